Context: an optimization exercise on an open-source flow, tuned for small area, a short achievable clock period and few clock cycles. The choices shown serve that exercise and are no tape-out recipe.
At most, simulation tests tie the RTL to the original design; equivalence was not proved.
Order is by start time. A run may have started before the one above it ended, and the first run may already hold edits.
The series may have gaps, and a smaller design here may also do less where the tests do not look.
Only the layout flow was run in runs 1, 5, 6, 10, 18 to 21 and 25; the RTL was not checked for function there.
Power and IR drop assume default switching activity.

**design.v**
```verilog
package eed_pkg;
  localparam int MAX_LEN = 64;
  localparam int LEN_W   = $clog2(MAX_LEN + 1);
  localparam int OUT_W   = 7;
  localparam int CHAR_W  = 8;
  localparam int FUNC_W  = 2;
  localparam logic [LEN_W-1:0] MAX_CNT = LEN_W'(MAX_LEN);
  localparam logic [FUNC_W-1:0] FN_REF    = 2'd0;
  localparam logic [FUNC_W-1:0] FN_TYPED  = 2'd1;
  localparam logic [FUNC_W-1:0] FN_FINISH = 2'd2;
  typedef struct packed {
    logic              chr;        
    logic              tok;        
    logic [CHAR_W-1:0] ch;
    logic [LEN_W-1:0]  cost_new;   
    logic [LEN_W-1:0]  cost_old;   
  } link_t;
  localparam int LINK_W = 2 + CHAR_W + 2 * LEN_W;
  typedef struct packed {
    logic              wr;
    logic [LEN_W-1:0]  count;
    logic [CHAR_W-1:0] ch;
  } bcast_t;
endpackage
import eed_pkg::*;
module eed_head (
  input  logic              clk,
  input  logic              rst,
  input  logic              acc,
  input  logic [FUNC_W-1:0] func,
  input  logic [CHAR_W-1:0] char_code,
  input  logic              clear,
  output eed_pkg::link_t link_o,
  output eed_pkg::bcast_t bc,
  output logic [LEN_W-1:0]  ref_count,
  output logic [LEN_W-1:0]  typed_count,
  output logic              error_flag
);
  assign bc.wr    = acc && (func == FN_REF) && (typed_count == '0) && (ref_count != MAX_CNT);
  assign bc.count = ref_count;
  assign bc.ch    = char_code;
  always_ff @(posedge clk) begin
    if (rst) begin
      ref_count   <= '0;
      typed_count <= '0;
      error_flag  <= 1'b0;
      link_o      <= '0;
    end else begin
      link_o.chr      <= 1'b0;
      link_o.tok      <= 1'b0;
      link_o.ch       <= char_code;
      link_o.cost_old <= typed_count;
      link_o.cost_new <= typed_count + LEN_W'(1);
      if (clear) begin
        ref_count   <= '0;
        typed_count <= '0;
        error_flag  <= 1'b0;
      end else if (acc) begin
        unique case (func)
          FN_REF: begin
            if (bc.wr) begin
              ref_count <= ref_count + LEN_W'(1);
            end else begin
              error_flag <= 1'b1;
            end
          end
          FN_TYPED: begin
            if (typed_count == MAX_CNT) begin
              error_flag <= 1'b1;
            end else begin
              typed_count <= typed_count + LEN_W'(1);
              link_o.chr  <= 1'b1;
            end
          end
          FN_FINISH: begin
            link_o.tok      <= 1'b1;
            link_o.cost_new <= typed_count;
          end
          default: begin
          end
        endcase
      end
    end
  end
endmodule
import eed_pkg::*;
module eed_cell (
  input  logic             clk,
  input  logic             rst,
  input  logic [LEN_W-1:0] cell_index,
  input  eed_pkg::bcast_t bc,
  input  eed_pkg::link_t link_i,
  output eed_pkg::link_t link_o
);
  logic [CHAR_W-1:0] ref_ch;
  logic [LEN_W-1:0]  cost;
  logic [LEN_W-1:0]  min_ab;
  logic [LEN_W-1:0]  min_abc;
  logic [LEN_W-1:0]  fresh;
  logic [LEN_W-1:0]  init_cost;
  logic              live;
  assign init_cost = cell_index + LEN_W'(1);
  assign live      = cell_index < bc.count;
  always_comb begin
    min_ab  = (cost < link_i.cost_new) ? cost : link_i.cost_new;
    min_abc = (min_ab < link_i.cost_old) ? min_ab : link_i.cost_old;
    if (ref_ch == link_i.ch) begin
      fresh = link_i.cost_old;
    end else begin
      fresh = min_abc + LEN_W'(1);
    end
  end
  always_ff @(posedge clk) begin
    if (bc.wr && (bc.count == cell_index)) begin
      ref_ch <= bc.ch;
    end
  end
  always_ff @(posedge clk) begin
    if (rst) begin
      cost   <= init_cost;
      link_o <= '0;
    end else begin
      link_o.chr      <= link_i.chr;
      link_o.tok      <= link_i.tok;
      link_o.ch       <= link_i.ch;
      link_o.cost_new <= link_i.cost_new;
      link_o.cost_old <= link_i.cost_old;
      if (link_i.chr) begin
        cost            <= fresh;
        link_o.cost_new <= fresh;
        link_o.cost_old <= cost;
      end else if (link_i.tok) begin
        cost <= init_cost;
        if (live) begin
          link_o.cost_new <= cost;
        end
      end
    end
  end
endmodule
import eed_pkg::*;
module edit_distance_engine_unit (
  input  logic              clk,
  input  logic              rst,
  input  logic              in_valid,
  output logic              in_ready,
  input  logic [FUNC_W-1:0] in_func,
  input  logic [CHAR_W-1:0] in_char_code,
  output logic              out_valid,
  input  logic              out_ready,
  output logic [OUT_W-1:0]  out_distance,
  output logic [OUT_W-1:0]  out_ref_length,
  output logic [OUT_W-1:0]  out_typed_length,
  output logic              out_error
);
  logic [MAX_LEN:0][LINK_W-1:0] links;
  eed_pkg::link_t   link_end;
  eed_pkg::bcast_t  bc;
  logic             acc;
  logic             busy;
  logic             tok_done;
  logic [LEN_W-1:0] ref_count;
  logic [LEN_W-1:0] typed_count;
  logic             error_flag;
  logic             pend_valid;
  logic [LEN_W-1:0] pend_dist;
  logic [LEN_W-1:0] pend_ref;
  logic [LEN_W-1:0] pend_typed;
  logic             pend_err;
  logic             pend_move;
  logic             res_valid;
  logic [OUT_W-1:0] res_dist;
  logic [OUT_W-1:0] res_ref;
  logic [OUT_W-1:0] res_typed;
  logic             res_err;
  assign in_ready    = !busy;
  assign acc         = in_valid && !busy;
  assign link_end    = links[MAX_LEN];
  assign tok_done    = link_end.tok;
  assign pend_move   = pend_valid && (!res_valid || out_ready);
  eed_head u_head (
    .clk         (clk),
    .rst         (rst),
    .acc         (acc),
    .func        (in_func),
    .char_code   (in_char_code),
    .clear       (tok_done),
    .link_o      (links[0]),
    .bc          (bc),
    .ref_count   (ref_count),
    .typed_count (typed_count),
    .error_flag  (error_flag)
  );
  for (genvar i = 0; i < MAX_LEN; i++) begin : g_cell
    eed_cell u_cell (
      .clk        (clk),
      .rst        (rst),
      .cell_index (LEN_W'(i)),
      .bc         (bc),
      .link_i     (links[i]),
      .link_o     (links[i+1])
    );
  end
  always_ff @(posedge clk) begin
    if (rst) begin
      busy <= 1'b0;
    end else if (acc && (in_func == FN_FINISH)) begin
      busy <= 1'b1;
    end else if (pend_move) begin
      busy <= 1'b0;
    end
  end
  always_ff @(posedge clk) begin
    if (rst) begin
      pend_valid <= 1'b0;
    end else if (tok_done) begin
      pend_valid <= 1'b1;
    end else if (pend_move) begin
      pend_valid <= 1'b0;
    end
  end
  always_ff @(posedge clk) begin
    if (tok_done) begin
      pend_dist  <= link_end.cost_new;
      pend_ref   <= ref_count;
      pend_typed <= typed_count;
      pend_err   <= error_flag;
    end
  end
  always_ff @(posedge clk) begin
    if (rst) begin
      res_valid <= 1'b0;
    end else if (pend_move) begin
      res_valid <= 1'b1;
    end else if (out_ready) begin
      res_valid <= 1'b0;
    end
  end
  always_ff @(posedge clk) begin
    if (pend_move) begin
      res_dist  <= pend_dist;
      res_ref   <= pend_ref;
      res_typed <= pend_typed;
      res_err   <= pend_err;
    end
  end
  assign out_valid        = res_valid;
  assign out_distance     = res_dist;
  assign out_ref_length   = res_ref;
  assign out_typed_length = res_typed;
  assign out_error        = res_err;
endmodule
```
**run.sh**
```bash
#!/bin/bash
# synth_recipe.tcl (not shown) runs the flow's synth.tcl, then flattens the netlist and writes it again
# the make line also repeats each setting of config.mk as NAME=value (left out here)
make -C /OpenROAD-flow-scripts/flow DESIGN_CONFIG=/design/flow/config.mk WORK_HOME=/design/flow/orfs CLKGATE_MAP_FILE= SYNTH_SCRIPT=/design/flow/synth_recipe.tcl finish
```
**config.mk**
```make
export PLATFORM = sky130hd
export DESIGN_NAME = edit_distance_engine_unit
export DESIGN_NICKNAME = edit_distance_engine_unit
export VERILOG_FILES = /design/flow/design.v
export SDC_FILE = /design/flow/constraint.sdc
export NUM_CORES = 4
export LEC_CHECK = 0
export CAP_MARGIN = 20
export CORE_MARGIN = 2
export CORE_UTILIZATION = 40
export SLEW_MARGIN = 20
```
**constraint.sdc**
```tcl
create_clock -name core_clock -period 6.0 [get_ports {clk}]
set_input_delay 1.2000 -clock core_clock [delete_from_list [all_inputs] [get_ports {clk}]]
set_output_delay 1.2000 -clock core_clock [all_outputs]
set_load 0.01 [all_outputs]
```
==> results of run 1 <==
## repair_timing
action                     in CTS  in global routing
setup endpoints to repair       0                 11
resized for setup               0                  7
setup buffers                   0                  0
## state kept, by name, summed over array words and instances (netlist names)
signal                flops
res_dist                  7
u_head.error_flag         1
u_head.link_o            24
u_head.ref_count          7
pend_err                  1
res_ref                   7
g_cell.u_cell.ref_ch    512
pend_valid                1
g_cell.u_cell.link_o   1520
u_head.typed_count        7
res_err                   1
res_typed                 7
busy                      1
res_valid                 1
g_cell.u_cell.cost      448
pend_typed                7
pend_ref                  7
pend_dist                 7
## synthesized netlist by cell type, drive strengths merged, types with 417 or more instances
cell type  number
ha            838
o21ai         998
inv           999
nor2b         662
mux2i         901
xor2          417
edfxtp        556
nor2         1442
clkbuf        635
nand3         572
nand2        1327
dfxtp        2010
a21oi        1005
## final cells by class
cell class / instances / area (um^2)
Multi-Input combinational cell: 11882 / 79100
Antenna cell: 10 / 25.0
Clock inverter: 143 / 1750
Fill cell: 34750 / 197000
Tap cell: 4751 / 5940
Sequential cell: 2566 / 56900
Clock buffer: 380 / 7890
Inverter: 1008 / 3790
Timing Repair Buffer: 293 / 2420
## cell families after synthesis
family,after synthesis,synth area share [%]
AND/OR/NAND/NOR,5450,18.5
AO/OA/AOI/OAI,3599,16.0
flip-flops,2566,40.0
buffers and inverters,1718,4.55
multiplexers,1235,8.97
adder cells (fa/ha/maj),838,7.36
XOR/XNOR,760,4.67
## per-stage QoR
step           power (mW)  worst slack, ns  cell area (um^2)
6_report             36.4            0.456            158000
5_1_grt              37.4          0.00860            158000
4_1_cts              36.7            0.443            158000
3_5_place_dp         18.7            0.505            148000
3_3_place_gp         18.7            0.518            148000
2_1_floorplan        18.4            0.524            142000
## cell usage in the layout, fill, tap and decap left out, types with 369 or more instances in the layout
| cell type | n |
|---|---|
| o21ai_0 | 957 |
| nor2b_1 | 661 |
| nand2_1 | 1324 |
| dfxtp_1 | 2007 |
| ha_1 | 838 |
| nand3_1 | 572 |
| nor3_1 | 369 |
| a21oi_1 | 997 |
| inv_1 | 997 |
| xor2_1 | 417 |
| nor2_1 | 1438 |
| mux2i_1 | 901 |
| edfxtp_1 | 556 |
## final timing paths
| check | start | endpoint | slack (ns) | cells past startpoint |
|---|---|---|---|---|
| worst max-delay path | g_cell[1].u_cell.cost[4] | g_cell[1].u_cell.link_o[13] | 0.46 | 21 |
| worst min-delay path | g_cell[63].u_cell.link_o[11] | pend_dist[4] | 0.40 | 0 |
| worst max register to register | g_cell[1].u_cell.cost[4] | g_cell[1].u_cell.link_o[13] | 0.46 | 21 |
| worst min register to register | g_cell[63].u_cell.link_o[11] | pend_dist[4] | 0.40 | 0 |
## routing by layer
layer  vias to the layer above  global-route usage [%]  routed length [um]
li1                      57172                       -                   -
met1                     54658                    29.9              189000
met2                      2825                    33.9              178000
met3                       598                    2.49               19800
met4                         8                    6.23               11000
met5                         -                       0                  54
## power groups by stage
stage	combinational [mW]	clock, mW	sequential [mW]
detailed placement	0.702	0	18.0
finish	0.702	18.0	17.7
floorplan	0.423	0	18.0
CTS	0.703	18.4	17.7
global placement	0.697	0	18.0
global route	0.767	19.0	17.7
==> results.json, run 1 <==
{
  "path_buf_inv": 1,
  "period_needed_ns": 5.54,
  "gp_congestion": 0.927,
  "fin_crit_sh_pct": 92.4,
  "p_comb_share_pct": 1.9,
  "p_sw_share_pct": 22.2,
  "numCtsBuffers": 285,
  "dr.pass1.iters": 6,
  "dp_hpwl_mm": 287,
  "cp_slowest_cell": "a2111oi_0",
  "clock_latency_ns": 0.92,
  "postRouteAntennaNets": 0,
  "finalSetupViolCount": 0,
  "endpoint_kind": "flop",
  "grt_max_degree": 177,
  "crit_chain": "ha_1 -> a2111oi_0 -> o21ai_0 -> nand2_1 -> buf_4 -> o21ai_0 -> ha_1 -> a21o_1 -> a21o_1 -> a21o_1 -> or3_1 -> nor3_1 -> a211o_1 -> mux2_2 -> ha_1 -> and3_1 -> nand4_1 -> o31ai_1 -> xor2_1 -> a221oi_1 -> a21oi_1",
  "drive_gt1_share_pct": 7.69,
  "maxSlewHeadroom_pct": 25.6,
  "path_delay_family": "compound AO/OA/AOI/OAI gates",
  "path_max_fanout": 16,
  "yosysUniqueCellTypes": 96,
  "required_ns": 6.76,
  "syn_inst": 16166,
  "core_um2": 355000,
  "clockBufferDepth": 4,
  "drv_slew": 0,
  "io_pins": 38,
  "grt_pass1_vias": 109995,
  "yosysTopAreaCell": "dfxtp_1",
  "yosysWarningCount": 3,
  "hold_viol": 0,
  "worstHoldPathType": "flop to flop",
  "fmax_ghz": 0.180,
  "syn_area_um2": 142000,
  "synthFlopType": "dfxtp_1",
  "syn_nets": 17018,
  "pwr-share-seq_pct": 48.6,
  "rows": 219,
  "tritoncts": "done",
  "grt.overflow.total": 0,
  "slowest_delay_ns": 0.50,
  "dp_cells": 20500,
  "yosysSeqAreaShare_pct": 40.0,
  "hold_ws_ns": 0.404,
  "start_util_pct": 40.1,
  "status": "no timing/DRC/antenna violations",
  "worst_ep_arrival_time_ns": 6.31,
  "ir_drop_uv": 210,
  "clk_pin_slew_ns": 0.07,
  "synth_seq_cells": 2566,
  "io_buffers": 37,
  "postSynthAreaPerCell_um2": 8.81,
  "drt_iter0_markers": 8787,
  "p_switching_mw": 8.08,
  "track_usage_pct": 21.2,
  "drc": 0,
  "rsz0062_at_grt": "no",
  "maxCapViolCount": 0,
  "final_core_util_pct": 44.5,
  "worstMarginPinSlew_ns": 1.11,
  "ys_async_sr_fraction_pct": 0,
  "synth_top_area_share_pct": 28.2,
  "pwr_density_cell_nw_per_um2": 230,
  "cts_max_level": 5,
  "dieArea_um2": 361000,
  "routed_via_density": 5.48,
  "skew_ns": 0.0501,
  "area_growth_pct": 10.9,
  "antenna_found_initial": 17,
  "internal-power_mw": 28.3,
  "vias": 115261,
  "wl_per_cell_um": 18.9,
  "layout.nets": 16888,
  "cts-root-buf": "clkbuf_16",
  "grt_first_pass_wirelength_mm": 630,
  "path_class": "flop to flop",
  "power_frac_clock_pct": 49.5,
  "setup_tns_ns": 0,
  "wirelength_mm": 397,
  "cts_hold_buffers": 0,
  "crit_path_start_kind": "flop",
  "die_h_um": 601,
  "leakagePower_nw": 60.6,
  "synth_edf_count": 556,
  "synth.area.top_cells": "dfxtp_1 (28%), edfxtp_1 (12%), ha_1 (7.4%)",
  "die_w_um": 601,
  "cts.sinks": 2566,
  "finalNonFillerCells": 21033
}
==> run 2, diff against run 1 <==
==> design.v (replaced) <==
package eed_pkg;
  localparam int MAX_LEN = 64;
  localparam int LEN_W   = $clog2(MAX_LEN + 1);
  localparam int OUT_W   = 7;
  localparam int CHAR_W  = 8;
  localparam int FUNC_W  = 2;
  localparam logic [LEN_W-1:0] MAX_CNT = LEN_W'(MAX_LEN);
  localparam logic [FUNC_W-1:0] FN_REF    = 2'd0;
  localparam logic [FUNC_W-1:0] FN_TYPED  = 2'd1;
  localparam logic [FUNC_W-1:0] FN_FINISH = 2'd2;
endpackage
import eed_pkg::*;
module edit_distance_engine_unit (
  input  logic              clk,
  input  logic              rst,
  input  logic              in_valid,
  output logic              in_ready,
  input  logic [FUNC_W-1:0] in_func,
  input  logic [CHAR_W-1:0] in_char_code,
  output logic              out_valid,
  input  logic              out_ready,
  output logic [OUT_W-1:0]  out_distance,
  output logic [OUT_W-1:0]  out_ref_length,
  output logic [OUT_W-1:0]  out_typed_length,
  output logic              out_error
);
  localparam int N = MAX_LEN;
  localparam int R_W = 2 * LEN_W + 1;
  logic             rdy;
  logic             acc;
  logic [LEN_W-1:0] ref_count;
  logic [LEN_W-1:0] typed_count;
  logic             error_flag;
  logic             ref_ok, typ_ok, fin_in;
  assign in_ready = rdy;
  assign acc      = in_valid && rdy;
  assign ref_ok   = acc && (in_func == FN_REF) && (typed_count == '0) && (ref_count != MAX_CNT);
  assign typ_ok   = acc && (in_func == FN_TYPED) && (typed_count != MAX_CNT);
  assign fin_in   = acc && (in_func == FN_FINISH);
  always_ff @(posedge clk) begin
    if (rst) begin
      ref_count   <= '0;
      typed_count <= '0;
      error_flag  <= 1'b0;
    end else if (fin_in) begin
      ref_count   <= '0;
      typed_count <= '0;
      error_flag  <= 1'b0;
    end else begin
      if (ref_ok) ref_count <= ref_count + LEN_W'(1);
      if (typ_ok) typed_count <= typed_count + LEN_W'(1);
      if (acc && ((in_func == FN_REF && !ref_ok) || (in_func == FN_TYPED && !typ_ok)))
        error_flag <= 1'b1;
    end
  end
  logic              w1, t1, f1;
  logic [CHAR_W-1:0] c1;
  logic [R_W-1:0]    r1;
  always_ff @(posedge clk) begin
    if (rst) begin
      w1 <= 1'b0;
      t1 <= 1'b0;
      f1 <= 1'b0;
    end else begin
      w1 <= ref_ok;
      t1 <= typ_ok;
      f1 <= fin_in;
    end
  end
  always_ff @(posedge clk) begin
    c1 <= in_char_code;
    r1 <= {ref_count, typed_count, error_flag};
  end
  logic [N-1:0][CHAR_W-1:0] ref_ch;
  logic [N-1:0]             eq2;
  logic                     w2, t2, f2;
  logic [R_W-1:0]           r2;
  always_ff @(posedge clk) begin
    if (w1) begin
      ref_ch <= {c1, ref_ch[N-1:1]};
    end
  end
  always_ff @(posedge clk) begin
    for (int i = 0; i < N; i++) begin
      eq2[i] <= (ref_ch[i] == c1);
    end
    r2 <= r1;
  end
  always_ff @(posedge clk) begin
    if (rst) begin
      w2 <= 1'b0;
      t2 <= 1'b0;
      f2 <= 1'b0;
    end else begin
      w2 <= w1;
      t2 <= t1;
      f2 <= f1;
    end
  end
  logic [N-1:0]     pv, mv;
  logic [N-1:0]     xv, xh, ph, mh, sum, pv_n, mv_n;
  logic             ph_top, mh_top;    
  logic [LEN_W-1:0] score;
  logic [LEN_W-1:0] score_n;
  always_comb begin
    xv   = eq2 | mv;
    sum  = (eq2 & pv) + pv;
    xh   = (sum ^ pv) | eq2;
    ph   = mv | ~(xh | pv);
    mh   = pv & xh;
    pv_n = {mh[N-2:0], 1'b0} | ~(xv | {ph[N-2:0], 1'b1});
    mv_n = {ph[N-2:0], 1'b1} & xv;
  end
  always_ff @(posedge clk) begin
    if (rst || f2) begin
      pv <= '0;
      mv <= '1;
    end else if (t2) begin
      pv <= pv_n;
      mv <= mv_n;
    end else if (w2) begin
      pv <= {1'b1, pv[N-1:1]};
      mv <= {1'b0, mv[N-1:1]};
    end
  end
  always_ff @(posedge clk) begin
    if (rst) begin
      ph_top <= 1'b0;
      mh_top <= 1'b0;
    end else begin
      ph_top <= t2 && ph[N-1];
      mh_top <= t2 && mh[N-1];
    end
  end
  always_comb begin
    score_n = score;
    if (ph_top || w2) score_n = score + LEN_W'(1);
    else if (mh_top)  score_n = score - LEN_W'(1);
  end
  always_ff @(posedge clk) begin
    if (rst || f2) begin
      score <= '0;
    end else begin
      score <= score_n;
    end
  end
  logic             res_valid, hold_valid;
  logic [R_W+LEN_W-1:0] res_d, hold_d, new_d;
  logic             pop;
  logic             res_valid_n, hold_valid_n;
  logic [2:0]       busy_n;
  assign new_d = {score_n, r2};
  assign pop   = res_valid && out_ready;
  always_comb begin
    res_valid_n  = res_valid;
    hold_valid_n = hold_valid;
    if (pop || !res_valid) begin
      if (hold_valid) begin
        res_valid_n  = 1'b1;
        hold_valid_n = f2;
      end else begin
        res_valid_n  = f2;
      end
    end else if (f2) begin
      hold_valid_n = 1'b1;
    end
  end
  always_ff @(posedge clk) begin
    if (rst) begin
      res_valid  <= 1'b0;
      hold_valid <= 1'b0;
    end else begin
      res_valid  <= res_valid_n;
      hold_valid <= hold_valid_n;
    end
  end
  always_ff @(posedge clk) begin
    if (pop || !res_valid) begin
      if (hold_valid) begin
        res_d <= hold_d;
      end else if (f2) begin
        res_d <= new_d;
      end
    end
    if (f2 && (hold_valid || (res_valid && !pop))) begin
      hold_d <= new_d;
    end
  end
  assign busy_n = 3'(fin_in) + 3'(f1) + 3'(res_valid_n) + 3'(hold_valid_n);
  always_ff @(posedge clk) begin
    if (rst) begin
      rdy <= 1'b1;
    end else begin
      rdy <= (busy_n <= 3'd1);
    end
  end
  assign out_valid        = res_valid;
  assign out_distance     = res_d[R_W+LEN_W-1 -: LEN_W];
  assign out_ref_length   = res_d[R_W-1 -: LEN_W];
  assign out_typed_length = res_d[LEN_W:1];
  assign out_error        = res_d[0];
endmodule
==> run 2 against run 1 <==
Die area shrank 74%. Critical path depth shrank 9. Via count shrank 80%. Fmax grew 63%. Combinational power shrank about 40%. Cell count shrank 80%. Critical path type unchanged. Critical endpoint is now pv[45]. Highest routed layer unchanged.
==> results.json, run 2 <==
{
  "start_util_pct": 40.2,
  "clock_latency_ns": 0.64,
  "path_max_fanout": 7,
  "seqCellArea_um2": 22000,
  "io_buffers": 37,
  "cts_hold_buffers": 0,
  "worstHoldPathType": "flop to flop",
  "rows": 111,
  "drc": 0,
  "yosysSeqAreaShare_pct": 59.9,
  "layout.nets": 3032,
  "syn_inst": 3032,
  "ir_drop_uv": 221,
  "synth.area.top_cells": "edfxtp_1 (46%), dfxtp_1 (14%), xnor2_1 (12%)",
  "syn_area_um2": 36600,
  "hold_viol": 0,
  "crit_chain": "nor2b_1 -> ha_1 -> a211o_1 -> a21oi_1 -> o41a_1 -> o22a_1 -> nand2_1 -> a31o_2 -> and2_2 -> a2111o_1 -> a21oi_1 -> a2111oi_0",
  "wirelength_mm": 78.4,
  "dp_cells": 4105,
  "cts-root-buf": "clkbuf_16",
  "path_buf_inv": 0,
  "crit_path_start_kind": "flop",
  "postRouteAntennaNets": 0,
  "total_power_mw": 12.1,
  "synth_seq_cells": 819,
  "cp_slowest_cell": "a2111o_1",
  "largest-register": "ref_ch",
  "numCtsBuffers": 89,
  "die_h_um": 307,
  "required_ns": 6.48,
  "fmax_ghz": 0.293,
  "dp_hpwl_mm": 49.6,
  "worstMarginPinSlew_ns": 1.24,
  "drive_gt1_share_pct": 7.85,
  "cts.sinks": 819,
  "path_class": "flop to flop",
  "grt_max_degree": 188,
  "status": "no timing/DRC/antenna violations",
  "rsz0062_at_grt": "no",
  "yosysMostFrequentCell": "edfxtp_1",
  "multi_input_area_um2": 13700,
  "dieArea_um2": 94000,
  "area_growth_pct": 12.0,
  "die_w_um": 307,
  "finalNonFillerCells": 4267,
  "layout_commonest_cell": "edfxtp_1",
  "leakagePower_nw": 12.3,
  "synthFlopType": "edfxtp_1",
  "grt_first_pass_wirelength_mm": 126,
  "dr.pass1.iters": 5,
  "yosysWarningCount": 1,
  "drv_slew": 0,
  "antenna_found_initial": 2,
  "io_pins": 38,
  "vias": 23067,
  "final_cell_mix": "edfxtp_1 (556), xnor2_1 (521), dfxtp_1 (251), nor2_1 (214), nand4_1 (140)",
  "yosysTopAreaCell": "edfxtp_1",
  "wl_per_cell_um": 18.4,
  "post_cts_buffers": 0,
  "maxSlewHeadroom_pct": 17.1,
  "final_core_util_pct": 45.0,
  "grt.overflow.total": 0,
  "worst_ep_arrival_time_ns": 3.88,
  "ys_async_sr_fraction_pct": 0,
  "routed_via_density": 5.41,
  "pwr_density_cell_nw_per_um2": 295,
  "core_um2": 91200,
  "endpoint_kind": "flop",
  "postSynthAreaPerCell_um2": 12.1,
  "slowest_delay_ns": 0.46,
  "diodes": 0,
  "yosysUniqueCellTypes": 98,
  "path_delay_family": "compound AO/OA/AOI/OAI gates",
  "setup_tns_ns": 0,
  "worst_path_most_repeated_cell": "a21oi_1",
  "ys_top_cells_by_count": "edfxtp_1 (556), xnor2_1 (521), dfxtp_1 (263)",
  "largest_register_ffs": 512,
  "tritoncts": "done",
  "pre_cts_slack_ns": 2.46,
  "synth_top_area_share_pct": 45.6,
  "track_usage_pct": 16.6,
  "cts_resized": 0,
  "drt_iter0_markers": 1853,
  "clk_pin_slew_ns": 0.06,
  "grt_pass1_vias": 22543,
  "num-fill-cells": 8235,
  "maxCapViolCount": 0,
  "cts_max_level": 3,
  "finalSetupViolCount": 0,
  "fin_crit_sh_pct": 56.8,
  "period_needed_ns": 3.41,
  "clockBufferDepth": 3,
  "skew_ns": 0.0272,
  "synth_edf_count": 556,
  "gp_congestion": 0.884,
  "worst_slack_ns": 2.59,
  "syn_nets": 3054
}
[run 2: cell types whose count changed in the layout (fill, tap and decap cells not counted), moves of 408 or more]
cell,delta
nand3_1,-555
nor2b_1,-631
nand2_1,-1219
o21ai_0,-834
mux2i_1,-856
nor2_1,-1224
inv_1,-925
xor2_1,-408
ha_1,-831
dfxtp_1,-1756
a21oi_1,-859
[run 2: through the flow]
stage                     instance area (um^2)  hold slack [ns]
after floorplan                          36600            0.310
after global placement                   38100            0.310
after detailed placement                 38100            0.312
after CTS                                41000            0.320
after global routing                     41000            0.320
final                                    41000            0.322
[run 2: power by group]
group | total [mW] | internal (mW) | switching (mW)
Combinational | 0.419 | 0.198 | 0.221
Sequential | 6.18 | 6.06 | 0.126
Clock | 5.49 | 3.24 | 2.26
[run 2: path summary, 6_finish.rpt]
kind	slack (ns)	to	from	depth (start not counted)
worst min register to register	0.32	r2[9]	r1[9]	0
worst min-delay path	0.32	r2[9]	r1[9]	0
worst max-delay path	2.59	pv[45]	pv[1]	12
worst max register to register	2.59	pv[45]	pv[1]	12
[run 2: cell families after synthesis]
logic type	synth area share [%]
multiplexers	1.97
AO/OA/AOI/OAI	11.3
AND/OR/NAND/NOR	10.5
buffers and inverters	2.61
flip-flops	59.9
XOR/XNOR	12.7
adder cells (fa/ha/maj)	0.959
[run 2: cell type report]
class | instances | share of cell area, %
Inverter | 73 | 0.671
Clock inverter | 50 | 1.16
Timing Repair Buffer | 57 | 1.39
Tap cell | 1186 | 3.62
Sequential cell | 819 | 53.6
Clock buffer | 112 | 6.04
Multi-Input combinational cell | 1970 | 33.5
[run 2: worst register-to-register path: stages (launching register included)]
cell	delay, ns
dfxtp_1	0.36
nor2b_1	0.16
ha_1	0.19
a211o_1	0.29
a21oi_1	0.25
o41a_1	0.37
o22a_1	0.23
nand2_1	0.16
a31o_2	0.31
and2_2	0.24
a2111o_1	0.46
a21oi_1	0.14
a2111oi_0	0.08
[run 2: routing by layer]
layer | GRT usage (%) | vias to the layer above | part of all wire [%]
li1 | - | 11143 | -
met4 | 4.66 | 2 | 2.1
met1 | 23.7 | 11308 | 48
met3 | 3.23 | 125 | 4.8
met2 | 25.7 | 489 | 45
met5 | 0 | - | 0.017
Testbench counts for the RTL of run 2, summed over its fixed seeds: cycles 28,351.
==> run 3, diff against run 2 <==
--- a/config.mk
+++ b/config.mk
@@ -9,3 +9,5 @@
 export CORE_MARGIN = 2
 export CORE_UTILIZATION = 40
+export CTS_BUF_LIST = sky130_fd_sc_hd__clkbuf_4
+export CTS_CLUSTER_SIZE = 30
 export SLEW_MARGIN = 20
==> run 3 against run 2 <==
Still clean. Via count up 3.7%. Combinational power barely moved. Setup slack gained 0.015 ns. Largest cell class unchanged.
==> results.json, run 3 <==
{
  "grt_first_pass_wirelength_mm": 128,
  "yosysUniqueCellTypes": 98,
  "numCtsBuffers": 213,
  "layout_commonest_cell": "edfxtp_1",
  "dp_hpwl_mm": 49.6,
  "tritoncts": "done",
  "die_w_um": 307,
  "fin_crit_sh_pct": 56.5,
  "use_met1_pct": 23.4,
  "post_cts_buffers": 0,
  "met2_usage_pct": 25.7,
  "clockBufferDepth": 3,
  "syn_area_um2": 36600,
  "postRouteAntennaNets": 0,
  "syn_inst": 3032,
  "cts_hold_buffers": 0,
  "drc": 0,
  "core_um2": 91200,
  "period_needed_ns": 3.39,
  "postSynthAreaPerCell_um2": 12.1,
  "wl_per_cell_um": 17.7,
  "synth_seq_cells": 819,
  "num-fill-cells": 8408,
  "start_util_pct": 40.2,
  "synth_top_area_share_pct": 45.6,
  "routed_via_density": 5.31,
  "dr.pass1.iters": 7,
  "gp_congestion": 0.884,
  "ir_drop_uv": 130,
  "yosysMostFrequentCell": "edfxtp_1",
  "layout.nets": 3156,
  "ys_top_cells_by_count": "edfxtp_1 (556), xnor2_1 (521), dfxtp_1 (263)",
  "cts_max_level": 4,
  "startpoint": "pv[1]",
  "io_pins": 38,
  "synthFlopType": "edfxtp_1",
  "drive_gt1_share_pct": 13.6,
  "crit_path_start_kind": "flop",
  "dieArea_um2": 94000,
  "hold_viol": 0,
  "final_cell_mix": "edfxtp_1 (556), xnor2_1 (521), clkbuf_4 (323), dfxtp_1 (251), nor2_1 (214)",
  "clock_latency_ns": 1.11,
  "syn_nets": 3054,
  "worst_ep_arrival_time_ns": 4.31,
  "yosysTopAreaCell": "edfxtp_1",
  "path_max_fanout": 7,
  "rsz0062_at_grt": "no",
  "reg2reg_slack_ns": 2.61,
  "grt.busiest_layer": "met2",
  "worstHoldPathType": "flop to flop",
  "path_class": "flop to flop",
  "worstMarginPinSlew_ns": 1.12,
  "place_area_um2": 38100,
  "synth_edf_count": 556,
  "design_area_um2": 40900,
  "status": "no timing/DRC/antenna violations",
  "maxCapViolCount": 0,
  "timing.rr.start": "pv[1]",
  "die_h_um": 307,
  "rows": 111,
  "clk_pin_slew_ns": 0.07,
  "leakagePower_nw": 12.5,
  "io_buffers": 37,
  "cts.sinks": 819,
  "skew_ns": 0.0881,
  "grt.overflow.total": 0,
  "r2r_end": "pv[45]",
  "grt_max_degree": 188,
  "wirelength_mm": 79.7,
  "grt_pass1_vias": 23694,
  "fmax_ghz": 0.295,
  "cts-root-buf": "clkbuf_4",
  "track_usage_pct": 17.0,
  "setup_tns_ns": 0,
  "drt_iter0_markers": 1755,
  "crit_end": "pv[45]",
  "finalSetupViolCount": 0,
  "yosysWarningCount": 1,
  "maxSlewHeadroom_pct": 25.2,
  "largest_register_ffs": 512,
  "cts_resized": 0,
  "endpoint_kind": "flop",
  "reg2regPathDepth": 12,
  "largest-register": "ref_ch",
  "ys_async_sr_fraction_pct": 0,
  "yosysSeqAreaShare_pct": 59.9,
  "drv_slew": 0,
  "vias": 23911,
  "grt_use_met3_pct": 4.14,
  "antenna_found_initial": 4,
  "synth.area.top_cells": "edfxtp_1 (46%), dfxtp_1 (14%), xnor2_1 (12%)",
  "area_growth_pct": 11.6,
  "pwr_density_cell_nw_per_um2": 281,
  "required_ns": 6.92
}
==> run 3: cell counts after synthesis <==
No cell type changed its count.
==> run 3: worst max-delay path: stages (launching register included) <==
cell	delay, ns
dfxtp_1	0.37
nor2b_1	0.16
ha_1	0.19
a211o_1	0.29
a21oi_1	0.26
o41a_1	0.37
o22a_1	0.23
nand2_1	0.16
a31o_2	0.31
and2_2	0.24
a2111o_1	0.46
a21oi_1	0.14
a2111oi_0	0.08
==> run 3: cell type report <==
class                           instances  area [um^2]  area share, %
Multi-Input combinational cell       1970        13700           33.6
Tap cell                             1186         1480           3.63
Clock inverter                         66          385          0.942
Sequential cell                       819        22000           53.8
Inverter                               73          275          0.673
Timing Repair Buffer                   57          571           1.40
Antenna cell                            5         12.5         0.0306
Clock buffer                          323         2420           5.93
==> run 3: metal layers <==
metal  part of all wire [%]  vias up  wire [um]
met5                  0.016        -         13
met4                    2.8        2       2210
met3                    5.6      166       4450
met2                     44      630      35300
met1                     47    11581      37700
li1                       -    11532          -
==> run 3: worst min-delay path by stage <==
| stage | from | endpoint | slack (ns) | cells past startpoint |
|---|---|---|---|---|
| final | r1[11] | r2[11] | 0.31 | 0 |
| after global routing | r1[9] | r2[9] | 0.32 | 0 |
| after CTS | r1[9] | r2[9] | 0.32 | 0 |
| after detailed placement | r1[6] | r2[6] | 0.31 | 0 |
| after global placement | r1[6] | r2[6] | 0.31 | 0 |
| after floorplan | r1[0] | r2[0] | 0.31 | 0 |
==> run 3: kinds of logic after synthesis <==
kind of cell	count (synthesis)	share of synthesized area, %
flip-flops	819	59.9
AND/OR/NAND/NOR	721	10.5
AO/OA/AOI/OAI	618	11.3
XOR/XNOR	530	12.7
buffers and inverters	243	2.61
multiplexers	69	1.97
adder cells (fa/ha/maj)	32	0.959
==> run 3: stage by stage <==
| stage | util (%) | power, mW | cells | setup slack [ns] | hold slack (ns) |
|---|---|---|---|---|---|
| after floorplan | - | 6.61 | 3032 | 1.80 | 0.310 |
| after global placement | 41.7 | 6.72 | 4105 | 2.47 | 0.310 |
| after detailed placement | 41.7 | 6.73 | 4105 | 2.46 | 0.312 |
| after CTS | 44.8 | 11.7 | 4494 | 2.62 | 0.317 |
| after global routing | 44.8 | 12.1 | 4499 | 2.33 | 0.322 |
| final | 44.8 | 11.5 | 4499 | 2.61 | 0.312 |
==> run 3: report_power, final <==
group	internal, mW	total (mW)	switching, mW
clock network	2.59	4.91	2.32
registers	6.05	6.18	0.126
logic	0.198	0.418	0.220
==> run 4, diff against run 3 <==
--- a/config.mk
+++ b/config.mk
@@ -6,4 +6,5 @@
 export NUM_CORES = 4
 export LEC_CHECK = 0
+export ABC_CLOCK_PERIOD_IN_PS = 2500
 export CAP_MARGIN = 20
 export CORE_MARGIN = 2
@@ -11,3 +12,4 @@
 export CTS_BUF_LIST = sky130_fd_sc_hd__clkbuf_4
 export CTS_CLUSTER_SIZE = 30
+export SETUP_SLACK_MARGIN = 3.3
 export SLEW_MARGIN = 20
==> run 4 against run 3 <==
Non-clock buffer count rose by 63. Largest cell class unchanged. Power rose by 2.1%. Clock power rose by 4.7%. Largest power group unchanged. Highest routed layer is now met4. Fmax rose by 12%. Critical endpoint is now pv[51]. Critical path depth fell by 1. Via count rose by 1.7%.
==> results.json, run 4 <==
{
  "status": "no timing/DRC/antenna violations",
  "worstMarginPinSlew_ns": 1.11,
  "setup_tns_ns": 0,
  "pre_cts_slack_ns": 2.36,
  "yosysTopAreaCell": "edfxtp_1",
  "finalSetupViolCount": 0,
  "drc": 0,
  "endpoint_kind": "flop",
  "rsz0062_at_grt": "yes",
  "final_core_util_pct": 46.5,
  "largest_register_ffs": 512,
  "reg2reg_slack_ns": 2.98,
  "ys_top_cells_by_count": "edfxtp_1 (556), xnor2_1 (521), dfxtp_1 (263)",
  "synth_top_area_share_pct": 45.6,
  "numCtsBuffers": 217,
  "p_comb_share_pct": 3.6,
  "syn_inst": 3032,
  "io_buffers": 37,
  "dp_cells": 4105,
  "layout.nets": 3223,
  "syn_nets": 3054,
  "synth.area.top_cells": "edfxtp_1 (46%), dfxtp_1 (14%), xnor2_1 (12%)",
  "wl_per_cell_um": 17.9,
  "cts-root-buf": "clkbuf_4",
  "routed_via_density": 5.32,
  "rows": 111,
  "ir_drop_uv": 153,
  "hold_viol": 0,
  "worst_slack_ns": 2.98,
  "track_usage_pct": 17.3,
  "maxSlewHeadroom_pct": 26.3,
  "p_sw_share_pct": 23.1,
  "grt.overflow.total": 0,
  "dp_hpwl_mm": 49.4,
  "cts_max_level": 4,
  "cts.sinks": 819,
  "yosysSeqAreaShare_pct": 59.9,
  "synth_edf_count": 556,
  "maxCapViolCount": 0,
  "crit_end": "pv[51]",
  "clockBufferDepth": 3,
  "yosysWarningCount": 1,
  "tritoncts": "done",
  "wirelength_mm": 82.0,
  "startpoint": "pv[36]",
  "core_um2": 91200,
  "drv_slew": 0,
  "ys_async_sr_fraction_pct": 0,
  "final_cell_mix": "edfxtp_1 (556), xnor2_1 (521), clkbuf_4 (336), nor2_1 (203), dfxtp_1 (196)",
  "pwr_density_cell_nw_per_um2": 277,
  "worstHoldPathType": "flop to flop",
  "area_growth_pct": 15.8,
  "required_ns": 7.00,
  "internal-power_mw": 9.03,
  "drive_gt1_share_pct": 21.7,
  "p_switching_mw": 2.72,
  "reg2regPathDepth": 11,
  "clock_latency_ns": 1.10,
  "synthFlopType": "edfxtp_1",
  "yosysMostFrequentCell": "edfxtp_1",
  "grt_pass1_vias": 23909,
  "layout_commonest_cell": "edfxtp_1",
  "skew_ns": 0.0777,
  "leakagePower_nw": 13.2,
  "gp_congestion": 0.860,
  "crit_path_start_kind": "flop",
  "worst_ep_arrival_time_ns": 4.02,
  "pwr-share-seq_pct": 52.6,
  "period_needed_ns": 3.02,
  "yosysUniqueCellTypes": 98,
  "timing.rr.start": "pv[36]",
  "grt_first_pass_wirelength_mm": 130,
  "antenna_found_initial": 5,
  "die_w_um": 307,
  "vias": 24326,
  "r2r_end": "pv[51]",
  "path_max_fanout": 7,
  "grt_max_degree": 150,
  "fmax_ghz": 0.331,
  "fin_crit_sh_pct": 50.3,
  "synth_seq_cells": 819,
  "syn_area_um2": 36600,
  "clk_pin_slew_ns": 0.08,
  "largest-register": "ref_ch",
  "dieArea_um2": 94000,
  "io_pins": 38,
  "start_util_pct": 40.2,
  "die_h_um": 307,
  "postRouteAntennaNets": 0,
  "dr.pass1.iters": 5,
  "path_class": "flop to flop",
  "postSynthAreaPerCell_um2": 12.1,
  "power_frac_clock_pct": 43.7,
  "drt_iter0_markers": 2078,
  "finalNonFillerCells": 4572
}
run 4: power groups by stage:
stage / registers, mW / clock network (mW) / logic (mW)
finish: 6.18 / 5.14 / 0.424
global route: 6.19 / 5.63 / 0.469
CTS: 6.18 / 5.33 / 0.425
detailed placement: 6.31 / 0 / 0.420
global placement: 6.31 / 0 / 0.415
floorplan: 6.25 / 0 / 0.360
run 4: logic make-up after synthesis:
kind of cell	after synthesis	share of synthesized area, %
simple gates	721	10.5
buf+inv	243	2.61
compound gates	618	11.3
xor+xnor	530	12.7
flops	819	59.9
mux	69	1.97
fa+ha+maj	32	0.959
run 4: area by class of cell:
class | count | area, um^2
multi-input combinational | 1970 | 14600
sequential | 819 | 22100
clock buffer | 336 | 2520
fill | 8232 | 48800
inverter | 73 | 282
antenna | 5 | 12.5
tap | 1186 | 1480
timing repair buffer | 120 | 961
clock inverter | 63 | 438
run 4: what timing repair did:
item | in CTS | in global routing
cloned | 0 | 0
hold buffers | 0 | 0
setup buffers | 36 | 27
gates resized for setup | 248 | 111
endpoints found under the setup margin | 128 | 103
pin swaps | 73 | 58
run 4: layer usage:
layer / part of all wire, % / track usage, % / vias to the layer above
met5: 0 / 0 / -
met4: 2.2 / 6.45 / 0
li1: - / - / 11674
met1: 48 / 24.1 / 11859
met2: 45 / 26.2 / 654
met3: 5.4 / 3.85 / 139
run 4: metrics by stage:
step	hold WS, ns	instance area (um^2)	power, mW
2_1_floorplan	0.310	36700	6.61
3_3_place_gp	0.311	38100	6.72
3_5_place_dp	0.312	38100	6.73
4_1_cts	0.328	41800	11.9
5_1_grt	0.328	42400	12.3
6_report	0.326	42400	11.7
run 4: worst max-delay path: stages, from the launching register on:
cell	delay, ns
dfxtp_1	0.44
nor4bb_1	0.53
and4_1	0.39
and2_1	0.25
nand2_1	0.07
nor2_1	0.16
a32oi_4	0.11
buf_6	0.16
a21oi_4	0.24
nor2_4	0.06
maj3_2	0.30
a211oi_1	0.21
run 4: worst min path at each step:
| stage | to | cells after the start | start |
|---|---|---|---|
| 2_1_floorplan | r2[0] | 0 | r1[0] |
| 3_3_place_gp | r2[13] | 0 | r1[13] |
| 3_5_place_dp | r2[5] | 0 | r1[5] |
| 4_1_cts | r2[5] | 0 | r1[5] |
| 5_1_grt | r2[9] | 0 | r1[9] |
| 6_report | r2[12] | 0 | r1[12] |
==> run 5, diff against run 4 <==
==> design.v (replaced) <==
package eed_pkg;
  localparam int MAX_LEN = 64;
  localparam int LEN_W   = $clog2(MAX_LEN + 1);
  localparam int OUT_W   = 7;
  localparam int CHAR_W  = 8;
  localparam int FUNC_W  = 2;
  localparam logic [LEN_W-1:0] MAX_CNT = LEN_W'(MAX_LEN);
  localparam logic [FUNC_W-1:0] FN_REF    = 2'd0;
  localparam logic [FUNC_W-1:0] FN_TYPED  = 2'd1;
  localparam logic [FUNC_W-1:0] FN_FINISH = 2'd2;
endpackage
import eed_pkg::*;
module edit_distance_engine_unit (
  input  logic              clk,
  input  logic              rst,
  input  logic              in_valid,
  output logic              in_ready,
  input  logic [FUNC_W-1:0] in_func,
  input  logic [CHAR_W-1:0] in_char_code,
  output logic              out_valid,
  input  logic              out_ready,
  output logic [OUT_W-1:0]  out_distance,
  output logic [OUT_W-1:0]  out_ref_length,
  output logic [OUT_W-1:0]  out_typed_length,
  output logic              out_error
);
  localparam int N   = MAX_LEN;
  localparam int NS  = 2;             
  localparam int SW  = N / NS;        
  localparam int L   = NS + 1;        
  localparam int R_W = 2 * LEN_W + 1;
  localparam int Q_W = R_W + LEN_W;
  logic             rdy;
  logic             acc;
  logic [LEN_W-1:0] ref_count;
  logic [LEN_W-1:0] typed_count;
  logic             error_flag;
  logic             ref_ok, typ_ok, fin_in;
  assign in_ready = rdy;
  assign acc      = in_valid && rdy;
  assign ref_ok   = acc && (in_func == FN_REF) && (typed_count == '0) && (ref_count != MAX_CNT);
  assign typ_ok   = acc && (in_func == FN_TYPED) && (typed_count != MAX_CNT);
  assign fin_in   = acc && (in_func == FN_FINISH);
  always_ff @(posedge clk) begin
    if (rst) begin
      ref_count   <= '0;
      typed_count <= '0;
      error_flag  <= 1'b0;
    end else if (fin_in) begin
      ref_count   <= '0;
      typed_count <= '0;
      error_flag  <= 1'b0;
    end else begin
      if (ref_ok) ref_count <= ref_count + LEN_W'(1);
      if (typ_ok) typed_count <= typed_count + LEN_W'(1);
      if (acc && ((in_func == FN_REF && !ref_ok) || (in_func == FN_TYPED && !typ_ok)))
        error_flag <= 1'b1;
    end
  end
  logic [L:1]          ws, ts, fs, ks;
  logic [L:1][NS-1:0]  sh;
  logic [NS-1:0]       sh_in;
  logic [L:1][R_W-1:0] rs;
  logic [3:1][CHAR_W-1:0] cs;
  always_comb begin
    for (int q = 0; q < NS; q++) begin
      sh_in[q] = (ref_count >= LEN_W'((NS - 1 - q) * SW));
    end
  end
  always_ff @(posedge clk) begin
    if (rst) begin
      ws <= '0;
      ts <= '0;
      fs <= '0;
    end else begin
      ws <= {ws[L-1:1], ref_ok};
      ts <= {ts[L-1:1], typ_ok};
      fs <= {fs[L-1:1], fin_in};
    end
  end
  always_ff @(posedge clk) begin
    ks <= {ks[L-1:1], rst};
    sh <= {sh[L-1:1], sh_in};
    rs <= {rs[L-1:1], {ref_count, typed_count, error_flag}};
    cs <= {cs[2:1], in_char_code};
  end
  logic [N-1:0][CHAR_W-1:0] ref_ch;
  always_ff @(posedge clk) begin
    if (ws[1]) begin
      ref_ch <= {cs[1], ref_ch[N-1:1]};
    end
  end
  logic [NS:0] cy_r, ph_r, mh_r;    
  assign cy_r[0] = 1'b0;
  assign ph_r[0] = 1'b1;
  assign mh_r[0] = 1'b0;
  for (genvar q = 0; q < NS; q++) begin : g_slice
    localparam int ES = (q < 2) ? q : 2;    
    logic [SW-1:0] eq, pv, mv;
    logic [SW-1:0] eq_c;
    logic [SW-1:0] xv, xh, ph, mh, phs, mhs, pv_n, mv_n;
    logic [SW:0]   sum;
    always_comb begin
      for (int i = 0; i < SW; i++) begin
        eq_c[i] = (ref_ch[q * SW + i] == cs[1 + ES]);
      end
    end
    if (q <= 2) begin : g_eq
      always_ff @(posedge clk) eq <= eq_c;
    end else begin : g_eqd
      logic [q-2:0][SW-1:0] eqd;
      always_ff @(posedge clk) begin
        eqd[0] <= eq_c;
        for (int d = 1; d <= q - 2; d++) eqd[d] <= eqd[d-1];
      end
      assign eq = eqd[q-2];
    end
    always_comb begin
      xv   = eq | mv;
      sum  = {1'b0, eq & pv} + {1'b0, pv} + {{SW{1'b0}}, cy_r[q]};
      xh   = (sum[SW-1:0] ^ pv) | eq;
      ph   = mv | ~(xh | pv);
      mh   = pv & xh;
      phs  = {ph[SW-2:0], ph_r[q]};
      mhs  = {mh[SW-2:0], mh_r[q]};
      pv_n = mhs | ~(xv | phs);
      mv_n = phs & xv;
    end
    always_ff @(posedge clk) begin
      if (fs[2 + q] || ks[2 + q]) begin
        pv <= '0;
        mv <= '1;
      end else if (ts[2 + q]) begin
        pv <= pv_n;
        mv <= mv_n;
      end else if (ws[2 + q]) begin
        pv <= {sh[2 + q][q], pv[SW-1:1]};
        mv <= {!sh[2 + q][q], mv[SW-1:1]};
      end
    end
    always_ff @(posedge clk) begin
      cy_r[q + 1] <= sum[SW];
      ph_r[q + 1] <= ts[2 + q] && ph[SW-1];
      mh_r[q + 1] <= ts[2 + q] && mh[SW-1];
    end
  end
  logic [LEN_W-1:0] score;
  logic [LEN_W-1:0] score_n;
  always_comb begin
    score_n = score;
    if (ph_r[NS] || ws[L]) score_n = score + LEN_W'(1);
    else if (mh_r[NS])     score_n = score - LEN_W'(1);
  end
  always_ff @(posedge clk) begin
    if (fs[L] || ks[L]) begin
      score <= '0;
    end else begin
      score <= score_n;
    end
  end
  logic             res_valid, hold_valid;
  logic [Q_W-1:0]   res_d, hold_d, new_d;
  logic             push, pop;
  logic             res_valid_n, hold_valid_n;
  logic [3:0]       busy_n;
  assign push  = fs[L];
  assign new_d = {score_n, rs[L]};
  assign pop   = res_valid && out_ready;
  always_comb begin
    res_valid_n  = res_valid;
    hold_valid_n = hold_valid;
    if (pop || !res_valid) begin
      if (hold_valid) begin
        res_valid_n  = 1'b1;
        hold_valid_n = push;
      end else begin
        res_valid_n  = push;
      end
    end else if (push) begin
      hold_valid_n = 1'b1;
    end
  end
  always_ff @(posedge clk) begin
    if (rst) begin
      res_valid  <= 1'b0;
      hold_valid <= 1'b0;
    end else begin
      res_valid  <= res_valid_n;
      hold_valid <= hold_valid_n;
    end
  end
  always_ff @(posedge clk) begin
    if (pop || !res_valid) begin
      if (hold_valid) begin
        res_d <= hold_d;
      end else if (push) begin
        res_d <= new_d;
      end
    end
    if (push && (hold_valid || (res_valid && !pop))) begin
      hold_d <= new_d;
    end
  end
  always_comb begin
    busy_n = 4'(fin_in) + 4'(res_valid_n) + 4'(hold_valid_n);
    for (int s = 1; s < L; s++) busy_n = busy_n + 4'(fs[s]);
  end
  always_ff @(posedge clk) begin
    if (rst) begin
      rdy <= 1'b1;
    end else begin
      rdy <= (busy_n <= 4'd1);
    end
  end
  assign out_valid        = res_valid;
  assign out_distance     = res_d[Q_W-1 -: LEN_W];
  assign out_ref_length   = res_d[R_W-1 -: LEN_W];
  assign out_typed_length = res_d[LEN_W:1];
  assign out_error        = res_d[0];
endmodule
--- a/config.mk
+++ b/config.mk
@@ -6,10 +6,8 @@
 export NUM_CORES = 4
 export LEC_CHECK = 0
-export ABC_CLOCK_PERIOD_IN_PS = 2500
+export ABC_CLOCK_PERIOD_IN_PS = 2000
 export CAP_MARGIN = 20
 export CORE_MARGIN = 2
 export CORE_UTILIZATION = 40
-export CTS_BUF_LIST = sky130_fd_sc_hd__clkbuf_4
-export CTS_CLUSTER_SIZE = 30
-export SETUP_SLACK_MARGIN = 3.3
+export SETUP_SLACK_MARGIN = 3.8
 export SLEW_MARGIN = 20
==> run 5 against run 4 <==
Still clean on timing, DRC and antenna. Die area shrank 0.14%. Power grew 6.3%. Critical path depth is the same. Synthesized cell count shrank 0.20%. Critical endpoint is now g_slice[0].pv[31]. Largest cell class unchanged.
==> results.json, run 5 <==
{
  "worst_path_most_repeated_cell": "a221o_1",
  "worst_ep_arrival_time_ns": 3.21,
  "ir_drop_uv": 179,
  "crit_path_start_kind": "flop",
  "layout_commonest_cell": "edfxtp_1",
  "cts_max_level": 3,
  "path_class": "flop to flop",
  "grt_max_degree": 180,
  "yosysUniqueCellTypes": 79,
  "vias": 23515,
  "drc": 0,
  "hold_viol": 0,
  "postRouteAntennaNets": 0,
  "finalSetupViolCount": 0,
  "yosysTopAreaCell": "edfxtp_1",
  "leakagePower_nw": 13.1,
  "grt_first_pass_wirelength_mm": 124,
  "path_delay_family": "compound AO/OA/AOI/OAI gates",
  "grt_pass1_vias": 23238,
  "status": "no timing/DRC/antenna violations",
  "period_needed_ns": 2.69,
  "skew_ns": 0.0239,
  "routed_via_density": 5.39,
  "drive_gt1_share_pct": 18.6,
  "wl_per_cell_um": 17.9,
  "yosysSeqAreaShare_pct": 61.9,
  "p_comb_share_pct": 3.2,
  "drt_iter0_markers": 1769,
  "synth_seq_cells": 853,
  "slowest_delay_ns": 0.34,
  "setup_tns_ns": 0,
  "place_area_um2": 38200,
  "yosysWarningCount": 1,
  "crit_chain": "and2_4 -> ha_4 -> a211o_1 -> a221o_1 -> a22o_1 -> nand4_1 -> nand2_2 -> a31o_4 -> a221o_1 -> o22ai_1 -> a31oi_1",
  "synth_edf_count": 556,
  "cts-root-buf": "clkbuf_16",
  "yosysMostFrequentCell": "edfxtp_1",
  "worstMarginPinSlew_ns": 1.11,
  "required_ns": 6.52,
  "fmax_ghz": 0.371,
  "ys_top_cells_by_count": "edfxtp_1 (556), xnor2_1 (519), dfxtp_1 (297)",
  "clk_pin_slew_ns": 0.06,
  "dr.pass1.iters": 5,
  "cts.sinks": 853,
  "numCtsBuffers": 92,
  "synthFlopType": "edfxtp_1",
  "postSynthAreaPerCell_um2": 12.1,
  "internal-power_mw": 9.79,
  "drv_slew": 0,
  "io_pins": 38,
  "ys_async_sr_fraction_pct": 0,
  "fin_crit_sh_pct": 44.9,
  "core_um2": 90300,
  "cp_slowest_cell": "a221o_1",
  "track_usage_pct": 16.2,
  "cts_hold_buffers": 0,
  "design_area_um2": 43200,
  "start_util_pct": 40.5,
  "rsz0062_at_grt": "yes",
  "path_max_fanout": 3,
  "maxCapViolCount": 0,
  "pwr_density_cell_nw_per_um2": 289,
  "syn_area_um2": 36600,
  "p_switching_mw": 2.70,
  "layout.nets": 3132,
  "die_w_um": 306,
  "final_cell_mix": "edfxtp_1 (556), xnor2_1 (519), dfxtp_1 (225), nor2_1 (203), nand4_1 (142)",
  "syn_nets": 3051,
  "antenna_found_initial": 4,
  "io_buffers": 37,
  "rows": 110,
  "synth_top_area_share_pct": 45.6,
  "largest_register_ffs": 512,
  "die_h_um": 306,
  "worstHoldPathType": "flop to flop",
  "syn_inst": 3026,
  "dp_hpwl_mm": 46.5,
  "synth.area.top_cells": "edfxtp_1 (46%), dfxtp_1 (16%), xnor2_1 (12%)",
  "largest-register": "ref_ch",
  "area_growth_pct": 17.9,
  "path_buf_inv": 0,
  "grt.overflow.total": 0,
  "clock_latency_ns": 0.66,
  "p_sw_share_pct": 21.6,
  "tritoncts": "done",
  "power_frac_clock_pct": 45.5,
  "wirelength_mm": 78.1,
  "maxSlewHeadroom_pct": 26.1,
  "pwr-share-seq_pct": 51.3,
  "clockBufferDepth": 3,
  "endpoint_kind": "flop",
  "dieArea_um2": 93900,
  "gp_congestion": 0.868
}
-- run 5: cell count changes in the layout (fill, tap and decap cells not counted), moves of 17 or more --
cell,change
clkbuf_1,+20
buf_6,+24
o21a_1,-21
clkbuf_16,+94
a21o_1,-17
o21ai_1,+21
dfxtp_1,+29
clkinv_1,-19
clkbuf_4,-335
inv_1,+21
-- run 5: cells by family (layout without fill, tap and decap cells) --
kind of cell               count (synthesis)  count (layout)  synth area share (%)
DFF                                      853             853                  61.9
and+or+nand+nor                          683             683                  9.33
AOI/OAI and AO/OA                        593             593                  10.3
xor gates and xnor gates                 528             528                  12.6
buffers and inverters                    262             421                  2.72
muxes                                     78              78                  2.22
adders and majority gates                 29              29                 0.896
other                                      0               1                     0
-- run 5: metal layers --
layer,GRT usage (%),up-vias,wire (um)
met5,0,-,0
met2,25.1,601,35400
li1,-,11162,-
met3,2.51,141,4010
met1,23.1,11611,36900
met4,5.32,0,1750
-- run 5: path summary, 6_finish.rpt --
path / from / endpoint / slack (ns) / depth (start not counted)
setup / recovery: g_slice[0].pv[0] / g_slice[0].pv[31] / 3.31 / 11
hold / removal: rs[17] / rs[32] / 0.32 / 0
setup reg to reg: g_slice[0].pv[0] / g_slice[0].pv[31] / 3.31 / 11
hold reg to reg: rs[17] / rs[32] / 0.32 / 0
-- run 5: power by group through the flow --
stage	sequential (mW)	clock (mW)	combinational, mW
after floorplan	6.48	0	0.345
after global placement	6.54	0	0.381
after detailed placement	6.54	0	0.390
after CTS	6.41	5.84	0.399
after global routing	6.42	6.08	0.443
final	6.41	5.68	0.401
-- run 5: timing repair --
| action | CTS | global route |
|---|---|---|
| pin swaps | 111 | 97 |
| gates cloned | 0 | 0 |
| setup buffers | 58 | 41 |
| gates resized for setup | 251 | 168 |
| setup endpoints to repair | 536 | 158 |
-- run 5: layout make-up --
cell class | instances | area, um^2
Tap cell | 1176 | 1470
Clock buffer | 120 | 2510
Timing Repair Buffer | 154 | 1330
Clock inverter | 52 | 552
Fill cell | 7881 | 47100
Inverter | 95 | 357
Sequential cell | 853 | 22800
Antenna cell | 1 | 2.50
Multi-Input combinational cell | 1911 | 14100
-- run 5: worst register-to-register path, cell delays in order (launching register included) --
cell and delay, ns:
dfxtp_2 0.32, and2_4 0.16, ha_4 0.14, a211o_1 0.24, a221o_1 0.34, a22o_1 0.27
nand4_1 0.13, nand2_2 0.10, a31o_4 0.25, a221o_1 0.33, o22ai_1 0.17, a31oi_1 0.10
-- run 5: metrics by stage --
step,utilization [%],instances,total power [mW],hold WS [ns],worst slack (ns)
floorplan,-,3026,6.82,0.310,1.80
global placement,42.4,4090,6.92,0.311,2.70
detailed placement,42.4,4090,6.93,0.312,2.78
CTS,46.8,4320,12.7,0.321,3.27
global route,47.8,4361,12.9,0.326,3.21
finish,47.8,4362,12.5,0.320,3.31
==> run 6, diff against run 5 <==
--- a/design.v
+++ b/design.v
@@ -26,5 +26,5 @@
 );
   localparam int N   = MAX_LEN;
-  localparam int NS  = 2;             
+  localparam int NS  = 4;             
   localparam int SW  = N / NS;        
   localparam int L   = NS + 1;        
@@ -109,10 +109,11 @@
       always_ff @(posedge clk) eq <= eq_c;
     end else begin : g_eqd
-      logic [q-2:0][SW-1:0] eqd;
+      localparam int DD = q - 1;
+      logic [SW-1:0] eqd [DD];
       always_ff @(posedge clk) begin
         eqd[0] <= eq_c;
-        for (int d = 1; d <= q - 2; d++) eqd[d] <= eqd[d-1];
-      end
-      assign eq = eqd[q-2];
+        for (int d = 1; d < DD; d++) eqd[d] <= eqd[d-1];
+      end
+      assign eq = eqd[DD-1];
     end
     always_comb begin
==> run 6 against run 5 <==
Die area increased by 2.2%. Sequential share of layout area rose by 2.8 points. Register-to-register slack improved by 0.02 ns. Cell area up 0.90%. Clock-buffer cell count grew 19. Clock skew fell by 0.00059 ns. Critical endpoint is now rdy. Global-route usage is 0.28 points lower. Cell count fell by 0.32%. First-iteration DRC count fell by 2.2%. Utilization is 1.0 points lower. Area after synthesis is 2.2% higher. Fmax down 7.3%.
==> results.json, run 6 <==
{
  "layout.nets": 3040,
  "syn_area_um2": 37400,
  "largest-register": "ref_ch",
  "synthFlopType": "edfxtp_1",
  "core_um2": 93000,
  "drv_slew": 0,
  "routed_via_density": 5.23,
  "path_max_fanout": 2,
  "syn_inst": 2918,
  "area_growth_pct": 16.4,
  "clockBufferDepth": 3,
  "leakagePower_nw": 13.6,
  "io_buffers": 37,
  "worst_ep_arrival_time_ns": 3.47,
  "dp_hpwl_mm": 46.5,
  "period_needed_ns": 2.90,
  "io_pins": 38,
  "path_class": "primary input to flop",
  "grt_first_pass_wirelength_mm": 124,
  "yosysUniqueCellTypes": 77,
  "yosysSeqAreaShare_pct": 64.5,
  "largest_register_ffs": 512,
  "place_area_um2": 39200,
  "design_area_um2": 43500,
  "num-fill-cells": 8160,
  "tritoncts": "done",
  "syn_nets": 2949,
  "drc": 0,
  "die_h_um": 310,
  "postSynthAreaPerCell_um2": 12.8,
  "dr.pass1.iters": 5,
  "ys_async_sr_fraction_pct": 0,
  "required_ns": 6.57,
  "grt_pass1_vias": 22553,
  "vias": 22744,
  "reg2reg_slack_ns": 3.33,
  "cts-root-buf": "clkbuf_16",
  "die_w_um": 310,
  "synth_edf_count": 556,
  "antenna_found_initial": 2,
  "ir_drop_uv": 220,
  "track_usage_pct": 15.9,
  "finalSetupViolCount": 0,
  "maxCapViolCount": 0,
  "worstMarginPinSlew_ns": 1.07,
  "cts_hold_buffers": 0,
  "fmax_ghz": 0.345,
  "setup_tns_ns": 0,
  "postRouteAntennaNets": 0,
  "pwr_density_cell_nw_per_um2": 302,
  "status": "no timing/DRC/antenna violations",
  "yosysTopAreaCell": "edfxtp_1",
  "crit_path_start_kind": "primary input",
  "yosysWarningCount": 2,
  "synth_top_area_share_pct": 44.6,
  "rsz0062_at_grt": "yes",
  "start_util_pct": 40.2,
  "drt_iter0_markers": 1730,
  "grt.overflow.total": 0,
  "skew_ns": 0.0233,
  "cts_max_level": 3,
  "worstHoldPathType": "flop to flop",
  "gp_congestion": 0.836,
  "wirelength_mm": 77.4,
  "hold_ws_ns": 0.322,
  "synth_seq_cells": 928,
  "grt_max_degree": 198,
  "yosysMostFrequentCell": "edfxtp_1",
  "wl_per_cell_um": 17.8,
  "final_cell_mix": "edfxtp_1 (556), xnor2_1 (518), dfxtp_1 (341), nor2_1 (191), nand4_1 (137)",
  "drive_gt1_share_pct": 15.5,
  "synth.area.top_cells": "edfxtp_1 (45%), dfxtp_1 (20%), xnor2_1 (12%)",
  "diodes": 0,
  "hold_viol": 0,
  "clk_pin_slew_ns": 0.06,
  "rows": 112,
  "total_power_mw": 13.2,
  "fin_crit_sh_pct": 48.4,
  "top_regs": "ref_ch x512, rs x75",
  "dieArea_um2": 96000,
  "clock_latency_ns": 0.65,
  "ys_top_cells_by_count": "edfxtp_1 (556), xnor2_1 (518), dfxtp_1 (372)",
  "maxSlewHeadroom_pct": 28.7,
  "numCtsBuffers": 97,
  "layout_commonest_cell": "edfxtp_1",
  "cts.sinks": 928,
  "endpoint_kind": "flop"
}
## run 6: metal layers
metal  up-vias  track usage, %  wire [um]  part of all wire (%)
li1      10815               -          -                     -
met1     11326            22.4      36800                    48
met2       473            25.2      35900                    46
met3       130            2.55       3050                   3.9
met4         0            4.80       1600                   2.1
met5         -               0          0                     0
## run 6: what timing repair did
item,CTS,global route
setup buffers,45,20
pin swaps,86,58
gates resized for setup,226,77
gates cloned,3,1
setup endpoints to repair,154,122
## run 6: worst paths after layout
kind / startpoint / cells after the start / endpoint
worst max-delay path: in_valid / 10 / rdy
worst min register to register: rs[50] / 0 / rs[65]
worst max register to register: g_slice[3].pv[0] / 11 / g_slice[3].mv[11]
worst min-delay path: rs[50] / 0 / rs[65]
## run 6: power by group
part / internal (mW) / total (mW) / switching (mW) / leakage, nW
registers: 6.78 / 6.87 / 0.0861 / 7.68
clock network: 3.37 / 5.87 / 2.50 / 1.57
logic: 0.195 / 0.427 / 0.232 / 4.34
total: 10.3 / 13.2 / 2.82 / 13.6
## run 6: logic make-up after synthesis
family / count (synthesis) / share of synthesized area, %
AOI/OAI and AO/OA: 499 / 9.02
xor gates and xnor gates: 528 / 12.4
adders and majority gates: 30 / 1.00
buffers and inverters: 219 / 2.21
DFF: 928 / 64.5
muxes: 95 / 2.66
and+or+nand+nor: 619 / 8.21
## run 6: critical path, stage by stage
cell and delay (ns):
buf_8 0.09, nand4b_1 0.13, inv_2 0.06, fa_1 0.53
inv_1 0.05, fa_1 0.45, fa_2 0.35, inv_2 0.06
fa_1 0.41, o21bai_1 0.13
## run 6: final cells by class
class,count,area (um^2),area share (%)
repair inverters,3,18.8,0.0431
well taps,1254,1570,3.60
clock inverters,45,320,0.736
repair buffers,133,1150,2.65
clock buffers,139,2850,6.53
multi-input cells,1772,13100,30.2
flip-flops and latches,928,24200,55.6
inverters,74,293,0.672
## run 6: metrics by stage
stage	util [%]	setup WS, ns	std cells
floorplan	-	1.80	2918
global placement	42.1	1.91	4094
detailed placement	42.1	1.80	4095
CTS	46.3	3.09	4327
global route	46.8	3.06	4348
finish	46.8	3.10	4348
==> run 7, diff against run 6 <==
--- a/design.v
+++ b/design.v
@@ -36,5 +36,5 @@
   logic [LEN_W-1:0] typed_count;
   logic             error_flag;
-  logic             ref_ok, typ_ok, fin_in;
+  logic             ref_ok, typ_ok, fin_in, err_in;
   assign in_ready = rdy;
   assign acc      = in_valid && rdy;
@@ -42,4 +42,5 @@
   assign typ_ok   = acc && (in_func == FN_TYPED) && (typed_count != MAX_CNT);
   assign fin_in   = acc && (in_func == FN_FINISH);
+  assign err_in   = acc && ((in_func == FN_REF && !ref_ok) || (in_func == FN_TYPED && !typ_ok));
   always_ff @(posedge clk) begin
     if (rst) begin
@@ -54,12 +55,10 @@
       if (ref_ok) ref_count <= ref_count + LEN_W'(1);
       if (typ_ok) typed_count <= typed_count + LEN_W'(1);
-      if (acc && ((in_func == FN_REF && !ref_ok) || (in_func == FN_TYPED && !typ_ok)))
-        error_flag <= 1'b1;
-    end
-  end
-  logic [L:1]          ws, ts, fs, ks;
+      if (err_in) error_flag <= 1'b1;
+    end
+  end
+  logic [L:1]          ws, ts, fs, es, ks;
   logic [L:1][NS-1:0]  sh;
   logic [NS-1:0]       sh_in;
-  logic [L:1][R_W-1:0] rs;
   logic [3:1][CHAR_W-1:0] cs;
   always_comb begin
@@ -73,8 +72,10 @@
       ts <= '0;
       fs <= '0;
+      es <= '0;
     end else begin
       ws <= {ws[L-1:1], ref_ok};
       ts <= {ts[L-1:1], typ_ok};
       fs <= {fs[L-1:1], fin_in};
+      es <= {es[L-1:1], err_in};
     end
   end
@@ -82,5 +83,4 @@
     ks <= {ks[L-1:1], rst};
     sh <= {sh[L-1:1], sh_in};
-    rs <= {rs[L-1:1], {ref_count, typed_count, error_flag}};
     cs <= {cs[2:1], in_char_code};
   end
@@ -100,5 +100,4 @@
     logic [SW-1:0] eq_c;
     logic [SW-1:0] xv, xh, ph, mh, phs, mhs, pv_n, mv_n;
-    logic [SW:0]   sum;
     always_comb begin
       for (int i = 0; i < SW; i++) begin
@@ -117,8 +116,27 @@
       assign eq = eqd[DD-1];
     end
+    localparam int LG = $clog2(SW);
+    logic [(LG+1)*SW-1:0] gg, pp;
+    logic [SW:0]         cy;
     always_comb begin
+      gg[SW-1:0] = eq & pv;
+      pp[SW-1:0] = pv;
+      for (int l = 0; l < LG; l++) begin
+        for (int i = 0; i < SW; i++) begin
+          if (i >= (1 << l)) begin
+            gg[(l+1)*SW + i] = gg[l*SW + i] | (pp[l*SW + i] & gg[l*SW + i - (1 << l)]);
+            pp[(l+1)*SW + i] = pp[l*SW + i] & pp[l*SW + i - (1 << l)];
+          end else begin
+            gg[(l+1)*SW + i] = gg[l*SW + i];
+            pp[(l+1)*SW + i] = pp[l*SW + i];
+          end
+        end
+      end
+      cy[0] = cy_r[q];
+      for (int i = 0; i < SW; i++) begin
+        cy[i+1] = gg[LG*SW + i] | (pp[LG*SW + i] & cy_r[q]);
+      end
       xv   = eq | mv;
-      sum  = {1'b0, eq & pv} + {1'b0, pv} + {{SW{1'b0}}, cy_r[q]};
-      xh   = (sum[SW-1:0] ^ pv) | eq;
+      xh   = cy[SW-1:0] | eq;
       ph   = mv | ~(xh | pv);
       mh   = pv & xh;
@@ -141,7 +159,20 @@
     end
     always_ff @(posedge clk) begin
-      cy_r[q + 1] <= sum[SW];
+      cy_r[q + 1] <= cy[SW];
       ph_r[q + 1] <= ts[2 + q] && ph[SW-1];
       mh_r[q + 1] <= ts[2 + q] && mh[SW-1];
+    end
+  end
+  logic [LEN_W-1:0] ref_len, typed_len;
+  logic             err_len;
+  always_ff @(posedge clk) begin
+    if (fs[L] || ks[L]) begin
+      ref_len   <= '0;
+      typed_len <= '0;
+      err_len   <= 1'b0;
+    end else begin
+      if (ws[L]) ref_len <= ref_len + LEN_W'(1);
+      if (ts[L]) typed_len <= typed_len + LEN_W'(1);
+      if (es[L]) err_len <= 1'b1;
     end
   end
@@ -164,7 +195,6 @@
   logic             push, pop;
   logic             res_valid_n, hold_valid_n;
-  logic [3:0]       busy_n;
   assign push  = fs[L];
-  assign new_d = {score_n, rs[L]};
+  assign new_d = {score_n, ref_len, typed_len, err_len};
   assign pop   = res_valid && out_ready;
   always_comb begin
@@ -203,7 +233,13 @@
     end
   end
-  always_comb begin
-    busy_n = 4'(fin_in) + 4'(res_valid_n) + 4'(hold_valid_n);
-    for (int s = 1; s < L; s++) busy_n = busy_n + 4'(fs[s]);
+  logic [L+1:0] held_n;
+  logic         held_none, held_one;
+  assign held_n = {fs[L-1:1], res_valid_n, hold_valid_n};
+  always_comb begin
+    held_none = (held_n == '0);
+    held_one  = held_none;
+    for (int s = 0; s < L + 1; s++) begin
+      if (held_n == (L+2)'(1) << s) held_one = 1'b1;
+    end
   end
   always_ff @(posedge clk) begin
@@ -211,5 +247,5 @@
       rdy <= 1'b1;
     end else begin
-      rdy <= (busy_n <= 4'd1);
+      rdy <= fin_in ? held_none : held_one;
     end
   end
==> run 7 against run 6 <==
Still clean. Wire length is 2.1% lower. Non-clock buffer count is 47 lower. Cell count is 3.0% lower. Hold slack better by 0.0029 ns. Die area is 2.9% lower. Utilization is 0.86 points lower. First-iteration DRC count is 15% higher. Clock skew is 0.0026 ns lower. Via count is 0.93% lower. Area after synthesis is 2.9% lower. Cell area is 5.1% lower. Global-route usage hardly changed.
==> results.json, run 7 <==
{
  "status": "no timing/DRC/antenna violations",
  "yosysSeqAreaShare_pct": 63.4,
  "period_needed_ns": 2.41,
  "die_w_um": 305,
  "final_core_util_pct": 45.9,
  "skew_ns": 0.0207,
  "maxCapViolCount": 0,
  "core_um2": 90000,
  "cts_max_level": 3,
  "grt_max_degree": 181,
  "maxSlewHeadroom_pct": 27.3,
  "synthFlopType": "edfxtp_1",
  "area_growth_pct": 13.8,
  "synth_seq_cells": 872,
  "numCtsBuffers": 93,
  "synth_edf_count": 556,
  "largest_register_ffs": 512,
  "postRouteAntennaNets": 0,
  "min_from": "g_slice[3].g_eqd.eqd[0][1]",
  "rsz0062_at_grt": "yes",
  "grt.overflow.total": 0,
  "endpoint_kind": "output port",
  "cts-root-buf": "clkbuf_16",
  "yosysMostFrequentCell": "edfxtp_1",
  "die_h_um": 305,
  "path_max_fanout": 1,
  "syn_area_um2": 36300,
  "grt_first_pass_wirelength_mm": 121,
  "total_power_mw": 12.7,
  "routed_via_density": 5.34,
  "hold-path-endpoint": "g_slice[3].g_eqd.eqd[1][1]",
  "io_buffers": 37,
  "ys_async_sr_fraction_pct": 0,
  "synth_top_area_share_pct": 46.0,
  "cts_hold_buffers": 0,
  "crit_path_start_kind": "flop",
  "fin_crit_sh_pct": 40.1,
  "path_delay_family": "flip-flops",
  "yosysWarningCount": 2,
  "clk_pin_slew_ns": 0.06,
  "layout.nets": 2986,
  "rows": 110,
  "place_area_um2": 37900,
  "finalSetupViolCount": 0,
  "cp_slowest_cell": "edfxtp_1",
  "clockBufferDepth": 3,
  "path_buf_inv": 1,
  "path_class": "flop to output port",
  "leakagePower_nw": 12.8,
  "postSynthAreaPerCell_um2": 12.4,
  "largest-register": "ref_ch",
  "reg2reg_slack_ns": 3.83,
  "hold_viol": 0,
  "drive_gt1_share_pct": 11.0,
  "slowest_delay_ns": 0.41,
  "required_ns": 4.80,
  "wirelength_mm": 75.8,
  "crit_chain": "buf_2",
  "drc": 0,
  "diodes": 0,
  "worstHoldPathType": "flop to flop",
  "drv_slew": 0,
  "dp_cells": 4023,
  "worstMarginPinSlew_ns": 1.09,
  "design_area_um2": 41300,
  "dr.pass1.iters": 6,
  "final_cell_mix": "edfxtp_1 (556), xnor2_1 (525), dfxtp_1 (298), nor2_1 (196), o21ai_0 (158)",
  "dieArea_um2": 93200,
  "top_regs": "ref_ch x512, g_slice.mv x64, g_slice.pv x64",
  "drt_iter0_markers": 1988,
  "syn_nets": 2955,
  "ys_top_cells_by_count": "edfxtp_1 (556), xnor2_1 (526), dfxtp_1 (316)",
  "layout_commonest_cell": "edfxtp_1",
  "ir_drop_uv": 232,
  "yosysTopAreaCell": "edfxtp_1",
  "grt_pass1_vias": 22339,
  "fmax_ghz": 0.415,
  "syn_inst": 2933,
  "start_util_pct": 40.3,
  "dp_hpwl_mm": 45.6,
  "setup_tns_ns": 0,
  "gp_congestion": 0.825,
  "reg2regPathDepth": 7,
  "tritoncts": "done",
  "wl_per_cell_um": 18.0,
  "whs_path_depth": 0,
  "timing.rr.start": "g_slice[3].g_eqd.eqd[1][0]",
  "yosysUniqueCellTypes": 80,
  "antenna_found_initial": 2,
  "pwr_density_cell_nw_per_um2": 307,
  "r2r_end": "g_slice[3].pv[14]",
  "pre_cts_slack_ns": 2.57,
  "vias": 22533,
  "synth.area.top_cells": "edfxtp_1 (46%), dfxtp_1 (17%), xnor2_1 (13%)",
  "io_pins": 38,
  "finalNonFillerCells": 4218,
  "worst_slack_ns": 3.59,
  "clock_latency_ns": 0.64,
  "cts.sinks": 872,
  "worst_ep_arrival_time_ns": 1.21,
  "hold_ws_ns": 0.325,
  "track_usage_pct": 15.9
}
==> run 7: changes by cell type in the layout (fill, tap and decap cells not counted), sizes merged, moves of 21 or more <==
cell	before	now
a21oi	118	143
o21ai	109	170
o221ai	36	15
nand2	84	115
dfxtp	372	316
buf	122	73
mux2i	61	37
==> run 7: logic make-up (layout without fill, tap and decap cells) <==
kind of cell	Yosys count	after routing	share of synthesized area, %
AOI/OAI and AO/OA	556	556	9.67
xor gates and xnor gates	536	536	12.9
adders and majority gates	21	21	0.637
buffers and inverters	235	343	2.47
DFF	872	872	63.4
muxes	81	81	2.38
and+or+nand+nor	632	633	8.53
==> run 7: final cells by class <==
| type | count | area [um^2] |
|---|---|---|
| clock inverter | 34 | 319 |
| timing repair buffer | 86 | 762 |
| fill | 7978 | 48700 |
| clock buffer | 139 | 2800 |
| sequential | 872 | 23100 |
| timing repair inverter | 1 | 5.00 |
| tap | 1176 | 1470 |
| multi-input combinational | 1827 | 12600 |
| inverter | 83 | 317 |
==> run 7: timing repair <==
action | CTS | global route
setup buffers | 12 | 6
endpoints found under the setup margin | 558 | 103
endpoints found under the hold margin | 0 | 0
gates cloned | 3 | 1
pin swaps | 10 | 12
resized for setup | 128 | 31
==> run 7: routing by layer <==
layer  up-vias  track usage [%]  part of all wire, %
met2       569             25.1                   46
met1     11132             22.8                   48
met4         0             4.55                  1.8
met5         -                0                    0
li1      10723                -                    -
met3       109             2.27                  4.8
==> run 7: power by group <==
part / internal [mW] / leakage [nW] / switching, mW / total (mW)
Combinational: 0.187 / 4.03 / 0.209 / 0.396
Sequential: 6.41 / 7.23 / 0.102 / 6.51
Clock: 3.44 / 1.54 / 2.33 / 5.78
Total: 10.0 / 12.8 / 2.65 / 12.7
==> run 7: worst max path at each step <==
stage,start,endpoint,slack [ns],cells after the start
5_1_grt,res_d[15],out_distance[0],3.55,1
4_1_cts,res_d[15],out_distance[0],3.54,1
3_5_place_dp,in_func[1],ref_count[3],2.57,6
6_report,res_d[15],out_distance[0],3.59,1
2_1_floorplan,ws[1],ref_ch[0],1.80,0
3_3_place_gp,in_func[1],ref_count[3],2.63,6
Testbench counts for the RTL of run 7, summed over its fixed seeds: cycles 28,719.
==> run 8, diff against run 7 <==
--- a/config.mk
+++ b/config.mk
@@ -6,8 +6,8 @@
 export NUM_CORES = 4
 export LEC_CHECK = 0
-export ABC_CLOCK_PERIOD_IN_PS = 2000
+export ABC_CLOCK_PERIOD_IN_PS = 1500
 export CAP_MARGIN = 20
 export CORE_MARGIN = 2
 export CORE_UTILIZATION = 40
-export SETUP_SLACK_MARGIN = 3.8
+export SETUP_SLACK_MARGIN = 4.2
 export SLEW_MARGIN = 20
==> run 8 against run 7 <==
Still clean. Clock power about the same. Clock skew rose by 0.0059 ns. Synthesized cell count unchanged. Critical path type unchanged. Largest cell class unchanged. Largest power group unchanged. Highest routed layer unchanged.
==> results.json, run 8 <==
{
  "path_buf_inv": 1,
  "path_delay_family": "flip-flops",
  "maxSlewHeadroom_pct": 53.0,
  "pre_cts_slack_ns": 2.56,
  "period_needed_ns": 2.40,
  "endpoint_kind": "output port",
  "io_pins": 38,
  "routed_via_density": 5.36,
  "area_growth_pct": 18.0,
  "yosysMostFrequentCell": "edfxtp_1",
  "diodes": 0,
  "wirelength_mm": 78.2,
  "cts.sinks": 872,
  "yosysUniqueCellTypes": 80,
  "cp_slowest_cell": "edfxtp_1",
  "final_cell_mix": "edfxtp_1 (556), xnor2_1 (521), dfxtp_1 (239), nor2_1 (187), nand4_1 (142)",
  "finalSetupViolCount": 0,
  "synth_seq_cells": 872,
  "grt_first_pass_wirelength_mm": 123,
  "reg2regPathDepth": 7,
  "core_um2": 90000,
  "clk_pin_slew_ns": 0.06,
  "cts-root-buf": "clkbuf_16",
  "seqCellArea_um2": 23200,
  "hold-path-endpoint": "g_slice[3].g_eqd.eqd[1][6]",
  "yosysTopAreaCell": "edfxtp_1",
  "fin_crit_sh_pct": 40.0,
  "ys_async_sr_fraction_pct": 0,
  "synth_edf_count": 556,
  "drt_iter0_markers": 1961,
  "fmax_ghz": 0.416,
  "worst_ep_arrival_time_ns": 1.20,
  "total_power_mw": 12.7,
  "cts_max_level": 3,
  "antenna_found_initial": 1,
  "dieArea_um2": 93200,
  "worstHoldPathType": "flop to flop",
  "reg2reg_slack_ns": 3.99,
  "slowest_delay_ns": 0.40,
  "largest_register_ffs": 512,
  "synth.area.top_cells": "edfxtp_1 (46%), dfxtp_1 (17%), xnor2_1 (13%)",
  "yosysWarningCount": 2,
  "clockBufferDepth": 3,
  "top_regs": "ref_ch x512, g_slice.mv x64, g_slice.pv x64",
  "grt_max_degree": 157,
  "grt.overflow.total": 0,
  "skew_ns": 0.0266,
  "required_ns": 4.80,
  "num-fill-cells": 7845,
  "ys_top_cells_by_count": "edfxtp_1 (556), xnor2_1 (526), dfxtp_1 (316)",
  "dp_hpwl_mm": 45.6,
  "multi_input_area_um2": 13400,
  "layout_commonest_cell": "edfxtp_1",
  "min_from": "g_slice[3].g_eqd.eqd[0][6]",
  "rsz0062_at_grt": "yes",
  "syn_area_um2": 36300,
  "worstMarginPinSlew_ns": 0.705,
  "dr.pass1.iters": 5,
  "postRouteAntennaNets": 0,
  "crit_path_start_kind": "flop",
  "whs_path_depth": 0,
  "worst_slack_ns": 3.60,
  "syn_inst": 2933,
  "layout.nets": 3054,
  "path_max_fanout": 1,
  "synth_top_area_share_pct": 46.0,
  "design_area_um2": 42900,
  "largest-register": "ref_ch",
  "drive_gt1_share_pct": 18.2,
  "vias": 22995,
  "setup_tns_ns": 0,
  "rows": 110,
  "postSynthAreaPerCell_um2": 12.4,
  "path_class": "flop to output port",
  "tritoncts": "done",
  "leakagePower_nw": 13.4,
  "io_buffers": 37,
  "gp_congestion": 0.809,
  "timing.rr.start": "ws[5]",
  "drc": 0,
  "drv_slew": 0,
  "die_w_um": 305,
  "clock_latency_ns": 0.65,
  "maxCapViolCount": 0,
  "pwr_density_cell_nw_per_um2": 297,
  "grt_pass1_vias": 22480,
  "die_h_um": 305,
  "syn_nets": 2955,
  "yosysSeqAreaShare_pct": 63.4,
  "synthFlopType": "edfxtp_1",
  "crit_chain": "buf_2",
  "hold_viol": 0,
  "r2r_end": "res_d[21]",
  "start_util_pct": 40.3,
  "place_area_um2": 38000,
  "numCtsBuffers": 93,
  "status": "no timing/DRC/antenna violations",
  "ir_drop_uv": 225,
  "wl_per_cell_um": 18.2,
  "track_usage_pct": 16.2
}
[run 8: worst max path at each step]
| stage | startpoint | end | slack (ns) | cells after the start |
|---|---|---|---|---|
| floorplan | ws[1] | ref_ch[0] | 1.80 | 0 |
| global placement | in_func[1] | ref_count[3] | 2.62 | 6 |
| detailed placement | in_func[1] | ref_count[3] | 2.56 | 6 |
| CTS | res_d[17] | out_distance[2] | 3.53 | 1 |
| global route | res_d[17] | out_distance[2] | 3.56 | 1 |
| finish | res_d[13] | out_ref_length[5] | 3.60 | 1 |
[run 8: routing by layer]
metal	global-route usage, %	wire length, um	up-vias
met5	0	0	-
met4	4.95	1430	0
met3	2.33	3570	106
met2	25.3	35900	562
met1	23.3	37200	11489
li1	-	-	10838
[run 8: metrics by stage]
| stage | cells | hold slack, ns | util [%] |
|---|---|---|---|
| global route | 4287 | 0.334 | 47.6 |
| CTS | 4246 | 0.329 | 46.6 |
| global placement | 4027 | 0.316 | 42.2 |
| detailed placement | 4027 | 0.316 | 42.2 |
| finish | 4287 | 0.326 | 47.6 |
| floorplan | 2933 | 0.310 | - |
[run 8: cells by family after synthesis]
family / after synthesis / synth area share (%)
DFF: 872 / 63.4
and+or+nand+nor: 632 / 8.53
AOI/OAI and AO/OA: 556 / 9.67
xor gates and xnor gates: 536 / 12.9
buffers and inverters: 235 / 2.47
muxes: 81 / 2.38
adders and majority gates: 21 / 0.637
[run 8: where the power goes]
part | total, mW | switching [mW] | leakage [nW] | internal [mW]
Clock | 5.80 | 2.37 | 1.52 | 3.43
Sequential | 6.49 | 0.0928 | 7.26 | 6.40
Combinational | 0.426 | 0.228 | 4.59 | 0.197
[run 8: what timing repair did]
| action | 4_1_cts | 5_1_grt |
|---|---|---|
| setup buffers | 39 | 40 |
| pin swaps | 50 | 88 |
| hold buffers | 0 | 0 |
| gates cloned | 6 | 1 |
| gates resized for setup | 272 | 167 |
| endpoints found under the setup margin | 653 | 249 |
[run 8: layout make-up]
type                       instances  area share, %
clock inverter                    47           1.14
clock buffer                     127           6.06
timing repair inverter             1         0.0175
inverter                          83          0.753
multi-input combinational       1829           31.2
timing repair buffer             152           3.25
tap                             1176           3.43
sequential                       872           54.1
==> run 9, diff against run 8 <==
--- a/config.mk
+++ b/config.mk
@@ -6,8 +6,11 @@
 export NUM_CORES = 4
 export LEC_CHECK = 0
-export ABC_CLOCK_PERIOD_IN_PS = 1500
+export ABC_CLOCK_PERIOD_IN_PS = 2000
 export CAP_MARGIN = 20
 export CORE_MARGIN = 2
 export CORE_UTILIZATION = 40
-export SETUP_SLACK_MARGIN = 4.2
+export CTS_BUF_LIST = sky130_fd_sc_hd__clkbuf_16
+export CTS_CLUSTER_DIAMETER = 120
+export CTS_CLUSTER_SIZE = 30
+export SETUP_SLACK_MARGIN = 3.8
 export SLEW_MARGIN = 20
==> run 9 against run 8 <==
Wire length decreased by 5.7%. Sequential share of layout area increased by 4.6 points. Combinational power decreased by 7.0%. Global-route usage decreased by 0.74 points. Flip-flop and latch count unchanged. Cell count decreased by 4.2%. Power decreased by 23%. Critical path type unchanged. Critical endpoint is now out_distance[0]. Largest cell class unchanged. Highest routed layer unchanged.
==> results.json, run 9 <==
{
  "grt_max_degree": 181,
  "ir_drop_uv": 182,
  "slowest_delay_ns": 0.43,
  "start_util_pct": 40.3,
  "yosysSeqAreaShare_pct": 63.4,
  "track_usage_pct": 15.4,
  "clock_latency_ns": 0.60,
  "cp_num_cells": 1,
  "finalNonFillerCells": 4106,
  "synth_edf_count": 556,
  "largest_register_ffs": 512,
  "rows": 110,
  "final_cell_mix": "edfxtp_1 (556), xnor2_1 (525), dfxtp_1 (295), nor2_1 (196), o21ai_0 (159)",
  "required_ns": 4.80,
  "crit_path_start_kind": "flop",
  "drive_gt1_share_pct": 8.05,
  "ys_top_cells_by_count": "edfxtp_1 (556), xnor2_1 (526), dfxtp_1 (316)",
  "cp_slowest_cell": "edfxtp_1",
  "path_buf_inv": 1,
  "syn_area_um2": 36300,
  "clockBufferDepth": 3,
  "largest-register": "ref_ch",
  "yosysWarningCount": 2,
  "routed_via_density": 5.37,
  "period_needed_ns": 2.39,
  "drv_slew": 0,
  "maxCapViolCount": 0,
  "whs_path_depth": 0,
  "worstHoldPathType": "flop to flop",
  "yosysTopAreaCell": "edfxtp_1",
  "leakagePower_nw": 11.9,
  "die_h_um": 305,
  "top_regs": "ref_ch x512, g_slice.mv x64, g_slice.pv x64",
  "diodes": 0,
  "drc": 0,
  "crit_chain": "buf_2",
  "fmax_ghz": 0.418,
  "core_um2": 90000,
  "cts-root-buf": "clkbuf_16",
  "io_buffers": 37,
  "endpoint_kind": "output port",
  "synth_seq_cells": 872,
  "status": "no timing/DRC/antenna violations",
  "synthFlopType": "edfxtp_1",
  "clk_pin_slew_ns": 0.12,
  "yosysMostFrequentCell": "edfxtp_1",
  "worstMarginPinSlew_ns": 1.09,
  "cts_hold_buffers": 0,
  "syn_inst": 2933,
  "dieArea_um2": 93200,
  "ys_async_sr_fraction_pct": 0,
  "path_delay_family": "flip-flops",
  "rsz0062_at_grt": "yes",
  "vias": 22036,
  "final_core_util_pct": 43.6,
  "pwr_density_cell_nw_per_um2": 251,
  "tritoncts": "done",
  "path_class": "flop to output port",
  "layout.nets": 2926,
  "maxSlewHeadroom_pct": 27.3,
  "wirelength_mm": 73.7,
  "dr.pass1.iters": 5,
  "postSynthAreaPerCell_um2": 12.4,
  "wl_per_cell_um": 18.0,
  "postRouteAntennaNets": 0,
  "worst_ep_arrival_time_ns": 1.19,
  "yosysUniqueCellTypes": 80,
  "cts_max_level": 2,
  "layout_commonest_cell": "edfxtp_1",
  "drt_iter0_markers": 1878,
  "gp_congestion": 0.825,
  "antenna_found_initial": 2,
  "setup_tns_ns": 0,
  "fin_crit_sh_pct": 39.9,
  "grt_pass1_vias": 21618,
  "grt.overflow.total": 0,
  "skew_ns": 0.0238,
  "syn_nets": 2955,
  "reg2regPathDepth": 5,
  "hold_viol": 0,
  "synth.area.top_cells": "edfxtp_1 (46%), dfxtp_1 (17%), xnor2_1 (13%)",
  "area_growth_pct": 8.10,
  "dp_hpwl_mm": 45.6,
  "worst_slack_ns": 3.61,
  "finalSetupViolCount": 0,
  "cts.sinks": 872,
  "io_pins": 38,
  "synth_top_area_share_pct": 46.0,
  "numCtsBuffers": 35,
  "pre_cts_slack_ns": 2.57,
  "dp_cells": 4023,
  "die_w_um": 305,
  "total_power_mw": 9.85,
  "grt_first_pass_wirelength_mm": 119,
  "path_max_fanout": 1
}
## run 9: cell counts after synthesis
No cell type changed its count.
## run 9: routing by layer
metal,share of wire (%),track usage (%),vias to the layer above
met4,1.2,2.58,0
met1,48,22.7,11005
li1,-,-,10505
met3,4.2,1.86,61
met2,46,24.8,465
met5,0,0,-
## run 9: stage by stage
| stage | hold slack, ns | instance area, um^2 |
|---|---|---|
| 2_1_floorplan | 0.310 | 36400 |
| 3_3_place_gp | 0.314 | 37900 |
| 3_5_place_dp | 0.312 | 37900 |
| 4_1_cts | 0.317 | 39100 |
| 5_1_grt | 0.322 | 39300 |
| 6_report | 0.317 | 39300 |
## run 9: layout make-up
type	instances	area, um^2
timing repair inverter	1	5.00
multi-input combinational	1828	12600
timing repair buffer	83	721
inverter	83	317
sequential	872	23100
clock buffer	37	926
tap	1176	1470
clock inverter	26	120
fill	8191	50800
## run 9: final timing paths
check	from	endpoint	slack, ns
min reg2reg	g_slice[3].g_eqd.eqd[0][1]	g_slice[3].g_eqd.eqd[1][1]	0.32
max	res_d[15]	out_distance[0]	3.61
min	g_slice[3].g_eqd.eqd[0][1]	g_slice[3].g_eqd.eqd[1][1]	0.32
max reg2reg	g_slice[0].pv[3]	g_slice[0].pv[15]	3.88
## run 9: timing repair
item                                    CTS  global route
resized for setup                       126            33
endpoints found under the setup margin  558           117
setup buffers                            13             2
cloned                                    3             2
pin swaps                                15            10
## run 9: cells by family after synthesis
| logic type | Yosys count | share of synthesized area (%) |
|---|---|---|
| AO/OA/AOI/OAI | 556 | 9.67 |
| AND/OR/NAND/NOR | 632 | 8.53 |
| adder cells (fa/ha/maj) | 21 | 0.637 |
| flip-flops | 872 | 63.4 |
| buffers and inverters | 235 | 2.47 |
| multiplexers | 81 | 2.38 |
| XOR/XNOR | 536 | 12.9 |
## run 9: report_power, final
group	total, mW	switching [mW]	internal (mW)
registers	6.50	0.103	6.40
logic	0.396	0.209	0.187
clock network	2.95	1.80	1.15
total	9.85	2.11	7.74
==> run 10, diff against run 9 <==
--- a/design.v
+++ b/design.v
@@ -26,6 +26,5 @@
 );
   localparam int N   = MAX_LEN;
-  localparam int NS  = 4;             
-  localparam int SW  = N / NS;        
+  localparam int NS  = 3;             
   localparam int L   = NS + 1;        
   localparam int R_W = 2 * LEN_W + 1;
@@ -64,5 +63,5 @@
   always_comb begin
     for (int q = 0; q < NS; q++) begin
-      sh_in[q] = (ref_count >= LEN_W'((NS - 1 - q) * SW));
+      sh_in[q] = (ref_count >= LEN_W'(N - (q + 1) * N / NS));
     end
   end
@@ -96,4 +95,6 @@
   assign mh_r[0] = 1'b0;
   for (genvar q = 0; q < NS; q++) begin : g_slice
+    localparam int LO = q * N / NS;          
+    localparam int SW = (q + 1) * N / NS - LO;   
     localparam int ES = (q < 2) ? q : 2;    
     logic [SW-1:0] eq, pv, mv;
@@ -102,5 +103,5 @@
     always_comb begin
       for (int i = 0; i < SW; i++) begin
-        eq_c[i] = (ref_ch[q * SW + i] == cs[1 + ES]);
+        eq_c[i] = (ref_ch[LO + i] == cs[1 + ES]);
       end
     end
@@ -221,12 +222,13 @@
     end
   end
-  always_ff @(posedge clk) begin
-    if (pop || !res_valid) begin
-      if (hold_valid) begin
-        res_d <= hold_d;
-      end else if (push) begin
-        res_d <= new_d;
-      end
-    end
+  logic res_keep, res_from_hold, res_from_new;
+  assign res_from_hold = (pop || !res_valid) && hold_valid;
+  assign res_from_new  = (pop || !res_valid) && !hold_valid && push;
+  assign res_keep      = !res_from_hold && !res_from_new;
+  always_ff @(posedge clk) begin
+    res_d <= ({Q_W{res_keep}} & res_d) | ({Q_W{res_from_hold}} & hold_d)
+           | ({Q_W{res_from_new}} & new_d);
+  end
+  always_ff @(posedge clk) begin
     if (push && (hold_valid || (res_valid && !pop))) begin
       hold_d <= new_d;
==> run 10 against run 9 <==
Sequential power shrank 3%. Hold slack gained 0.021 ns. Still clean on timing, DRC and antenna. Combinational power grew 43%. Die area grew 0.54%. Largest cell class unchanged. Highest routed layer unchanged. Fmax grew 3.2%. Critical path type unchanged. Critical path depth is the same. Flip-flop and latch count shrank 28.
==> results.json, run 10 <==
{
  "status": "no timing/DRC/antenna violations",
  "routed_via_density": 5.41,
  "crit_chain": "buf_6",
  "reg2regPathDepth": 7,
  "path_max_fanout": 2,
  "endpoint_kind": "output port",
  "place_area_um2": 38000,
  "pwr_density_cell_nw_per_um2": 244,
  "reg2reg_slack_ns": 3.87,
  "cts_max_level": 2,
  "grt_use_met3_pct": 2.18,
  "finalSetupViolCount": 0,
  "use_met1_pct": 24.7,
  "yosysSeqAreaShare_pct": 60.9,
  "die_h_um": 306,
  "postSynthAreaPerCell_um2": 11.9,
  "r2r_end": "mh_r[2]",
  "yosysTopAreaCell": "edfxtp_1",
  "yosysWarningCount": 1,
  "clk_pin_slew_ns": 0.12,
  "grt.busiest_layer": "met2",
  "ys_async_sr_fraction_pct": 0,
  "hold_viol": 0,
  "cp_slowest_cell": "dfxtp_4",
  "min_from": "sh[1]",
  "synth_edf_count": 534,
  "syn_nets": 3089,
  "worstHoldPathType": "flop to flop",
  "drc": 0,
  "numCtsBuffers": 34,
  "vias": 22964,
  "period_needed_ns": 2.32,
  "leakagePower_nw": 11.9,
  "grt.overflow.total": 0,
  "drt_iter0_markers": 2090,
  "synth.area.top_cells": "edfxtp_1 (44%), dfxtp_1 (17%), xnor2_1 (13%)",
  "path_buf_inv": 1,
  "crit_path_start_kind": "flop",
  "design_area_um2": 39900,
  "io_pins": 38,
  "core_um2": 90300,
  "largest-register": "ref_ch",
  "slowest_delay_ns": 0.41,
  "start_util_pct": 40.4,
  "yosysUniqueCellTypes": 91,
  "clockBufferDepth": 3,
  "grt_pass1_vias": 22038,
  "maxCapViolCount": 0,
  "met2_usage_pct": 25.2,
  "layout_commonest_cell": "edfxtp_1",
  "synth_top_area_share_pct": 43.9,
  "timing.rr.start": "g_slice[1].eq[0]",
  "ir_drop_uv": 184,
  "area_growth_pct": 9.15,
  "cts.sinks": 844,
  "worst_ep_arrival_time_ns": 1.12,
  "maxSlewHeadroom_pct": 26.4,
  "required_ns": 4.80,
  "skew_ns": 0.0183,
  "path_class": "flop to output port",
  "dp_hpwl_mm": 49.0,
  "track_usage_pct": 16.4,
  "gp_congestion": 0.832,
  "wl_per_cell_um": 18.5,
  "antenna_found_initial": 4,
  "die_w_um": 306,
  "grt_max_degree": 174,
  "clock_latency_ns": 0.59,
  "cts-root-buf": "clkbuf_16",
  "whs_path_depth": 0,
  "io_buffers": 37,
  "rows": 110,
  "synth_seq_cells": 844,
  "path_delay_family": "flip-flops",
  "syn_area_um2": 36500,
  "fmax_ghz": 0.431,
  "yosysMostFrequentCell": "edfxtp_1",
  "largest_register_ffs": 512,
  "layout.nets": 3065,
  "fin_crit_sh_pct": 38.6,
  "rsz0062_at_grt": "yes",
  "final_cell_mix": "edfxtp_1 (534), xnor2_1 (523), dfxtp_1 (245), nor2_1 (203), a21oi_1 (178)",
  "wirelength_mm": 78.3,
  "ys_top_cells_by_count": "edfxtp_1 (534), xnor2_1 (526), dfxtp_1 (310)",
  "setup_tns_ns": 0,
  "tritoncts": "done",
  "diodes": 0,
  "drv_slew": 0,
  "dr.pass1.iters": 5,
  "syn_inst": 3066,
  "synthFlopType": "edfxtp_1",
  "dieArea_um2": 93700,
  "postRouteAntennaNets": 0,
  "hold-path-endpoint": "sh[4]",
  "grt_first_pass_wirelength_mm": 125,
  "worstMarginPinSlew_ns": 1.10,
  "drive_gt1_share_pct": 10.5
}
==> run 10: cell count changes after synthesis, moves of 13 or more <==
| cell | previous run | this run |
|---|---|---|
| o22ai_1 | 39 | 68 |
| a21oi_1 | 143 | 179 |
| o31ai_1 | 5 | 22 |
| nor3_1 | 73 | 54 |
| a211oi_1 | 19 | 32 |
| mux2_2 | 44 | 18 |
| buf_1 | 28 | 48 |
| nand2_1 | 115 | 95 |
| edfxtp_1 | 556 | 534 |
==> run 10: area by class of cell <==
type                            count  area (um^2)
Inverter                           84          320
Fill cell                        8312        50400
Sequential cell                   844        22400
Clock inverter                     26          123
Clock buffer                       35          876
Multi-Input combinational cell   1953        13600
Tap cell                         1176         1470
Timing Repair Buffer              125         1120
==> run 10: how the worst max path moves through the flow <==
stage,endpoint,start,cells after the start
2_1_floorplan,ref_ch[0],ws[1],0
3_3_place_gp,ref_count[4],in_func[1],7
3_5_place_dp,typed_count[5],in_func[1],7
4_1_cts,out_distance[6],res_d[21],1
5_1_grt,out_distance[6],res_d[21],1
6_report,out_distance[6],res_d[21],1
==> run 10: timing repair <==
action / 4_1_cts / 5_1_grt
gates resized for setup: 198 / 82
hold buffers: 0 / 0
gates cloned: 2 / 1
pin swaps: 6 / 17
endpoints found under the setup margin: 105 / 107
setup buffers: 34 / 13
==> run 10: power by group <==
| group | internal [mW] | total, mW | switching (mW) |
|---|---|---|---|
| logic | 0.270 | 0.565 | 0.294 |
| registers | 6.22 | 6.32 | 0.0989 |
| clock network | 1.10 | 2.86 | 1.76 |
| total | 7.59 | 9.74 | 2.16 |
==> run 10: stage by stage <==
step | utilization, % | worst slack, ns | instances | hold slack, ns | total power, mW
final | 44.1 | 3.68 | 4243 | 0.338 | 9.74
after global routing | 44.1 | 3.64 | 4243 | 0.347 | 10.1
after CTS | 43.8 | 3.64 | 4229 | 0.342 | 9.88
after detailed placement | 42.1 | 2.90 | 4132 | 0.315 | 6.98
after global placement | 42.1 | 2.92 | 4132 | 0.311 | 6.97
after floorplan | - | 1.80 | 3066 | 0.310 | 6.81
==> run 10: routing by layer <==
layer / vias to the layer above / routed length, um / part of all wire (%)
li1: 11127 / - / -
met2: 421 / 35000 / 45
met3: 63 / 3350 / 4.3
met1: 11353 / 38900 / 50
met4: 0 / 1080 / 1.4
met5: - / 0 / 0
==> run 10: logic make-up (layout without fill, tap and decap cells) <==
logic type | after synthesis | in the layout | synth area share (%)
AOI/OAI and AO/OA | 695 | 696 | 12.3
xor gates and xnor gates | 538 | 538 | 12.9
adders and majority gates | 17 | 17 | 0.528
buffers and inverters | 271 | 270 | 2.88
DFF | 844 | 844 | 60.9
muxes | 56 | 56 | 1.60
and+or+nand+nor | 645 | 646 | 8.86
==> run 11, diff against run 10 <==
--- a/design.v
+++ b/design.v
@@ -26,5 +26,6 @@
 );
   localparam int N   = MAX_LEN;
-  localparam int NS  = 3;             
+  localparam int NS  = 4;             
+  localparam int SW  = N / NS;        
   localparam int L   = NS + 1;        
   localparam int R_W = 2 * LEN_W + 1;
@@ -63,5 +64,5 @@
   always_comb begin
     for (int q = 0; q < NS; q++) begin
-      sh_in[q] = (ref_count >= LEN_W'(N - (q + 1) * N / NS));
+      sh_in[q] = (ref_count >= LEN_W'((NS - 1 - q) * SW));
     end
   end
@@ -95,6 +96,4 @@
   assign mh_r[0] = 1'b0;
   for (genvar q = 0; q < NS; q++) begin : g_slice
-    localparam int LO = q * N / NS;          
-    localparam int SW = (q + 1) * N / NS - LO;   
     localparam int ES = (q < 2) ? q : 2;    
     logic [SW-1:0] eq, pv, mv;
@@ -103,5 +102,5 @@
     always_comb begin
       for (int i = 0; i < SW; i++) begin
-        eq_c[i] = (ref_ch[LO + i] == cs[1 + ES]);
+        eq_c[i] = (ref_ch[q * SW + i] == cs[1 + ES]);
       end
     end
--- a/config.mk
+++ b/config.mk
@@ -11,6 +11,6 @@
 export CORE_UTILIZATION = 40
 export CTS_BUF_LIST = sky130_fd_sc_hd__clkbuf_16
-export CTS_CLUSTER_DIAMETER = 120
-export CTS_CLUSTER_SIZE = 30
+export CTS_CLUSTER_DIAMETER = 100
+export CTS_CLUSTER_SIZE = 24
 export SETUP_SLACK_MARGIN = 3.8
 export SLEW_MARGIN = 20
==> run 11 against run 10 <==
Flip-flop and latch count increased by 28. Via count fell by 0.89%. Die area is 0.18% lower. Sequential share of layout area grew 1.2 points. Power is 6.0% higher. Hold slack got worse by 0.0032 ns. Wire length down 2.3%. Non-clock buffer count is 18 lower. Largest cell class unchanged. Critical endpoint is now out_distance[0]. Cell area hardly changed. Clock power grew 17%.
==> results.json, run 11 <==
{
  "rows": 110,
  "finalNonFillerCells": 4201,
  "io_buffers": 37,
  "grt.overflow.total": 0,
  "use_met1_pct": 23.6,
  "pwr_density_cell_nw_per_um2": 259,
  "ys_async_sr_fraction_pct": 0,
  "whs_path_depth": 0,
  "cts_hold_buffers": 0,
  "status": "no timing/DRC/antenna violations",
  "io_pins": 38,
  "timing.rr.start": "ws[1]",
  "dr.pass1.iters": 5,
  "grt_use_met3_pct": 1.87,
  "yosysWarningCount": 2,
  "syn_area_um2": 36400,
  "path_buf_inv": 1,
  "worstMarginPinSlew_ns": 1.13,
  "crit_path_start_kind": "flop",
  "fmax_ghz": 0.431,
  "syn_nets": 3016,
  "synth_top_area_share_pct": 44.0,
  "yosysMostFrequentCell": "edfxtp_1",
  "maxSlewHeadroom_pct": 24.6,
  "layout.nets": 3011,
  "top_regs": "ref_ch x512, g_slice.mv x64, g_slice.pv x64",
  "path_delay_family": "flip-flops",
  "antenna_found_initial": 4,
  "cts_max_level": 2,
  "r2r_end": "ref_ch[335]",
  "grt_first_pass_wirelength_mm": 124,
  "numCtsBuffers": 44,
  "worstHoldPathType": "flop to flop",
  "track_usage_pct": 16.0,
  "grt_max_degree": 177,
  "synth_edf_count": 534,
  "setup_tns_ns": 0,
  "num-fill-cells": 8069,
  "ys_top_cells_by_count": "edfxtp_1 (534), xnor2_1 (521), dfxtp_1 (338)",
  "routed_via_density": 5.42,
  "period_needed_ns": 2.32,
  "diodes": 0,
  "finalSetupViolCount": 0,
  "ir_drop_uv": 207,
  "reg2reg_slack_ns": 3.90,
  "seqCellArea_um2": 22900,
  "dp_hpwl_mm": 47.7,
  "hold-path-endpoint": "g_slice[3].g_eqd.eqd[1][3]",
  "cts.sinks": 872,
  "die_h_um": 306,
  "leakagePower_nw": 11.9,
  "min_from": "g_slice[3].g_eqd.eqd[0][3]",
  "crit_chain": "buf_6",
  "yosysTopAreaCell": "edfxtp_1",
  "cp_slowest_cell": "dfxtp_4",
  "core_um2": 90100,
  "wirelength_mm": 76.5,
  "hold_viol": 0,
  "grt_pass1_vias": 22238,
  "path_class": "flop to output port",
  "dp_cells": 4075,
  "synth_seq_cells": 872,
  "met2_usage_pct": 25.5,
  "slowest_delay_ns": 0.37,
  "drive_gt1_share_pct": 9.45,
  "die_w_um": 306,
  "syn_inst": 2994,
  "clk_pin_slew_ns": 0.10,
  "largest-register": "ref_ch",
  "tritoncts": "done",
  "drc": 0,
  "cts-root-buf": "clkbuf_16",
  "start_util_pct": 40.4,
  "final_cell_mix": "edfxtp_1 (534), xnor2_1 (521), dfxtp_1 (292), nor2_1 (178), o21ai_0 (151)",
  "maxCapViolCount": 0,
  "grt.busiest_layer": "met2",
  "synth.area.top_cells": "edfxtp_1 (44%), dfxtp_1 (19%), xnor2_1 (13%)",
  "dieArea_um2": 93600,
  "multi_input_area_um2": 12900,
  "vias": 22760,
  "drv_slew": 0,
  "fin_crit_sh_pct": 38.6,
  "gp_congestion": 0.825,
  "rsz0062_at_grt": "yes",
  "clock_latency_ns": 0.63,
  "synthFlopType": "edfxtp_1",
  "endpoint_kind": "output port",
  "postSynthAreaPerCell_um2": 12.2,
  "yosysUniqueCellTypes": 79,
  "clockBufferDepth": 3,
  "worst_ep_arrival_time_ns": 1.12,
  "layout_commonest_cell": "edfxtp_1",
  "wl_per_cell_um": 18.2,
  "reg2regPathDepth": 1,
  "area_growth_pct": 9.41,
  "path_max_fanout": 3,
  "largest_register_ffs": 512,
  "drt_iter0_markers": 1966,
  "postRouteAntennaNets": 0,
  "required_ns": 4.80,
  "yosysSeqAreaShare_pct": 62.6,
  "skew_ns": 0.0313
}
run 11: worst max-delay path by stage:
stage | start | endpoint | cells after the start
after global placement | in_func[1] | ref_count[6] | 7
after global routing | res_d[15] | out_distance[0] | 1
after floorplan | ws[1] | ref_ch[0] | 0
final | res_d[15] | out_distance[0] | 1
after detailed placement | in_func[1] | ref_count[6] | 7
after CTS | res_d[15] | out_distance[0] | 1
run 11: layout make-up:
type / count / area share (%)
timing repair buffer: 107 / 2.38
timing repair inverter: 1 / 0.0188
inverter: 83 / 0.809
clock inverter: 38 / 0.606
multi-input combinational: 1880 / 32.4
clock buffer: 44 / 2.76
tap: 1176 / 3.69
sequential: 872 / 57.4
run 11: stage by stage:
| stage | instance area (um^2) | util, % | hold WS [ns] | worst slack [ns] | power [mW] |
|---|---|---|---|---|---|
| finish | 39900 | 44.2 | 0.334 | 3.68 | 10.3 |
| global route | 39900 | 44.2 | 0.339 | 3.64 | 10.7 |
| CTS | 39600 | 44.0 | 0.335 | 3.44 | 10.5 |
| detailed placement | 38000 | 42.1 | 0.312 | 2.66 | 7.09 |
| global placement | 38000 | 42.1 | 0.315 | 2.72 | 7.08 |
| floorplan | 36500 | - | 0.310 | 1.80 | 6.95 |
run 11: report_power, final:
group          leakage (nW)  switching [mW]  internal [mW]
combinational          3.94           0.232          0.231
sequential             7.22           0.118           6.39
clock                 0.764            1.95           1.41
total                  11.9            2.29           8.04
run 11: metal layers:
metal / up-vias / part of all wire [%] / wire length (um)
met4: 0 / 1.4 / 1100
met1: 11277 / 48 / 37000
met3: 74 / 3.9 / 3020
li1: 10887 / - / -
met5: - / 0 / 0
met2: 522 / 46 / 35400
run 11: logic make-up (layout without fill, tap and decap cells):
logic type,count (synthesis),in the layout,synth area share [%]
AO/OA/AOI/OAI,615,616,10.7
XOR/XNOR,537,537,12.9
adder cells (fa/ha/maj),23,23,0.687
buffers and inverters,245,273,2.56
flip-flops,872,872,62.6
multiplexers,57,57,1.64
AND/OR/NAND/NOR,645,647,8.92
run 11: what timing repair did:
action                                 CTS  global route
setup buffers                           24            16
gates cloned                             2             2
pin swaps                                7             9
gates resized for setup                170            43
endpoints found under the hold margin    0             0
setup endpoints to repair              113           113
Testbench counts for the RTL of run 11, summed over its fixed seeds: cycles 28,719.
==> run 12, diff against run 11 <==
--- a/config.mk
+++ b/config.mk
@@ -11,6 +11,6 @@
 export CORE_UTILIZATION = 40
 export CTS_BUF_LIST = sky130_fd_sc_hd__clkbuf_16
-export CTS_CLUSTER_DIAMETER = 100
-export CTS_CLUSTER_SIZE = 24
+export CTS_CLUSTER_DIAMETER = 120
+export CTS_CLUSTER_SIZE = 30
 export SETUP_SLACK_MARGIN = 3.8
 export SLEW_MARGIN = 20
==> run 12 against run 11 <==
Combinational power about the same. Global-route usage down 0.096 points. Fmax increased by 0.54%. Utilization is 0.37 points lower. Highest routed layer unchanged.
==> results.json, run 12 <==
{
  "cts-root-buf": "clkbuf_16",
  "fmax_ghz": 0.434,
  "layout.nets": 3001,
  "clk_pin_slew_ns": 0.11,
  "cts.sinks": 872,
  "path_buf_inv": 1,
  "top_regs": "ref_ch x512, g_slice.mv x64, g_slice.pv x64",
  "synthFlopType": "edfxtp_1",
  "required_ns": 4.80,
  "p_sw_share_pct": 21.8,
  "rows": 110,
  "final_cell_mix": "edfxtp_1 (534), xnor2_1 (521), dfxtp_1 (295), nor2_1 (178), o21ai_0 (151)",
  "cp_slowest_cell": "dfxtp_4",
  "synth_edf_count": 534,
  "wirelength_mm": 76.0,
  "crit_chain": "buf_6",
  "yosysMostFrequentCell": "edfxtp_1",
  "grt_max_degree": 177,
  "synth.area.top_cells": "edfxtp_1 (44%), dfxtp_1 (19%), xnor2_1 (13%)",
  "postRouteAntennaNets": 0,
  "tritoncts": "done",
  "hold_viol": 0,
  "slowest_delay_ns": 0.38,
  "setup_tns_ns": 0,
  "syn_nets": 3016,
  "leakagePower_nw": 11.7,
  "dp_hpwl_mm": 47.7,
  "routed_via_density": 5.41,
  "pwr-share-seq_pct": 65.9,
  "period_needed_ns": 2.31,
  "drt_iter0_markers": 1877,
  "final_core_util_pct": 43.9,
  "ys_async_sr_fraction_pct": 0,
  "dr.pass1.iters": 5,
  "drv_slew": 0,
  "numCtsBuffers": 35,
  "syn_area_um2": 36400,
  "reg2reg_slack_ns": 3.88,
  "cts_hold_buffers": 0,
  "cts_max_level": 2,
  "status": "no timing/DRC/antenna violations",
  "yosysTopAreaCell": "edfxtp_1",
  "p_comb_share_pct": 4.7,
  "worst_ep_arrival_time_ns": 1.11,
  "fin_crit_sh_pct": 38.4,
  "crit_path_start_kind": "flop",
  "yosysSeqAreaShare_pct": 62.6,
  "core_um2": 90100,
  "path_delay_family": "flip-flops",
  "num-fill-cells": 8100,
  "synth_top_area_share_pct": 44.0,
  "layout_commonest_cell": "edfxtp_1",
  "drive_gt1_share_pct": 8.82,
  "clockBufferDepth": 3,
  "area_growth_pct": 8.49,
  "pwr_density_cell_nw_per_um2": 250,
  "path_max_fanout": 3,
  "ys_top_cells_by_count": "edfxtp_1 (534), xnor2_1 (521), dfxtp_1 (338)",
  "grt_first_pass_wirelength_mm": 123,
  "p_switching_mw": 2.15,
  "postSynthAreaPerCell_um2": 12.2,
  "wl_per_cell_um": 18.2,
  "track_usage_pct": 15.9,
  "largest-register": "ref_ch",
  "path_class": "flop to output port",
  "drc": 0,
  "skew_ns": 0.0527,
  "grt_pass1_vias": 22115,
  "dieArea_um2": 93600,
  "worstMarginPinSlew_ns": 1.10,
  "die_h_um": 306,
  "diodes": 0,
  "worstHoldPathType": "flop to flop",
  "maxCapViolCount": 0,
  "io_pins": 38,
  "rsz0062_at_grt": "yes",
  "ir_drop_uv": 170,
  "clock_latency_ns": 0.60,
  "internal-power_mw": 7.73,
  "finalSetupViolCount": 0,
  "yosysWarningCount": 2,
  "gp_congestion": 0.825,
  "maxSlewHeadroom_pct": 26.8,
  "vias": 22619,
  "endpoint_kind": "output port",
  "power_frac_clock_pct": 29.4,
  "yosysUniqueCellTypes": 79,
  "synth_seq_cells": 872,
  "start_util_pct": 40.4,
  "antenna_found_initial": 3,
  "grt.overflow.total": 0,
  "syn_inst": 2994,
  "largest_register_ffs": 512,
  "io_buffers": 37,
  "die_w_um": 306
}
run 12: cells by family (layout without fill, tap and decap cells):
logic type / Yosys count / after routing / synth area share [%]
simple gates: 645 / 646 / 8.92
fa+ha+maj: 23 / 23 / 0.687
xor+xnor: 537 / 537 / 12.9
mux: 57 / 57 / 1.64
compound gates: 615 / 616 / 10.7
flops: 872 / 872 / 62.6
buf+inv: 245 / 253 / 2.56
run 12: path summary, 6_finish.rpt:
kind / startpoint / depth (start not counted) / end
min: sh[2] / 0 / sh[6]
max reg2reg: ws[1] / 1 / ref_ch[511]
max: res_d[15] / 1 / out_distance[0]
min reg2reg: sh[2] / 0 / sh[6]
run 12: metal layers:
layer	part of all wire [%]	global-route usage, %	vias up
li1	-	-	10868
met1	49	23.7	11196
met2	46	25.3	486
met3	3.7	1.61	69
met4	1.5	2.90	0
met5	0	0	-
run 12: repair_timing:
item | 4_1_cts | 5_1_grt
resized for setup | 170 | 39
setup buffers | 24 | 16
pin swaps | 7 | 12
endpoints found under the setup margin | 113 | 112
cloned | 2 | 1
run 12: power groups by stage:
| stage | registers [mW] | logic [mW] | clock network, mW |
|---|---|---|---|
| detailed placement | 6.65 | 0.439 | 0 |
| floorplan | 6.61 | 0.338 | 0 |
| global route | 6.53 | 0.507 | 3.22 |
| finish | 6.51 | 0.461 | 2.90 |
| global placement | 6.65 | 0.429 | 0 |
| CTS | 6.52 | 0.464 | 3.03 |
run 12: metrics by stage:
step	total power [mW]	hold WS (ns)	cell area [um^2]	worst slack (ns)	instances
3_3_place_gp	7.08	0.315	38000	2.72	4075
6_report	9.88	0.338	39500	3.69	4180
2_1_floorplan	6.95	0.310	36500	1.80	2994
3_5_place_dp	7.09	0.312	38000	2.66	4075
5_1_grt	10.3	0.345	39500	3.65	4180
4_1_cts	10.0	0.341	39300	3.45	4163
run 12: final cells by class:
type                       count  area (um^2)  share of cell area, %
timing repair inverter         1         7.51                 0.0190
sequential                   872        22900                   57.8
clock buffer                  35          876                   2.21
inverter                      83          323                  0.816
timing repair buffer         107          968                   2.45
clock inverter                27          133                  0.335
tap                         1176         1470                   3.72
multi-input combinational   1879        12900                   32.6
==> run 13, diff against run 12 <==
--- a/config.mk
+++ b/config.mk
@@ -9,5 +9,5 @@
 export CAP_MARGIN = 20
 export CORE_MARGIN = 2
-export CORE_UTILIZATION = 40
+export CORE_UTILIZATION = 80
 export CTS_BUF_LIST = sky130_fd_sc_hd__clkbuf_16
 export CTS_CLUSTER_DIAMETER = 120
==> run 13 against run 12 <==
Global-route usage grew 17 points. Wire length grew 3.1%. Setup slack gained 0.036 ns. Cell area shrank 2.0%. Clock-buffer cell count grew 1. Critical path depth is the same. Clock power is essentially flat. Clock skew shrank 0.020 ns. Largest cell class unchanged. Largest power group unchanged.
==> results.json, run 13 <==
{
  "status": "no timing/DRC/antenna violations",
  "skew_ns": 0.0324,
  "area_growth_pct": 6.37,
  "p_sw_share_pct": 21.6,
  "internal-power_mw": 7.76,
  "fin_crit_sh_pct": 37.8,
  "required_ns": 4.80,
  "worstMarginPinSlew_ns": 1.16,
  "top_regs": "ref_ch x512, g_slice.mv x64, g_slice.pv x64",
  "routed_via_density": 6.70,
  "path_max_fanout": 2,
  "die_h_um": 217,
  "crit_end": "out_ref_length[6]",
  "leakagePower_nw": 11.7,
  "postSynthAreaPerCell_um2": 12.2,
  "yosysSeqAreaShare_pct": 62.6,
  "io_pins": 38,
  "syn_area_um2": 36400,
  "yosysWarningCount": 2,
  "met2_usage_pct": 53.3,
  "core_um2": 45200,
  "ys_async_sr_fraction_pct": 0,
  "vias": 24068,
  "drc": 0,
  "p_comb_share_pct": 4.5,
  "syn_nets": 3016,
  "endpoint_kind": "output port",
  "clock_latency_ns": 0.60,
  "r2r_end": "res_d[15]",
  "dp_hpwl_mm": 48.1,
  "wirelength_mm": 78.3,
  "layout.nets": 2990,
  "die_w_um": 217,
  "drive_gt1_share_pct": 8.52,
  "synth.area.top_cells": "edfxtp_1 (44%), dfxtp_1 (19%), xnor2_1 (13%)",
  "cts_hold_buffers": 0,
  "grt.busiest_layer": "met2",
  "clockBufferDepth": 3,
  "gp_congestion": 0.901,
  "rsz0062_at_grt": "yes",
  "design_area_um2": 38800,
  "worstHoldPathType": "flop to flop",
  "yosysUniqueCellTypes": 79,
  "grt.overflow.total": 0,
  "cp_slowest_cell": "dfxtp_2",
  "cts_max_level": 2,
  "setup_tns_ns": 0,
  "final_cell_mix": "edfxtp_1 (534), xnor2_1 (521), dfxtp_1 (288), nor2_1 (181), o21ai_0 (152)",
  "maxCapViolCount": 0,
  "min_from": "sh[5]",
  "track_usage_pct": 32.4,
  "finalSetupViolCount": 0,
  "postRouteAntennaNets": 0,
  "slowest_delay_ns": 0.37,
  "path_buf_inv": 1,
  "largest-register": "ref_ch",
  "place_area_um2": 37200,
  "yosysMostFrequentCell": "edfxtp_1",
  "dr.pass1.iters": 6,
  "pwr_density_cell_nw_per_um2": 255,
  "yosysTopAreaCell": "edfxtp_1",
  "grt_use_met3_pct": 3.60,
  "drt_iter0_markers": 3158,
  "dieArea_um2": 47300,
  "use_met1_pct": 46.8,
  "cts.sinks": 872,
  "maxSlewHeadroom_pct": 22.7,
  "synthFlopType": "edfxtp_1",
  "layout_commonest_cell": "edfxtp_1",
  "clk_pin_slew_ns": 0.11,
  "drv_slew": 0,
  "hold_viol": 0,
  "ys_top_cells_by_count": "edfxtp_1 (534), xnor2_1 (521), dfxtp_1 (338)",
  "reg2reg_slack_ns": 3.86,
  "path_class": "flop to output port",
  "grt_first_pass_wirelength_mm": 122,
  "rows": 78,
  "period_needed_ns": 2.27,
  "fmax_ghz": 0.441,
  "p_switching_mw": 2.14,
  "cp_num_cells": 1,
  "total_power_mw": 9.90,
  "startpoint": "res_d[14]",
  "numCtsBuffers": 35,
  "syn_inst": 2994,
  "antenna_found_initial": 0,
  "timing.rr.start": "hold_valid",
  "largest_register_ffs": 512,
  "crit_path_start_kind": "flop",
  "diodes": 0,
  "synth_edf_count": 534,
  "num-fill-cells": 2193,
  "grt_pass1_vias": 22714,
  "cts-root-buf": "clkbuf_16",
  "wl_per_cell_um": 21.8,
  "pwr-share-seq_pct": 66.3,
  "synth_seq_cells": 872,
  "start_util_pct": 80.7,
  "io_buffers": 37,
  "ir_drop_uv": 394,
  "power_frac_clock_pct": 29.2,
  "grt_max_degree": 129,
  "synth_top_area_share_pct": 44.0,
  "reg2regPathDepth": 4,
  "crit_chain": "buf_6",
  "tritoncts": "done",
  "path_delay_family": "flip-flops",
  "worst_ep_arrival_time_ns": 1.07
}
[run 13: layer usage]
metal / vias to the layer above / part of all wire [%]
li1: 10826 / -
met2: 1308 / 49
met1: 11786 / 41
met3: 148 / 8.3
met4: 0 / 2.2
met5: - / 0
[run 13: worst min path at each step]
stage | endpoint | slack, ns | depth (start not counted)
after floorplan | g_slice[3].g_eqd.eqd[1][0] | 0.31 | 0
after global placement | g_slice[3].g_eqd.eqd[1][4] | 0.31 | 0
after detailed placement | ks[2] | 0.31 | 0
after CTS | ks[2] | 0.33 | 0
after global routing | sh[9] | 0.34 | 0
final | sh[9] | 0.33 | 0
[run 13: timing repair]
action / 4_1_cts / 5_1_grt
pin swaps: 7 / 9
gates resized for setup: 159 / 33
setup endpoints to repair: 158 / 111
cloned: 1 / 2
setup buffers: 25 / 15
hold endpoints to repair: 0 / 0
[run 13: cells by family after synthesis]
group	after synthesis	share of synthesized area, %
AOI/OAI and AO/OA	615	10.7
xor gates and xnor gates	537	12.9
adders and majority gates	23	0.687
buffers and inverters	245	2.56
DFF	872	62.6
muxes	57	1.64
and+or+nand+nor	645	8.92
[run 13: final cells by class]
type | count | area (um^2) | area share, %
clock buffer | 36 | 901 | 2.32
clock inverter | 27 | 145 | 0.374
inverter | 83 | 324 | 0.836
multi-input combinational | 1879 | 12900 | 33.2
sequential | 872 | 22900 | 59.0
tap | 600 | 751 | 1.94
timing repair buffer | 96 | 902 | 2.33
timing repair inverter | 1 | 5.00 | 0.0129
[run 13: stage by stage]
step           util, %  cells  worst slack [ns]  hold WS (ns)
2_1_floorplan        -   2994              1.80         0.310
3_5_place_dp      82.3   3487              2.70         0.313
4_1_cts           85.2   3576              3.55         0.329
6_report          85.8   3594              3.73         0.330
5_1_grt           85.8   3594              3.68         0.340
3_3_place_gp      82.3   3487              2.78         0.312
[run 13: power by group through the flow]
stage | Clock [mW] | Sequential, mW | Combinational (mW)
2_1_floorplan | 0 | 6.61 | 0.338
3_3_place_gp | 0 | 6.69 | 0.365
3_5_place_dp | 0 | 6.70 | 0.393
4_1_cts | 2.92 | 6.56 | 0.426
5_1_grt | 3.10 | 6.58 | 0.476
6_report | 2.89 | 6.56 | 0.442
==> run 14, diff against run 13 <==
--- a/config.mk
+++ b/config.mk
@@ -6,11 +6,11 @@
 export NUM_CORES = 4
 export LEC_CHECK = 0
-export ABC_CLOCK_PERIOD_IN_PS = 2000
+export ABC_CLOCK_PERIOD_IN_PS = 1800
 export CAP_MARGIN = 20
 export CORE_MARGIN = 2
-export CORE_UTILIZATION = 80
+export CORE_UTILIZATION = 65
 export CTS_BUF_LIST = sky130_fd_sc_hd__clkbuf_16
 export CTS_CLUSTER_DIAMETER = 120
 export CTS_CLUSTER_SIZE = 30
-export SETUP_SLACK_MARGIN = 3.8
+export SETUP_SLACK_MARGIN = 4.0
 export SLEW_MARGIN = 20
==> run 14 against run 13 <==
First-iteration DRC count fell by 34%. Clock power barely moved. Cell count rose by 5.3%. Via count fell by 3.4%. Utilization fell by 14 points. Setup slack improved by 0.025 ns. Register-to-register slack improved by 0.13 ns. Non-clock buffer count rose by 41. Global-route usage fell by 7.0 points. Cell area rose by 2.5%. Clock-buffer cell count did not move. Critical path type unchanged. Highest routed layer unchanged.
==> results.json, run 14 <==
{
  "path_delay_family": "flip-flops",
  "dieArea_um2": 58000,
  "leakagePower_nw": 12.0,
  "drc": 0,
  "antenna_found_initial": 0,
  "maxCapViolCount": 0,
  "syn_inst": 2994,
  "yosysTopAreaCell": "edfxtp_1",
  "cts_hold_buffers": 0,
  "design_area_um2": 39800,
  "synth_edf_count": 534,
  "grt_max_degree": 172,
  "path_max_fanout": 2,
  "worstHoldPathType": "flop to flop",
  "period_needed_ns": 2.24,
  "synthFlopType": "edfxtp_1",
  "die_h_um": 241,
  "syn_nets": 3016,
  "routed_via_density": 6.14,
  "gp_congestion": 0.845,
  "yosysMostFrequentCell": "edfxtp_1",
  "crit_path_start_kind": "flop",
  "synth_top_area_share_pct": 44.0,
  "syn_area_um2": 36400,
  "top_regs": "ref_ch x512, g_slice.mv x64, g_slice.pv x64",
  "min_from": "g_slice[3].g_eqd.eqd[0][14]",
  "io_buffers": 37,
  "rows": 86,
  "path_buf_inv": 1,
  "ir_drop_uv": 250,
  "crit_chain": "buf_6",
  "postSynthAreaPerCell_um2": 12.2,
  "numCtsBuffers": 35,
  "status": "no timing/DRC/antenna violations",
  "ys_top_cells_by_count": "edfxtp_1 (534), xnor2_1 (521), dfxtp_1 (338)",
  "yosysSeqAreaShare_pct": 62.6,
  "yosysWarningCount": 2,
  "drt_iter0_markers": 2079,
  "wirelength_mm": 75.1,
  "die_w_um": 241,
  "postRouteAntennaNets": 0,
  "pwr_density_cell_nw_per_um2": 249,
  "slowest_delay_ns": 0.35,
  "cts_max_level": 2,
  "num-fill-cells": 3847,
  "cts.sinks": 872,
  "cts-root-buf": "clkbuf_16",
  "cp_slowest_cell": "dfxtp_2",
  "endpoint_kind": "output port",
  "clock_latency_ns": 0.60,
  "largest_register_ffs": 512,
  "fin_crit_sh_pct": 37.4,
  "place_area_um2": 37500,
  "multi_input_area_um2": 13200,
  "tritoncts": "done",
  "layout_commonest_cell": "edfxtp_1",
  "grt_first_pass_wirelength_mm": 118,
  "drive_gt1_share_pct": 12.1,
  "core_um2": 55300,
  "worst_ep_arrival_time_ns": 1.04,
  "seqCellArea_um2": 22900,
  "synth.area.top_cells": "edfxtp_1 (44%), dfxtp_1 (19%), xnor2_1 (13%)",
  "finalSetupViolCount": 0,
  "dp_hpwl_mm": 45.7,
  "area_growth_pct": 9.08,
  "setup_tns_ns": 0,
  "total_power_mw": 9.91,
  "fmax_ghz": 0.446,
  "ys_async_sr_fraction_pct": 0,
  "required_ns": 4.80,
  "grt.overflow.total": 0,
  "clk_pin_slew_ns": 0.11,
  "worstMarginPinSlew_ns": 1.13,
  "final_cell_mix": "edfxtp_1 (534), xnor2_1 (520), dfxtp_1 (263), nor2_1 (177)",
  "track_usage_pct": 25.5,
  "maxSlewHeadroom_pct": 24.4,
  "grt_pass1_vias": 22015,
  "drv_slew": 0,
  "hold_viol": 0,
  "largest-register": "ref_ch",
  "wl_per_cell_um": 19.8,
  "dr.pass1.iters": 7,
  "layout.nets": 3031,
  "timing.rr.start": "g_slice[1].pv[1]",
  "synth_seq_cells": 872,
  "clockBufferDepth": 3,
  "startpoint": "res_d[11]",
  "io_pins": 38,
  "vias": 23246,
  "rsz0062_at_grt": "yes",
  "start_util_pct": 65.9,
  "yosysUniqueCellTypes": 79,
  "path_class": "flop to output port",
  "skew_ns": 0.0387
}
-- run 14: cell counts after synthesis --
Identical to the previous run, type by type.
-- run 14: kinds of logic after synthesis --
family	count (synthesis)	share of synthesized area [%]
DFF	872	62.6
and+or+nand+nor	645	8.92
AOI/OAI and AO/OA	615	10.7
xor gates and xnor gates	537	12.9
buffers and inverters	245	2.56
muxes	57	1.64
adders and majority gates	23	0.687
-- run 14: where the power goes --
group / switching [mW] / internal (mW)
registers: 0.141 / 6.39
clock network: 1.79 / 1.13
logic: 0.213 / 0.241
total: 2.15 / 7.76
-- run 14: layer usage --
metal / global-route usage [%] / vias to the layer above / wire length [um]
li1: - / 10936 / -
met4: 5.46 / 0 / 1280
met2: 40.4 / 686 / 34700
met1: 38.5 / 11529 / 35100
met3: 2.58 / 95 / 3950
met5: 0 / - / 0
-- run 14: cell type report --
cell class | instances | area share [%]
Clock inverter | 28 | 0.374
Sequential cell | 872 | 57.7
Multi-Input combinational cell | 1879 | 33.1
Tap cell | 748 | 2.35
Inverter | 83 | 0.824
Antenna cell | 1 | 0.00629
Clock buffer | 36 | 2.27
Timing Repair Buffer | 137 | 3.40
Timing Repair inverter | 1 | 0.0189
-- run 14: path summary, 6_finish.rpt --
kind                                 end  slack [ns]  depth (start not counted)
max                    out_ref_length[3]        3.76                          1
min          g_slice[3].g_eqd.eqd[1][14]        0.34                          0
max reg2reg            g_slice[1].pv[15]        3.99                          7
min reg2reg  g_slice[3].g_eqd.eqd[1][14]        0.34                          0
-- run 14: per-stage QoR --
stage / cells / worst slack [ns] / hold WS (ns) / utilization, %
6_report: 3785 / 3.76 / 0.337 / 71.9
5_1_grt: 3784 / 3.71 / 0.341 / 71.9
3_5_place_dp: 3641 / 2.69 / 0.313 / 67.8
2_1_floorplan: 2994 / 1.80 / 0.310 / -
3_3_place_gp: 3641 / 2.75 / 0.313 / 67.8
4_1_cts: 3753 / 3.72 / 0.338 / 70.9
-- run 14: what timing repair did --
action	in CTS	in global routing
endpoints found under the setup margin	389	237
cloned	4	2
pin swaps	22	34
gates resized for setup	204	84
setup buffers	44	28
endpoints found under the hold margin	0	0
==> run 15, diff against run 14 <==
--- a/config.mk
+++ b/config.mk
@@ -6,5 +6,5 @@
 export NUM_CORES = 4
 export LEC_CHECK = 0
-export ABC_CLOCK_PERIOD_IN_PS = 1800
+export ABC_AREA = 1
 export CAP_MARGIN = 20
 export CORE_MARGIN = 2
@@ -13,4 +13,4 @@
 export CTS_CLUSTER_DIAMETER = 120
 export CTS_CLUSTER_SIZE = 30
-export SETUP_SLACK_MARGIN = 4.0
+export SETUP_SLACK_MARGIN = 3.8
 export SLEW_MARGIN = 20
==> run 15 against run 14 <==
Still clean on timing, DRC and antenna. Flip-flop and latch count unchanged. Non-clock buffer count down 55. First-iteration DRC count up 9.4%. Critical path type unchanged. Largest cell class unchanged.
==> results.json, run 15 <==
{
  "dp_hpwl_mm": 50.9,
  "seqCellArea_um2": 22900,
  "track_usage_pct": 25.6,
  "grt_first_pass_wirelength_mm": 124,
  "vias": 25323,
  "drc": 0,
  "synth.area.top_cells": "edfxtp_1 (43%), dfxtp_1 (18%), xnor2_1 (11%)",
  "cts.sinks": 872,
  "yosysWarningCount": 2,
  "setup_tns_ns": 0,
  "final_cell_mix": "nand2_1 (631), edfxtp_1 (534), xnor2_1 (488), inv_1 (342), dfxtp_1 (302)",
  "path_buf_inv": 1,
  "ir_drop_uv": 194,
  "required_ns": 4.80,
  "postSynthAreaPerCell_um2": 10.3,
  "drv_slew": 0,
  "cp_slowest_cell": "dfxtp_4",
  "largest_register_ffs": 512,
  "endpoint_kind": "output port",
  "reg2reg_slack_ns": 3.89,
  "syn_nets": 3677,
  "dr.pass1.iters": 5,
  "path_max_fanout": 2,
  "layout_commonest_cell": "nand2_1",
  "cts_max_level": 2,
  "maxSlewHeadroom_pct": 18.7,
  "io_buffers": 37,
  "ys_top_cells_by_count": "nand2_1 (632), edfxtp_1 (534), xnor2_1 (488)",
  "grt_max_degree": 220,
  "die_w_um": 245,
  "synth_top_area_share_pct": 42.6,
  "cts_hold_buffers": 0,
  "die_h_um": 245,
  "worstHoldPathType": "flop to flop",
  "pwr_density_cell_nw_per_um2": 248,
  "worst_ep_arrival_time_ns": 1.06,
  "dieArea_um2": 59900,
  "antenna_found_initial": 2,
  "hold_viol": 0,
  "rows": 88,
  "period_needed_ns": 2.26,
  "skew_ns": 0.0216,
  "leakagePower_nw": 13.8,
  "wl_per_cell_um": 17.5,
  "numCtsBuffers": 35,
  "layout.nets": 3658,
  "cts-root-buf": "clkbuf_16",
  "fin_crit_sh_pct": 37.6,
  "postRouteAntennaNets": 0,
  "yosysUniqueCellTypes": 52,
  "yosysTopAreaCell": "edfxtp_1",
  "drive_gt1_share_pct": 5.73,
  "crit_chain": "buf_6",
  "path_delay_family": "flip-flops",
  "fmax_ghz": 0.443,
  "yosysSeqAreaShare_pct": 60.5,
  "grt.overflow.total": 0,
  "ys_async_sr_fraction_pct": 0,
  "rsz0062_at_grt": "yes",
  "core_um2": 57500,
  "syn_inst": 3655,
  "synth_edf_count": 534,
  "crit_path_start_kind": "flop",
  "status": "no timing/DRC/antenna violations",
  "top_regs": "ref_ch x512, g_slice.mv x64, g_slice.pv x64",
  "finalSetupViolCount": 0,
  "tritoncts": "done",
  "yosysMostFrequentCell": "nand2_1",
  "grt_pass1_vias": 23937,
  "place_area_um2": 38700,
  "clockBufferDepth": 3,
  "num-fill-cells": 4304,
  "gp_congestion": 0.900,
  "synth_seq_cells": 872,
  "clock_latency_ns": 0.59,
  "multi_input_area_um2": 13100,
  "design_area_um2": 40000,
  "wirelength_mm": 77.7,
  "maxCapViolCount": 0,
  "area_growth_pct": 6.24,
  "synthFlopType": "edfxtp_1",
  "syn_area_um2": 37700,
  "routed_via_density": 5.72,
  "dp_cells": 4347,
  "path_class": "flop to output port",
  "finalNonFillerCells": 4428,
  "io_pins": 38,
  "largest-register": "ref_ch",
  "drt_iter0_markers": 2274,
  "slowest_delay_ns": 0.36,
  "start_util_pct": 65.6,
  "worstMarginPinSlew_ns": 1.22,
  "clk_pin_slew_ns": 0.11,
  "diodes": 0
}
==> run 15: power breakdown <==
part	total [mW]	switching, mW	internal [mW]
combinational	0.525	0.293	0.232
sequential	6.49	0.0832	6.41
clock	2.90	1.77	1.13
==> run 15: repair_timing <==
action	CTS	global route
gates cloned	1	1
setup endpoints to repair	116	151
setup buffers	10	4
resized for setup	155	23
pin swaps	2	7
==> run 15: area by class of cell <==
type                            instances  share of cell area [%]
Tap cell                              765                    2.39
Multi-Input combinational cell       2317                    32.8
Timing Repair Buffer                   82                    1.97
Clock buffer                           36                    2.25
Clock inverter                         28                   0.384
Inverter                              328                    3.11
Sequential cell                       872                    57.1
==> run 15: kinds of logic (layout without fill, tap and decap cells) <==
kind of cell | count (synthesis) | in the layout | share of synthesized area [%]
AND/OR/NAND/NOR | 1312 | 1313 | 15.4
flip-flops | 872 | 872 | 60.5
XOR/XNOR | 506 | 506 | 11.8
AO/OA/AOI/OAI | 489 | 490 | 7.02
buffers and inverters | 468 | 474 | 5.00
adder cells (fa/ha/maj) | 8 | 8 | 0.266
==> run 15: through the flow <==
step                      worst slack, ns  utilization, %  power (mW)  hold WS (ns)
after floorplan                      1.79               -        6.98         0.310
after detailed placement             2.52            67.3        7.13         0.312
final                                3.74            69.6        9.91         0.337
after CTS                            3.60            69.4        9.98         0.338
after global placement               2.51            67.3        7.11         0.312
after global routing                 3.68            69.6        10.3         0.342
==> run 15: routing by layer <==
layer	share of wire, %	GRT usage (%)	routed length, um
met1	48	39.0	37100
met2	46	40.3	35500
met3	5.1	2.71	3990
met4	1.4	5.15	1080
met5	0	0	0
==> run 15: final timing paths <==
| path | startpoint | endpoint | depth (start not counted) |
|---|---|---|---|
| setup reg to reg | ws[2] | g_slice[0].mv[0] | 5 |
| hold / removal | g_slice[3].g_eqd.eqd[0][8] | g_slice[3].g_eqd.eqd[1][8] | 0 |
| setup / recovery | rdy | in_ready | 1 |
| hold reg to reg | g_slice[3].g_eqd.eqd[0][8] | g_slice[3].g_eqd.eqd[1][8] | 0 |
==> run 16, diff against run 15 <==
--- a/config.mk
+++ b/config.mk
@@ -6,5 +6,5 @@
 export NUM_CORES = 4
 export LEC_CHECK = 0
-export ABC_AREA = 1
+export ABC_CLOCK_PERIOD_IN_PS = 2200
 export CAP_MARGIN = 20
 export CORE_MARGIN = 2
@@ -13,4 +13,4 @@
 export CTS_CLUSTER_DIAMETER = 120
 export CTS_CLUSTER_SIZE = 30
-export SETUP_SLACK_MARGIN = 3.8
+export SETUP_SLACK_MARGIN = 3.6
 export SLEW_MARGIN = 20
==> run 16 against run 15 <==
Still clean. Cell count down 16%. Sequential power about the same. Clock-buffer cell count unchanged. Wire length down 6.5%. Global-route usage down 0.69 points. Critical path depth up 2. Utilization up 0.17 points. Die area down 3.2%. Largest cell class unchanged. Largest power group unchanged.
==> results.json, run 16 <==
{
  "yosysUniqueCellTypes": 79,
  "grt_first_pass_wirelength_mm": 116,
  "hold_viol": 0,
  "leakagePower_nw": 11.6,
  "required_ns": 6.23,
  "cp_slowest_cell": "a21boi_4",
  "rsz0062_at_grt": "yes",
  "syn_area_um2": 36400,
  "path_max_fanout": 23,
  "pwr_density_cell_nw_per_um2": 255,
  "cts-root-buf": "clkbuf_16",
  "skew_ns": 0.0431,
  "area_growth_pct": 5.93,
  "postRouteAntennaNets": 0,
  "design_area_um2": 38600,
  "worstMarginPinSlew_ns": 1.12,
  "io_pins": 38,
  "period_needed_ns": 2.43,
  "io_buffers": 37,
  "vias": 22933,
  "top_regs": "ref_ch x512, g_slice.mv x64, g_slice.pv x64",
  "drc": 0,
  "synth_top_area_share_pct": 44.0,
  "top_layer_used": "met4",
  "yosysWarningCount": 2,
  "synth_edf_count": 534,
  "postSynthAreaPerCell_um2": 12.2,
  "crit_chain": "clkdlybuf4s50_1 -> nand2b_2 -> a21boi_4",
  "wirelength_mm": 72.6,
  "path_buf_inv": 1,
  "core_um2": 55300,
  "diodes": 0,
  "worstHoldPathType": "flop to flop",
  "dr_wl_met2_mm": 33.8,
  "clock_latency_ns": 0.60,
  "met3_length_mm": 3.38,
  "fmax_ghz": 0.411,
  "path_class": "primary input to flop",
  "clk_pin_slew_ns": 0.11,
  "gp_congestion": 0.820,
  "wl_per_cell_um": 19.5,
  "grt_pass1_vias": 21822,
  "maxCapViolCount": 0,
  "ir_drop_uv": 246,
  "dieArea_um2": 58000,
  "yosysMostFrequentCell": "edfxtp_1",
  "grt_max_degree": 203,
  "ys_async_sr_fraction_pct": 0,
  "dr.pass1.iters": 5,
  "place_area_um2": 37400,
  "rows": 86,
  "slowest_delay_ns": 0.64,
  "crit_path_start_kind": "primary input",
  "layout_commonest_cell": "edfxtp_1",
  "ys_top_cells_by_count": "edfxtp_1 (534), xnor2_1 (521), dfxtp_1 (338)",
  "status": "no timing/DRC/antenna violations",
  "setup_tns_ns": 0,
  "numCtsBuffers": 35,
  "cts_max_level": 2,
  "fin_crit_sh_pct": 40.6,
  "clockBufferDepth": 3,
  "endpoint_kind": "flop",
  "finalSetupViolCount": 0,
  "final_cell_mix": "edfxtp_1 (534), xnor2_1 (521), dfxtp_1 (299), nor2_1 (181), o21ai_0 (153)",
  "tritoncts": "done",
  "die_w_um": 241,
  "largest_register_ffs": 512,
  "start_util_pct": 65.9,
  "routed_via_density": 6.15,
  "worst_slack_ns": 3.57,
  "drv_slew": 0,
  "drt_iter0_markers": 1976,
  "pre_cts_slack_ns": 2.68,
  "drive_gt1_share_pct": 7.05,
  "yosysSeqAreaShare_pct": 62.6,
  "yosysTopAreaCell": "edfxtp_1",
  "largest-register": "ref_ch",
  "grt.overflow.total": 0,
  "path_delay_family": "compound AO/OA/AOI/OAI gates",
  "syn_nets": 3016,
  "dp_hpwl_mm": 46.6,
  "synthFlopType": "edfxtp_1",
  "die_h_um": 241,
  "antenna_found_initial": 2,
  "maxSlewHeadroom_pct": 25.6,
  "syn_inst": 2994,
  "cts.sinks": 872,
  "wl_met1_mm": 34.5,
  "synth_seq_cells": 872,
  "track_usage_pct": 24.9,
  "layout.nets": 2974,
  "synth.area.top_cells": "edfxtp_1 (44%), dfxtp_1 (19%), xnor2_1 (13%)",
  "worst_ep_arrival_time_ns": 2.66
}
[run 16: logic make-up after synthesis]
group,count (synthesis),synth area share (%)
xor gates and xnor gates,537,12.9
adders and majority gates,23,0.687
DFF,872,62.6
buffers and inverters,245,2.56
and+or+nand+nor,645,8.92
muxes,57,1.64
AOI/OAI and AO/OA,615,10.7
[run 16: per-layer routing]
layer  vias to the layer above  global-route usage, %
li1                      10800                      -
met1                     11429                   37.7
met2                       635                   39.9
met3                        69                   2.34
met4                         0                   4.96
met5                         -                      0
[run 16: stage by stage]
stage	hold slack, ns	std cells	utilization (%)	total power [mW]
2_1_floorplan	0.310	2994	-	6.95
3_3_place_gp	0.312	3644	67.6	7.06
3_5_place_dp	0.312	3644	67.6	7.08
4_1_cts	0.338	3713	69.7	9.93
5_1_grt	0.342	3727	69.8	10.2
6_report	0.333	3727	69.8	9.86
[run 16: layout make-up]
type                            count  area, um^2
Tap cell                          748         936
Clock inverter                     28         149
Multi-Input combinational cell   1877       12800
Fill cell                        3980       16700
Timing Repair Buffer               83         696
Clock buffer                       36         901
Sequential cell                   872       22900
Inverter                           83         318
[run 16: repair_timing]
action,in CTS,in global routing
gates resized for setup,96,17
endpoints found under the hold margin,0,0
endpoints found under the setup margin,84,89
hold buffers,0,0
setup buffers,5,14
gates cloned,0,0
pin swaps,6,4
[run 16: worst paths after layout]
path | startpoint | to | slack (ns) | cells past startpoint
hold / removal | ks[1] | ks[2] | 0.33 | 0
setup / recovery | out_ready | hold_d[20] | 3.57 | 3
hold reg to reg | ks[1] | ks[2] | 0.33 | 0
setup reg to reg | ws[1] | ref_ch[170] | 3.75 | 1
[run 16: where the power goes]
group	internal (mW)	switching, mW
sequential	6.40	0.127
clock	1.13	1.77
combinational	0.214	0.216
==> run 17, diff against run 16 <==
--- a/config.mk
+++ b/config.mk
@@ -6,5 +6,5 @@
 export NUM_CORES = 4
 export LEC_CHECK = 0
-export ABC_CLOCK_PERIOD_IN_PS = 2200
+export ABC_CLOCK_PERIOD_IN_PS = 2000
 export CAP_MARGIN = 20
 export CORE_MARGIN = 2
@@ -13,4 +13,4 @@
 export CTS_CLUSTER_DIAMETER = 120
 export CTS_CLUSTER_SIZE = 30
-export SETUP_SLACK_MARGIN = 3.6
+export SETUP_SLACK_MARGIN = 3.8
 export SLEW_MARGIN = 20
==> run 17 against run 16 <==
Critical path depth is 2 lower. Area after synthesis stayed put. Non-clock buffer count is 14 higher. Still clean on timing, DRC and antenna. Power is 0.18% higher. Largest power group unchanged.
==> results.json, run 17 <==
{
  "rsz0062_at_grt": "yes",
  "gp_congestion": 0.863,
  "postRouteAntennaNets": 0,
  "yosysWarningCount": 2,
  "synth_top_area_share_pct": 44.0,
  "path_max_fanout": 3,
  "worstMarginPinSlew_ns": 1.11,
  "pwr_density_cell_nw_per_um2": 254,
  "dr.pass1.iters": 5,
  "syn_nets": 3016,
  "grt_pass1_vias": 21818,
  "vias": 22873,
  "crit_chain": "buf_6",
  "tritoncts": "done",
  "period_needed_ns": 2.27,
  "fmax_ghz": 0.441,
  "dieArea_um2": 58000,
  "clk_pin_slew_ns": 0.11,
  "track_usage_pct": 24.8,
  "antenna_found_initial": 1,
  "grt_max_degree": 205,
  "endpoint_kind": "output port",
  "clockBufferDepth": 3,
  "cts.sinks": 872,
  "synth_seq_cells": 872,
  "postSynthAreaPerCell_um2": 12.2,
  "path_class": "flop to output port",
  "synth.area.top_cells": "edfxtp_1 (44%), dfxtp_1 (19%), xnor2_1 (13%)",
  "start_util_pct": 65.9,
  "yosysSeqAreaShare_pct": 62.6,
  "synth_edf_count": 534,
  "yosysUniqueCellTypes": 79,
  "maxCapViolCount": 0,
  "rows": 86,
  "cts_max_level": 2,
  "finalSetupViolCount": 0,
  "final_core_util_pct": 70.4,
  "final_cell_mix": "edfxtp_1 (534), xnor2_1 (521), dfxtp_1 (291), nor2_1 (181), o21ai_0 (151)",
  "worstHoldPathType": "flop to flop",
  "syn_inst": 2994,
  "grt_first_pass_wirelength_mm": 116,
  "yosysTopAreaCell": "edfxtp_1",
  "layout.nets": 2990,
  "ys_top_cells_by_count": "edfxtp_1 (534), xnor2_1 (521), dfxtp_1 (338)",
  "wl_per_cell_um": 19.4,
  "required_ns": 4.80,
  "wirelength_mm": 72.5,
  "cp_slowest_cell": "dfxtp_4",
  "ir_drop_uv": 273,
  "worst_ep_arrival_time_ns": 1.07,
  "hold_ws_ns": 0.330,
  "drv_slew": 0,
  "status": "no timing/DRC/antenna violations",
  "maxSlewHeadroom_pct": 25.6,
  "crit_path_start_kind": "flop",
  "routed_via_density": 6.11,
  "clock_latency_ns": 0.60,
  "grt.overflow.total": 0,
  "cts-root-buf": "clkbuf_16",
  "path_delay_family": "flip-flops",
  "layout_commonest_cell": "edfxtp_1",
  "diodes": 0,
  "drt_iter0_markers": 1941,
  "die_h_um": 241,
  "fin_crit_sh_pct": 37.8,
  "io_buffers": 37,
  "largest-register": "ref_ch",
  "core_um2": 55300,
  "syn_area_um2": 36400,
  "area_growth_pct": 6.88,
  "leakagePower_nw": 11.7,
  "path_buf_inv": 1,
  "io_pins": 38,
  "dp_hpwl_mm": 45.7,
  "hold_viol": 0,
  "yosysMostFrequentCell": "edfxtp_1",
  "setup_tns_ns": 0,
  "largest_register_ffs": 512,
  "ys_async_sr_fraction_pct": 0,
  "top_regs": "ref_ch x512, g_slice.mv x64, g_slice.pv x64",
  "drc": 0,
  "pre_cts_slack_ns": 2.72,
  "worst_slack_ns": 3.73,
  "slowest_delay_ns": 0.38,
  "die_w_um": 241,
  "drive_gt1_share_pct": 8.38,
  "skew_ns": 0.0449,
  "numCtsBuffers": 35,
  "synthFlopType": "edfxtp_1"
}
==> run 17: cells by family (layout without fill, tap and decap cells) <==
logic type | count (synthesis) | count (layout) | share of synthesized area (%)
flip-flops | 872 | 872 | 62.6
XOR/XNOR | 537 | 537 | 12.9
multiplexers | 57 | 57 | 1.64
AND/OR/NAND/NOR | 645 | 645 | 8.92
AO/OA/AOI/OAI | 615 | 616 | 10.7
buffers and inverters | 245 | 245 | 2.56
adder cells (fa/ha/maj) | 23 | 23 | 0.687
==> run 17: layout make-up <==
class | instances | area (um^2)
flip-flops and latches | 872 | 22900
fillers | 3988 | 16400
multi-input cells | 1878 | 12900
well taps | 748 | 936
repair buffers | 97 | 907
clock buffers | 36 | 901
inverters | 83 | 323
clock inverters | 28 | 149
repair inverters | 1 | 5.00
==> run 17: report_power, final <==
part           switching, mW  leakage, nW  internal, mW
combinational          0.218         3.89         0.232
clock                   1.77        0.600          1.13
sequential             0.128         7.22          6.40
total                   2.12         11.7          7.76
==> run 17: per-layer routing <==
layer  vias to the layer above  GRT usage (%)  part of all wire, %  wire length, um
li1                      10838              -                    -                -
met3                        64           2.69                  4.8             3480
met5                         -              0                    0                0
met1                     11338           37.3                   48            34700
met4                         0           4.51                  1.2              835
met2                       633           39.8                   46            33500
==> run 17: worst paths after layout <==
check	startpoint	end	slack, ns	depth (start not counted)
worst max-delay path	res_valid	out_valid	3.73	1
worst min-delay path	ks[1]	ks[2]	0.33	0
worst max register to register	g_slice[1].eq[0]	g_slice[1].pv[15]	3.90	6
worst min register to register	ks[1]	ks[2]	0.33	0
==> run 17: timing repair <==
| action | CTS | global route |
|---|---|---|
| gates cloned | 1 | 1 |
| setup buffers | 27 | 8 |
| pin swaps | 7 | 12 |
| hold buffers | 0 | 0 |
| setup endpoints to repair | 381 | 447 |
| resized for setup | 156 | 38 |
==> run 17: stage by stage <==
| stage | area [um^2] | total power [mW] | cells |
|---|---|---|---|
| after floorplan | 36500 | 6.95 | 2994 |
| after global placement | 37400 | 7.06 | 3642 |
| after detailed placement | 37400 | 7.08 | 3642 |
| after CTS | 38800 | 9.97 | 3734 |
| after global routing | 39000 | 10.2 | 3743 |
| final | 39000 | 9.88 | 3743 |
==> run 17: worst reg2reg max path, delay by kind of cell, from the launching register on <==
family	cells	cell delay, ns
flops	1	0.38
simple gates	2	0.66
compound gates	4	1.00
==> run 18, diff against run 17 <==
--- a/design.v
+++ b/design.v
@@ -28,5 +28,5 @@
   localparam int NS  = 4;             
   localparam int SW  = N / NS;        
-  localparam int L   = NS + 1;        
+  localparam int L   = NS;            
   localparam int R_W = 2 * LEN_W + 1;
   localparam int Q_W = R_W + LEN_W;
@@ -61,5 +61,6 @@
   logic [L:1][NS-1:0]  sh;
   logic [NS-1:0]       sh_in;
-  logic [3:1][CHAR_W-1:0] cs;
+  logic [2:0][CHAR_W-1:0] cs;       
+  logic [2:1][CHAR_W-1:0] cs_r;
   always_comb begin
     for (int q = 0; q < NS; q++) begin
@@ -83,10 +84,11 @@
     ks <= {ks[L-1:1], rst};
     sh <= {sh[L-1:1], sh_in};
-    cs <= {cs[2:1], in_char_code};
-  end
+    cs_r <= cs[1:0];
+  end
+  assign cs = {cs_r, in_char_code};
   logic [N-1:0][CHAR_W-1:0] ref_ch;
   always_ff @(posedge clk) begin
-    if (ws[1]) begin
-      ref_ch <= {cs[1], ref_ch[N-1:1]};
+    if (ref_ok) begin
+      ref_ch <= {in_char_code, ref_ch[N-1:1]};
     end
   end
@@ -102,5 +104,5 @@
     always_comb begin
       for (int i = 0; i < SW; i++) begin
-        eq_c[i] = (ref_ch[q * SW + i] == cs[1 + ES]);
+        eq_c[i] = (ref_ch[q * SW + i] == cs[ES]);
       end
     end
@@ -147,19 +149,19 @@
     end
     always_ff @(posedge clk) begin
-      if (fs[2 + q] || ks[2 + q]) begin
+      if (fs[1 + q] || ks[1 + q]) begin
         pv <= '0;
         mv <= '1;
-      end else if (ts[2 + q]) begin
+      end else if (ts[1 + q]) begin
         pv <= pv_n;
         mv <= mv_n;
-      end else if (ws[2 + q]) begin
-        pv <= {sh[2 + q][q], pv[SW-1:1]};
-        mv <= {!sh[2 + q][q], mv[SW-1:1]};
+      end else if (ws[1 + q]) begin
+        pv <= {sh[1 + q][q], pv[SW-1:1]};
+        mv <= {!sh[1 + q][q], mv[SW-1:1]};
       end
     end
     always_ff @(posedge clk) begin
       cy_r[q + 1] <= cy[SW];
-      ph_r[q + 1] <= ts[2 + q] && ph[SW-1];
-      mh_r[q + 1] <= ts[2 + q] && mh[SW-1];
+      ph_r[q + 1] <= ts[1 + q] && ph[SW-1];
+      mh_r[q + 1] <= ts[1 + q] && mh[SW-1];
     end
   end
==> run 18 against run 17 <==
Still clean. Critical path depth up 11. Power up 3.4%. Clock-buffer cell count fell by 1. Via count rose by 5.6%. Fmax is 11% lower. Critical endpoint is now ref_ch[5]. Largest cell class unchanged.
==> results.json, run 18 <==
{
  "status": "no timing/DRC/antenna violations",
  "reg2regPathDepth": 11,
  "syn_inst": 2960,
  "path_delay_family": "buffers and inverters",
  "grt_first_pass_wirelength_mm": 130,
  "pwr_density_cell_nw_per_um2": 242,
  "num-fill-cells": 3404,
  "hold_ws_ns": 0.338,
  "hold_viol": 0,
  "leakagePower_nw": 13.3,
  "io_buffers": 37,
  "yosysTopAreaCell": "edfxtp_1",
  "path_class": "primary input to flop",
  "synth_seq_cells": 856,
  "io_pins": 38,
  "rsz0062_at_grt": "yes",
  "synth.area.top_cells": "edfxtp_1 (44%), dfxtp_1 (18%), xnor2_1 (13%)",
  "drive_gt1_share_pct": 13.8,
  "clockBufferDepth": 3,
  "syn_area_um2": 36300,
  "ys_top_cells_by_count": "edfxtp_1 (534), xnor2_1 (522), dfxtp_1 (322)",
  "grt_pass1_vias": 23167,
  "ir_drop_uv": 293,
  "vias": 24164,
  "drc": 0,
  "worstMarginPinSlew_ns": 1.14,
  "yosysSeqAreaShare_pct": 62.0,
  "slowest_delay_ns": 0.27,
  "routed_via_density": 6.23,
  "final_cell_mix": "edfxtp_1 (534), xnor2_1 (520), dfxtp_1 (285), nor2_1 (192), o21ai_0 (164)",
  "maxSlewHeadroom_pct": 24.2,
  "synthFlopType": "edfxtp_1",
  "start_util_pct": 65.8,
  "cts_max_level": 2,
  "grt_use_met3_pct": 3.32,
  "ys_async_sr_fraction_pct": 0,
  "cts-root-buf": "clkbuf_16",
  "cts.sinks": 856,
  "core_um2": 55100,
  "layout.nets": 3124,
  "numCtsBuffers": 34,
  "postRouteAntennaNets": 0,
  "path_max_fanout": 6,
  "worst_ep_arrival_time_ns": 2.88,
  "area_growth_pct": 16.4,
  "use_met1_pct": 42.1,
  "tritoncts": "done",
  "design_area_um2": 42200,
  "required_ns": 6.33,
  "gp_congestion": 0.896,
  "syn_nets": 2982,
  "r2r_end": "ref_ch[28]",
  "endpoint_kind": "flop",
  "largest-register": "ref_ch",
  "fmax_ghz": 0.391,
  "rows": 86,
  "drv_slew": 0,
  "yosysMostFrequentCell": "edfxtp_1",
  "top_regs": "ref_ch x512, g_slice.mv x64, g_slice.pv x64",
  "die_h_um": 240,
  "crit_path_start_kind": "primary input",
  "dr.pass1.iters": 6,
  "layout_commonest_cell": "edfxtp_1",
  "synth_top_area_share_pct": 44.2,
  "crit_chain": "buf_6 -> nand3b_1 -> nor3_4 -> and4_4 -> buf_16 -> buf_12 -> buf_12 -> buf_16 -> buf_12 -> buf_12 -> buf_12 -> buf_16",
  "drt_iter0_markers": 2311,
  "grt.busiest_layer": "met2",
  "largest_register_ffs": 512,
  "skew_ns": 0.0337,
  "yosysWarningCount": 2,
  "antenna_found_initial": 1,
  "cp_slowest_cell": "and4_4",
  "die_w_um": 240,
  "grt.overflow.total": 0,
  "crit_end": "ref_ch[5]",
  "dieArea_um2": 57700,
  "clock_latency_ns": 0.62,
  "worst_path_most_repeated_cell": "buf_12",
  "cp_num_cells": 12,
  "timing.rr.start": "typed_count[0]",
  "setup_tns_ns": 0,
  "wl_per_cell_um": 21.7,
  "final_core_util_pct": 76.6,
  "cts_hold_buffers": 0,
  "yosysUniqueCellTypes": 83,
  "grt_max_degree": 59,
  "met2_usage_pct": 46.2,
  "period_needed_ns": 2.56,
  "worstHoldPathType": "flop to flop",
  "finalSetupViolCount": 0,
  "startpoint": "in_func[1]",
  "track_usage_pct": 28.8,
  "synth_edf_count": 534,
  "wirelength_mm": 84.2,
  "path_buf_inv": 9,
  "postSynthAreaPerCell_um2": 12.3,
  "min_from": "g_slice[3].g_eqd.eqd[0][3]",
  "clk_pin_slew_ns": 0.11,
  "maxCapViolCount": 0,
  "place_area_um2": 37200,
  "reg2reg_slack_ns": 3.62,
  "dp_hpwl_mm": 46.1,
  "fin_crit_sh_pct": 42.6
}
## run 18: changes by cell type after synthesis, moves of 12 or more
| cell | delta |
|---|---|
| buf_2 | +24 |
| dfxtp_1 | -16 |
| o22ai_1 | -20 |
| clkbuf_1 | -26 |
| nand2_1 | -12 |
| nor3_1 | -12 |
## run 18: final cells by class
type                            instances  area (um^2)  share of cell area (%)
Timing Repair Buffer                  260         4370                    10.4
Clock inverter                         25          111                   0.264
Timing Repair inverter                  1         7.51                  0.0178
Multi-Input combinational cell       1876        13100                    31.0
Tap cell                              748          936                    2.22
Sequential cell                       856        22500                    53.4
Clock buffer                           35          876                    2.07
Antenna cell                            2         5.00                  0.0119
Inverter                               73          284                   0.673
## run 18: power breakdown
part | switching (mW) | internal [mW]
logic | 0.373 | 0.474
clock network | 1.76 | 1.09
registers | 0.153 | 6.35
## run 18: stage by stage
stage          instances  setup slack [ns]  power (mW)
6_report            3876              3.44        10.2
5_1_grt             3876              3.41        10.5
3_5_place_dp        3614              2.18        7.18
3_3_place_gp        3614              2.20        7.16
4_1_cts             3851              3.50        10.2
2_1_floorplan       2960              2.32        7.00
## run 18: repair_timing
item,4_1_cts,5_1_grt
setup endpoints to repair,628,594
resized for setup,293,30
cloned,66,5
setup buffers,111,18
pin swaps,8,8
## run 18: cell families after synthesis
logic type | count (synthesis) | share of synthesized area [%]
flip-flops | 856 | 62.0
AND/OR/NAND/NOR | 616 | 8.50
buffers and inverters | 232 | 2.51
AO/OA/AOI/OAI | 621 | 11.2
XOR/XNOR | 538 | 13.0
adder cells (fa/ha/maj) | 25 | 0.749
multiplexers | 72 | 2.08
## run 18: layer usage
layer	wire [um]	share of wire [%]	up-vias
met2	39900	47	875
li1	-	-	11123
met1	37200	44	12075
met3	5340	6.3	91
met5	0	0	-
met4	1650	2.0	0
## run 18: how the worst min path moves through the flow
stage,endpoint,depth (start not counted)
2_1_floorplan,g_slice[3].g_eqd.eqd[1][0],0
3_3_place_gp,g_slice[3].g_eqd.eqd[1][1],0
3_5_place_dp,g_slice[3].g_eqd.eqd[1][3],0
4_1_cts,g_slice[3].g_eqd.eqd[1][3],0
5_1_grt,g_slice[3].g_eqd.eqd[1][3],0
6_report,g_slice[3].g_eqd.eqd[1][3],0
==> run 19, diff against run 18 <==
--- a/config.mk
+++ b/config.mk
@@ -11,6 +11,6 @@
 export CORE_UTILIZATION = 65
 export CTS_BUF_LIST = sky130_fd_sc_hd__clkbuf_16
-export CTS_CLUSTER_DIAMETER = 120
-export CTS_CLUSTER_SIZE = 30
+export CTS_CLUSTER_DIAMETER = 60
+export CTS_CLUSTER_SIZE = 40
 export SETUP_SLACK_MARGIN = 3.8
 export SLEW_MARGIN = 20
==> run 19 against run 18 <==
Cell area down 2.3%. Clock skew grew 0.0046 ns. Critical path depth down 1. Utilization shrank 1.8 points. Synthesized cell count is the same. Global-route usage decreased by 1.8 points. Non-clock buffer count fell by 88. Sequential power about the same. Flip-flop and latch count did not move. Critical path type unchanged.
==> results.json, run 19 <==
{
  "synth_comb_area_leader": "XOR/XNOR gates",
  "clk_pin_slew_ns": 0.12,
  "post_synth_fa_ha_maj_area_fraction_pct": 0.749,
  "ir_drop_uv": 361,
  "pre_cts_slack_ns": 2.18,
  "drive_gt1_share_pct": 12.6,
  "io_pins": 38,
  "diodes": 0,
  "finalSetupViolCount": 0,
  "numCtsBuffers": 49,
  "start_util_pct": 65.8,
  "yosys.area_share.simple_pct": 8.50,
  "yosysMostFrequentCell": "edfxtp_1",
  "synth_xor_area_share_pct": 13.0,
  "cts_hold_buffers": 0,
  "vias": 23624,
  "skew_ns": 0.0384,
  "cts_max_level": 2,
  "final_cell_mix": "edfxtp_1 (534), xnor2_1 (522), dfxtp_1 (285), nor2_1 (192), o21ai_0 (164)",
  "dp_hpwl_mm": 46.1,
  "worstMarginPinSlew_ns": 1.14,
  "fmax_ghz": 0.425,
  "path_delay_family": "buffers and inverters",
  "slowest_delay_ns": 0.30,
  "area_growth_pct": 13.7,
  "worstHoldPathType": "flop to flop",
  "synth_mux_area_share_pct": 2.08,
  "synth_top_area_share_pct": 44.2,
  "tritoncts": "done",
  "synthFlopType": "edfxtp_1",
  "seqCellArea_um2": 22500,
  "postRouteAntennaNets": 0,
  "fin_crit_sh_pct": 39.3,
  "rsz0062_at_grt": "yes",
  "yosysWarningCount": 2,
  "setup_tns_ns": 0,
  "maxCapViolCount": 0,
  "maxSlewHeadroom_pct": 23.7,
  "grt_max_degree": 59,
  "routed_via_density": 6.19,
  "synth_seq_cells": 856,
  "cp_slowest_cell": "and4_4",
  "pwr_density_cell_nw_per_um2": 275,
  "crit_path_start_kind": "primary input",
  "grt_pass1_vias": 22356,
  "multi_input_area_um2": 13100,
  "layout_commonest_cell": "edfxtp_1",
  "postSynthAreaPerCell_um2": 12.3,
  "antenna_found_initial": 0,
  "grt_first_pass_wirelength_mm": 123,
  "die_h_um": 240,
  "rows": 86,
  "track_usage_pct": 27.0,
  "dp_cells": 3614,
  "num-fill-cells": 3584,
  "worst_ep_arrival_time_ns": 2.74,
  "grt.overflow.total": 0,
  "syn_nets": 2982,
  "top_regs": "ref_ch x512, g_slice.mv x64, g_slice.pv x64",
  "dr.pass1.iters": 6,
  "drc": 0,
  "syn_area_um2": 36300,
  "path_max_fanout": 6,
  "wirelength_mm": 79.2,
  "yosysSeqAreaShare_pct": 62.0,
  "path_class": "primary input to flop",
  "hold_viol": 0,
  "clock_latency_ns": 0.65,
  "leakagePower_nw": 12.8,
  "largest_register_ffs": 512,
  "drv_slew": 0,
  "cts.sinks": 856,
  "status": "no timing/DRC/antenna violations",
  "timing.rr.start": "typed_count[0]",
  "worst_path_most_repeated_cell": "buf_12",
  "drt_iter0_markers": 2061,
  "min_from": "sh[6]",
  "cts-root-buf": "clkbuf_16",
  "syn_inst": 2960,
  "startpoint": "in_func[1]",
  "required_ns": 6.39,
  "crit_chain": "buf_6 -> nand3b_1 -> nor3_4 -> and4_4 -> buf_12 -> buf_16 -> buf_12 -> buf_12 -> buf_8 -> buf_6 -> buf_16",
  "hold_ws_ns": 0.335,
  "gp_congestion": 0.896,
  "io_buffers": 37,
  "ys_async_sr_fraction_pct": 0,
  "clockBufferDepth": 3,
  "synth.area.top_cells": "edfxtp_1 (44%), dfxtp_1 (18%), xnor2_1 (13%)",
  "finalNonFillerCells": 3819,
  "ys_top_cells_by_count": "edfxtp_1 (534), xnor2_1 (522), dfxtp_1 (322)",
  "yosysUniqueCellTypes": 83,
  "core_um2": 55100,
  "dieArea_um2": 57700,
  "synth-compound-area-share_pct": 11.2,
  "die_w_um": 240,
  "period_needed_ns": 2.36,
  "largest-register": "ref_ch",
  "endpoint_kind": "flop",
  "path_buf_inv": 8,
  "worst_slack_ns": 3.64,
  "synth_edf_count": 534,
  "wl_per_cell_um": 20.7,
  "yosysTopAreaCell": "edfxtp_1",
  "layout.nets": 3052
}
## run 19: cell counts after synthesis
No cell type changed its count.
## run 19: worst paths after layout
path                      end  slack (ns)  cells past startpoint
setup reg to reg  ref_ch[270]        3.86                     10
setup / recovery  ref_ch[270]        3.64                     11
hold reg to reg        sh[10]        0.33                      0
hold / removal         sh[10]        0.33                      0
## run 19: power breakdown
group / total [mW] / switching (mW) / leakage [nW] / internal (mW)
Combinational: 0.712 / 0.338 / 4.72 / 0.375
Sequential: 6.50 / 0.148 / 7.15 / 6.35
Clock: 4.11 / 2.32 / 0.938 / 1.79
Total: 11.3 / 2.81 / 12.8 / 8.52
## run 19: through the flow
stage / power [mW] / util, % / instance area (um^2)
after floorplan: 7.00 / - / 36300
after detailed placement: 7.18 / 67.6 / 37200
after global placement: 7.16 / 67.6 / 37200
final: 11.3 / 74.9 / 41200
after CTS: 11.4 / 74.0 / 40700
after global routing: 11.7 / 74.9 / 41200
## run 19: area by class of cell
| type | count | share of cell area, % |
|---|---|---|
| flip-flops and latches | 856 | 54.6 |
| multi-input cells | 1877 | 31.7 |
| repair buffers | 172 | 5.95 |
| clock buffers | 51 | 3.09 |
| well taps | 748 | 2.27 |
| clock inverters | 41 | 1.66 |
| inverters | 73 | 0.689 |
| repair inverters | 1 | 0.0182 |
## run 19: logic make-up (layout without fill, tap and decap cells)
family,count (synthesis),after routing
DFF,856,856
adders and majority gates,25,25
and+or+nand+nor,616,620
xor gates and xnor gates,538,538
muxes,72,72
buffers and inverters,232,338
AOI/OAI and AO/OA,621,622
## run 19: timing repair
action | in CTS | in global routing
setup endpoints to repair | 620 | 330
gates resized for setup | 221 | 25
setup buffers | 55 | 17
cloned | 30 | 10
pin swaps | 6 | 5
## run 19: routing by layer
layer	wire length, um	part of all wire [%]	global-route usage (%)
met1	36300	46	40.6
met2	37000	47	42.8
met3	4480	5.7	3.01
met4	1380	1.7	6.04
met5	0	0	0
==> run 20, diff against run 19 <==
--- a/design.v
+++ b/design.v
@@ -28,5 +28,5 @@
   localparam int NS  = 4;             
   localparam int SW  = N / NS;        
-  localparam int L   = NS;            
+  localparam int L   = NS + 1;        
   localparam int R_W = 2 * LEN_W + 1;
   localparam int Q_W = R_W + LEN_W;
@@ -61,6 +61,5 @@
   logic [L:1][NS-1:0]  sh;
   logic [NS-1:0]       sh_in;
-  logic [2:0][CHAR_W-1:0] cs;       
-  logic [2:1][CHAR_W-1:0] cs_r;
+  logic [3:1][CHAR_W-1:0] cs;
   always_comb begin
     for (int q = 0; q < NS; q++) begin
@@ -84,11 +83,10 @@
     ks <= {ks[L-1:1], rst};
     sh <= {sh[L-1:1], sh_in};
-    cs_r <= cs[1:0];
-  end
-  assign cs = {cs_r, in_char_code};
+    cs <= {cs[2:1], in_char_code};
+  end
   logic [N-1:0][CHAR_W-1:0] ref_ch;
   always_ff @(posedge clk) begin
-    if (ref_ok) begin
-      ref_ch <= {in_char_code, ref_ch[N-1:1]};
+    if (ws[1]) begin
+      ref_ch <= {cs[1], ref_ch[N-1:1]};
     end
   end
@@ -104,5 +102,5 @@
     always_comb begin
       for (int i = 0; i < SW; i++) begin
-        eq_c[i] = (ref_ch[q * SW + i] == cs[ES]);
+        eq_c[i] = (ref_ch[q * SW + i] == cs[1 + ES]);
       end
     end
@@ -126,7 +124,7 @@
       for (int l = 0; l < LG; l++) begin
         for (int i = 0; i < SW; i++) begin
-          if (i >= (1 << l)) begin
-            gg[(l+1)*SW + i] = gg[l*SW + i] | (pp[l*SW + i] & gg[l*SW + i - (1 << l)]);
-            pp[(l+1)*SW + i] = pp[l*SW + i] & pp[l*SW + i - (1 << l)];
+          if (((i >> l) & 1) == 1) begin
+            gg[(l+1)*SW + i] = gg[l*SW + i] | (pp[l*SW + i] & gg[l*SW + ((i >> l) << l) - 1]);
+            pp[(l+1)*SW + i] = pp[l*SW + i] & pp[l*SW + ((i >> l) << l) - 1];
           end else begin
             gg[(l+1)*SW + i] = gg[l*SW + i];
@@ -149,19 +147,19 @@
     end
     always_ff @(posedge clk) begin
-      if (fs[1 + q] || ks[1 + q]) begin
+      if (fs[2 + q] || ks[2 + q]) begin
         pv <= '0;
         mv <= '1;
-      end else if (ts[1 + q]) begin
+      end else if (ts[2 + q]) begin
         pv <= pv_n;
         mv <= mv_n;
-      end else if (ws[1 + q]) begin
-        pv <= {sh[1 + q][q], pv[SW-1:1]};
-        mv <= {!sh[1 + q][q], mv[SW-1:1]};
+      end else if (ws[2 + q]) begin
+        pv <= {sh[2 + q][q], pv[SW-1:1]};
+        mv <= {!sh[2 + q][q], mv[SW-1:1]};
       end
     end
     always_ff @(posedge clk) begin
       cy_r[q + 1] <= cy[SW];
-      ph_r[q + 1] <= ts[1 + q] && ph[SW-1];
-      mh_r[q + 1] <= ts[1 + q] && mh[SW-1];
+      ph_r[q + 1] <= ts[2 + q] && ph[SW-1];
+      mh_r[q + 1] <= ts[2 + q] && mh[SW-1];
     end
   end
--- a/config.mk
+++ b/config.mk
@@ -11,6 +11,6 @@
 export CORE_UTILIZATION = 65
 export CTS_BUF_LIST = sky130_fd_sc_hd__clkbuf_16
-export CTS_CLUSTER_DIAMETER = 60
-export CTS_CLUSTER_SIZE = 40
+export CTS_CLUSTER_DIAMETER = 120
+export CTS_CLUSTER_SIZE = 30
 export SETUP_SLACK_MARGIN = 3.8
 export SLEW_MARGIN = 20
==> run 20 against run 19 <==
Still clean. Non-clock buffer count is 59 lower. Sequential power is 0.6% higher. Critical path depth is 4 lower. Synthesized cell count is 2.2% lower. Clock-buffer cell count is 16 lower. Wire length is 11% lower. Largest cell class unchanged. Highest routed layer is now met5.
==> results.json, run 20 <==
{
  "whs_path_depth": 0,
  "drive_gt1_share_pct": 8.88,
  "endpoint_kind": "flop",
  "maxCapViolCount": 0,
  "skew_ns": 0.0383,
  "finalSetupViolCount": 0,
  "setup_tns_ns": 0,
  "syn_nets": 2916,
  "synth.area.top_cells": "edfxtp_1 (44%), dfxtp_1 (19%), xnor2_1 (13%)",
  "largest_register_ffs": 512,
  "hold_viol": 0,
  "die_w_um": 240,
  "diodes": 0,
  "worst_ep_arrival_time_ns": 2.77,
  "track_usage_pct": 24.4,
  "layout_commonest_cell": "edfxtp_1",
  "layout.nets": 2925,
  "top_regs": "ref_ch x512, g_slice.mv x64, g_slice.pv x64",
  "yosysUniqueCellTypes": 80,
  "path_class": "primary input to flop",
  "dieArea_um2": 57400,
  "hold-path-endpoint": "g_slice[3].g_eqd.eqd[1][4]",
  "reg2regPathDepth": 7,
  "postSynthAreaPerCell_um2": 12.5,
  "final_core_util_pct": 70.5,
  "wl_per_cell_um": 19.2,
  "io_pins": 38,
  "synth_seq_cells": 872,
  "antenna_found_initial": 4,
  "clock_latency_ns": 0.60,
  "clockBufferDepth": 3,
  "yosysWarningCount": 2,
  "num-fill-cells": 3875,
  "grt_first_pass_wirelength_mm": 113,
  "grt_pass1_vias": 21191,
  "pwr_density_cell_nw_per_um2": 254,
  "synth_edf_count": 534,
  "reg2reg_slack_ns": 3.88,
  "crit_path_start_kind": "primary input",
  "cts-root-buf": "clkbuf_16",
  "cts.sinks": 872,
  "numCtsBuffers": 35,
  "ys_async_sr_fraction_pct": 0,
  "postRouteAntennaNets": 0,
  "yosysMostFrequentCell": "edfxtp_1",
  "tritoncts": "done",
  "fin_crit_sh_pct": 37.5,
  "yosysSeqAreaShare_pct": 63.2,
  "cts_hold_buffers": 0,
  "seqCellArea_um2": 22900,
  "routed_via_density": 6.07,
  "start_util_pct": 65.6,
  "synthFlopType": "edfxtp_1",
  "core_um2": 55000,
  "grt_max_degree": 208,
  "worstMarginPinSlew_ns": 1.14,
  "final_cell_mix": "edfxtp_1 (534), xnor2_1 (519), dfxtp_1 (295), nor2_1 (190), nand4_1 (143)",
  "yosysTopAreaCell": "edfxtp_1",
  "vias": 22313,
  "area_growth_pct": 7.51,
  "syn_inst": 2894,
  "path_max_fanout": 4,
  "clk_pin_slew_ns": 0.11,
  "r2r_end": "g_slice[2].pv[11]",
  "fmax_ghz": 0.444,
  "min_from": "g_slice[3].g_eqd.eqd[0][4]",
  "wirelength_mm": 70.6,
  "rows": 86,
  "dr.pass1.iters": 5,
  "total_power_mw": 9.86,
  "cts_max_level": 2,
  "syn_area_um2": 36100,
  "die_h_um": 240,
  "synth_top_area_share_pct": 44.5,
  "gp_congestion": 0.823,
  "leakagePower_nw": 11.8,
  "drt_iter0_markers": 1715,
  "rsz0062_at_grt": "yes",
  "drv_slew": 0,
  "period_needed_ns": 2.25,
  "ys_top_cells_by_count": "edfxtp_1 (534), xnor2_1 (519), dfxtp_1 (338)",
  "grt.overflow.total": 0,
  "drc": 0,
  "required_ns": 6.52,
  "io_buffers": 37,
  "maxSlewHeadroom_pct": 23.8,
  "timing.rr.start": "g_slice[2].pv[5]",
  "worstHoldPathType": "flop to flop",
  "ir_drop_uv": 234,
  "status": "no timing/DRC/antenna violations",
  "largest-register": "ref_ch",
  "multi_input_area_um2": 12600,
  "dp_hpwl_mm": 43.7
}
-- run 20: kinds of logic (layout without fill, tap and decap cells) --
family,count (synthesis),after routing,share of synthesized area (%)
multiplexers,73,73,2.10
buffers and inverters,213,246,2.26
AND/OR/NAND/NOR,627,627,8.85
AO/OA/AOI/OAI,546,547,9.72
adder cells (fa/ha/maj),28,28,0.833
flip-flops,872,872,63.2
XOR/XNOR,535,535,13.0
-- run 20: final cells by class --
| cell class | instances | area share [%] |
|---|---|---|
| multi-input cells | 1810 | 32.5 |
| repair buffers | 113 | 2.75 |
| inverters | 69 | 0.694 |
| clock inverters | 27 | 0.342 |
| well taps | 748 | 2.41 |
| repair inverters | 2 | 0.0258 |
| clock buffers | 35 | 2.26 |
| flip-flops and latches | 872 | 59.0 |
-- run 20: metrics by stage --
step	area (um^2)	hold slack, ns	cells	setup WS (ns)
after CTS	38400	0.338	3651	3.62
after detailed placement	37100	0.313	3558	2.68
after floorplan	36100	0.310	2894	1.80
after global placement	37100	0.311	3558	2.73
after global routing	38800	0.342	3676	3.71
final	38800	0.338	3676	3.75
-- run 20: what timing repair did --
| item | in CTS | in global routing |
|---|---|---|
| cloned | 1 | 3 |
| setup buffers | 30 | 20 |
| gates resized for setup | 170 | 32 |
| pin swaps | 9 | 13 |
| setup endpoints to repair | 315 | 298 |
-- run 20: worst max-delay path by stage --
| stage | startpoint | cells after the start | endpoint |
|---|---|---|---|
| after CTS | rdy | 1 | in_ready |
| final | in_func[1] | 7 | ref_count[6] |
| after floorplan | ws[1] | 0 | ref_ch[0] |
| after detailed placement | in_valid | 7 | ref_count[6] |
| after global routing | res_d[0] | 1 | out_error |
| after global placement | in_valid | 7 | ref_count[5] |
-- run 20: worst max-delay path, stage by stage --
cell      delay, ns
buf_6          0.09
nand3b_4       0.14
or3_4          0.35
a211oi_4       0.25
nand4_1        0.22
or3_4          0.38
a21oi_2        0.13
-- run 20: metal layers --
metal | share of wire (%) | GRT usage [%] | vias to the layer above
li1 | - | - | 10533
met1 | 47 | 36.8 | 11090
met2 | 46 | 38.2 | 591
met3 | 5.0 | 2.89 | 93
met4 | 1.7 | 5.81 | 6
met5 | 0.055 | 0 | -
-- run 20: power by group --
part | total (mW) | internal (mW) | leakage, nW | switching (mW)
logic | 0.456 | 0.243 | 3.98 | 0.213
registers | 6.54 | 6.40 | 7.20 | 0.140
clock network | 2.87 | 1.10 | 0.580 | 1.77
==> run 21, diff against run 20 <==
--- a/design.v
+++ b/design.v
@@ -35,25 +35,33 @@
   logic [LEN_W-1:0] ref_count;
   logic [LEN_W-1:0] typed_count;
-  logic             error_flag;
   logic             ref_ok, typ_ok, fin_in, err_in;
-  assign in_ready = rdy;
-  assign acc      = in_valid && rdy;
-  assign ref_ok   = acc && (in_func == FN_REF) && (typed_count == '0) && (ref_count != MAX_CNT);
-  assign typ_ok   = acc && (in_func == FN_TYPED) && (typed_count != MAX_CNT);
-  assign fin_in   = acc && (in_func == FN_FINISH);
-  assign err_in   = acc && ((in_func == FN_REF && !ref_ok) || (in_func == FN_TYPED && !typ_ok));
-  always_ff @(posedge clk) begin
-    if (rst) begin
+  logic             can_ref, typed_room;
+  logic             clr;
+  logic [LEN_W-1:0] ref_inc, typed_inc;
+  assign in_ready  = rdy;
+  assign acc       = in_valid && rdy;
+  assign ref_ok    = acc && (in_func == FN_REF) && can_ref;
+  assign typ_ok    = acc && (in_func == FN_TYPED) && typed_room;
+  assign fin_in    = acc && (in_func == FN_FINISH);
+  assign err_in    = acc && ((in_func == FN_REF && !can_ref) || (in_func == FN_TYPED && !typed_room));
+  assign clr       = rst || fin_in;
+  assign ref_inc   = ref_count + LEN_W'(1);
+  assign typed_inc = typed_count + LEN_W'(1);
+  always_ff @(posedge clk) begin
+    if (clr) begin
       ref_count   <= '0;
       typed_count <= '0;
-      error_flag  <= 1'b0;
-    end else if (fin_in) begin
-      ref_count   <= '0;
-      typed_count <= '0;
-      error_flag  <= 1'b0;
-    end else begin
-      if (ref_ok) ref_count <= ref_count + LEN_W'(1);
-      if (typ_ok) typed_count <= typed_count + LEN_W'(1);
-      if (err_in) error_flag <= 1'b1;
+      can_ref     <= 1'b1;
+      typed_room  <= 1'b1;
+    end else begin
+      if (ref_ok) begin
+        ref_count <= ref_inc;
+        if (ref_count == MAX_CNT - LEN_W'(1)) can_ref <= 1'b0;
+      end
+      if (typ_ok) begin
+        typed_count <= typed_inc;
+        can_ref     <= 1'b0;
+        if (typed_count == MAX_CNT - LEN_W'(1)) typed_room <= 1'b0;
+      end
     end
   end
@@ -124,7 +132,7 @@
       for (int l = 0; l < LG; l++) begin
         for (int i = 0; i < SW; i++) begin
-          if (((i >> l) & 1) == 1) begin
-            gg[(l+1)*SW + i] = gg[l*SW + i] | (pp[l*SW + i] & gg[l*SW + ((i >> l) << l) - 1]);
-            pp[(l+1)*SW + i] = pp[l*SW + i] & pp[l*SW + ((i >> l) << l) - 1];
+          if (i >= (1 << l)) begin
+            gg[(l+1)*SW + i] = gg[l*SW + i] | (pp[l*SW + i] & gg[l*SW + i - (1 << l)]);
+            pp[(l+1)*SW + i] = pp[l*SW + i] & pp[l*SW + i - (1 << l)];
           end else begin
             gg[(l+1)*SW + i] = gg[l*SW + i];
==> run 21 against run 20 <==
Critical path depth is 6 lower. Global-route usage hardly changed. Fmax down 0.77%. Area after synthesis is 0.29% lower. Synthesized cell count grew 0.52%. Sequential share of layout area up 0.39 points. Largest power group unchanged. Power barely moved. Cell count is 1.1% lower. Clock-buffer cell count stayed put. Clock skew decreased by 0.0035 ns. Combinational power increased by 2%. Setup slack lost 0.018 ns. Still clean.
==> results.json, run 21 <==
{
  "period_needed_ns": 2.27,
  "total_power_mw": 9.85,
  "antenna_found_initial": 2,
  "cts_hold_buffers": 0,
  "grt_max_degree": 134,
  "ys_top_cells_by_count": "edfxtp_1 (534), xnor2_1 (522), dfxtp_1 (340)",
  "layout_commonest_cell": "edfxtp_1",
  "largest-register": "ref_ch",
  "clockBufferDepth": 3,
  "synth_seq_cells": 874,
  "maxSlewHeadroom_pct": 25.4,
  "die_w_um": 239,
  "p_switching_mw": 2.11,
  "synth.area.top_cells": "edfxtp_1 (45%), dfxtp_1 (19%), xnor2_1 (13%)",
  "pre_cts_slack_ns": 2.85,
  "routed_via_density": 6.08,
  "p_sw_share_pct": 21.4,
  "syn_inst": 2909,
  "wirelength_mm": 69.7,
  "drv_slew": 0,
  "syn_area_um2": 36000,
  "die_h_um": 239,
  "worst_ep_arrival_time_ns": 1.07,
  "skew_ns": 0.0349,
  "fmax_ghz": 0.441,
  "io_buffers": 37,
  "clock_latency_ns": 0.60,
  "endpoint_kind": "output port",
  "worstMarginPinSlew_ns": 1.12,
  "maxCapViolCount": 0,
  "fin_crit_sh_pct": 37.8,
  "clk_pin_slew_ns": 0.11,
  "syn_nets": 2930,
  "hold_viol": 0,
  "pwr-share-seq_pct": 66.2,
  "postRouteAntennaNets": 0,
  "yosysSeqAreaShare_pct": 63.5,
  "dieArea_um2": 57200,
  "path_class": "flop to output port",
  "pwr_density_cell_nw_per_um2": 255,
  "tritoncts": "done",
  "drive_gt1_share_pct": 9.44,
  "design_area_um2": 38600,
  "grt_pass1_vias": 21110,
  "path_max_fanout": 3,
  "final_core_util_pct": 70.3,
  "postSynthAreaPerCell_um2": 12.4,
  "top_regs": "ref_ch x512, g_slice.mv x64, g_slice.pv x64",
  "status": "no timing/DRC/antenna violations",
  "ys_async_sr_fraction_pct": 0,
  "power_frac_clock_pct": 29.1,
  "grt_first_pass_wirelength_mm": 113,
  "finalSetupViolCount": 0,
  "track_usage_pct": 24.4,
  "cts-root-buf": "clkbuf_16",
  "drc": 0,
  "start_util_pct": 65.5,
  "dp_hpwl_mm": 43.9,
  "worst_slack_ns": 3.73,
  "core_um2": 54900,
  "synth_edf_count": 534,
  "setup_tns_ns": 0,
  "rsz0062_at_grt": "yes",
  "yosysWarningCount": 2,
  "yosysTopAreaCell": "edfxtp_1",
  "gp_congestion": 0.824,
  "yosysUniqueCellTypes": 82,
  "place_area_um2": 37000,
  "leakagePower_nw": 11.9,
  "crit_path_start_kind": "flop",
  "layout.nets": 2929,
  "cts.sinks": 874,
  "ir_drop_uv": 246,
  "rows": 86,
  "crit_chain": "clkbuf_2",
  "io_pins": 38,
  "required_ns": 4.80,
  "worstHoldPathType": "flop to flop",
  "grt.overflow.total": 0,
  "cts_max_level": 2,
  "reg2reg_slack_ns": 3.89,
  "dr.pass1.iters": 5,
  "yosysMostFrequentCell": "edfxtp_1",
  "synth_top_area_share_pct": 44.6,
  "largest_register_ffs": 512,
  "drt_iter0_markers": 1910,
  "numCtsBuffers": 35,
  "internal-power_mw": 7.74,
  "wl_per_cell_um": 19.2,
  "area_growth_pct": 7.32,
  "vias": 22104,
  "path_delay_family": "flip-flops",
  "synthFlopType": "edfxtp_1",
  "slowest_delay_ns": 0.37,
  "p_comb_share_pct": 4.7,
  "diodes": 0,
  "path_buf_inv": 1,
  "cp_slowest_cell": "dfxtp_4",
  "final_cell_mix": "edfxtp_1 (534), xnor2_1 (522), dfxtp_1 (293), nor2_1 (187), o21ai_0 (152)"
}
==> run 21: cell types whose count changed after synthesis, moves of 11 or more <==
| cell | previous run | this run |
|---|---|---|
| a21oi_1 | 132 | 143 |
| mux2i_1 | 52 | 29 |
| nand2_1 | 83 | 96 |
| o211ai_1 | 33 | 16 |
| o21ai_0 | 137 | 155 |
| o22ai_1 | 56 | 73 |
==> run 21: area by class of cell <==
class	instances	area, um^2
flip-flops and latches	874	22900
fillers	3873	16300
multi-input cells	1809	12500
repair buffers	108	1010
well taps	704	881
clock buffers	35	876
inverters	79	305
clock inverters	27	133
repair inverters	1	5.00
==> run 21: logic make-up (layout without fill, tap and decap cells) <==
logic type,after synthesis,count (layout),share of synthesized area [%]
AOI/OAI and AO/OA,576,577,10.1
xor gates and xnor gates,536,536,13.1
adders and majority gates,26,26,0.773
buffers and inverters,227,250,2.38
DFF,874,874,63.5
muxes,60,60,1.78
and+or+nand+nor,610,610,8.40
==> run 21: worst paths after layout <==
kind,cells past startpoint,start,to
worst max register to register,7,g_slice[3].pv[5],ph_r[4]
worst min-delay path,0,g_slice[3].g_eqd.eqd[0][3],g_slice[3].g_eqd.eqd[1][3]
worst max-delay path,1,rdy,in_ready
worst min register to register,0,g_slice[3].g_eqd.eqd[0][3],g_slice[3].g_eqd.eqd[1][3]
==> run 21: metrics by stage <==
step / std cells / hold WS [ns]
after global placement: 3532 / 0.310
after floorplan: 2909 / 0.310
final: 3637 / 0.336
after CTS: 3627 / 0.338
after global routing: 3637 / 0.342
after detailed placement: 3532 / 0.313
==> run 21: power by group through the flow <==
stage	Clock, mW	Sequential, mW	Combinational [mW]
floorplan	0	6.62	0.337
global placement	0	6.66	0.414
detailed placement	0	6.67	0.427
CTS	2.96	6.53	0.454
global route	3.14	6.54	0.511
finish	2.86	6.52	0.466
==> run 21: repair_timing <==
item                       in CTS  in global routing
gates resized for setup       158                 37
gates cloned                    1                  1
setup endpoints to repair     137                161
setup buffers                  32                  6
pin swaps                       9                  9
hold endpoints to repair        0                  0
==> run 21: per-layer routing <==
layer | vias to the layer above | GRT usage [%] | wire length, um
met5 | - | 0 | 0
met4 | 0 | 5.98 | 1220
met3 | 77 | 2.73 | 3060
met2 | 534 | 38.1 | 32200
met1 | 10988 | 37.0 | 33300
li1 | 10505 | - | -
==> run 22, diff against run 21 <==
--- a/design.v
+++ b/design.v
@@ -132,7 +132,7 @@
       for (int l = 0; l < LG; l++) begin
         for (int i = 0; i < SW; i++) begin
-          if (i >= (1 << l)) begin
-            gg[(l+1)*SW + i] = gg[l*SW + i] | (pp[l*SW + i] & gg[l*SW + i - (1 << l)]);
-            pp[(l+1)*SW + i] = pp[l*SW + i] & pp[l*SW + i - (1 << l)];
+          if (((i >> l) & 1) == 1) begin
+            gg[(l+1)*SW + i] = gg[l*SW + i] | (pp[l*SW + i] & gg[l*SW + ((i >> l) << l) - 1]);
+            pp[(l+1)*SW + i] = pp[l*SW + i] & pp[l*SW + ((i >> l) << l) - 1];
           end else begin
             gg[(l+1)*SW + i] = gg[l*SW + i];
==> run 22 against run 21 <==
Still clean. Sequential power barely moved. Setup slack improved by 0.026 ns. Die area rose by 0.33%. First-iteration DRC count fell by 6.7%. Combinational power barely moved. Critical path depth did not move. Fmax rose by 1.2%. Non-clock buffer count fell by 11. Critical path type unchanged. Largest power group unchanged. Highest routed layer unchanged.
==> results.json, run 22 <==
{
  "grt_first_pass_wirelength_mm": 111,
  "postRouteAntennaNets": 0,
  "yosysSeqAreaShare_pct": 63.3,
  "io_pins": 38,
  "gp_congestion": 0.813,
  "dr.pass1.iters": 7,
  "ys_top_cells_by_count": "edfxtp_1 (534), xnor2_1 (519), dfxtp_1 (340)",
  "crit_chain": "buf_6",
  "synth.area.top_cells": "edfxtp_1 (44%), dfxtp_1 (19%), xnor2_1 (13%)",
  "tritoncts": "done",
  "antenna_found_initial": 1,
  "worst_ep_arrival_time_ns": 1.04,
  "crit_path_start_kind": "flop",
  "syn_inst": 2887,
  "largest-register": "ref_ch",
  "fin_crit_sh_pct": 37.4,
  "drt_iter0_markers": 1782,
  "core_um2": 55000,
  "syn_nets": 2908,
  "worstHoldPathType": "flop to flop",
  "path_delay_family": "flip-flops",
  "clk_pin_slew_ns": 0.11,
  "wl_per_cell_um": 18.8,
  "synth_edf_count": 534,
  "syn_area_um2": 36100,
  "fmax_ghz": 0.446,
  "cp_slowest_cell": "dfxtp_2",
  "leakagePower_nw": 11.7,
  "wirelength_mm": 68.6,
  "diodes": 0,
  "clockBufferDepth": 3,
  "design_area_um2": 38600,
  "top_regs": "ref_ch x512, g_slice.mv x64, g_slice.pv x64",
  "required_ns": 4.80,
  "cts.sinks": 874,
  "yosysMostFrequentCell": "edfxtp_1",
  "finalSetupViolCount": 0,
  "ir_drop_uv": 205,
  "clock_latency_ns": 0.58,
  "drc": 0,
  "routed_via_density": 6.00,
  "grt_max_degree": 213,
  "drive_gt1_share_pct": 8.41,
  "multi_input_area_um2": 12600,
  "yosysUniqueCellTypes": 81,
  "synth_seq_cells": 874,
  "yosysTopAreaCell": "edfxtp_1",
  "grt_pass1_vias": 20894,
  "worstMarginPinSlew_ns": 1.21,
  "endpoint_kind": "output port",
  "path_max_fanout": 3,
  "rsz0062_at_grt": "yes",
  "pwr_density_cell_nw_per_um2": 255,
  "io_buffers": 37,
  "postSynthAreaPerCell_um2": 12.5,
  "numCtsBuffers": 35,
  "rows": 86,
  "ys_async_sr_fraction_pct": 0,
  "cts_max_level": 2,
  "dieArea_um2": 57400,
  "area_growth_pct": 6.94,
  "setup_tns_ns": 0,
  "cts_hold_buffers": 0,
  "die_h_um": 240,
  "path_class": "flop to output port",
  "synth_top_area_share_pct": 44.5,
  "grt.overflow.total": 0,
  "maxCapViolCount": 0,
  "period_needed_ns": 2.24,
  "largest_register_ffs": 512,
  "layout.nets": 2898,
  "final_cell_mix": "edfxtp_1 (534), xnor2_1 (519), dfxtp_1 (297), nor2_1 (176), nand4_1 (145)",
  "start_util_pct": 65.6,
  "vias": 21894,
  "maxSlewHeadroom_pct": 19.7,
  "seqCellArea_um2": 22900,
  "status": "no timing/DRC/antenna violations",
  "skew_ns": 0.0333,
  "die_w_um": 240,
  "cts-root-buf": "clkbuf_16",
  "drv_slew": 0,
  "layout_commonest_cell": "edfxtp_1",
  "yosysWarningCount": 2,
  "dp_hpwl_mm": 42.8,
  "track_usage_pct": 24.0,
  "slowest_delay_ns": 0.37,
  "num-fill-cells": 3840,
  "place_area_um2": 37100,
  "synthFlopType": "edfxtp_1",
  "hold_viol": 0,
  "path_buf_inv": 1
}
-- run 22: cell count changes after synthesis, sizes merged, moves of 16 or more --
cell,before,now
mux2i,29,53
o22ai,73,52
a21oi,146,123
inv,77,49
o211ai,17,33
-- run 22: cell type report --
type	count	area share [%]
clock inverters	27	0.344
repair inverters	2	0.0324
flip-flops and latches	874	59.4
well taps	748	2.43
repair buffers	97	2.31
clock buffers	35	2.27
inverters	50	0.525
multi-input cells	1817	32.7
-- run 22: cell families after synthesis --
family                   share of synthesized area [%]
AO/OA/AOI/OAI                                     9.78
multiplexers                                      2.41
buffers and inverters                             2.08
AND/OR/NAND/NOR                                   8.71
XOR/XNOR                                          13.0
adder cells (fa/ha/maj)                          0.690
flip-flops                                        63.3
-- run 22: path summary, 6_finish.rpt --
path	from	endpoint	slack (ns)	depth (start not counted)
worst min register to register	g_slice[3].g_eqd.eqd[0][10]	g_slice[3].g_eqd.eqd[1][10]	0.34	0
worst max-delay path	res_d[11]	out_ref_length[3]	3.76	1
worst min-delay path	g_slice[3].g_eqd.eqd[0][10]	g_slice[3].g_eqd.eqd[1][10]	0.34	0
worst max register to register	g_slice[3].g_eqd.eqd[1][4]	g_slice[3].pv[13]	3.91	7
-- run 22: through the flow --
stage	power, mW	util (%)	setup WS (ns)	hold WS (ns)	cells
detailed placement	7.09	67.5	2.88	0.315	3551
floorplan	6.96	-	1.80	0.310	2887
CTS	9.93	69.9	3.72	0.342	3640
global route	10.2	70.2	3.72	0.348	3650
finish	9.84	70.2	3.76	0.337	3650
global placement	7.08	67.5	2.86	0.312	3551
-- run 22: per-layer routing --
| metal | global-route usage (%) | up-vias | wire length [um] |
|---|---|---|---|
| met2 | 38.2 | 500 | 32000 |
| met5 | 0 | - | 0 |
| met1 | 35.9 | 10855 | 32500 |
| met3 | 2.39 | 69 | 3020 |
| li1 | - | 10470 | - |
| met4 | 5.66 | 0 | 1130 |
-- run 22: power breakdown --
group,switching [mW],internal (mW),total [mW]
Clock,1.75,1.10,2.85
Combinational,0.230,0.234,0.464
Sequential,0.114,6.41,6.52
-- run 22: worst register-to-register path, cell delays in order, from the launching register on --
cell      delay, ns
dfxtp_2        0.36
a21oi_2        0.17
o22ai_1        0.11
a2111o_1       0.42
o21bai_1       0.19
a31o_1         0.24
maj3_2         0.31
o21a_1         0.16
-- run 22: repair_timing --
item | in CTS | in global routing
endpoints found under the setup margin | 76 | 79
gates resized for setup | 156 | 22
setup buffers | 25 | 8
cloned | 2 | 1
pin swaps | 3 | 4
Testbench counts for the RTL of run 22, summed over its fixed seeds: cycles 28,719.
==> run 23, diff against run 22 <==
--- a/config.mk
+++ b/config.mk
@@ -6,5 +6,5 @@
 export NUM_CORES = 4
 export LEC_CHECK = 0
-export ABC_CLOCK_PERIOD_IN_PS = 2000
+export ABC_CLOCK_PERIOD_IN_PS = 3000
 export CAP_MARGIN = 20
 export CORE_MARGIN = 2
==> run 23 against run 22 <==
Critical path depth is the same. Synthesized cell count is the same. Global-route usage is the same. Cell area is the same. Power is the same. Clock-buffer cell count is the same. Die area is the same. Largest cell class unchanged. Utilization is the same. Via count is the same. Clock power is essentially flat. Setup slack is the same. Still clean on timing, DRC and antenna.
==> results.json, run 23 <==
{
  "worst_slack_ns": 3.76,
  "path_max_fanout": 3,
  "rows": 86,
  "postRouteAntennaNets": 0,
  "p_comb_share_pct": 4.7,
  "cts_max_level": 2,
  "yosysUniqueCellTypes": 81,
  "hold_viol": 0,
  "synth_edf_count": 534,
  "yosysTopAreaCell": "edfxtp_1",
  "worstMarginPinSlew_ns": 1.21,
  "pwr-share-seq_pct": 66.3,
  "die_w_um": 240,
  "dp_hpwl_mm": 42.8,
  "tritoncts": "done",
  "area_growth_pct": 6.94,
  "endpoint_kind": "output port",
  "drc": 0,
  "io_pins": 38,
  "grt_first_pass_wirelength_mm": 111,
  "final_cell_mix": "edfxtp_1 (534), xnor2_1 (519), dfxtp_1 (297), nor2_1 (176), nand4_1 (145)",
  "layout_commonest_cell": "edfxtp_1",
  "ys_top_cells_by_count": "edfxtp_1 (534), xnor2_1 (519), dfxtp_1 (340)",
  "pre_cts_slack_ns": 2.88,
  "synth_top_area_share_pct": 44.5,
  "synth_seq_cells": 874,
  "cts.sinks": 874,
  "numCtsBuffers": 35,
  "power_frac_clock_pct": 29.0,
  "slowest_delay_ns": 0.37,
  "crit_path_start_kind": "flop",
  "drt_iter0_markers": 1782,
  "finalSetupViolCount": 0,
  "vias": 21894,
  "wirelength_mm": 68.6,
  "reg2reg_slack_ns": 3.91,
  "postSynthAreaPerCell_um2": 12.5,
  "antenna_found_initial": 1,
  "yosysMostFrequentCell": "edfxtp_1",
  "largest_register_ffs": 512,
  "maxSlewHeadroom_pct": 19.7,
  "status": "no timing/DRC/antenna violations",
  "rsz0062_at_grt": "yes",
  "internal-power_mw": 7.74,
  "dieArea_um2": 57400,
  "path_class": "flop to output port",
  "synthFlopType": "edfxtp_1",
  "period_needed_ns": 2.24,
  "num-fill-cells": 3840,
  "layout.nets": 2898,
  "fmax_ghz": 0.446,
  "track_usage_pct": 24.0,
  "drv_slew": 0,
  "worst_ep_arrival_time_ns": 1.04,
  "grt.overflow.total": 0,
  "ir_drop_uv": 205,
  "ys_async_sr_fraction_pct": 0,
  "cts-root-buf": "clkbuf_16",
  "leakagePower_nw": 11.7,
  "top_regs": "ref_ch x512, g_slice.mv x64, g_slice.pv x64",
  "crit_chain": "buf_6",
  "clk_pin_slew_ns": 0.11,
  "worstHoldPathType": "flop to flop",
  "synth.area.top_cells": "edfxtp_1 (44%), dfxtp_1 (19%), xnor2_1 (13%)",
  "gp_congestion": 0.813,
  "io_buffers": 37,
  "yosysWarningCount": 2,
  "wl_per_cell_um": 18.8,
  "grt_pass1_vias": 20894,
  "maxCapViolCount": 0,
  "clockBufferDepth": 3,
  "start_util_pct": 65.6,
  "drive_gt1_share_pct": 8.41,
  "yosysSeqAreaShare_pct": 63.3,
  "syn_area_um2": 36100,
  "required_ns": 4.80,
  "dr.pass1.iters": 7,
  "syn_nets": 2908,
  "skew_ns": 0.0333,
  "path_delay_family": "flip-flops",
  "syn_inst": 2887,
  "die_h_um": 240,
  "path_buf_inv": 1,
  "pwr_density_cell_nw_per_um2": 255,
  "core_um2": 55000,
  "fin_crit_sh_pct": 37.4,
  "cp_slowest_cell": "dfxtp_2",
  "routed_via_density": 6.00,
  "clock_latency_ns": 0.58,
  "largest-register": "ref_ch",
  "setup_tns_ns": 0,
  "cts_hold_buffers": 0,
  "diodes": 0,
  "p_switching_mw": 2.10,
  "grt_max_degree": 213,
  "p_sw_share_pct": 21.3
}
-- run 23: through the flow --
stage	cells	instance area, um^2	utilization (%)	hold slack [ns]	power, mW
3_5_place_dp	3551	37100	67.5	0.315	7.09
6_report	3650	38600	70.2	0.337	9.84
4_1_cts	3640	38400	69.9	0.342	9.93
5_1_grt	3650	38600	70.2	0.348	10.2
2_1_floorplan	2887	36200	-	0.310	6.96
3_3_place_gp	3551	37100	67.5	0.312	7.08
-- run 23: what timing repair did --
action / 4_1_cts / 5_1_grt
pin swaps: 3 / 4
setup buffers: 25 / 8
endpoints found under the setup margin: 76 / 79
gates resized for setup: 156 / 22
gates cloned: 2 / 1
-- run 23: layout make-up --
class / instances / area (um^2) / share of cell area (%)
Clock buffer: 35 / 876 / 2.27
Clock inverter: 27 / 133 / 0.344
Inverter: 50 / 203 / 0.525
Multi-Input combinational cell: 1817 / 12600 / 32.7
Sequential cell: 874 / 22900 / 59.4
Tap cell: 748 / 936 / 2.43
Timing Repair Buffer: 97 / 890 / 2.31
Timing Repair inverter: 2 / 12.5 / 0.0324
-- run 23: worst paths after layout --
path / cells past startpoint / endpoint / startpoint
setup / recovery: 1 / out_ref_length[3] / res_d[11]
hold / removal: 0 / g_slice[3].g_eqd.eqd[1][10] / g_slice[3].g_eqd.eqd[0][10]
setup reg to reg: 7 / g_slice[3].pv[13] / g_slice[3].g_eqd.eqd[1][4]
hold reg to reg: 0 / g_slice[3].g_eqd.eqd[1][10] / g_slice[3].g_eqd.eqd[0][10]
-- run 23: kinds of logic (layout without fill, tap and decap cells) --
kind of cell	Yosys count	in the layout	synth area share [%]
multiplexers	83	83	2.41
XOR/XNOR	536	536	13.0
AO/OA/AOI/OAI	549	550	9.78
adder cells (fa/ha/maj)	23	23	0.690
AND/OR/NAND/NOR	625	625	8.71
buffers and inverters	197	211	2.08
flip-flops	874	874	63.3
-- run 23: layer usage --
metal,track usage (%),wire length [um],up-vias
met5,0,0,-
met4,5.66,1130,0
met3,2.39,3020,69
met2,38.2,32000,500
met1,35.9,32500,10855
li1,-,-,10470
-- run 23: power by group through the flow --
stage                     logic (mW)  registers, mW  clock network (mW)
after CTS                      0.460           6.52                2.94
after floorplan                0.336           6.62                   0
after detailed placement       0.433           6.66                   0
after global placement         0.420           6.66                   0
final                          0.464           6.52                2.85
after global routing           0.511           6.54                3.12
==> run 24, diff against run 23 <==
--- a/config.mk
+++ b/config.mk
@@ -6,5 +6,5 @@
 export NUM_CORES = 4
 export LEC_CHECK = 0
-export ABC_CLOCK_PERIOD_IN_PS = 3000
+export ABC_CLOCK_PERIOD_IN_PS = 2000
 export CAP_MARGIN = 20
 export CORE_MARGIN = 2
@@ -13,4 +13,4 @@
 export CTS_CLUSTER_DIAMETER = 120
 export CTS_CLUSTER_SIZE = 30
-export SETUP_SLACK_MARGIN = 3.8
+export SETUP_SLACK_MARGIN = 3.7
 export SLEW_MARGIN = 20
==> run 24 against run 23 <==
Clock power is 2% higher. Sequential power hardly changed. Cell count about the same. Wire length up 2.0%. Clock skew is 0.0013 ns higher. Utilization is 0.10 points lower. Via count is 0.67% higher. First-iteration DRC count rose by 5.2%.
==> results.json, run 24 <==
{
  "status": "no timing/DRC/antenna violations",
  "largest-register": "ref_ch",
  "r2r_end": "ref_ch[422]",
  "start_util_pct": 65.6,
  "dieArea_um2": 57400,
  "clockBufferDepth": 3,
  "ir_drop_uv": 318,
  "grt_max_degree": 200,
  "reg2reg_slack_ns": 3.83,
  "worst_slack_ns": 3.74,
  "antenna_found_initial": 0,
  "top_regs": "ref_ch x512, g_slice.mv x64, g_slice.pv x64",
  "cts_max_level": 2,
  "drt_iter0_markers": 1874,
  "diodes": 0,
  "wirelength_mm": 70.0,
  "die_w_um": 240,
  "path_max_fanout": 2,
  "synthFlopType": "edfxtp_1",
  "skew_ns": 0.0346,
  "cts.sinks": 874,
  "crit_path_start_kind": "flop",
  "pwr_density_cell_nw_per_um2": 257,
  "whs_path_depth": 0,
  "drc": 0,
  "dr.pass1.iters": 5,
  "path_buf_inv": 1,
  "synth.area.top_cells": "edfxtp_1 (44%), dfxtp_1 (19%), xnor2_1 (13%)",
  "period_needed_ns": 2.26,
  "core_um2": 55000,
  "clock_latency_ns": 0.59,
  "wl_per_cell_um": 19.2,
  "grt.overflow.total": 0,
  "total_power_mw": 9.89,
  "hold_viol": 0,
  "synth_top_area_share_pct": 44.5,
  "path_class": "flop to output port",
  "vias": 22040,
  "die_h_um": 240,
  "io_buffers": 37,
  "gp_congestion": 0.811,
  "worst_ep_arrival_time_ns": 1.06,
  "synth_edf_count": 534,
  "syn_nets": 2908,
  "routed_via_density": 6.04,
  "tritoncts": "done",
  "fin_crit_sh_pct": 37.6,
  "syn_inst": 2887,
  "numCtsBuffers": 35,
  "yosysUniqueCellTypes": 81,
  "maxCapViolCount": 0,
  "grt_pass1_vias": 21253,
  "area_growth_pct": 6.78,
  "reg2regPathDepth": 1,
  "setup_tns_ns": 0,
  "slowest_delay_ns": 0.36,
  "required_ns": 4.80,
  "io_pins": 38,
  "rsz0062_at_grt": "yes",
  "layout.nets": 2896,
  "timing.rr.start": "ws[1]",
  "path_delay_family": "flip-flops",
  "yosysWarningCount": 2,
  "ys_async_sr_fraction_pct": 0,
  "final_cell_mix": "edfxtp_1 (534), xnor2_1 (519), dfxtp_1 (300), nor2_1 (176), nand4_1 (145)",
  "crit_chain": "clkbuf_2",
  "worstMarginPinSlew_ns": 1.17,
  "dp_hpwl_mm": 43.8,
  "leakagePower_nw": 11.8,
  "yosysTopAreaCell": "edfxtp_1",
  "cp_slowest_cell": "dfxtp_4",
  "postRouteAntennaNets": 0,
  "largest_register_ffs": 512,
  "yosysMostFrequentCell": "edfxtp_1",
  "dp_cells": 3552,
  "clk_pin_slew_ns": 0.11,
  "maxSlewHeadroom_pct": 21.7,
  "finalSetupViolCount": 0,
  "cts-root-buf": "clkbuf_16",
  "rows": 86,
  "hold-path-endpoint": "g_slice[3].g_eqd.eqd[1][9]",
  "finalNonFillerCells": 3648,
  "fmax_ghz": 0.443,
  "worstHoldPathType": "flop to flop",
  "pre_cts_slack_ns": 2.85,
  "syn_area_um2": 36100,
  "grt_first_pass_wirelength_mm": 112,
  "min_from": "g_slice[3].g_eqd.eqd[0][9]",
  "synth_seq_cells": 874,
  "layout_commonest_cell": "edfxtp_1",
  "endpoint_kind": "output port",
  "track_usage_pct": 24.2,
  "drv_slew": 0,
  "yosysSeqAreaShare_pct": 63.3,
  "postSynthAreaPerCell_um2": 12.5,
  "ys_top_cells_by_count": "edfxtp_1 (534), xnor2_1 (519), dfxtp_1 (340)",
  "drive_gt1_share_pct": 8.17
}
-- run 24: cell families after synthesis --
group | count (synthesis) | share of synthesized area, %
buffers and inverters | 197 | 2.08
XOR/XNOR | 536 | 13.0
flip-flops | 874 | 63.3
AND/OR/NAND/NOR | 625 | 8.71
multiplexers | 83 | 2.41
AO/OA/AOI/OAI | 549 | 9.78
adder cells (fa/ha/maj) | 23 | 0.690
-- run 24: worst max path at each step --
stage,end,slack (ns),from,depth (start not counted)
finish,in_ready,3.74,rdy,1
global route,out_ref_length[5],3.69,res_d[13],1
CTS,in_ready,3.53,rdy,1
detailed placement,ref_count[5],2.85,in_valid,6
global placement,rdy,2.89,out_ready,8
floorplan,ref_ch[0],1.80,ws[1],0
-- run 24: per-layer routing --
| metal | share of wire (%) | routed length (um) | up-vias | global-route usage, % |
|---|---|---|---|---|
| met2 | 46 | 32500 | 460 | 38.5 |
| li1 | - | - | 10470 | - |
| met5 | 0 | 0 | - | 0 |
| met3 | 3.8 | 2660 | 73 | 2.30 |
| met1 | 48 | 33600 | 11037 | 36.5 |
| met4 | 1.7 | 1220 | 0 | 5.28 |
-- run 24: per-stage QoR --
step                      util [%]  area [um^2]  hold WS (ns)
after CTS                     69.6        38300         0.340
after global placement        67.5        37100         0.312
after detailed placement      67.5        37100         0.312
after global routing          70.1        38500         0.346
after floorplan                  -        36100         0.310
final                         70.1        38500         0.335
-- run 24: area by class of cell --
cell class                      instances  area, um^2
Sequential cell                       874       22900
Fill cell                            3848       16500
Multi-Input combinational cell       1817       12600
Tap cell                              748         936
Clock buffer                           37         926
Timing Repair Buffer                   96         833
Inverter                               50         199
Clock inverter                         25         120
Timing Repair inverter                  1        5.00
-- run 24: power breakdown --
part,internal [mW],switching (mW)
sequential,6.41,0.120
combinational,0.227,0.225
clock,1.15,1.76
total,7.78,2.11
-- run 24: what timing repair did --
action | 4_1_cts | 5_1_grt
hold buffers | 0 | 0
setup buffers | 22 | 7
gates resized for setup | 125 | 27
gates cloned | 1 | 2
hold endpoints to repair | 0 | 0
pin swaps | 2 | 4
setup endpoints to repair | 66 | 282
==> run 25, diff against run 24 <==
--- a/design.v
+++ b/design.v
@@ -26,6 +26,5 @@
 );
   localparam int N   = MAX_LEN;
-  localparam int NS  = 4;             
-  localparam int SW  = N / NS;        
+  localparam int NS  = 3;             
   localparam int L   = NS + 1;        
   localparam int R_W = 2 * LEN_W + 1;
@@ -72,5 +71,5 @@
   always_comb begin
     for (int q = 0; q < NS; q++) begin
-      sh_in[q] = (ref_count >= LEN_W'((NS - 1 - q) * SW));
+      sh_in[q] = (ref_count >= LEN_W'(N - (q + 1) * N / NS));
     end
   end
@@ -104,4 +103,6 @@
   assign mh_r[0] = 1'b0;
   for (genvar q = 0; q < NS; q++) begin : g_slice
+    localparam int LO = q * N / NS;          
+    localparam int SW = (q + 1) * N / NS - LO;   
     localparam int ES = (q < 2) ? q : 2;    
     logic [SW-1:0] eq, pv, mv;
@@ -110,5 +111,5 @@
     always_comb begin
       for (int i = 0; i < SW; i++) begin
-        eq_c[i] = (ref_ch[q * SW + i] == cs[1 + ES]);
+        eq_c[i] = (ref_ch[LO + i] == cs[1 + ES]);
       end
     end
--- a/config.mk
+++ b/config.mk
@@ -13,4 +13,4 @@
 export CTS_CLUSTER_DIAMETER = 120
 export CTS_CLUSTER_SIZE = 30
-export SETUP_SLACK_MARGIN = 3.7
+export SETUP_SLACK_MARGIN = 3.8
 export SLEW_MARGIN = 20
==> run 25 against run 24 <==
Non-clock buffer count grew 48. Cell count decreased by 1.3%. Synthesized cell count shrank 1.3%. Clock-buffer cell count stayed put. Global-route usage rose by 1.1 points. First-iteration DRC count rose by 15%. Power shrank 1.2%. Cell area about the same. Critical path type is now flop to flop. Still clean. Utilization grew 1.5 points. Wire length up 2.6%.
==> results.json, run 25 <==
{
  "final_core_util_pct": 71.6,
  "layout_commonest_cell": "edfxtp_1",
  "dp_hpwl_mm": 43.2,
  "maxCapViolCount": 0,
  "grt_max_degree": 189,
  "yosysWarningCount": 1,
  "timing.rr.start": "g_slice[1].pv[4]",
  "diodes": 0,
  "synth_edf_count": 534,
  "hold-path-endpoint": "sh[4]",
  "routed_via_density": 6.15,
  "path_max_fanout": 4,
  "postSynthAreaPerCell_um2": 12.4,
  "pwr_density_cell_nw_per_um2": 254,
  "yosysSeqAreaShare_pct": 63.0,
  "tritoncts": "done",
  "status": "no timing/DRC/antenna violations",
  "path_class": "flop to flop",
  "cts_max_level": 2,
  "layout.nets": 2899,
  "ir_drop_uv": 225,
  "whs_path_depth": 0,
  "core_um2": 53800,
  "period_needed_ns": 2.28,
  "setup_tns_ns": 0,
  "area_growth_pct": 8.89,
  "synthFlopType": "edfxtp_1",
  "endpoint_kind": "flop",
  "worstMarginPinSlew_ns": 1.12,
  "ys_async_sr_fraction_pct": 0,
  "synth.area.top_cells": "edfxtp_1 (45%), dfxtp_1 (18%), xnor2_1 (13%)",
  "syn_nets": 2871,
  "synth_top_area_share_pct": 45.3,
  "hold_viol": 0,
  "worstHoldPathType": "flop to flop",
  "grt_first_pass_wirelength_mm": 115,
  "required_ns": 6.49,
  "multi_input_area_um2": 12700,
  "io_pins": 38,
  "largest-register": "ref_ch",
  "worst_ep_arrival_time_ns": 2.76,
  "fin_crit_sh_pct": 38.0,
  "largest_register_ffs": 512,
  "ys_top_cells_by_count": "edfxtp_1 (534), xnor2_1 (521), dfxtp_1 (312)",
  "clock_latency_ns": 0.59,
  "maxSlewHeadroom_pct": 24.9,
  "syn_area_um2": 35400,
  "clockBufferDepth": 3,
  "r2r_end": "g_slice[1].pv[19]",
  "seqCellArea_um2": 22400,
  "power_frac_clock_pct": 29.3,
  "leakagePower_nw": 11.8,
  "grt_pass1_vias": 21311,
  "dr.pass1.iters": 6,
  "hold_ws_ns": 0.338,
  "finalSetupViolCount": 0,
  "wirelength_mm": 71.8,
  "pwr-share-seq_pct": 64.7,
  "grt.overflow.total": 0,
  "gp_congestion": 0.847,
  "final_cell_mix": "edfxtp_1 (534), xnor2_1 (521), dfxtp_1 (259), nor2_1 (168), nand4_1 (146)",
  "drv_slew": 0,
  "yosysTopAreaCell": "edfxtp_1",
  "drc": 0,
  "skew_ns": 0.0278,
  "track_usage_pct": 25.3,
  "fmax_ghz": 0.439,
  "die_w_um": 237,
  "cts.sinks": 846,
  "p_switching_mw": 2.11,
  "crit_path_start_kind": "flop",
  "antenna_found_initial": 0,
  "rows": 85,
  "rsz0062_at_grt": "yes",
  "syn_inst": 2850,
  "start_util_pct": 65.7,
  "postRouteAntennaNets": 0,
  "drive_gt1_share_pct": 11.5,
  "wl_per_cell_um": 19.9,
  "p_sw_share_pct": 21.6,
  "vias": 22124,
  "die_h_um": 237,
  "synth_seq_cells": 846,
  "reg2reg_slack_ns": 3.72,
  "num-fill-cells": 3649,
  "numCtsBuffers": 34,
  "dieArea_um2": 56300,
  "p_comb_share_pct": 6.0,
  "drt_iter0_markers": 2162,
  "cts-root-buf": "clkbuf_16",
  "clk_pin_slew_ns": 0.11,
  "reg2regPathDepth": 9,
  "yosysUniqueCellTypes": 70,
  "yosysMostFrequentCell": "edfxtp_1",
  "min_from": "sh[1]",
  "internal-power_mw": 7.66,
  "io_buffers": 37
}
==> run 25: cell count changes after synthesis, sizes merged, moves of 8 or more <==
cell and delta:
dfxtp -28, o21ai +8, inv +11, buf +13, o21a +12, mux2i -9
o211ai -13, nor2b -12, nand3 -9, a21oi +20
==> run 25: layer usage <==
metal	track usage, %	wire length (um)	share of wire, %	vias up
li1	-	-	-	10427
met1	37.3	33400	47	11000
met2	40.9	34000	47	612
met3	3.21	3390	4.7	85
met4	4.61	1020	1.4	0
met5	0	0	0	-
==> run 25: kinds of logic (layout without fill, tap and decap cells) <==
logic type / after synthesis / count (layout) / share of synthesized area (%)
mux: 68 / 68 / 2.01
buf+inv: 219 / 270 / 2.35
compound gates: 577 / 578 / 10.4
simple gates: 575 / 577 / 8.09
xor+xnor: 538 / 538 / 13.3
flops: 846 / 846 / 63.0
fa+ha+maj: 27 / 27 / 0.814
==> run 25: area by class of cell <==
type / count / area share [%]
Clock buffer: 37 / 2.40
Clock inverter: 25 / 0.312
Inverter: 62 / 0.634
Multi-Input combinational cell: 1788 / 33.0
Sequential cell: 846 / 58.1
Tap cell: 696 / 2.26
Timing Repair Buffer: 144 / 3.31
Timing Repair inverter: 2 / 0.0390
==> run 25: worst max-delay path by stage <==
| stage | end | slack, ns | start | depth (start not counted) |
|---|---|---|---|---|
| CTS | in_ready | 3.59 | rdy | 1 |
| detailed placement | can_ref | 2.97 | in_func[0] | 6 |
| floorplan | ref_ch[0] | 1.80 | ws[1] | 0 |
| global placement | rdy | 3.03 | in_func[0] | 8 |
| global route | g_slice[1].pv[19] | 3.64 | g_slice[1].eq[9] | 9 |
| finish | g_slice[1].pv[19] | 3.72 | g_slice[1].pv[4] | 9 |
==> run 25: worst max-delay path: stages (launching register included) <==
cell and delay (ns):
dfxtp_4 0.37, and3_4 0.18, a221o_1 0.34, a21o_4 0.21, a2111oi_4 0.37, buf_4 0.20, o21bai_4 0.08, a211o_1 0.25
nand4_1 0.09, o21ai_1 0.07
==> run 25: metrics by stage <==
stage | cell area, um^2 | instances | worst slack, ns | power (mW)
2_1_floorplan | 35400 | 2850 | 1.80 | 6.81
3_3_place_gp | 36400 | 3463 | 3.03 | 6.96
5_1_grt | 38500 | 3600 | 3.64 | 10.1
3_5_place_dp | 36400 | 3463 | 2.97 | 6.98
4_1_cts | 38200 | 3586 | 3.59 | 9.84
6_report | 38500 | 3600 | 3.72 | 9.77
==> run 25: what timing repair did <==
item                       4_1_cts  5_1_grt
pin swaps                       39       27
gates cloned                     3        2
setup buffers                   58       12
resized for setup              218       55
hold buffers                     0        0
setup endpoints to repair      599      149
==> run 25: power by group through the flow <==
stage	combinational [mW]	sequential, mW	clock [mW]
floorplan	0.353	6.46	0
global placement	0.518	6.44	0
detailed placement	0.534	6.45	0
CTS	0.588	6.31	2.94
global route	0.641	6.33	3.12
finish	0.591	6.31	2.86

-- separate check: timing with driven ports --
The flow's constraints put no driver on any port. The routed layouts listed below were extracted and timed again, unchanged, in two steps. Step 1 sets driving cells, clkbuf_16 on the clock port and buf_2 on the other inputs (assumed; they add their load-dependent delay and slew). Step 2 moves the port delays by t, midway between the first and last clock arrival at a register: inputs arrive t later, outputs are due t later. That takes back most of the time a late clock gives input paths. a / b / c = no drivers / after step 1 / after step 2; a / b = the first two.
run | t (ns) | setup WS [ns] | worst setup path after step 2 | cell pins on the clock port's net
run 1 | 0.989 | 0.456 / 0.456 / 0.456 | register to register | 1
run 2 | 0.695 | 2.592 / 2.592 / 2.438 | input to register | 1
run 3 | 1.125 | 2.607 / 2.607 / 2.464 | input to register | 1
run 4 | 1.121 | 2.981 / 2.981 / 2.257 | input to register | 1
run 5 | 0.708 | 3.308 / 3.308 / 3.170 | input to register | 1
run 6 | 0.708 | 3.097 / 3.122 / 2.415 | input to register | 1
run 7 | 0.698 | 3.591 / 3.527 / 3.162 | input to register | 1
run 8 | 0.705 | 3.598 / 3.533 / 3.196 | input to register | 1
run 9 | 0.651 | 3.608 / 3.542 / 3.191 | input to register | 1
run 10 | 0.646 | 3.681 / 3.622 / 3.256 | input to register | 1
run 11 | 0.674 | 3.682 / 3.617 / 3.219 | input to register | 1
run 12 | 0.642 | 3.695 / 3.627 / 3.231 | input to register | 1
run 13 | 0.654 | 3.731 / 3.670 / 3.233 | input to register | 1
run 14 | 0.649 | 3.756 / 3.695 / 3.328 | input to register | 1
run 15 | 0.649 | 3.744 / 3.680 / 3.224 | input to register | 1
run 16 | 0.633 | 3.567 / 3.578 / 2.966 | input to register | 1
run 17 | 0.643 | 3.734 / 3.674 / 3.213 | input to register | 1
run 18 | 0.657 | 3.444 / 3.472 / 2.815 | input to register | 1
run 19 | 0.689 | 3.644 / 3.645 / 2.984 | input to register | 1
run 20 | 0.632 | 3.749 / 3.694 / 3.140 | input to register | 1
run 21 | 0.641 | 3.732 / 3.671 / 3.329 | input to register | 1
run 22 | 0.633 | 3.758 / 3.697 / 3.320 | input to register | 1
run 23 | 0.633 | 3.758 / 3.697 / 3.320 | input to register | 1
run 24 | 0.632 | 3.744 / 3.687 / 3.362 | input to register | 1
run 25 | 0.641 | 3.720 / 3.659 / 3.294 | input to register | 1
After both steps every run listed still meets setup and hold. The setup slack of run 4, which loses most, moves by 0.000 ns with the drivers and by -0.724 ns with both steps.
